This design comes from an exercise in tuning for small area on the open sky130 flow, not from production work. RTL that was checked went through simulation tests only; none was proved equivalent to the original. The runs stand in the order in which they began. Some may have run side by side, so a run need not build on the results above it, and the first need not be the original design. Not every run is shown, and edits may drop behaviour that the tests do not exercise. Function not checked in runs 1 and 8 to 16: the RTL went through the layout flow alone. Power figures rest on the tool's default switching activity, not on a simulated workload. The flow treats the clock pin as an ideal source, which a real chip does not have.

### flow/design.v
package sobel_pkg;
  localparam int PIX_W   = 8;     
  localparam int GRAD_W  = 11;    
  localparam int COEF_R  = 77;
  localparam int COEF_G  = 150;
  localparam int COEF_B  = 29;
  localparam int SAT_MAX = 255;   
  typedef logic [PIX_W-1:0] pix_t;
  typedef struct packed {
    pix_t r;
    pix_t g;
    pix_t b;
  } rgb_t;
  function automatic pix_t rgb_to_gray(input rgb_t p);
    logic [15:0] acc;
    acc = 16'(COEF_R) * 16'(p.r) + 16'(COEF_G) * 16'(p.g) + 16'(COEF_B) * 16'(p.b);
    rgb_to_gray = acc[15:8];
  endfunction
endpackage
module line_buffer
#(
  parameter int DEPTH = 100
) (
  input  logic clk,
  input  logic en,
  input  sobel_pkg::pix_t din,
  output sobel_pkg::pix_t dout
);
  sobel_pkg::pix_t mem [0:DEPTH-1];
  assign dout = mem[DEPTH-1];
  always_ff @(posedge clk) begin
    if (en) begin
      mem[0] <= din;
      for (int i = 1; i < DEPTH; i++) begin
        mem[i] <= mem[i-1];
      end
    end
  end
endmodule
module sobel_image_processor
#(
  parameter int WIDTH      = 100,
  parameter int DATA_WIDTH = 8
) (
  input  logic                    clk,
  input  logic                    rst_n,
  input  logic                    shift_en,
  input  logic [3*DATA_WIDTH-1:0] data_in,
  output logic [3*DATA_WIDTH-1:0] out_pixel
);
  localparam int COL_W = (WIDTH > 1) ? $clog2(WIDTH) : 1;
  logic [COL_W-1:0] col_reg;
  logic [1:0]       row_reg;
  always_ff @(posedge clk or negedge rst_n) begin
    if (!rst_n) begin
      col_reg <= '0;
      row_reg <= '0;
    end else if (shift_en) begin
      if (col_reg == COL_W'(WIDTH - 1)) begin
        col_reg <= '0;
        if (row_reg != 2'd3) row_reg <= row_reg + 2'd1;
      end else begin
        col_reg <= col_reg + 1'b1;
      end
    end
  end
  sobel_pkg::pix_t y_reg;
  always_ff @(posedge clk) begin
    if (shift_en) y_reg <= sobel_pkg::rgb_to_gray(sobel_pkg::rgb_t'(data_in));
  end
  sobel_pkg::pix_t lb1_out, lb2_out;
  line_buffer #(.DEPTH(WIDTH)) u_lb1 (
    .clk (clk), .en(shift_en), .din(y_reg),   .dout(lb1_out)
  );
  line_buffer #(.DEPTH(WIDTH)) u_lb2 (
    .clk (clk), .en(shift_en), .din(lb1_out), .dout(lb2_out)
  );
  logic [9:0]        cs0, cs1, cs2;    
  logic signed [8:0] d0, d1, d2;       
  assign cs0 = 10'(y_reg) + {1'b0, lb1_out, 1'b0} + 10'(lb2_out);
  assign d0  = $signed({1'b0, y_reg}) - $signed({1'b0, lb2_out});
  always_ff @(posedge clk) begin
    if (shift_en) begin
      cs1 <= cs0;
      cs2 <= cs1;
      d1  <= d0;
      d2  <= d1;
    end
  end
  logic signed [10:0] gx, gy;
  logic [9:0]         gx_abs, gy_abs;
  logic [10:0]        mag_sum;
  sobel_pkg::pix_t    mag, mag_reg;
  always_comb begin
    gx      = $signed({1'b0, cs0}) - $signed({1'b0, cs2});
    gy      = 11'(d0) + 11'(d1 * 2) + 11'(d2);
    gx_abs  = gx[10] ? 10'(-gx) : gx[9:0];
    gy_abs  = gy[10] ? 10'(-gy) : gy[9:0];
    mag_sum = 11'(gx_abs) + 11'(gy_abs);
    mag     = (mag_sum > 11'd255) ? 8'd255 : mag_sum[7:0];
  end
  always_ff @(posedge clk) begin
    if (shift_en) mag_reg <= mag;
  end
  logic valid;
  assign valid = ((col_reg >= COL_W'(4)) && (row_reg >= 2'd2)) ||
                 ((col_reg <  COL_W'(2)) && (row_reg == 2'd3));
  sobel_pkg::pix_t out_reg;
  always_ff @(posedge clk or negedge rst_n) begin
    if (!rst_n) begin
      out_reg <= '0;
    end else if (shift_en) begin
      out_reg <= valid ? mag_reg : '0;
    end
  end
  assign out_pixel = {3{out_reg}};
endmodule
### flow/run.sh
#!/bin/bash
# synth_recipe.tcl (not shown) runs the flow's synth.tcl, then flattens the netlist and writes it again
# the make line also repeats each setting of config.mk as NAME=value (left out here)
make -C /OpenROAD-flow-scripts/flow DESIGN_CONFIG=/design/flow/config.mk WORK_HOME=/design/flow/orfs CLKGATE_MAP_FILE= SYNTH_SCRIPT=/design/flow/synth_recipe.tcl finish
### flow/config.mk
export PLATFORM = sky130hd
export DESIGN_NAME = sobel_image_processor
export DESIGN_NICKNAME = sobel_image_processor
export VERILOG_FILES = /design/flow/design.v
export SDC_FILE = /design/flow/constraint.sdc
export NUM_CORES = 4
export LEC_CHECK = 0
export CAP_MARGIN = 20
export CORE_MARGIN = 2
export CORE_UTILIZATION = 40
export SLEW_MARGIN = 20
### flow/constraint.sdc
create_clock -name core_clock -period 10.0 [get_ports {clk}]
set_input_delay 2.0000 -clock core_clock [delete_from_list [all_inputs] [get_ports {clk}]]
set_output_delay 2.0000 -clock core_clock [all_outputs]
set_load 0.01 [all_outputs]
==> results of run 1 <==
-- critical path: cells and delay by family --
family                   cells  cell delay [ns]
adder cells (fa/ha/maj)     10             4.12
AO/OA/AOI/OAI                3             1.05
buffers and inverters        5             0.74
AND/OR/NAND/NOR              3             0.43
XOR/XNOR                     2             0.36
-- path summary, 6_finish.rpt --
kind / to / start
max: y_reg[5] / data_in[12]
min: u_lb1.mem[5][2] / u_lb1.mem[4][2]
max reg2reg: mag_reg[2] / y_reg[0]
min reg2reg: u_lb1.mem[5][2] / u_lb1.mem[4][2]
max in group asynchronous: out_reg[1] / rst_n
min in group asynchronous: row_reg[1] / rst_n
-- cell families (layout without fill, tap and decap cells) --
| group | after synthesis | in the layout |
|---|---|---|
| simple gates | 129 | 129 |
| mux | 1 | 1 |
| fa+ha+maj | 214 | 214 |
| buf+inv | 202 | 528 |
| xor+xnor | 66 | 66 |
| compound gates | 137 | 137 |
| flops | 1669 | 1669 |
-- layer usage --
metal  wire (um)  up-vias
met5           0        -
met1       38000    10698
met4        1760        0
met2       29500      302
li1            -     9694
met3        2730      150
-- layout make-up --
class                           count  share of cell area
Sequential cell                  1669               0.779
Inverter                          183              0.0107
Tap cell                         1876              0.0366
Clock inverter                     79              0.0127
Clock buffer                      202              0.0655
Timing Repair Buffer               64              0.0109
Multi-Input combinational cell    547              0.0844
-- layout by cell type, fill, tap and decap left out, types with 8 or more instances in the layout --
master and n:
sky130_fd_sc_hd__a21o_1 10, sky130_fd_sc_hd__xnor2_1 40, sky130_fd_sc_hd__clkdlybuf4s50_1 49, sky130_fd_sc_hd__o21bai_1 8
sky130_fd_sc_hd__o21ai_0 33, sky130_fd_sc_hd__nand2_1 27, sky130_fd_sc_hd__clkinv_1 31, sky130_fd_sc_hd__xor2_1 25
sky130_fd_sc_hd__clkbuf_16 162, sky130_fd_sc_hd__buf_4 8, sky130_fd_sc_hd__clkinv_2 19, sky130_fd_sc_hd__bufinv_16 13
sky130_fd_sc_hd__dfrtp_1 17, sky130_fd_sc_hd__nor2b_1 12, sky130_fd_sc_hd__nor3_1 11, sky130_fd_sc_hd__clkbuf_1 40
sky130_fd_sc_hd__fa_1 76, sky130_fd_sc_hd__ha_1 138, sky130_fd_sc_hd__edfxtp_1 1652, sky130_fd_sc_hd__inv_1 182
sky130_fd_sc_hd__nor2_1 39, sky130_fd_sc_hd__a21oi_1 39
-- per-stage QoR --
step	cell area [um^2]	util	hold slack [ns]
final	64200	0.460	0.406
after global routing	64200	0.460	0.407
after CTS	64200	0.460	0.400
after detailed placement	59200	0.424	0.405
after global placement	59200	0.424	0.400
after floorplan	56300	-	0.400
==> out/summary.txt, run 1 <==
FINISH
-----------------------------------------------------------------------------------
Sequential cell area                                                    50,000 um^2
Area of the multi-input gates                                             5420 um^2
Count of placed standard cells in the final layout, fillers left out          4,620
Area added between synthesis and finish                                       14.1%
Top flop regs                                                          u_lb1.mem (800), u_lb2.mem (800)
Antenna Diode Count                                                               0
Proportion of layout cells with a drive suffix above 1                       0.0878
Layout fillers                                                               11,445
Nets                                                                          2,863

STA
-----------------------------------------------------------------------------------
Slew margin rel.                                                              0.296
Worst-Margin Slew                                                           1.06 ns
Min cycle time layout                                                       8.23 ns
Total Neg Setup Slack                                                          0 ns
Count of endpoints failing hold in the final timing report                        0
RSZ-0062 raised after global routing                                             no
Clk_skew                                                                  0.0251 ns
Endpoints failing setup                                                           0
Achievable Freq                                                             121 MHz
Ratio of final minimum period to clock period                                 0.823
Pins Over Slew Limit                                                              0
Setup slack of the critical path after layout                               1.77 ns

CLOCKING
-----------------------------------------------------------------------------------
Clock tree buffer depth                                                           3
Inserted Clock Buffers                                                          157
Post-CTS Hold Fix Bufs                                                            0
Clock root buffer                                                      sky130_fd_sc_hd__clkbuf_16
Level count of the clock H-tree                                                   4
Clock Pin Slew Worst Setup and Hold Paths                                   0.06 ns
Post_cts resized                                                                  0
Number of setup buffers added after CTS                                           0
Clock latency of the later-clocked register in the worst-skew pair          0.74 ns
Number of clock sinks                                                         1,669
CTS tree                                                                       done

YOSYS
-----------------------------------------------------------------------------------
Synthesized net count                                                         2,659
Main flop type after synthesis                                         sky130_fd_sc_hd__edfxtp_1
Area fraction in compound gates after synthesis                              0.0166
Cell area after synthesis                                               56,300 um^2
Share of synthesized cell area in and, or, nand and nor gates                0.0112
Most frequent cell after synthesis                                     sky130_fd_sc_hd__edfxtp_1
Synthesis-stage register bit count                                            1,669
Area share of fa/ha/maj cells after synthesis                                0.0577
Combinational family with the most area after synthesis                 adder cells
Top cells by area, synth                                               sky130_fd_sc_hd__edfxtp_1, sky130_fd_sc_hd__ha_1, sky130_fd_sc_hd__fa_1
Count of cell types in the netlist                                               61
Cells after Synth                                                             2,418
Synthesis Warnings                                                                3
Area share of the largest cell type after synthesis                           0.882
XOR/XNOR share of the synthesized area                                       0.0105
Library cell with the largest summed area after synthesis              sky130_fd_sc_hd__edfxtp_1
Portion of the post-synthesis area used by sequential elements                0.889
Average size of a mapped cell                                             23.3 um^2
Share of async-settable or async-resettable flops after synthesis            0.0102
Most used standard cells in the synthesized netlist                    sky130_fd_sc_hd__edfxtp_1, sky130_fd_sc_hd__inv_1, sky130_fd_sc_hd__ha_1, sky130_fd_sc_hd__fa_1, sky130_fd_sc_hd__xnor2_1
EDFF count, synth                                                             1,652
Proportion of synthesized area in mux cells                                0.000267

WORST SETUP PATH
-----------------------------------------------------------------------------------
Register-to-Register Path Depth                                                  26
Longest individual stage delay on the worst path                            0.62 ns
Critical path capture point type                                               flop
Worst path slowest cell                                                sky130_fd_sc_hd__a2111oi_2
Type of the setup path with the least slack                               in -> reg
Cell mode on critical path                                             sky130_fd_sc_hd__fa_1
Crit Path Max Fanout                                                              5
CP cell instances                                                      clkdlybuf4s50_1, ha_1, ha_1, inv_1, fa_1, fa_1, inv_1, ha_1, xnor2_1, fa_1, inv_1, fa_1, fa_1, inv_1, fa_1, ha_1, and2_1, a221o_1, nor3_1, a2111oi_2, o21ai_0, nor2b_1, xnor2_1
Startpoint kind of the worst setup timing path                         primary input
Data required time of the critical path                                    10.47 ns
R2R Setup Slk                                                               3.23 ns
Worst EP arrival                                                            8.70 ns

GRT
-----------------------------------------------------------------------------------
Final global-route overflow total                                                 0
Met2 layer usage reported by global route                                     0.135
Pin count of the biggest net entering global routing                            208
Global-route wire length before repair                                   116,000 um
Met1 track demand over resource in global routing                             0.159
Layer with the highest usage after global routing                              met1
GRT Resource Usage Total                                                      0.101
Met3 Use GR                                                                  0.0222
Number of global-route vias before repair                                    21,209
Number of antenna violations at the first check in global routing                 0

PLACED DESIGN
-----------------------------------------------------------------------------------
Detailed placer's ending HPWL                                             35,700 um
Port Buffers                                                                     50
Post-placement cell count                                                     4,339
Global placer's final weighted congestion                                     0.771
Worst slack at placement                                                    1.04 ns

DIE
-----------------------------------------------------------------------------------
Effective utilization at floorplan                                            0.403
Core outline area                                                      140,000 um^2
Number of placement rows                                                        137
Die H                                                                        379 um
Area enclosed by the die boundary                                      144,000 um^2
Number of top-level pins                                                         51
DIE WIDTH                                                                    379 um

ROUTING
-----------------------------------------------------------------------------------
Average routed wire per standard cell                                       15.6 um
Antenna viol nets, final                                                          0
Iteration-0 DRC count of the detailed router                                  1,845
Post-route DRC violation count                                                    0
Routed wire length                                                        72,000 um
Iteration count of the initial detailed-routing pass                              5
Average vias per placed instance                                               4.51
Via count                                                                    20,844

RUN STATUS
-----------------------------------------------------------------------------------
Outcome                                                                finished clean

FLOW RUN
-----------------------------------------------------------------------------------
Maxcap violations                                                                 0

WORST HOLD PATH
-----------------------------------------------------------------------------------
Class of the most critical hold timing path                              reg -> reg
Number of cells traversed by the worst hold path                                  0

Power of run 1 is not shown: the default activity estimate is doubtful for this run.
==> inputs of run 2 (changes only) <==
==> flow/design.v (replaced) <==
package sobel_pkg;
  localparam int PIX_W   = 8;     
  localparam int GRAD_W  = 11;    
  localparam int COEF_R  = 77;
  localparam int COEF_G  = 150;
  localparam int COEF_B  = 29;
  localparam int SAT_MAX = 255;   
  typedef logic [PIX_W-1:0] pix_t;
  typedef struct packed {
    pix_t r;
    pix_t g;
    pix_t b;
  } rgb_t;
  function automatic pix_t rgb_to_gray(input rgb_t p);
    logic [15:0] acc;
    acc = 16'(COEF_R) * 16'(p.r) + 16'(COEF_G) * 16'(p.g) + 16'(COEF_B) * 16'(p.b);
    rgb_to_gray = acc[15:8];
  endfunction
endpackage
module line_buffer
#(
  parameter int DEPTH = 100
) (
  input  logic clk,
  input  logic en,
  input  sobel_pkg::pix_t din,
  output sobel_pkg::pix_t dout
);
  sobel_pkg::pix_t mem [0:DEPTH-1];
  assign dout = mem[DEPTH-1];
  always_ff @(posedge clk) begin
    if (en) begin
      mem[0] <= din;
      for (int i = 1; i < DEPTH; i++) begin
        mem[i] <= mem[i-1];
      end
    end
  end
endmodule
module sobel_image_processor
#(
  parameter int WIDTH      = 100,
  parameter int DATA_WIDTH = 8
) (
  input  logic                    clk,
  input  logic                    rst_n,
  input  logic                    shift_en,
  input  logic [3*DATA_WIDTH-1:0] data_in,
  output logic [3*DATA_WIDTH-1:0] out_pixel
);
  localparam int COL_W = (WIDTH > 1) ? $clog2(WIDTH) : 1;
  logic [COL_W-1:0] col_reg;
  logic [1:0]       row_reg;
  always_ff @(posedge clk or negedge rst_n) begin
    if (!rst_n) begin
      col_reg <= '0;
      row_reg <= '0;
    end else if (shift_en) begin
      if (col_reg == COL_W'(WIDTH - 1)) begin
        col_reg <= '0;
        if (row_reg != 2'd3) row_reg <= row_reg + 2'd1;
      end else begin
        col_reg <= col_reg + 1'b1;
      end
    end
  end
  sobel_pkg::pix_t y_comb, y_reg;
  sobel_gray u_gray (.rgb(data_in), .y(y_comb));
  always_ff @(posedge clk) begin
    if (shift_en) y_reg <= y_comb;
  end
  sobel_pkg::pix_t w [3][3];
  sobel_pkg::pix_t lb_out [2];
  line_buffer #(.DEPTH(WIDTH - 3)) u_lb1 (
    .clk (clk), .en(shift_en), .din(w[0][2]), .dout(lb_out[0])
  );
  line_buffer #(.DEPTH(WIDTH - 3)) u_lb2 (
    .clk (clk), .en(shift_en), .din(w[1][2]), .dout(lb_out[1])
  );
  always_ff @(posedge clk) begin
    if (shift_en) begin
      w[0][0] <= y_reg;
      w[1][0] <= lb_out[0];
      w[2][0] <= lb_out[1];
      for (int r = 0; r < 3; r++) begin
        w[r][1] <= w[r][0];
        w[r][2] <= w[r][1];
      end
    end
  end
  sobel_pkg::pix_t mag;
  sobel_mag u_mag (
    .p00(w[0][0]), .p01(w[0][1]), .p02(w[0][2]),
    .p10(w[1][0]), .p11(w[1][1]), .p12(w[1][2]),
    .p20(w[2][0]), .p21(w[2][1]), .p22(w[2][2]),
    .mag(mag)
  );
  logic valid;
  assign valid = ((col_reg >= COL_W'(4)) && (row_reg >= 2'd2)) ||
                 ((col_reg <  COL_W'(2)) && (row_reg == 2'd3));
  sobel_pkg::pix_t out_reg;
  always_ff @(posedge clk or negedge rst_n) begin
    if (!rst_n) begin
      out_reg <= '0;
    end else if (shift_en) begin
      out_reg <= valid ? mag : '0;
    end
  end
  assign out_pixel = {3{out_reg}};
endmodule
module sobel_gray (
  input  logic [23:0] rgb,
  output logic [7:0]  y
);
  logic [7:0] r, g, b;
  assign {r, g, b} = rgb;
  wire [8:0] rb;
  wire gs_1, gs_2, gs_3, gs_4, gs_5, gs_6, gs_7, gs_8, gs_9, gs_10, gs_11, gs_12, gs_13, gs_14, gs_15, gs_16;
  assign gs_1 = r[0] ^ b[0];
  assign gs_2 = r[0] & b[0];
  assign gs_3 = r[1] ^ b[1] ^ gs_2;
  assign gs_4 = (r[1] & b[1]) | (r[1] & gs_2) | (b[1] & gs_2);
  assign gs_5 = r[2] ^ b[2] ^ gs_4;
  assign gs_6 = (r[2] & b[2]) | (r[2] & gs_4) | (b[2] & gs_4);
  assign gs_7 = r[3] ^ b[3] ^ gs_6;
  assign gs_8 = (r[3] & b[3]) | (r[3] & gs_6) | (b[3] & gs_6);
  assign gs_9 = r[4] ^ b[4] ^ gs_8;
  assign gs_10 = (r[4] & b[4]) | (r[4] & gs_8) | (b[4] & gs_8);
  assign gs_11 = r[5] ^ b[5] ^ gs_10;
  assign gs_12 = (r[5] & b[5]) | (r[5] & gs_10) | (b[5] & gs_10);
  assign gs_13 = r[6] ^ b[6] ^ gs_12;
  assign gs_14 = (r[6] & b[6]) | (r[6] & gs_12) | (b[6] & gs_12);
  assign gs_15 = r[7] ^ b[7] ^ gs_14;
  assign gs_16 = (r[7] & b[7]) | (r[7] & gs_14) | (b[7] & gs_14);
  assign rb[0] = gs_1;
  assign rb[1] = gs_3;
  assign rb[2] = gs_5;
  assign rb[3] = gs_7;
  assign rb[4] = gs_9;
  assign rb[5] = gs_11;
  assign rb[6] = gs_13;
  assign rb[7] = gs_15;
  assign rb[8] = gs_16;
  wire [9:0] rgb3;
  wire gt_1, gt_2, gt_3, gt_4, gt_5, gt_6, gt_7, gt_8, gt_9, gt_10, gt_11, gt_12, gt_13, gt_14, gt_15, gt_16, gt_17, gt_18;
  assign gt_1 = g[0] ^ rb[0];
  assign gt_2 = g[0] & rb[0];
  assign gt_3 = g[1] ^ rb[1] ^ gt_2;
  assign gt_4 = (g[1] & rb[1]) | (g[1] & gt_2) | (rb[1] & gt_2);
  assign gt_5 = g[2] ^ rb[2] ^ gt_4;
  assign gt_6 = (g[2] & rb[2]) | (g[2] & gt_4) | (rb[2] & gt_4);
  assign gt_7 = g[3] ^ rb[3] ^ gt_6;
  assign gt_8 = (g[3] & rb[3]) | (g[3] & gt_6) | (rb[3] & gt_6);
  assign gt_9 = g[4] ^ rb[4] ^ gt_8;
  assign gt_10 = (g[4] & rb[4]) | (g[4] & gt_8) | (rb[4] & gt_8);
  assign gt_11 = g[5] ^ rb[5] ^ gt_10;
  assign gt_12 = (g[5] & rb[5]) | (g[5] & gt_10) | (rb[5] & gt_10);
  assign gt_13 = g[6] ^ rb[6] ^ gt_12;
  assign gt_14 = (g[6] & rb[6]) | (g[6] & gt_12) | (rb[6] & gt_12);
  assign gt_15 = g[7] ^ rb[7] ^ gt_14;
  assign gt_16 = (g[7] & rb[7]) | (g[7] & gt_14) | (rb[7] & gt_14);
  assign gt_17 = rb[8] ^ gt_16;
  assign gt_18 = rb[8] & gt_16;
  assign rgb3[0] = gt_1;
  assign rgb3[1] = gt_3;
  assign rgb3[2] = gt_5;
  assign rgb3[3] = gt_7;
  assign rgb3[4] = gt_9;
  assign rgb3[5] = gt_11;
  assign rgb3[6] = gt_13;
  assign rgb3[7] = gt_15;
  assign rgb3[8] = gt_17;
  assign rgb3[9] = gt_18;
  wire [8:0] gb;
  wire gu_1, gu_2, gu_3, gu_4, gu_5, gu_6, gu_7, gu_8, gu_9, gu_10, gu_11, gu_12, gu_13, gu_14, gu_15, gu_16;
  assign gu_1 = g[0] ^ b[0];
  assign gu_2 = g[0] & b[0];
  assign gu_3 = g[1] ^ b[1] ^ gu_2;
  assign gu_4 = (g[1] & b[1]) | (g[1] & gu_2) | (b[1] & gu_2);
  assign gu_5 = g[2] ^ b[2] ^ gu_4;
  assign gu_6 = (g[2] & b[2]) | (g[2] & gu_4) | (b[2] & gu_4);
  assign gu_7 = g[3] ^ b[3] ^ gu_6;
  assign gu_8 = (g[3] & b[3]) | (g[3] & gu_6) | (b[3] & gu_6);
  assign gu_9 = g[4] ^ b[4] ^ gu_8;
  assign gu_10 = (g[4] & b[4]) | (g[4] & gu_8) | (b[4] & gu_8);
  assign gu_11 = g[5] ^ b[5] ^ gu_10;
  assign gu_12 = (g[5] & b[5]) | (g[5] & gu_10) | (b[5] & gu_10);
  assign gu_13 = g[6] ^ b[6] ^ gu_12;
  assign gu_14 = (g[6] & b[6]) | (g[6] & gu_12) | (b[6] & gu_12);
  assign gu_15 = g[7] ^ b[7] ^ gu_14;
  assign gu_16 = (g[7] & b[7]) | (g[7] & gu_14) | (b[7] & gu_14);
  assign gb[0] = gu_1;
  assign gb[1] = gu_3;
  assign gb[2] = gu_5;
  assign gb[3] = gu_7;
  assign gb[4] = gu_9;
  assign gb[5] = gu_11;
  assign gb[6] = gu_13;
  assign gb[7] = gu_15;
  assign gb[8] = gu_16;
  wire gy_1, gy_2, gy_3, gy_4, gy_5, gy_6, gy_7, gy_8, gy_9, gy_10, gy_11, gy_12, gy_13, gy_14, gy_15, gy_16, gy_17, gy_18, gy_19, gy_20, gy_21, gy_22, gy_23, gy_24, gy_25, gy_26, gy_27, gy_28, gy_29, gy_30, gy_31, gy_32, gy_33, gy_34, gy_35, gy_36, gy_37, gy_38, gy_39, gy_40, gy_41, gy_42, gy_43, gy_44, gy_45, gy_46, gy_47, gy_48, gy_49, gy_50, gy_51, gy_52, gy_53, gy_54, gy_55, gy_56, gy_57, gy_58, gy_59, gy_60, gy_61, gy_62, gy_63, gy_64, gy_65, gy_66, gy_67, gy_68, gy_69, gy_70, gy_71, gy_72, gy_73, gy_74, gy_75, gy_76, gy_77, gy_78, gy_79, gy_80, gy_81, gy_82, gy_83, gy_84, gy_85, gy_86, gy_87, gy_88, gy_89, gy_90, gy_91, gy_92, gy_93, gy_94, gy_95, gy_96, gy_97, gy_98, gy_99, gy_100, gy_101, gy_102, gy_103, gy_104, gy_105, gy_106, gy_107, gy_108, gy_109, gy_110, gy_111, gy_112;
  assign gy_1 = g[0] ^ rb[1];
  assign gy_2 = g[0] & rb[1];
  assign gy_3 = g[1] ^ rb[2] ^ gy_2;
  assign gy_4 = (g[1] & rb[2]) | (g[1] & gy_2) | (rb[2] & gy_2);
  assign gy_5 = gy_3 ^ rgb3[0];
  assign gy_6 = gy_3 & rgb3[0];
  assign gy_7 = g[2] ^ rb[3] ^ rb[0];
  assign gy_8 = (g[2] & rb[3]) | (g[2] & rb[0]) | (rb[3] & rb[0]);
  assign gy_9 = gy_7 ^ gy_4 ^ rgb3[1];
  assign gy_10 = (gy_7 & gy_4) | (gy_7 & rgb3[1]) | (gy_4 & rgb3[1]);
  assign gy_11 = gy_6 ^ gy_9;
  assign gy_12 = gy_6 & gy_9;
  assign gy_13 = g[3] ^ rb[4] ^ rb[1];
  assign gy_14 = (g[3] & rb[4]) | (g[3] & rb[1]) | (rb[4] & rb[1]);
  assign gy_15 = gb[0] ^ gy_8 ^ gy_13;
  assign gy_16 = (gb[0] & gy_8) | (gb[0] & gy_13) | (gy_8 & gy_13);
  assign gy_17 = gy_15 ^ rgb3[2] ^ gy_10;
  assign gy_18 = (gy_15 & rgb3[2]) | (gy_15 & gy_10) | (rgb3[2] & gy_10);
  assign gy_19 = gy_12 ^ gy_17;
  assign gy_20 = gy_12 & gy_17;
  assign gy_21 = g[4] ^ rb[5] ^ rb[2];
  assign gy_22 = (g[4] & rb[5]) | (g[4] & rb[2]) | (rb[5] & rb[2]);
  assign gy_23 = gb[1] ^ gy_14 ^ gy_21;
  assign gy_24 = (gb[1] & gy_14) | (gb[1] & gy_21) | (gy_14 & gy_21);
  assign gy_25 = gy_16 ^ gy_23 ^ rgb3[3];
  assign gy_26 = (gy_16 & gy_23) | (gy_16 & rgb3[3]) | (gy_23 & rgb3[3]);
  assign gy_27 = gy_25 ^ gy_18 ^ gy_20;
  assign gy_28 = (gy_25 & gy_18) | (gy_25 & gy_20) | (gy_18 & gy_20);
  assign gy_29 = g[5] ^ r[0] ^ rb[6];
  assign gy_30 = (g[5] & r[0]) | (g[5] & rb[6]) | (r[0] & rb[6]);
  assign gy_31 = rb[3] ^ gb[2] ^ gy_22;
  assign gy_32 = (rb[3] & gb[2]) | (rb[3] & gy_22) | (gb[2] & gy_22);
  assign gy_33 = gy_29 ^ gy_24 ^ gy_31;
  assign gy_34 = (gy_29 & gy_24) | (gy_29 & gy_31) | (gy_24 & gy_31);
  assign gy_35 = gy_33 ^ rgb3[4] ^ gy_26;
  assign gy_36 = (gy_33 & rgb3[4]) | (gy_33 & gy_26) | (rgb3[4] & gy_26);
  assign gy_37 = gy_35 ^ gy_28;
  assign gy_38 = gy_35 & gy_28;
  assign gy_39 = g[6] ^ r[1] ^ g[0];
  assign gy_40 = (g[6] & r[1]) | (g[6] & g[0]) | (r[1] & g[0]);
  assign gy_41 = gy_39 ^ rb[7] ^ rb[4];
  assign gy_42 = (gy_39 & rb[7]) | (gy_39 & rb[4]) | (rb[7] & rb[4]);
  assign gy_43 = gb[3] ^ gy_30 ^ gy_41;
  assign gy_44 = (gb[3] & gy_30) | (gb[3] & gy_41) | (gy_30 & gy_41);
  assign gy_45 = gy_32 ^ gy_43 ^ gy_34;
  assign gy_46 = (gy_32 & gy_43) | (gy_32 & gy_34) | (gy_43 & gy_34);
  assign gy_47 = gy_45 ^ rgb3[5] ^ gy_36;
  assign gy_48 = (gy_45 & rgb3[5]) | (gy_45 & gy_36) | (rgb3[5] & gy_36);
  assign gy_49 = gy_47 ^ gy_38;
  assign gy_50 = gy_47 & gy_38;
  assign gy_51 = g[7] ^ r[2] ^ g[1];
  assign gy_52 = (g[7] & r[2]) | (g[7] & g[1]) | (r[2] & g[1]);
  assign gy_53 = gy_40 ^ gy_51 ^ rb[8];
  assign gy_54 = (gy_40 & gy_51) | (gy_40 & rb[8]) | (gy_51 & rb[8]);
  assign gy_55 = rb[5] ^ gb[4] ^ gy_42;
  assign gy_56 = (rb[5] & gb[4]) | (rb[5] & gy_42) | (gb[4] & gy_42);
  assign gy_57 = gy_53 ^ gy_44 ^ gy_55;
  assign gy_58 = (gy_53 & gy_44) | (gy_53 & gy_55) | (gy_44 & gy_55);
  assign gy_59 = gy_57 ^ gy_46 ^ rgb3[6];
  assign gy_60 = (gy_57 & gy_46) | (gy_57 & rgb3[6]) | (gy_46 & rgb3[6]);
  assign gy_61 = gy_59 ^ gy_48 ^ gy_50;
  assign gy_62 = (gy_59 & gy_48) | (gy_59 & gy_50) | (gy_48 & gy_50);
  assign gy_63 = r[3] ^ g[2] ^ gy_52;
  assign gy_64 = (r[3] & g[2]) | (r[3] & gy_52) | (g[2] & gy_52);
  assign gy_65 = gy_63 ^ rb[6] ^ gb[5];
  assign gy_66 = (gy_63 & rb[6]) | (gy_63 & gb[5]) | (rb[6] & gb[5]);
  assign gy_67 = gy_54 ^ gy_65 ^ gy_56;
  assign gy_68 = (gy_54 & gy_65) | (gy_54 & gy_56) | (gy_65 & gy_56);
  assign gy_69 = gy_58 ^ gy_67 ^ rgb3[7];
  assign gy_70 = (gy_58 & gy_67) | (gy_58 & rgb3[7]) | (gy_67 & rgb3[7]);
  assign gy_71 = gy_60 ^ gy_69 ^ gy_62;
  assign gy_72 = (gy_60 & gy_69) | (gy_60 & gy_62) | (gy_69 & gy_62);
  assign gy_73 = r[4] ^ g[3] ^ gy_64;
  assign gy_74 = (r[4] & g[3]) | (r[4] & gy_64) | (g[3] & gy_64);
  assign gy_75 = gy_73 ^ rb[7] ^ gb[6];
  assign gy_76 = (gy_73 & rb[7]) | (gy_73 & gb[6]) | (rb[7] & gb[6]);
  assign gy_77 = gy_66 ^ gy_75 ^ gy_68;
  assign gy_78 = (gy_66 & gy_75) | (gy_66 & gy_68) | (gy_75 & gy_68);
  assign gy_79 = gy_77 ^ rgb3[8] ^ gy_70;
  assign gy_80 = (gy_77 & rgb3[8]) | (gy_77 & gy_70) | (rgb3[8] & gy_70);
  assign gy_81 = gy_79 ^ gy_72;
  assign gy_82 = gy_79 & gy_72;
  assign gy_83 = r[5] ^ g[4] ^ gy_74;
  assign gy_84 = (r[5] & g[4]) | (r[5] & gy_74) | (g[4] & gy_74);
  assign gy_85 = gy_83 ^ rb[8] ^ gb[7];
  assign gy_86 = (gy_83 & rb[8]) | (gy_83 & gb[7]) | (rb[8] & gb[7]);
  assign gy_87 = gy_76 ^ gy_85 ^ gy_78;
  assign gy_88 = (gy_76 & gy_85) | (gy_76 & gy_78) | (gy_85 & gy_78);
  assign gy_89 = gy_87 ^ rgb3[9] ^ gy_80;
  assign gy_90 = (gy_87 & rgb3[9]) | (gy_87 & gy_80) | (rgb3[9] & gy_80);
  assign gy_91 = gy_89 ^ gy_82;
  assign gy_92 = gy_89 & gy_82;
  assign gy_93 = r[6] ^ g[5] ^ gy_84;
  assign gy_94 = (r[6] & g[5]) | (r[6] & gy_84) | (g[5] & gy_84);
  assign gy_95 = gy_93 ^ gb[8] ^ gy_86;
  assign gy_96 = (gy_93 & gb[8]) | (gy_93 & gy_86) | (gb[8] & gy_86);
  assign gy_97 = gy_95 ^ gy_88 ^ gy_90;
  assign gy_98 = (gy_95 & gy_88) | (gy_95 & gy_90) | (gy_88 & gy_90);
  assign gy_99 = gy_97 ^ gy_92;
  assign gy_100 = gy_97 & gy_92;
  assign gy_101 = r[7] ^ g[6] ^ gy_94;
  assign gy_102 = (r[7] & g[6]) | (r[7] & gy_94) | (g[6] & gy_94);
  assign gy_103 = gy_101 ^ gy_96 ^ gy_98;
  assign gy_104 = (gy_101 & gy_96) | (gy_101 & gy_98) | (gy_96 & gy_98);
  assign gy_105 = gy_103 ^ gy_100;
  assign gy_106 = gy_103 & gy_100;
  assign gy_107 = g[7] ^ gy_102 ^ gy_104;
  assign gy_108 = (g[7] & gy_102) | (g[7] & gy_104) | (gy_102 & gy_104);
  assign gy_109 = gy_107 ^ gy_106;
  assign gy_110 = gy_107 & gy_106;
  assign gy_111 = gy_108 ^ gy_110;
  assign gy_112 = gy_108 & gy_110;
  assign y[0] = gy_61;
  assign y[1] = gy_71;
  assign y[2] = gy_81;
  assign y[3] = gy_91;
  assign y[4] = gy_99;
  assign y[5] = gy_105;
  assign y[6] = gy_109;
  assign y[7] = gy_111;
endmodule
module sobel_mag (
  input  logic [7:0] p00, p01, p02, p10, p11, p12, p20, p21, p22,
  output logic [7:0] mag
);
  wire [8:0] u;
  wire du_1, du_2, du_3, du_4, du_5, du_6, du_7, du_8, du_9, du_10, du_11, du_12, du_13, du_14, du_15, du_16, du_17, du_18;
  assign du_1 = p00[0] ^ ~p22[0] ^ 1'b1;
  assign du_2 = (p00[0] & ~p22[0]) | (p00[0] & 1'b1) | (~p22[0] & 1'b1);
  assign du_3 = p00[1] ^ ~p22[1] ^ du_2;
  assign du_4 = (p00[1] & ~p22[1]) | (p00[1] & du_2) | (~p22[1] & du_2);
  assign du_5 = p00[2] ^ ~p22[2] ^ du_4;
  assign du_6 = (p00[2] & ~p22[2]) | (p00[2] & du_4) | (~p22[2] & du_4);
  assign du_7 = p00[3] ^ ~p22[3] ^ du_6;
  assign du_8 = (p00[3] & ~p22[3]) | (p00[3] & du_6) | (~p22[3] & du_6);
  assign du_9 = p00[4] ^ ~p22[4] ^ du_8;
  assign du_10 = (p00[4] & ~p22[4]) | (p00[4] & du_8) | (~p22[4] & du_8);
  assign du_11 = p00[5] ^ ~p22[5] ^ du_10;
  assign du_12 = (p00[5] & ~p22[5]) | (p00[5] & du_10) | (~p22[5] & du_10);
  assign du_13 = p00[6] ^ ~p22[6] ^ du_12;
  assign du_14 = (p00[6] & ~p22[6]) | (p00[6] & du_12) | (~p22[6] & du_12);
  assign du_15 = p00[7] ^ ~p22[7] ^ du_14;
  assign du_16 = (p00[7] & ~p22[7]) | (p00[7] & du_14) | (~p22[7] & du_14);
  assign du_17 = 1'b1 ^ du_16;
  assign du_18 = 1'b1 & du_16;
  assign u[0] = du_1;
  assign u[1] = du_3;
  assign u[2] = du_5;
  assign u[3] = du_7;
  assign u[4] = du_9;
  assign u[5] = du_11;
  assign u[6] = du_13;
  assign u[7] = du_15;
  assign u[8] = du_17;
  wire [8:0] v;
  wire dv_1, dv_2, dv_3, dv_4, dv_5, dv_6, dv_7, dv_8, dv_9, dv_10, dv_11, dv_12, dv_13, dv_14, dv_15, dv_16, dv_17, dv_18;
  assign dv_1 = p20[0] ^ ~p02[0] ^ 1'b1;
  assign dv_2 = (p20[0] & ~p02[0]) | (p20[0] & 1'b1) | (~p02[0] & 1'b1);
  assign dv_3 = p20[1] ^ ~p02[1] ^ dv_2;
  assign dv_4 = (p20[1] & ~p02[1]) | (p20[1] & dv_2) | (~p02[1] & dv_2);
  assign dv_5 = p20[2] ^ ~p02[2] ^ dv_4;
  assign dv_6 = (p20[2] & ~p02[2]) | (p20[2] & dv_4) | (~p02[2] & dv_4);
  assign dv_7 = p20[3] ^ ~p02[3] ^ dv_6;
  assign dv_8 = (p20[3] & ~p02[3]) | (p20[3] & dv_6) | (~p02[3] & dv_6);
  assign dv_9 = p20[4] ^ ~p02[4] ^ dv_8;
  assign dv_10 = (p20[4] & ~p02[4]) | (p20[4] & dv_8) | (~p02[4] & dv_8);
  assign dv_11 = p20[5] ^ ~p02[5] ^ dv_10;
  assign dv_12 = (p20[5] & ~p02[5]) | (p20[5] & dv_10) | (~p02[5] & dv_10);
  assign dv_13 = p20[6] ^ ~p02[6] ^ dv_12;
  assign dv_14 = (p20[6] & ~p02[6]) | (p20[6] & dv_12) | (~p02[6] & dv_12);
  assign dv_15 = p20[7] ^ ~p02[7] ^ dv_14;
  assign dv_16 = (p20[7] & ~p02[7]) | (p20[7] & dv_14) | (~p02[7] & dv_14);
  assign dv_17 = 1'b1 ^ dv_16;
  assign dv_18 = 1'b1 & dv_16;
  assign v[0] = dv_1;
  assign v[1] = dv_3;
  assign v[2] = dv_5;
  assign v[3] = dv_7;
  assign v[4] = dv_9;
  assign v[5] = dv_11;
  assign v[6] = dv_13;
  assign v[7] = dv_15;
  assign v[8] = dv_17;
  wire [8:0] e;
  wire de_1, de_2, de_3, de_4, de_5, de_6, de_7, de_8, de_9, de_10, de_11, de_12, de_13, de_14, de_15, de_16, de_17, de_18;
  assign de_1 = p10[0] ^ ~p12[0] ^ 1'b1;
  assign de_2 = (p10[0] & ~p12[0]) | (p10[0] & 1'b1) | (~p12[0] & 1'b1);
  assign de_3 = p10[1] ^ ~p12[1] ^ de_2;
  assign de_4 = (p10[1] & ~p12[1]) | (p10[1] & de_2) | (~p12[1] & de_2);
  assign de_5 = p10[2] ^ ~p12[2] ^ de_4;
  assign de_6 = (p10[2] & ~p12[2]) | (p10[2] & de_4) | (~p12[2] & de_4);
  assign de_7 = p10[3] ^ ~p12[3] ^ de_6;
  assign de_8 = (p10[3] & ~p12[3]) | (p10[3] & de_6) | (~p12[3] & de_6);
  assign de_9 = p10[4] ^ ~p12[4] ^ de_8;
  assign de_10 = (p10[4] & ~p12[4]) | (p10[4] & de_8) | (~p12[4] & de_8);
  assign de_11 = p10[5] ^ ~p12[5] ^ de_10;
  assign de_12 = (p10[5] & ~p12[5]) | (p10[5] & de_10) | (~p12[5] & de_10);
  assign de_13 = p10[6] ^ ~p12[6] ^ de_12;
  assign de_14 = (p10[6] & ~p12[6]) | (p10[6] & de_12) | (~p12[6] & de_12);
  assign de_15 = p10[7] ^ ~p12[7] ^ de_14;
  assign de_16 = (p10[7] & ~p12[7]) | (p10[7] & de_14) | (~p12[7] & de_14);
  assign de_17 = 1'b1 ^ de_16;
  assign de_18 = 1'b1 & de_16;
  assign e[0] = de_1;
  assign e[1] = de_3;
  assign e[2] = de_5;
  assign e[3] = de_7;
  assign e[4] = de_9;
  assign e[5] = de_11;
  assign e[6] = de_13;
  assign e[7] = de_15;
  assign e[8] = de_17;
  wire [8:0] f;
  wire df_1, df_2, df_3, df_4, df_5, df_6, df_7, df_8, df_9, df_10, df_11, df_12, df_13, df_14, df_15, df_16, df_17, df_18;
  assign df_1 = p01[0] ^ ~p21[0] ^ 1'b1;
  assign df_2 = (p01[0] & ~p21[0]) | (p01[0] & 1'b1) | (~p21[0] & 1'b1);
  assign df_3 = p01[1] ^ ~p21[1] ^ df_2;
  assign df_4 = (p01[1] & ~p21[1]) | (p01[1] & df_2) | (~p21[1] & df_2);
  assign df_5 = p01[2] ^ ~p21[2] ^ df_4;
  assign df_6 = (p01[2] & ~p21[2]) | (p01[2] & df_4) | (~p21[2] & df_4);
  assign df_7 = p01[3] ^ ~p21[3] ^ df_6;
  assign df_8 = (p01[3] & ~p21[3]) | (p01[3] & df_6) | (~p21[3] & df_6);
  assign df_9 = p01[4] ^ ~p21[4] ^ df_8;
  assign df_10 = (p01[4] & ~p21[4]) | (p01[4] & df_8) | (~p21[4] & df_8);
  assign df_11 = p01[5] ^ ~p21[5] ^ df_10;
  assign df_12 = (p01[5] & ~p21[5]) | (p01[5] & df_10) | (~p21[5] & df_10);
  assign df_13 = p01[6] ^ ~p21[6] ^ df_12;
  assign df_14 = (p01[6] & ~p21[6]) | (p01[6] & df_12) | (~p21[6] & df_12);
  assign df_15 = p01[7] ^ ~p21[7] ^ df_14;
  assign df_16 = (p01[7] & ~p21[7]) | (p01[7] & df_14) | (~p21[7] & df_14);
  assign df_17 = 1'b1 ^ df_16;
  assign df_18 = 1'b1 & df_16;
  assign f[0] = df_1;
  assign f[1] = df_3;
  assign f[2] = df_5;
  assign f[3] = df_7;
  assign f[4] = df_9;
  assign f[5] = df_11;
  assign f[6] = df_13;
  assign f[7] = df_15;
  assign f[8] = df_17;
  wire [10:0] gx, gy;
  wire gx_1, gx_2, gx_3, gx_4, gx_5, gx_6, gx_7, gx_8, gx_9, gx_10, gx_11, gx_12, gx_13, gx_14, gx_15, gx_16, gx_17, gx_18, gx_19, gx_20, gx_21, gx_22, gx_23, gx_24, gx_25, gx_26, gx_27, gx_28, gx_29, gx_30, gx_31, gx_32, gx_33, gx_34, gx_35, gx_36, gx_37, gx_38;
  assign gx_1 = u[0] ^ v[0];
  assign gx_2 = u[0] & v[0];
  assign gx_3 = u[1] ^ v[1] ^ e[0];
  assign gx_4 = (u[1] & v[1]) | (u[1] & e[0]) | (v[1] & e[0]);
  assign gx_5 = gx_2 ^ gx_3;
  assign gx_6 = gx_2 & gx_3;
  assign gx_7 = u[2] ^ v[2] ^ e[1];
  assign gx_8 = (u[2] & v[2]) | (u[2] & e[1]) | (v[2] & e[1]);
  assign gx_9 = gx_4 ^ gx_7 ^ gx_6;
  assign gx_10 = (gx_4 & gx_7) | (gx_4 & gx_6) | (gx_7 & gx_6);
  assign gx_11 = u[3] ^ v[3] ^ e[2];
  assign gx_12 = (u[3] & v[3]) | (u[3] & e[2]) | (v[3] & e[2]);
  assign gx_13 = gx_8 ^ gx_11 ^ gx_10;
  assign gx_14 = (gx_8 & gx_11) | (gx_8 & gx_10) | (gx_11 & gx_10);
  assign gx_15 = u[4] ^ v[4] ^ e[3];
  assign gx_16 = (u[4] & v[4]) | (u[4] & e[3]) | (v[4] & e[3]);
  assign gx_17 = gx_12 ^ gx_15 ^ gx_14;
  assign gx_18 = (gx_12 & gx_15) | (gx_12 & gx_14) | (gx_15 & gx_14);
  assign gx_19 = u[5] ^ v[5] ^ e[4];
  assign gx_20 = (u[5] & v[5]) | (u[5] & e[4]) | (v[5] & e[4]);
  assign gx_21 = gx_16 ^ gx_19 ^ gx_18;
  assign gx_22 = (gx_16 & gx_19) | (gx_16 & gx_18) | (gx_19 & gx_18);
  assign gx_23 = u[6] ^ v[6] ^ e[5];
  assign gx_24 = (u[6] & v[6]) | (u[6] & e[5]) | (v[6] & e[5]);
  assign gx_25 = gx_20 ^ gx_23 ^ gx_22;
  assign gx_26 = (gx_20 & gx_23) | (gx_20 & gx_22) | (gx_23 & gx_22);
  assign gx_27 = u[7] ^ v[7] ^ e[6];
  assign gx_28 = (u[7] & v[7]) | (u[7] & e[6]) | (v[7] & e[6]);
  assign gx_29 = gx_24 ^ gx_27 ^ gx_26;
  assign gx_30 = (gx_24 & gx_27) | (gx_24 & gx_26) | (gx_27 & gx_26);
  assign gx_31 = ~u[8] ^ ~v[8] ^ e[7];
  assign gx_32 = (~u[8] & ~v[8]) | (~u[8] & e[7]) | (~v[8] & e[7]);
  assign gx_33 = gx_28 ^ gx_31 ^ gx_30;
  assign gx_34 = (gx_28 & gx_31) | (gx_28 & gx_30) | (gx_31 & gx_30);
  assign gx_35 = ~e[8] ^ gx_32 ^ gx_34;
  assign gx_36 = (~e[8] & gx_32) | (~e[8] & gx_34) | (gx_32 & gx_34);
  assign gx_37 = 1'b1 ^ gx_36;
  assign gx_38 = 1'b1 & gx_36;
  assign gx[0] = gx_1;
  assign gx[1] = gx_5;
  assign gx[2] = gx_9;
  assign gx[3] = gx_13;
  assign gx[4] = gx_17;
  assign gx[5] = gx_21;
  assign gx[6] = gx_25;
  assign gx[7] = gx_29;
  assign gx[8] = gx_33;
  assign gx[9] = gx_35;
  assign gx[10] = gx_37;
  wire gy_1, gy_2, gy_3, gy_4, gy_5, gy_6, gy_7, gy_8, gy_9, gy_10, gy_11, gy_12, gy_13, gy_14, gy_15, gy_16, gy_17, gy_18, gy_19, gy_20, gy_21, gy_22, gy_23, gy_24, gy_25, gy_26, gy_27, gy_28, gy_29, gy_30, gy_31, gy_32, gy_33, gy_34, gy_35, gy_36, gy_37, gy_38;
  assign gy_1 = 1'b1 ^ u[0] ^ ~v[0];
  assign gy_2 = (1'b1 & u[0]) | (1'b1 & ~v[0]) | (u[0] & ~v[0]);
  assign gy_3 = u[1] ^ ~v[1] ^ f[0];
  assign gy_4 = (u[1] & ~v[1]) | (u[1] & f[0]) | (~v[1] & f[0]);
  assign gy_5 = gy_2 ^ gy_3;
  assign gy_6 = gy_2 & gy_3;
  assign gy_7 = u[2] ^ ~v[2] ^ f[1];
  assign gy_8 = (u[2] & ~v[2]) | (u[2] & f[1]) | (~v[2] & f[1]);
  assign gy_9 = gy_4 ^ gy_7 ^ gy_6;
  assign gy_10 = (gy_4 & gy_7) | (gy_4 & gy_6) | (gy_7 & gy_6);
  assign gy_11 = u[3] ^ ~v[3] ^ f[2];
  assign gy_12 = (u[3] & ~v[3]) | (u[3] & f[2]) | (~v[3] & f[2]);
  assign gy_13 = gy_8 ^ gy_11 ^ gy_10;
  assign gy_14 = (gy_8 & gy_11) | (gy_8 & gy_10) | (gy_11 & gy_10);
  assign gy_15 = u[4] ^ ~v[4] ^ f[3];
  assign gy_16 = (u[4] & ~v[4]) | (u[4] & f[3]) | (~v[4] & f[3]);
  assign gy_17 = gy_12 ^ gy_15 ^ gy_14;
  assign gy_18 = (gy_12 & gy_15) | (gy_12 & gy_14) | (gy_15 & gy_14);
  assign gy_19 = u[5] ^ ~v[5] ^ f[4];
  assign gy_20 = (u[5] & ~v[5]) | (u[5] & f[4]) | (~v[5] & f[4]);
  assign gy_21 = gy_16 ^ gy_19 ^ gy_18;
  assign gy_22 = (gy_16 & gy_19) | (gy_16 & gy_18) | (gy_19 & gy_18);
  assign gy_23 = u[6] ^ ~v[6] ^ f[5];
  assign gy_24 = (u[6] & ~v[6]) | (u[6] & f[5]) | (~v[6] & f[5]);
  assign gy_25 = gy_20 ^ gy_23 ^ gy_22;
  assign gy_26 = (gy_20 & gy_23) | (gy_20 & gy_22) | (gy_23 & gy_22);
  assign gy_27 = u[7] ^ ~v[7] ^ f[6];
  assign gy_28 = (u[7] & ~v[7]) | (u[7] & f[6]) | (~v[7] & f[6]);
  assign gy_29 = gy_24 ^ gy_27 ^ gy_26;
  assign gy_30 = (gy_24 & gy_27) | (gy_24 & gy_26) | (gy_27 & gy_26);
  assign gy_31 = ~u[8] ^ v[8] ^ f[7];
  assign gy_32 = (~u[8] & v[8]) | (~u[8] & f[7]) | (v[8] & f[7]);
  assign gy_33 = gy_28 ^ gy_31 ^ gy_30;
  assign gy_34 = (gy_28 & gy_31) | (gy_28 & gy_30) | (gy_31 & gy_30);
  assign gy_35 = ~f[8] ^ gy_32 ^ gy_34;
  assign gy_36 = (~f[8] & gy_32) | (~f[8] & gy_34) | (gy_32 & gy_34);
  assign gy_37 = 1'b1 ^ gy_36;
  assign gy_38 = 1'b1 & gy_36;
  assign gy[0] = gy_1;
  assign gy[1] = gy_5;
  assign gy[2] = gy_9;
  assign gy[3] = gy_13;
  assign gy[4] = gy_17;
  assign gy[5] = gy_21;
  assign gy[6] = gy_25;
  assign gy[7] = gy_29;
  assign gy[8] = gy_33;
  assign gy[9] = gy_35;
  assign gy[10] = gy_37;
  wire [9:0] ax, ay;
  assign ax = gx[9:0] ^ {10{gx[10]}};
  assign ay = gy[9:0] ^ {10{gy[10]}};
  wire [10:0] sum;
  wire sm_1, sm_2, sm_3, sm_4, sm_5, sm_6, sm_7, sm_8, sm_9, sm_10, sm_11, sm_12, sm_13, sm_14, sm_15, sm_16, sm_17, sm_18, sm_19, sm_20, sm_21, sm_22, sm_23, sm_24, sm_25, sm_26, sm_27, sm_28, sm_29, sm_30, sm_31, sm_32, sm_33, sm_34, sm_35, sm_36, sm_37, sm_38, sm_39, sm_40, sm_41, sm_42;
  assign sm_1 = ax[0] ^ ay[0] ^ gx[10];
  assign sm_2 = (ax[0] & ay[0]) | (ax[0] & gx[10]) | (ay[0] & gx[10]);
  assign sm_3 = gy[10] ^ sm_1;
  assign sm_4 = gy[10] & sm_1;
  assign sm_5 = ax[1] ^ ay[1] ^ sm_2;
  assign sm_6 = (ax[1] & ay[1]) | (ax[1] & sm_2) | (ay[1] & sm_2);
  assign sm_7 = sm_4 ^ sm_5;
  assign sm_8 = sm_4 & sm_5;
  assign sm_9 = ax[2] ^ ay[2] ^ sm_6;
  assign sm_10 = (ax[2] & ay[2]) | (ax[2] & sm_6) | (ay[2] & sm_6);
  assign sm_11 = sm_8 ^ sm_9;
  assign sm_12 = sm_8 & sm_9;
  assign sm_13 = ax[3] ^ ay[3] ^ sm_10;
  assign sm_14 = (ax[3] & ay[3]) | (ax[3] & sm_10) | (ay[3] & sm_10);
  assign sm_15 = sm_12 ^ sm_13;
  assign sm_16 = sm_12 & sm_13;
  assign sm_17 = ax[4] ^ ay[4] ^ sm_14;
  assign sm_18 = (ax[4] & ay[4]) | (ax[4] & sm_14) | (ay[4] & sm_14);
  assign sm_19 = sm_16 ^ sm_17;
  assign sm_20 = sm_16 & sm_17;
  assign sm_21 = ax[5] ^ ay[5] ^ sm_18;
  assign sm_22 = (ax[5] & ay[5]) | (ax[5] & sm_18) | (ay[5] & sm_18);
  assign sm_23 = sm_20 ^ sm_21;
  assign sm_24 = sm_20 & sm_21;
  assign sm_25 = ax[6] ^ ay[6] ^ sm_22;
  assign sm_26 = (ax[6] & ay[6]) | (ax[6] & sm_22) | (ay[6] & sm_22);
  assign sm_27 = sm_24 ^ sm_25;
  assign sm_28 = sm_24 & sm_25;
  assign sm_29 = ax[7] ^ ay[7] ^ sm_26;
  assign sm_30 = (ax[7] & ay[7]) | (ax[7] & sm_26) | (ay[7] & sm_26);
  assign sm_31 = sm_28 ^ sm_29;
  assign sm_32 = sm_28 & sm_29;
  assign sm_33 = ax[8] ^ ay[8] ^ sm_30;
  assign sm_34 = (ax[8] & ay[8]) | (ax[8] & sm_30) | (ay[8] & sm_30);
  assign sm_35 = sm_32 ^ sm_33;
  assign sm_36 = sm_32 & sm_33;
  assign sm_37 = ax[9] ^ ay[9] ^ sm_34;
  assign sm_38 = (ax[9] & ay[9]) | (ax[9] & sm_34) | (ay[9] & sm_34);
  assign sm_39 = sm_36 ^ sm_37;
  assign sm_40 = sm_36 & sm_37;
  assign sm_41 = sm_38 ^ sm_40;
  assign sm_42 = sm_38 & sm_40;
  assign sum[0] = sm_3;
  assign sum[1] = sm_7;
  assign sum[2] = sm_11;
  assign sum[3] = sm_15;
  assign sum[4] = sm_19;
  assign sum[5] = sm_23;
  assign sum[6] = sm_27;
  assign sum[7] = sm_31;
  assign sum[8] = sm_35;
  assign sum[9] = sm_39;
  assign sum[10] = sm_41;
  assign mag = (|sum[10:8]) ? 8'd255 : sum[7:0];
endmodule
--- a/flow/config.mk
+++ b/flow/config.mk
@@ -7,5 +7,8 @@
 export LEC_CHECK = 0
 export CAP_MARGIN = 20
 export CORE_MARGIN = 2
-export CORE_UTILIZATION = 40
+export CORE_UTILIZATION = 60
+export CTS_BUF_LIST = sky130_fd_sc_hd__clkbuf_8
+export CTS_CLUSTER_DIAMETER = 50
+export CTS_CLUSTER_SIZE = 20
 export SLEW_MARGIN = 20
==> run 2 against run 1 <==
Effect of this change: still clean; flip-flop and latch count decreased by 20; worst hold slack worse by 0.0036 ns; setup slack worse by 1.4 ns; register-to-register slack got worse by 2.9 ns; via count is 11% lower; wire length down 7.7%; maximum frequency fell by 15%; global-route usage is 4.4 points higher; synthesized cell count down 12%; non-clock buffer count is 9 higher; cell area is 8.0% lower; die area down 36%.
==> out/summary.txt, run 2 <==
RUN STATUS
-------------------------------------------------------------------------------------
Outcome                                                                  finished clean

WORST SETUP PATH
-------------------------------------------------------------------------------------
Longest individual stage delay on the worst path                              0.50 ns
Cell mode on critical path                                               sky130_fd_sc_hd__fa_1
Type of the setup path with the least slack                                reg -> reg
Worst path slowest cell                                                  sky130_fd_sc_hd__fa_1
Worst EP arrival                                                             10.37 ns
Startpoint of the worst setup timing path                                     w[6][0]
Data required time of the critical path                                      10.70 ns
FF-to-FF Start                                                                w[6][0]
Startpoint kind of the worst setup timing path                                   flop
Critical path capture point type                                                 flop
Crit Path Max Fanout                                                                8

STA
-------------------------------------------------------------------------------------
Total Neg Setup Slack                                                            0 ns
Worst-Margin Slew                                                             1.13 ns
Pins Over Slew Limit                                                                0
RSZ-0062 raised after global routing                                               no
Endpoints failing setup                                                             0
Count of endpoints failing hold in the final timing report                          0
Slew margin rel.                                                                0.244
Setup slack of the critical path after layout                                0.335 ns
Tightest hold margin                                                         0.402 ns
Ratio of final minimum period to clock period                                   0.967
Clk_skew                                                                    0.0310 ns
Achievable Freq                                                               103 MHz
Min cycle time layout                                                         9.67 ns

ROUTING
-------------------------------------------------------------------------------------
Routed wire length                                                          66,400 um
Iteration count of the initial detailed-routing pass                                5
Routed metal-1 wire length                                                  34,300 um
Average routed wire per standard cell                                         18.5 um
Post-route DRC violation count                                                      0
Sum of met2 wire segment lengths after detailed routing                     27,800 um
Sum of met3 wire segment lengths after detailed routing                       2630 um
Antenna viol nets, final                                                            0
Iteration-0 DRC count of the detailed router                                    1,867
Via count                                                                      18,511
Max Used Layer                                                                   met4
Average vias per placed instance                                                 5.16

YOSYS
-------------------------------------------------------------------------------------
Synthesis-stage register bit count                                              1,649
Top cells by area, synth                                                 sky130_fd_sc_hd__edfxtp_1, sky130_fd_sc_hd__fa_1, sky130_fd_sc_hd__inv_1
Main flop type after synthesis                                           sky130_fd_sc_hd__edfxtp_1
Share of synthesized cell area in and, or, nand and nor gates                 0.00442
Proportion of synthesized area in mux cells                                  0.000556
Combinational family with the most area after synthesis                   adder cells
Cells after Synth                                                               2,121
Count of cell types in the netlist                                                 34
Synthesis Warnings                                                                  6
XOR/XNOR share of the synthesized area                                        0.00503
Synthesized net count                                                           2,313
EDFF count, synth                                                               1,632
Area fraction in compound gates after synthesis                               0.00389
Area share of the largest cell type after synthesis                             0.907
Area share of fa/ha/maj cells after synthesis                                  0.0560
Average size of a mapped cell                                               25.5 um^2
Most frequent cell after synthesis                                       sky130_fd_sc_hd__edfxtp_1
Portion of the post-synthesis area used by sequential elements                  0.915
Library cell with the largest summed area after synthesis                sky130_fd_sc_hd__edfxtp_1
Most used standard cells in the synthesized netlist                      sky130_fd_sc_hd__edfxtp_1, sky130_fd_sc_hd__inv_1, sky130_fd_sc_hd__fa_1, sky130_fd_sc_hd__ha_1, sky130_fd_sc_hd__dfrtp_1
Share of async-settable or async-resettable flops after synthesis              0.0103
Cell area after synthesis                                                 54,000 um^2

FINISH
-------------------------------------------------------------------------------------
Top flop regs                                                            u_lb1.mem (776), u_lb2.mem (776), w (72)
Count of placed standard cells in the final layout, fillers left out            3,590
Finished Core Util                                                              0.659
Nets                                                                            2,499
Proportion of layout cells with a drive suffix above 1                          0.113
Area added between synthesis and finish                                         9.32%
Total non-filler cell area in the finished layout                         59,100 um^2
Commonest cells after routing, fill and taps aside                       sky130_fd_sc_hd__edfxtp_1, sky130_fd_sc_hd__inv_1, sky130_fd_sc_hd__clkbuf_8, sky130_fd_sc_hd__fa_1, sky130_fd_sc_hd__clkdlybuf4s50_1
Sequential cell area                                                      49,400 um^2
Area of the multi-input gates                                               3860 um^2
Layout fillers                                                                  5,631
Most frequent standard cell in the layout excluding fill and tap cells   sky130_fd_sc_hd__edfxtp_1

CLOCKING
-------------------------------------------------------------------------------------
Clock tree buffer depth                                                             3
Level count of the clock H-tree                                                     4
Number of clock sinks                                                           1,649
Clock Pin Slew Worst Setup and Hold Paths                                     0.10 ns
Post-CTS Hold Fix Bufs                                                              0
Inserted Clock Buffers                                                            135
Clock latency of the later-clocked register in the worst-skew pair            0.80 ns
CTS tree                                                                         done
Clock root buffer                                                        sky130_fd_sc_hd__clkbuf_8

WORST HOLD PATH
-------------------------------------------------------------------------------------
Class of the most critical hold timing path                                reg -> reg
Startpoint of the tightest hold check path                               u_lb1.mem[4][2]

GRT
-------------------------------------------------------------------------------------
Number of antenna violations at the first check in global routing                   1
Final global-route overflow total                                                   0
GRT Resource Usage Total                                                        0.145
Pin count of the biggest net entering global routing                              209
Global-route wire length before repair                                     104,000 um
Number of global-route vias before repair                                      18,565

DIE
-------------------------------------------------------------------------------------
DIE WIDTH                                                                      304 um
Effective utilization at floorplan                                              0.603
Number of placement rows                                                          110
Core outline area                                                         89,600 um^2
Area enclosed by the die boundary                                         92,500 um^2
Number of top-level pins                                                           51
Die H                                                                          304 um

FLOW RUN
-------------------------------------------------------------------------------------
Maxcap violations                                                                   0

PLACED DESIGN
-------------------------------------------------------------------------------------
Worst slack at placement                                                    -0.310 ns
Global placer's final weighted congestion                                       0.766
Post-placement cell count                                                       3,342
Post-placement cell area                                                  56,100 um^2
Detailed placer's ending HPWL                                               32,200 um
Port Buffers                                                                       50

PWR
-------------------------------------------------------------------------------------
Worst vdd rail ir drop                                                       0.649 mV
P_leak                                                                        20.4 nW
Power, Total                                                                  16.7 mW
Cell Pwr Density                                                          282 nW/um^2

==> run 2: final timing paths <==
path	to	slack [ns]	cells after the start
max	out_reg[3]	0.33	31
min	u_lb1.mem[5][2]	0.40	0
max reg2reg	out_reg[3]	0.33	31
min reg2reg	u_lb1.mem[5][2]	0.40	0
max in group asynchronous	col_reg[4]	7.85	1
min in group asynchronous	col_reg[1]	1.67	1
==> run 2: critical path: cells and delay by family, from the launching register on <==
kind | cells | cell delay, ns
adders and majority gates | 21 | 7.92
AOI/OAI and AO/OA | 3 | 0.54
xor gates and xnor gates | 2 | 0.40
DFF | 1 | 0.38
buffers and inverters | 4 | 0.26
and+or+nand+nor | 1 | 0.09
==> run 2: final cells by class <==
cell class | count | area share
clock inverters | 104 | 0.0159
well taps | 1176 | 0.0249
diodes | 1 | 0.0000424
clock buffers | 139 | 0.0324
inverters | 176 | 0.0112
flip-flops and latches | 1649 | 0.837
repair buffers | 73 | 0.0133
multi-input cells | 272 | 0.0654
==> run 2: report_power, final <==
| group | internal (mW) | switching, mW |
|---|---|---|
| logic | 1.96 | 2.57 |
| clock network | 1.62 | 2.18 |
| registers | 8.15 | 0.181 |
| total | 11.7 | 4.93 |
==> run 2: repair_timing <==
action	4_1_cts	5_1_grt
gates resized for setup	10	11
setup endpoints to repair	8	8
pin swaps	0	3
setup buffers	1	2
cloned	0	0
==> run 2: logic make-up after synthesis <==
logic type | after synthesis
xor+xnor | 31
buf+inv | 200
compound gates | 28
fa+ha+maj | 166
flops | 1649
mux | 3
simple gates | 44
==> run 2: per-layer routing <==
layer,track usage,vias up
met1,0.239,9649
met5,0,-
met4,0.0565,0
met3,0.0322,129
met2,0.192,308
li1,-,8425
==> inputs of run 3 (changes only) <==
--- a/flow/config.mk
+++ b/flow/config.mk
@@ -8,7 +8,6 @@
 export CAP_MARGIN = 20
 export CORE_MARGIN = 2
 export CORE_UTILIZATION = 60
-export CTS_BUF_LIST = sky130_fd_sc_hd__clkbuf_8
-export CTS_CLUSTER_DIAMETER = 50
-export CTS_CLUSTER_SIZE = 20
+export CTS_CLUSTER_DIAMETER = 60
+export CTS_CLUSTER_SIZE = 30
 export SLEW_MARGIN = 20
==> run 3 against run 2 <==
Effect of this change: still clean on timing, DRC and antenna; sequential share of layout area down 1.3 points; final cell count down 1.8%; worst hold slack worse by 0.013 ns; first-iteration DRC count down 8.1%; non-clock buffer count unchanged; combinational power about the same; critical path type unchanged; highest routed layer unchanged.
==> out/summary.txt, run 3 <==
CLOCKING
-------------------------------------------------------------------------------------
Level count of the clock H-tree                                                     3
Inserted Clock Buffers                                                             97
Clock tree buffer depth                                                             3
CTS tree                                                                         done
Clock Pin Slew Worst Setup and Hold Paths                                     0.10 ns
Number of clock sinks                                                           1,649
Clock latency of the later-clocked register in the worst-skew pair            0.69 ns
Clock root buffer                                                        sky130_fd_sc_hd__clkbuf_16

YOSYS
-------------------------------------------------------------------------------------
Share of async-settable or async-resettable flops after synthesis              0.0103
Cells after Synth                                                               2,121
Synthesis-stage register bit count                                              1,649
Average size of a mapped cell                                               25.5 um^2
Most used standard cells in the synthesized netlist                      sky130_fd_sc_hd__edfxtp_1, sky130_fd_sc_hd__inv_1, sky130_fd_sc_hd__fa_1, sky130_fd_sc_hd__ha_1, sky130_fd_sc_hd__dfrtp_1
Synthesis Warnings                                                                  6
Cell area after synthesis                                                 54,000 um^2
EDFF count, synth                                                               1,632
Count of cell types in the netlist                                                 34
XOR/XNOR share of the synthesized area                                        0.00503
Proportion of synthesized area in mux cells                                  0.000556
Combinational family with the most area after synthesis                   adder cells
Area fraction in compound gates after synthesis                               0.00389
Synthesized net count                                                           2,313
Top cells by area, synth                                                 sky130_fd_sc_hd__edfxtp_1, sky130_fd_sc_hd__fa_1, sky130_fd_sc_hd__inv_1
Main flop type after synthesis                                           sky130_fd_sc_hd__edfxtp_1
Area share of fa/ha/maj cells after synthesis                                  0.0560
Area share of the largest cell type after synthesis                             0.907
Most frequent cell after synthesis                                       sky130_fd_sc_hd__edfxtp_1
Share of synthesized cell area in and, or, nand and nor gates                 0.00442
Portion of the post-synthesis area used by sequential elements                  0.915
Library cell with the largest summed area after synthesis                sky130_fd_sc_hd__edfxtp_1

FINISH
-------------------------------------------------------------------------------------
Finished Core Util                                                              0.670
Nets                                                                            2,461
Top flop regs                                                            u_lb1.mem (776), u_lb2.mem (776), w (72)
Antenna Diode Count                                                                 0
Area added between synthesis and finish                                         11.1%
Commonest cells after routing, fill and taps aside                       sky130_fd_sc_hd__edfxtp_1, sky130_fd_sc_hd__inv_1, sky130_fd_sc_hd__fa_1, sky130_fd_sc_hd__clkbuf_16, sky130_fd_sc_hd__clkdlybuf4s50_1
Most frequent standard cell in the layout excluding fill and tap cells   sky130_fd_sc_hd__edfxtp_1
Proportion of layout cells with a drive suffix above 1                          0.101

STA
-------------------------------------------------------------------------------------
Endpoints failing setup                                                             0
Pins Over Slew Limit                                                                0
Clk_skew                                                                    0.0284 ns
Count of endpoints failing hold in the final timing report                          0
Worst-Margin Slew                                                             1.16 ns
Min cycle time layout                                                         9.67 ns
Slew margin rel.                                                                0.224
Tightest hold margin                                                         0.390 ns
Ratio of final minimum period to clock period                                   0.967
Setup slack of the critical path after layout                                0.331 ns
Achievable Freq                                                               103 MHz

WORST HOLD PATH
-------------------------------------------------------------------------------------
Class of the most critical hold timing path                                reg -> reg
Startpoint of the tightest hold check path                                    w[4][2]
Number of cells traversed by the worst hold path                                    0
Hold Crit Endpoint                                                            w[5][2]

WORST SETUP PATH
-------------------------------------------------------------------------------------
Register-to-Register Path Depth                                                    30
FF-to-FF Start                                                                w[2][0]
Longest individual stage delay on the worst path                              0.50 ns
Reg-to-Reg End                                                             out_reg[1]
Startpoint kind of the worst setup timing path                                   flop
Worst EP arrival                                                             10.28 ns
Cell mode on critical path                                               sky130_fd_sc_hd__fa_1
R2R Setup Slk                                                                 0.33 ns
Critical path capture point type                                                 flop
Crit Path Max Fanout                                                                8
Data required time of the critical path                                      10.61 ns
Worst path slowest cell                                                  sky130_fd_sc_hd__fa_1
Type of the setup path with the least slack                                reg -> reg

DIE
-------------------------------------------------------------------------------------
DIE WIDTH                                                                      304 um
Effective utilization at floorplan                                              0.603
Number of top-level pins                                                           51
Die H                                                                          304 um
Number of placement rows                                                          110
Area enclosed by the die boundary                                         92,500 um^2
Core outline area                                                         89,600 um^2

GRT
-------------------------------------------------------------------------------------
Global-route wire length before repair                                     103,000 um
GRT Resource Usage Total                                                        0.142
Pin count of the biggest net entering global routing                              209
Number of antenna violations at the first check in global routing                   1
Number of global-route vias before repair                                      18,174
Final global-route overflow total                                                   0

ROUTING
-------------------------------------------------------------------------------------
Via count                                                                      18,430
Antenna viol nets, final                                                            0
Post-route DRC violation count                                                      0
Iteration count of the initial detailed-routing pass                                5
Routed wire length                                                          65,500 um
Average vias per placed instance                                                 5.23
Average routed wire per standard cell                                         18.6 um
Iteration-0 DRC count of the detailed router                                    1,716

PLACED DESIGN
-------------------------------------------------------------------------------------
Worst slack at placement                                                    -0.310 ns
Global placer's final weighted congestion                                       0.766
Detailed placer's ending HPWL                                               32,200 um
Port Buffers                                                                       50

RUN STATUS
-------------------------------------------------------------------------------------
Outcome                                                                  finished clean

PWR
-------------------------------------------------------------------------------------
P_leak                                                                        20.8 nW
Power, Total                                                                  17.6 mW
Cell Pwr Density                                                          293 nW/um^2
Worst vdd rail ir drop                                                       0.651 mV

FLOW RUN
-------------------------------------------------------------------------------------
Maxcap violations                                                                   0

==> run 3: layout make-up <==
class / count / area, um^2
Tap cell: 1176 / 1470
Inverter: 176 / 661
Timing Repair Buffer: 73 / 786
Sequential cell: 1649 / 49400
Clock buffer: 101 / 2480
Clock inverter: 79 / 1300
Multi-Input combinational cell: 272 / 3870
Fill cell: 5496 / 29600
==> run 3: worst max-delay path by stage <==
stage,start,endpoint,cells after the start
global placement,w[2][0],out_reg[0],31
CTS,w[2][0],out_reg[1],31
floorplan,w[2][0],out_reg[1],33
detailed placement,w[2][0],out_reg[3],31
finish,w[2][0],out_reg[1],30
global route,w[8][0],out_reg[1],30
==> run 3: routing by layer <==
layer	global-route usage	vias to the layer above	part of all wire
met2	0.191	265	0.42
met5	0	-	0
met3	0.0281	122	0.034
met1	0.237	9696	0.52
li1	-	8347	-
met4	0.0458	0	0.028
==> run 3: through the flow <==
| stage | setup TNS, ns | area, um^2 | instances |
|---|---|---|---|
| 6_report | 0 | 60000 | 3526 |
| 3_5_place_dp | -2.31 | 56100 | 3342 |
| 3_3_place_gp | -0.494 | 56100 | 3342 |
| 4_1_cts | 0 | 59900 | 3523 |
| 5_1_grt | -0.0134 | 60000 | 3526 |
| 2_1_floorplan | 0 | 54000 | 2121 |
==> run 3: what timing repair did <==
item | in CTS | in global routing
pin swaps | 0 | 4
endpoints found under the setup margin | 8 | 8
resized for setup | 10 | 13
setup buffers | 1 | 2
hold buffers | 0 | 0
==> run 3: power breakdown <==
part | switching (mW) | total (mW) | internal, mW
sequential | 0.181 | 8.33 | 8.15
clock | 2.51 | 4.68 | 2.16
combinational | 2.59 | 4.56 | 1.97
total | 5.29 | 17.6 | 12.3
==> run 3: logic make-up after synthesis <==
logic type / after synthesis
xor gates and xnor gates: 31
AOI/OAI and AO/OA: 28
adders and majority gates: 166
and+or+nand+nor: 44
muxes: 3
buffers and inverters: 200
DFF: 1649
==> run 3: worst max-delay path, delay by kind of cell (launching register included) <==
kind,cells,cell delay (ns)
flops,1,0.44
buf+inv,3,0.18
fa+ha+maj,21,8.08
simple gates,2,0.16
xor+xnor,1,0.19
compound gates,3,0.55
==> inputs of run 4 (changes only) <==
--- a/flow/config.mk
+++ b/flow/config.mk
@@ -7,7 +7,8 @@
 export LEC_CHECK = 0
 export CAP_MARGIN = 20
 export CORE_MARGIN = 2
-export CORE_UTILIZATION = 60
-export CTS_CLUSTER_DIAMETER = 60
-export CTS_CLUSTER_SIZE = 30
+export CORE_UTILIZATION = 70
+export CTS_BUF_LIST = sky130_fd_sc_hd__clkbuf_16
+export CTS_CLUSTER_DIAMETER = 40
+export CTS_CLUSTER_SIZE = 40
 export SLEW_MARGIN = 20
==> run 4 against run 3 <==
Effect of this change: still clean on timing, DRC and antenna; register-to-register slack worse by 0.07 ns; clock skew is 0.011 ns higher; critical path depth unchanged; flip-flop and latch count did not move; final cell count decreased by 2.0%; power is 6.8% higher; critical path type unchanged; sequential share of layout area fell by 1.1 points; wire length up 20%; largest power group unchanged; critical endpoint unchanged; die area shrank 14%; clock power grew about 20%; sequential power is essentially flat; maximum frequency is 0.69% lower.
==> out/summary.txt, run 4 <==
RUN STATUS
-------------------------------------------------------------------------------------
Outcome                                                                  finished clean

PLACED DESIGN
-------------------------------------------------------------------------------------
Post-placement cell area                                                  55,900 um^2
Worst slack at placement                                                    -0.379 ns
Detailed placer's ending HPWL                                               31,600 um
Port Buffers                                                                       50
Global placer's final weighted congestion                                       0.806

FINISH
-------------------------------------------------------------------------------------
Nets                                                                            2,504
Commonest cells after routing, fill and taps aside                       sky130_fd_sc_hd__edfxtp_1, sky130_fd_sc_hd__inv_1, sky130_fd_sc_hd__clkbuf_16, sky130_fd_sc_hd__fa_1, sky130_fd_sc_hd__clkdlybuf4s50_1
Top flop regs                                                            u_lb1.mem (776), u_lb2.mem (776), w (72)
Most frequent standard cell in the layout excluding fill and tap cells   sky130_fd_sc_hd__edfxtp_1
Antenna Diode Count                                                                 0
Area added between synthesis and finish                                         12.6%
Proportion of layout cells with a drive suffix above 1                          0.124
Total non-filler cell area in the finished layout                         60,800 um^2

WORST SETUP PATH
-------------------------------------------------------------------------------------
Type of the setup path with the least slack                                reg -> reg
Crit Path Max Fanout                                                                8
Buf/Inv on CP                                                                       3
Longest individual stage delay on the worst path                              0.49 ns
Reg-to-Reg End                                                             out_reg[1]
Worst path slowest cell                                                  sky130_fd_sc_hd__fa_1
Startpoint kind of the worst setup timing path                                   flop
Cell mode on critical path                                               sky130_fd_sc_hd__fa_2
Worst EP arrival                                                             10.34 ns
Data required time of the critical path                                      10.61 ns
Instance count on the critical path                                                30
Startpoint of the worst setup timing path                                     w[2][0]
Register-to-Register Path Depth                                                    30
R2R Setup Slk                                                                 0.26 ns
Critical path endpoint                                                     out_reg[1]
Top Family by Delay on Critical Path                                      adder cells
FF-to-FF Start                                                                w[2][0]
Critical path capture point type                                                 flop

WORST HOLD PATH
-------------------------------------------------------------------------------------
Number of cells traversed by the worst hold path                                    0
Class of the most critical hold timing path                                reg -> reg
Startpoint of the tightest hold check path                               u_lb2.mem[36][6]

ROUTING
-------------------------------------------------------------------------------------
Iteration count of the initial detailed-routing pass                                5
Average routed wire per standard cell                                         22.8 um
Average vias per placed instance                                                 5.54
Antenna viol nets, final                                                            0
Via count                                                                      19,134
Routed wire length                                                          78,700 um
Post-route DRC violation count                                                      0
Iteration-0 DRC count of the detailed router                                    1,721

CLOCKING
-------------------------------------------------------------------------------------
Clock latency of the later-clocked register in the worst-skew pair            0.74 ns
CTS tree                                                                         done
Number of clock sinks                                                           1,649
Level count of the clock H-tree                                                     4
Clock tree buffer depth                                                             3
Inserted Clock Buffers                                                            140
Clock Pin Slew Worst Setup and Hold Paths                                     0.10 ns
Clock root buffer                                                        sky130_fd_sc_hd__clkbuf_16

YOSYS
-------------------------------------------------------------------------------------
Proportion of synthesized area in mux cells                                  0.000556
Synthesized net count                                                           2,313
Area share of fa/ha/maj cells after synthesis                                  0.0560
Synthesis-stage register bit count                                              1,649
Top cells by area, synth                                                 sky130_fd_sc_hd__edfxtp_1, sky130_fd_sc_hd__fa_1, sky130_fd_sc_hd__inv_1
Share of synthesized cell area in and, or, nand and nor gates                 0.00442
Synthesis Warnings                                                                  6
Library cell with the largest summed area after synthesis                sky130_fd_sc_hd__edfxtp_1
Area fraction in compound gates after synthesis                               0.00389
Most frequent cell after synthesis                                       sky130_fd_sc_hd__edfxtp_1
EDFF count, synth                                                               1,632
Share of async-settable or async-resettable flops after synthesis              0.0103
Cells after Synth                                                               2,121
Area share of the largest cell type after synthesis                             0.907
XOR/XNOR share of the synthesized area                                        0.00503
Most used standard cells in the synthesized netlist                      sky130_fd_sc_hd__edfxtp_1, sky130_fd_sc_hd__inv_1, sky130_fd_sc_hd__fa_1, sky130_fd_sc_hd__ha_1, sky130_fd_sc_hd__dfrtp_1
Combinational family with the most area after synthesis                   adder cells
Average size of a mapped cell                                               25.5 um^2
Portion of the post-synthesis area used by sequential elements                  0.915
Main flop type after synthesis                                           sky130_fd_sc_hd__edfxtp_1
Count of cell types in the netlist                                                 34
Cell area after synthesis                                                 54,000 um^2

GRT
-------------------------------------------------------------------------------------
Number of global-route vias before repair                                      19,755
Final global-route overflow total                                                   0
GRT Resource Usage Total                                                        0.203
Number of antenna violations at the first check in global routing                   7
Pin count of the biggest net entering global routing                              223
Global-route wire length before repair                                     117,000 um

FLOW RUN
-------------------------------------------------------------------------------------
Maxcap violations                                                                   0

STA
-------------------------------------------------------------------------------------
Ratio of final minimum period to clock period                                   0.974
Min cycle time layout                                                         9.74 ns
Count of endpoints failing hold in the final timing report                          0
RSZ-0062 raised after global routing                                               no
Achievable Freq                                                               103 MHz
Slew margin rel.                                                                0.308
Endpoints failing setup                                                             0
Worst-Margin Slew                                                             1.04 ns
Pins Over Slew Limit                                                                0
Setup slack of the critical path after layout                                0.264 ns
Clk_skew                                                                    0.0390 ns

PWR
-------------------------------------------------------------------------------------
Flop pwr share                                                                  0.445
Worst vdd rail ir drop                                                        1.02 mV
P_leak                                                                        21.3 nW
Relative contribution of the clock network to total power                       0.300
Gate power share                                                                0.254
Share of total power consumed by net switching                                  0.295
Cell Pwr Density                                                          308 nW/um^2
Internal power contribution                                                   13.2 mW
Net Switching                                                                 5.53 mW

DIE
-------------------------------------------------------------------------------------
Die H                                                                          282 um
Core outline area                                                         76,200 um^2
DIE WIDTH                                                                      282 um
Number of placement rows                                                          101
Effective utilization at floorplan                                              0.709
Number of top-level pins                                                           51
Area enclosed by the die boundary                                         79,400 um^2

run 4: cell count changes in the layout (fill, tap and decap cells not counted), sizes merged:
cell / delta
clkbuf: +41
clkinv: +14
clkinvlp: +12
bufinv: +9
run 4: worst min path at each step:
| stage | slack, ns | endpoint |
|---|---|---|
| 2_1_floorplan | 0.40 | u_lb1.mem[10][0] |
| 3_3_place_gp | 0.40 | u_lb1.mem[59][0] |
| 3_5_place_dp | 0.40 | u_lb1.mem[11][0] |
| 4_1_cts | 0.39 | u_lb2.mem[37][6] |
| 5_1_grt | 0.39 | u_lb2.mem[37][6] |
| 6_report | 0.39 | u_lb2.mem[37][6] |
run 4: timing repair:
action,4_1_cts,5_1_grt
gates resized for setup,15,13
pin swaps,2,4
hold buffers,0,0
endpoints found under the setup margin,8,8
setup buffers,2,1
run 4: cell families after synthesis:
kind of cell	count (synthesis)
and+or+nand+nor	44
xor gates and xnor gates	31
buffers and inverters	200
AOI/OAI and AO/OA	28
adders and majority gates	166
muxes	3
DFF	1649
run 4: layout make-up:
class / count / area, um^2
inverters: 176 / 661
well taps: 1030 / 1290
fillers: 3522 / 15400
flip-flops and latches: 1649 / 49400
repair buffers: 73 / 786
clock buffers: 142 / 3550
clock inverters: 114 / 1240
multi-input cells: 272 / 3880
run 4: per-stage QoR:
| stage | setup TNS (ns) | std cells | hold WS (ns) | total power, mW | utilization |
|---|---|---|---|---|---|
| 4_1_cts | 0 | 3454 | 0.390 | 18.7 | 0.797 |
| 3_3_place_gp | -0.742 | 3196 | 0.401 | 12.4 | 0.734 |
| 6_report | 0 | 3456 | 0.393 | 18.8 | 0.798 |
| 3_5_place_dp | -2.95 | 3196 | 0.405 | 12.6 | 0.734 |
| 2_1_floorplan | 0 | 2121 | 0.400 | 11.3 | - |
| 5_1_grt | 0 | 3456 | 0.392 | 19.8 | 0.798 |
run 4: routing by layer:
layer / track usage / wire length, um
met3: 0.0416 / 3920
met2: 0.315 / 38100
met5: 0 / 21
met4: 0.0698 / 1930
met1: 0.297 / 34700
run 4: power groups by stage:
stage / combinational (mW) / clock (mW) / sequential [mW]
after global routing: 5.39 / 6.00 / 8.39
after global placement: 3.94 / 0 / 8.47
after floorplan: 2.96 / 0 / 8.39
after detailed placement: 4.14 / 0 / 8.47
after CTS: 4.55 / 5.79 / 8.37
final: 4.77 / 5.63 / 8.36
==> inputs of run 5 (changes only) <==
--- a/flow/config.mk
+++ b/flow/config.mk
@@ -8,7 +8,7 @@
 export CAP_MARGIN = 20
 export CORE_MARGIN = 2
 export CORE_UTILIZATION = 70
-export CTS_BUF_LIST = sky130_fd_sc_hd__clkbuf_16
+export CTS_BUF_LIST = sky130_fd_sc_hd__clkbuf_8
 export CTS_CLUSTER_DIAMETER = 40
-export CTS_CLUSTER_SIZE = 40
+export CTS_CLUSTER_SIZE = 24
 export SLEW_MARGIN = 20
==> run 5 against run 4 <==
Effect of this change: global-route usage fell by 4.2 points; synthesized area unchanged; worst hold slack hardly changed; clock power down 29%; largest cell class unchanged; final cell count barely moved; wire length decreased by 20%; clock-buffer cell count unchanged; highest routed layer is now met4; utilization down 2.2 points.
==> out/summary.txt, run 5 <==
DIE
-------------------------------------------------------------------------------------
DIE WIDTH                                                                      282 um
Number of top-level pins                                                           51
Effective utilization at floorplan                                              0.709
Core outline area                                                         76,200 um^2
Die H                                                                          282 um
Area enclosed by the die boundary                                         79,400 um^2
Number of placement rows                                                          101

PWR
-------------------------------------------------------------------------------------
Flop pwr share                                                                  0.494
Share of total power consumed by net switching                                  0.293
Cell Pwr Density                                                          284 nW/um^2
Internal power contribution                                                   11.9 mW
Relative contribution of the clock network to total power                       0.237
P_leak                                                                        20.5 nW
Gate power share                                                                0.268
Worst vdd rail ir drop                                                       0.633 mV
Net Switching                                                                 4.94 mW

GRT
-------------------------------------------------------------------------------------
Met2 layer usage reported by global route                                       0.213
Pin count of the biggest net entering global routing                              223
Met1 track demand over resource in global routing                               0.270
Global-route wire length before repair                                      96,900 um
Final global-route overflow total                                                   0
GRT Resource Usage Total                                                        0.161
Number of global-route vias before repair                                      18,111
Met3 Use GR                                                                    0.0355
Number of antenna violations at the first check in global routing                   9
Layer with the highest usage after global routing                                met1

WORST SETUP PATH
-------------------------------------------------------------------------------------
Data required time of the critical path                                      10.67 ns
Crit Path Max Fanout                                                                8
Startpoint kind of the worst setup timing path                                   flop
Worst EP arrival                                                             10.42 ns
Critical path capture point type                                                 flop
Worst path slowest cell                                                  sky130_fd_sc_hd__fa_1
Type of the setup path with the least slack                                reg -> reg
Longest individual stage delay on the worst path                              0.49 ns
Cell mode on critical path                                               sky130_fd_sc_hd__fa_2

PLACED DESIGN
-------------------------------------------------------------------------------------
Port Buffers                                                                       50
Detailed placer's ending HPWL                                               31,600 um
Global placer's final weighted congestion                                       0.806
Worst slack at placement                                                    -0.379 ns

YOSYS
-------------------------------------------------------------------------------------
Synthesized net count                                                           2,313
Most used standard cells in the synthesized netlist                      sky130_fd_sc_hd__edfxtp_1, sky130_fd_sc_hd__inv_1, sky130_fd_sc_hd__fa_1, sky130_fd_sc_hd__ha_1, sky130_fd_sc_hd__dfrtp_1
Synthesis-stage register bit count                                              1,649
Library cell with the largest summed area after synthesis                sky130_fd_sc_hd__edfxtp_1
Synthesis Warnings                                                                  6
Count of cell types in the netlist                                                 34
Portion of the post-synthesis area used by sequential elements                  0.915
EDFF count, synth                                                               1,632
Most frequent cell after synthesis                                       sky130_fd_sc_hd__edfxtp_1
Area share of the largest cell type after synthesis                             0.907
Top cells by area, synth                                                 sky130_fd_sc_hd__edfxtp_1, sky130_fd_sc_hd__fa_1, sky130_fd_sc_hd__inv_1
Cells after Synth                                                               2,121
Cell area after synthesis                                                 54,000 um^2
Share of async-settable or async-resettable flops after synthesis              0.0103
Main flop type after synthesis                                           sky130_fd_sc_hd__edfxtp_1
Average size of a mapped cell                                               25.5 um^2

ROUTING
-------------------------------------------------------------------------------------
Via count                                                                      18,493
Average routed wire per standard cell                                         18.2 um
Iteration count of the initial detailed-routing pass                                5
Routed wire length                                                          63,000 um
Post-route DRC violation count                                                      0
Iteration-0 DRC count of the detailed router                                    1,615
Average vias per placed instance                                                 5.35
Antenna viol nets, final                                                            0

STA
-------------------------------------------------------------------------------------
Endpoints failing setup                                                             0
Total Neg Setup Slack                                                            0 ns
Tightest hold margin                                                         0.394 ns
Achievable Freq                                                               103 MHz
Count of endpoints failing hold in the final timing report                          0
Setup slack of the critical path after layout                                0.250 ns
Pins Over Slew Limit                                                                0
Ratio of final minimum period to clock period                                   0.975
Slew margin rel.                                                                0.331
Clk_skew                                                                    0.0376 ns
Worst-Margin Slew                                                             1.00 ns
Min cycle time layout                                                         9.75 ns

FLOW RUN
-------------------------------------------------------------------------------------
Maxcap violations                                                                   0

RUN STATUS
-------------------------------------------------------------------------------------
Outcome                                                                  finished clean

CLOCKING
-------------------------------------------------------------------------------------
Inserted Clock Buffers                                                            140
Number of clock sinks                                                           1,649
Clock latency of the later-clocked register in the worst-skew pair            0.78 ns
Post-CTS Hold Fix Bufs                                                              0
Clock tree buffer depth                                                             3
Clock Pin Slew Worst Setup and Hold Paths                                     0.10 ns
CTS tree                                                                         done
Clock root buffer                                                        sky130_fd_sc_hd__clkbuf_8
Level count of the clock H-tree                                                     4

FINISH
-------------------------------------------------------------------------------------
Finished Core Util                                                              0.776
Top flop regs                                                            u_lb1.mem (776), u_lb2.mem (776), w (72)
Proportion of layout cells with a drive suffix above 1                          0.122
Nets                                                                            2,504
Layout fillers                                                                  3,793
Area added between synthesis and finish                                         9.50%
Most frequent standard cell in the layout excluding fill and tap cells   sky130_fd_sc_hd__edfxtp_1
Commonest cells after routing, fill and taps aside                       sky130_fd_sc_hd__edfxtp_1, sky130_fd_sc_hd__inv_1, sky130_fd_sc_hd__clkbuf_8, sky130_fd_sc_hd__fa_1, sky130_fd_sc_hd__clkdlybuf4s50_1

WORST HOLD PATH
-------------------------------------------------------------------------------------
Class of the most critical hold timing path                                reg -> reg

==> run 5: cell counts after synthesis <==
Identical to the previous run, type by type.
==> run 5: worst paths after layout <==
kind	to	cells after the start	from	slack (ns)
setup / recovery	out_reg[1]	30	w[2][0]	0.25
min in group asynchronous	out_reg[3]	1	rst_n	1.66
max in group asynchronous	out_reg[0]	1	rst_n	7.85
hold reg to reg	u_lb2.mem[4][1]	0	u_lb2.mem[3][1]	0.39
hold / removal	u_lb2.mem[4][1]	0	u_lb2.mem[3][1]	0.39
setup reg to reg	out_reg[1]	30	w[2][0]	0.25
==> run 5: logic make-up after synthesis <==
kind of cell,count (synthesis),share of synthesized area
adder cells (fa/ha/maj),166,0.0560
buffers and inverters,200,0.0152
multiplexers,3,0.000556
AND/OR/NAND/NOR,44,0.00442
flip-flops,1649,0.915
AO/OA/AOI/OAI,28,0.00389
XOR/XNOR,31,0.00503
==> run 5: layout make-up <==
class	count	area [um^2]	share of cell area
multi-input combinational	272	3860	0.0653
sequential	1649	49400	0.835
timing repair buffer	73	786	0.0133
clock inverter	115	1180	0.0199
tap	1030	1290	0.0218
clock buffer	142	1950	0.0330
inverter	176	661	0.0112
antenna	1	2.50	0.0000423
==> run 5: power groups by stage <==
stage	Combinational [mW]	Sequential (mW)	Clock, mW
floorplan	2.96	8.39	0
global placement	3.94	8.47	0
detailed placement	4.14	8.47	0
CTS	4.49	8.33	4.16
global route	5.19	8.36	4.39
finish	4.52	8.32	3.99
==> run 5: what timing repair did <==
action	4_1_cts	5_1_grt
resized for setup	15	9
setup buffers	2	1
pin swaps	2	4
endpoints found under the setup margin	8	8
==> run 5: critical path: cells and delay by family, from the launching register on <==
| kind | cells | cell delay, ns |
|---|---|---|
| adder cells (fa/ha/maj) | 21 | 7.94 |
| AO/OA/AOI/OAI | 3 | 0.59 |
| buffers and inverters | 3 | 0.18 |
| flip-flops | 1 | 0.44 |
| XOR/XNOR | 2 | 0.41 |
| AND/OR/NAND/NOR | 1 | 0.10 |
==> run 5: per-layer routing <==
| layer | vias to the layer above | share of wire |
|---|---|---|
| met5 | - | 0 |
| li1 | 8466 | - |
| met2 | 318 | 0.42 |
| met4 | 0 | 0.023 |
| met1 | 9592 | 0.52 |
| met3 | 117 | 0.041 |
==> run 5: through the flow <==
step | power, mW | std cells | cell area (um^2)
6_report | 16.8 | 3458 | 59200
3_3_place_gp | 12.4 | 3196 | 55900
5_1_grt | 17.9 | 3458 | 59200
3_5_place_dp | 12.6 | 3196 | 55900
2_1_floorplan | 11.3 | 2121 | 54000
4_1_cts | 17.0 | 3455 | 59100
==> inputs of run 6 (changes only) <==
==> flow/flow/run.sh (new file) <==
#!/bin/bash
# Layout flow: the standard flow (standard.sh) with three changes.
#  1. After the standard synthesis, fa_polarity.py picks for every full-adder
#     cell its plain or its dual form (FA(~a,~b,~c) = ~FA(a,b,c)) so that the
#     netlist needs fewer inverters; registers are not touched.
#  2. Clock tree synthesis runs without dummy loads.
#  3. Ports are buffered with sky130_fd_sc_hd__buf_1.
# Each tool's output goes to a log of its own in this folder.
set -euo pipefail
source flow/settings.sh
bash standard.sh synth > standard_synth.log 2>&1
R=orfs/results/sky130hd/sobel_image_processor/base
cp $R/1_2_yosys.v $R/1_2_yosys_standard.v
python3 flow/fa_polarity.py $R/1_2_yosys_standard.v $R/1_2_yosys.v > fa_polarity.log 2>&1
rm -f $R/1_synth.odb $R/1_synth.sdc
bash standard.sh finish > standard_finish.log 2>&1
==> flow/flow/fa_polarity.py (new file) <==
#!/usr/bin/env python3
"""Remove inverters around full adders in a Yosys netlist.

A full adder is self-dual: FA(~a, ~b, ~c) = (~sum, ~cout). Yosys's adder
extraction often leaves inverters on full-adder pins. This pass picks, for
each sky130 fa_1 cell, whether to use it as is or in its dual form, so as to
need as few inverters as possible, and rebuilds the inverters accordingly.
The circuit's function is unchanged; no register is touched.

usage: fa_polarity.py IN.v OUT.v
"""
import re
import sys
from collections import defaultdict

INV = "sky130_fd_sc_hd__inv_1"
FA_PREFIX = "sky130_fd_sc_hd__fa_"
OUT_PINS = {"X", "Y", "Q", "Q_N", "SUM", "COUT", "HI", "LO"}

src = open(sys.argv[1]).read()

# ---- parse the single module ----
m = re.search(r"^module\s+(\S+)\s*\((.*?)\);", src, re.S | re.M)
cell_re = re.compile(r"^\s*(sky130_fd_sc_hd__\w+)\s+(\S+)\s*\((.*?)\);\s*$", re.S | re.M)
pin_re = re.compile(r"\.(\w+)\(([^()]*)\)")

cells = {}      # name -> [type, {pin: net}, span]
order = []
for cm in cell_re.finditer(src):
    typ, name, body = cm.group(1), cm.group(2), cm.group(3)
    pins = {p: n.strip() for p, n in pin_re.findall(body)}
    cells[name] = [typ, pins, cm.span()]
    order.append(name)

# nets referenced outside cells (assigns, ports) count as fixed-polarity loads
outside = src
for name in reversed(order):
    s, e = cells[name][2]
    outside = outside[:s] + outside[e:]
def norm(n):
    return n.strip()
ext_refs = set()
assigns = "\n".join(re.findall(r"^\s*assign\s.*?;", outside, re.S | re.M))
for tok in re.findall(r"(\\\S+\s|[A-Za-z_][\w$]*(?:\[\d+\])?)", assigns + " " + m.group(2)):
    ext_refs.add(tok.strip())
ext_refs.discard("assign")

driver = {}
loads = defaultdict(list)   # net -> [(cell, pin)]
for name, (typ, pins, _) in cells.items():
    for p, n in pins.items():
        if p in OUT_PINS:
            driver[n] = (name, p)
        else:
            loads[n].append((name, p))

def is_inv(c):
    return cells[c][0] == INV

def base_of(net):
    """(base net, inverted) following inverter chains"""
    inv = False
    seen = 0
    while net in driver and is_inv(driver[net][0]) and seen < 8:
        net = cells[driver[net][0]][1]["A"]
        inv = not inv
        seen += 1
    return net, inv

fas = [c for c in order if cells[c][0].startswith(FA_PREFIX)]
fa_set = set(fas)

# base signals touched: inputs (via inverters) and outputs of FAs
# For each base signal: list of load references (cell, pin, inverted_now)
# An inverter-output net that is referenced externally is treated as fixed.
bases = set()
for f in fas:
    pins = cells[f][1]
    for p in ("A", "B", "CIN"):
        bases.add(base_of(pins[p])[0])
    for p in ("SUM", "COUT"):
        bases.add(pins[p])

# skip bases whose inverter tree has something unusual (inverter outputs
# referenced outside cells, or non-inv_1 inverters)
def inv_tree_ok(b, depth=0):
    for (c, p) in loads[b]:
        if is_inv(c):
            y = cells[c][1]["Y"]
            if y in ext_refs or depth > 3:
                return False
            if not inv_tree_ok(y, depth + 1):
                return False
    return True
bases = {b for b in bases if inv_tree_ok(b)}

def collect(b):
    """all non-inverter loads of base b: (cell, pin, inv)"""
    res = []
    inv_cells = []
    stack = [(b, False)]
    while stack:
        net, inv = stack.pop()
        for (c, p) in loads[net]:
            if is_inv(c):
                inv_cells.append(c)
                stack.append((cells[c][1]["Y"], not inv))
            else:
                res.append((c, p, inv))
    return res, inv_cells

info = {b: collect(b) for b in bases}
ext_inv_need = {}   # base -> (needs_true, needs_inv) from external refs
for b in bases:
    t = b in ext_refs or b.split('[')[0].lstrip('\\') in ext_refs or b.split('[')[0] in ext_refs
    ext_inv_need[b] = t

flip = {f: False for f in fas}
drv_fa = {}
for b in bases:
    if b in driver and driver[b][0] in fa_set:
        drv_fa[b] = driver[b][0]

def base_cost(b):
    x = flip[drv_fa[b]] if b in drv_fa else False
    need_inv = False
    if ext_inv_need[b] and x:
        need_inv = True
    for (c, p, inv) in info[b][0]:
        want = inv
        if c in fa_set and flip[c]:
            want = not want
        if want != x:
            need_inv = True
            break
    return 1 if need_inv else 0

fa_bases = defaultdict(set)
for b in bases:
    if b in drv_fa:
        fa_bases[drv_fa[b]].add(b)
    for (c, p, inv) in info[b][0]:
        if c in fa_set:
            fa_bases[c].add(b)

before = sum(base_cost(b) for b in bases)
import random, math
rng = random.Random(1)
cur = before
best = cur
best_flip = dict(flip)
steps = 40000
for step in range(steps):
    T = 2.0 * (1 - step / steps) + 0.01
    f = fas[rng.randrange(len(fas))]
    bs = fa_bases[f]
    c0 = sum(base_cost(b) for b in bs)
    flip[f] = not flip[f]
    c1 = sum(base_cost(b) for b in bs)
    d = c1 - c0
    if d <= 0 or rng.random() < math.exp(-d / T):
        cur += d
        if cur < best:
            best = cur
            best_flip = dict(flip)
    else:
        flip[f] = not flip[f]
flip.update(best_flip)
after = sum(base_cost(b) for b in bases)
old_invs = set()
for b in bases:
    old_invs.update(info[b][1])
sys.stderr.write(f"fa_polarity: {len(fas)} full adders, {sum(flip.values())} flipped; "
                 f"inverters on these signals {len(old_invs)} -> {after} (model {before})\n")

# ---- rewrite ----
# new pin connections
newpin = defaultdict(dict)   # cell -> {pin: net}
new_invs = []                # (name, in, out)
k = 0
for b in sorted(bases):
    x = flip[drv_fa[b]] if b in drv_fa else False
    needs = []
    for (c, p, inv) in info[b][0]:
        want = inv ^ (c in fa_set and flip[c])
        needs.append((c, p, want != x))
    ext_bad = ext_inv_need[b] and x
    if ext_bad:
        # rename: the driver now makes the complement, so give the driver a
        # new net and rebuild b with an inverter
        c, p = driver[b]
        phys = f"fapol_n{k}"; k += 1
        newpin[c][p] = phys
        new_invs.append((f"fapol_i{k}", phys, b)); k += 1
        for (c2, p2, ninv) in needs:
            # loads want true value (b) if not ninv; physical is inverted
            newpin[c2][p2] = b if ninv else phys
        continue
    if any(n for (_, _, n) in needs):
        y = f"fapol_n{k}"; k += 1
        new_invs.append((f"fapol_i{k}", b, y)); k += 1
    for (c, p, ninv) in needs:
        newpin[c][p] = y if ninv else b

def esc(n):
    return n + " " if n.startswith("\\") else n

out = src
# delete old inverters and patch cells, from the end to keep spans valid
edits = []
for name in order:
    typ, pins, (s, e) = cells[name]
    if name in old_invs:
        edits.append((s, e, ""))
    elif name in newpin or (typ.startswith(FA_PREFIX) and flip[name]):
        p2 = dict(pins)
        p2.update(newpin.get(name, {}))
        body = ",\n".join(f"    .{p}({esc(n)})" for p, n in p2.items())
        edits.append((s, e, f"  {typ} {name} (\n{body}\n  );"))
for s, e, t in sorted(edits, reverse=True):
    out = out[:s] + t + out[e:]
decl = "".join(f"  wire {y};\n" for (_, a, y) in new_invs if y.startswith("fapol_n")) + \
       "".join(f"  wire {a};\n" for (_, a, y) in new_invs if a.startswith("fapol_n"))
insts = "".join(f"  {INV} {n} (\n    .A({esc(a)}),\n    .Y({esc(y)})\n  );\n" for (n, a, y) in new_invs)
pos = out.rfind("endmodule")
out = out[:pos] + decl + insts + out[pos:]
open(sys.argv[2], "w").write(out)
==> flow/flow/settings.sh (new file) <==
# Settings for run.sh, read by the ORFS make through the environment.
export CTS_ARGS="-sink_clustering_enable -repair_clock_nets -dont_use_dummy_load -sink_clustering_size 20 -sink_clustering_max_diameter 50 -buf_list sky130_fd_sc_hd__clkbuf_8"
export BUFFER_PORTS_ARGS="-buffer_cell sky130_fd_sc_hd__buf_1"
==> flow/standard.sh (new file) <==
#!/bin/bash
# synth_recipe.tcl (not shown) runs the flow's synth.tcl, then flattens the netlist and writes it again
# the make line also repeats each setting of config.mk as NAME=value (left out here)
make -C /OpenROAD-flow-scripts/flow DESIGN_CONFIG=/design/flow/config.mk WORK_HOME=/design/flow/orfs CLKGATE_MAP_FILE= SYNTH_SCRIPT=/design/flow/synth_recipe.tcl "${@:-finish}"
--- a/flow/config.mk
+++ b/flow/config.mk
@@ -7,8 +7,5 @@
 export LEC_CHECK = 0
 export CAP_MARGIN = 20
 export CORE_MARGIN = 2
-export CORE_UTILIZATION = 70
-export CTS_BUF_LIST = sky130_fd_sc_hd__clkbuf_8
-export CTS_CLUSTER_DIAMETER = 40
-export CTS_CLUSTER_SIZE = 24
+export CORE_UTILIZATION = 60
 export SLEW_MARGIN = 20
removed: flow/run.sh
==> run 6 against run 5 <==
Effect of this change: still clean on timing, DRC and antenna; combinational power fell by 2%; utilization fell by 13 points; wire length about the same; cell area is 3.0% lower; sequential power barely moved; sequential share of layout area up 2.6 points; clock-buffer cell count decreased by 10; global-route usage is 2.1 points lower; critical endpoint unchanged; final cell count shrank 2.4%.
==> out/summary.txt, run 6 <==
RUN STATUS
-------------------------------------------------------------------------------------
Outcome                                                                  finished clean

WORST SETUP PATH
-------------------------------------------------------------------------------------
Longest individual stage delay on the worst path                              0.56 ns
Cell mode on critical path                                               sky130_fd_sc_hd__fa_2
Register-to-Register Path Depth                                                    32
Type of the setup path with the least slack                                reg -> reg
Crit Path Max Fanout                                                                8
Worst path slowest cell                                                  sky130_fd_sc_hd__fa_2
FF-to-FF Start                                                                w[2][0]
R2R Setup Slk                                                                 0.33 ns
Reg-to-Reg End                                                             out_reg[1]
Critical path capture point type                                                 flop
Worst EP arrival                                                             10.39 ns
Startpoint kind of the worst setup timing path                                   flop
Data required time of the critical path                                      10.72 ns

CLOCKING
-------------------------------------------------------------------------------------
Inserted Clock Buffers                                                            132
Post-CTS Hold Fix Bufs                                                              0
Number of setup buffers added after CTS                                             0
Number of clock sinks                                                           1,649
Level count of the clock H-tree                                                     4
Clock root buffer                                                        sky130_fd_sc_hd__clkbuf_8
Clock latency of the later-clocked register in the worst-skew pair            0.80 ns
CTS tree                                                                         done
Clock tree buffer depth                                                             3
Clock Pin Slew Worst Setup and Hold Paths                                     0.11 ns

FINISH
-------------------------------------------------------------------------------------
Commonest cells after routing, fill and taps aside                       sky130_fd_sc_hd__edfxtp_1, sky130_fd_sc_hd__clkbuf_8, sky130_fd_sc_hd__fa_1, sky130_fd_sc_hd__inv_1, sky130_fd_sc_hd__buf_1
Total non-filler cell area in the finished layout                         57,400 um^2
Top flop regs                                                            u_lb1.mem (776), u_lb2.mem (776), w (72)
Nets                                                                            2,401
Area added between synthesis and finish                                         6.92%
Proportion of layout cells with a drive suffix above 1                         0.0924
Most frequent standard cell in the layout excluding fill and tap cells   sky130_fd_sc_hd__edfxtp_1

ROUTING
-------------------------------------------------------------------------------------
Iteration count of the initial detailed-routing pass                                5
Antenna viol nets, final                                                            0
Average routed wire per standard cell                                         18.7 um
Sum of met2 wire segment lengths after detailed routing                     25,600 um
Sum of met3 wire segment lengths after detailed routing                       2430 um
Average vias per placed instance                                                 5.32
Via count                                                                      17,958
Post-route DRC violation count                                                      0
Max Used Layer                                                                   met4
Iteration-0 DRC count of the detailed router                                    1,828
Routed metal-1 wire length                                                  33,200 um
Routed wire length                                                          63,000 um

FLOW RUN
-------------------------------------------------------------------------------------
Maxcap violations                                                                   0

YOSYS
-------------------------------------------------------------------------------------
Cell area after synthesis                                                 53,700 um^2
Synthesis Warnings                                                                  6
Synthesized net count                                                           2,216
Cells after Synth                                                               2,024
Average size of a mapped cell                                               26.5 um^2

PWR
-------------------------------------------------------------------------------------
Worst vdd rail ir drop                                                       0.961 mV
Power, Total                                                                  15.8 mW
Cell Pwr Density                                                          275 nW/um^2
P_leak                                                                        19.3 nW

GRT
-------------------------------------------------------------------------------------
Number of global-route vias before repair                                      17,881
GRT Resource Usage Total                                                        0.139
Final global-route overflow total                                                   0
Number of antenna violations at the first check in global routing                   6
Global-route wire length before repair                                      98,500 um
Pin count of the biggest net entering global routing                              208

DIE
-------------------------------------------------------------------------------------
Area enclosed by the die boundary                                         91,900 um^2
Effective utilization at floorplan                                              0.606
DIE WIDTH                                                                      303 um
Core outline area                                                         88,500 um^2
Number of top-level pins                                                           51
Die H                                                                          303 um
Number of placement rows                                                          109

STA
-------------------------------------------------------------------------------------
Pins Over Slew Limit                                                                0
RSZ-0062 raised after global routing                                               no
Achievable Freq                                                               103 MHz
Clk_skew                                                                    0.0847 ns
Ratio of final minimum period to clock period                                   0.967
Total Neg Setup Slack                                                            0 ns
Worst-Margin Slew                                                             1.05 ns
Endpoints failing setup                                                             0
Min cycle time layout                                                         9.67 ns
Count of endpoints failing hold in the final timing report                          0
Slew margin rel.                                                                0.299

WORST HOLD PATH
-------------------------------------------------------------------------------------
Startpoint of the tightest hold check path                               u_lb1.mem[23][3]
Hold Crit Endpoint                                                       u_lb1.mem[24][3]
Class of the most critical hold timing path                                reg -> reg
Number of cells traversed by the worst hold path                                    0

PLACED DESIGN
-------------------------------------------------------------------------------------
Detailed placer's ending HPWL                                               30,300 um
Port Buffers                                                                       50
Global placer's final weighted congestion                                       0.749
Post-placement cell area                                                  55,500 um^2

## run 6: power breakdown
group          leakage (nW)  total [mW]  internal (mW)  switching (mW)
registers              16.2        8.32           8.15           0.178
logic                  2.17        4.42           1.96            2.47
clock network         0.949        3.04           1.18            1.86
total                  19.3        15.8           11.3            4.50
## run 6: worst max-delay path by stage
stage	cells past startpoint	end	slack [ns]	start
global route	32	out_reg[4]	0.02	w[2][0]
global placement	32	out_reg[6]	-0.15	w[2][0]
CTS	32	out_reg[1]	0.04	w[2][0]
detailed placement	32	out_reg[1]	-0.44	w[2][0]
finish	32	out_reg[1]	0.33	w[2][0]
floorplan	34	out_reg[1]	0.05	w[2][0]
## run 6: routing by layer
layer	global-route usage	up-vias
li1	-	8101
met1	0.234	9434
met2	0.178	284
met3	0.0314	139
met4	0.0578	0
met5	0	-
## run 6: final cells by class
cell class,instances,area (um^2)
fill,5569,31100
tap,1165,1460
multi-input combinational,272,3890
clock buffer,132,1820
antenna,3,7.51
timing repair buffer,75,479
sequential,1649,49400
inverter,79,297
## run 6: what timing repair did
action | 4_1_cts | 5_1_grt
pin swaps | 1 | 4
resized for setup | 15 | 12
setup endpoints to repair | 8 | 8
hold endpoints to repair | 0 | 0
## run 6: critical path, delay by kind of cell, from the launching register on
family	cells	cell delay, ns
fa+ha+maj	21	7.98
xor+xnor	1	0.16
flops	1	0.43
compound gates	3	0.57
mux	1	0.09
buf+inv	4	0.30
simple gates	2	0.12
## run 6: stage by stage
stage | hold WS (ns) | util | setup WS, ns | instances
after detailed placement | 0.405 | 0.627 | -0.439 | 3240
final | 0.364 | 0.648 | 0.329 | 3375
after floorplan | 0.400 | - | 0.0485 | 2024
after global placement | 0.403 | 0.627 | -0.151 | 3240
after global routing | 0.357 | 0.648 | 0.0222 | 3374
after CTS | 0.357 | 0.648 | 0.0377 | 3372
==> inputs of run 7 (changes only) <==
==> flow/flow/settings.sh (replaced) <==
# Settings for run.sh, read by the ORFS make through the environment.
export CTS_ARGS="-sink_clustering_enable -repair_clock_nets -dont_use_dummy_load -sink_clustering_size 30 -sink_clustering_max_diameter 80 -buf_list sky130_fd_sc_hd__clkbuf_16"
export BUFFER_PORTS_ARGS="-buffer_cell sky130_fd_sc_hd__buf_1"
==> run 7 against run 6 <==
Effect of this change: clock skew down 0.020 ns; register-to-register slack gained 0.06 ns; synthesized area did not move; worst hold slack improved by 0.027 ns; synthesized cell count unchanged; power decreased by 0.18%; cell area fell by 0.29%; global-route usage is 0.62 points lower; clock power shrank 2%; setup slack improved by 0.056 ns.
==> out/summary.txt, run 7 <==
RUN STATUS
-------------------------------------------------------------------------------------
Outcome                                                                  finished clean

PLACED DESIGN
-------------------------------------------------------------------------------------
Port Buffers                                                                       50
Global placer's final weighted congestion                                       0.749
Detailed placer's ending HPWL                                               30,300 um

CLOCKING
-------------------------------------------------------------------------------------
Post-CTS Hold Fix Bufs                                                              0
Clock root buffer                                                        sky130_fd_sc_hd__clkbuf_16
Clock Pin Slew Worst Setup and Hold Paths                                     0.11 ns
Clock tree buffer depth                                                             3
Level count of the clock H-tree                                                     3
CTS tree                                                                         done
Clock latency of the later-clocked register in the worst-skew pair            0.63 ns
Inserted Clock Buffers                                                             66
Number of clock sinks                                                           1,649

YOSYS
-------------------------------------------------------------------------------------
Cells after Synth                                                               2,024
Synthesized net count                                                           2,216
Cell area after synthesis                                                 53,700 um^2
Average size of a mapped cell                                               26.5 um^2
Synthesis Warnings                                                                  6

PWR
-------------------------------------------------------------------------------------
Gate power share                                                                0.283
Relative contribution of the clock network to total power                       0.188
Flop pwr share                                                                  0.528
Net Switching                                                                 4.45 mW
Share of total power consumed by net switching                                  0.282
Internal power contribution                                                   11.3 mW
P_leak                                                                        19.1 nW
Cell Pwr Density                                                          275 nW/um^2
Worst vdd rail ir drop                                                       0.955 mV

FINISH
-------------------------------------------------------------------------------------
Commonest cells after routing, fill and taps aside                       sky130_fd_sc_hd__edfxtp_1, sky130_fd_sc_hd__fa_1, sky130_fd_sc_hd__inv_1, sky130_fd_sc_hd__clkbuf_16, sky130_fd_sc_hd__buf_1
Top flop regs                                                            u_lb1.mem (776), u_lb2.mem (776), w (72)
Antenna Diode Count                                                                 0
Most frequent standard cell in the layout excluding fill and tap cells   sky130_fd_sc_hd__edfxtp_1
Area added between synthesis and finish                                         6.61%
Proportion of layout cells with a drive suffix above 1                         0.0654
Nets                                                                            2,335
Finished Core Util                                                              0.646

WORST HOLD PATH
-------------------------------------------------------------------------------------
Class of the most critical hold timing path                                reg -> reg
Number of cells traversed by the worst hold path                                    0

ROUTING
-------------------------------------------------------------------------------------
Routed wire length                                                          61,200 um
Via count                                                                      17,672
Average vias per placed instance                                                 5.35
Iteration count of the initial detailed-routing pass                                5
Antenna viol nets, final                                                            0
Post-route DRC violation count                                                      0
Average routed wire per standard cell                                         18.5 um
Iteration-0 DRC count of the detailed router                                    1,806

GRT
-------------------------------------------------------------------------------------
Number of antenna violations at the first check in global routing                   4
Final global-route overflow total                                                   0
Global-route wire length before repair                                      95,700 um
Number of global-route vias before repair                                      17,225
GRT Resource Usage Total                                                        0.133
Pin count of the biggest net entering global routing                              208

WORST SETUP PATH
-------------------------------------------------------------------------------------
Data required time of the critical path                                      10.52 ns
Crit Path Max Fanout                                                                8
Type of the setup path with the least slack                                reg -> reg
Worst EP arrival                                                             10.14 ns
Longest individual stage delay on the worst path                              0.51 ns
Worst path slowest cell                                                  sky130_fd_sc_hd__fa_1
Critical path capture point type                                                 flop
Register-to-Register Path Depth                                                    33
Startpoint kind of the worst setup timing path                                   flop

STA
-------------------------------------------------------------------------------------
Clk_skew                                                                    0.0650 ns
Count of endpoints failing hold in the final timing report                          0
Total Neg Setup Slack                                                            0 ns
Tightest hold margin                                                         0.391 ns
Ratio of final minimum period to clock period                                   0.962
RSZ-0062 raised after global routing                                               no
Endpoints failing setup                                                             0
Pins Over Slew Limit                                                                0
Worst-Margin Slew                                                             1.06 ns
Min cycle time layout                                                         9.62 ns
Achievable Freq                                                               104 MHz
Slew margin rel.                                                                0.292

DIE
-------------------------------------------------------------------------------------
Area enclosed by the die boundary                                         91,900 um^2
Die H                                                                          303 um
Core outline area                                                         88,500 um^2
Number of placement rows                                                          109
DIE WIDTH                                                                      303 um
Number of top-level pins                                                           51
Effective utilization at floorplan                                              0.606

FLOW RUN
-------------------------------------------------------------------------------------
Maxcap violations                                                                   0

-- run 7: path summary, 6_finish.rpt --
check | startpoint | end | slack [ns]
max reg2reg | w[0][0] | out_reg[0] | 0.38
min in group asynchronous | rst_n | col_reg[1] | 1.49
min | u_lb2.mem[87][4] | u_lb2.mem[88][4] | 0.39
max | w[0][0] | out_reg[0] | 0.38
max in group asynchronous | rst_n | out_reg[7] | 7.89
min reg2reg | u_lb2.mem[87][4] | u_lb2.mem[88][4] | 0.39
-- run 7: cell type report --
cell class,count,area (um^2)
Clock buffer,66,1650
Fill cell,5583,31300
Inverter,79,297
Multi-Input combinational cell,272,3900
Sequential cell,1649,49400
Tap cell,1165,1460
Timing Repair Buffer,75,479
-- run 7: stage by stage --
step | instance area, um^2 | cells | power (mW) | setup WS, ns
floorplan | 53700 | 2024 | 11.4 | 0.0485
global placement | 55500 | 3240 | 12.4 | -0.151
detailed placement | 55500 | 3240 | 12.6 | -0.439
CTS | 57200 | 3306 | 15.9 | 0.0335
global route | 57200 | 3306 | 16.9 | 0.0456
finish | 57200 | 3306 | 15.8 | 0.385
-- run 7: routing by layer --
layer / wire length (um) / part of all wire / GRT usage / up-vias
li1: - / - / - / 7982
met1: 32500 / 0.53 / 0.230 / 9388
met2: 25200 / 0.41 / 0.177 / 214
met3: 1880 / 0.031 / 0.0238 / 88
met4: 1490 / 0.024 / 0.0378 / 0
met5: 0 / 0 / 0 / -
-- run 7: critical path: cells and delay by family, from the launching register on --
kind,cells,cell delay (ns)
adder cells (fa/ha/maj),21,7.63
XOR/XNOR,3,0.54
AO/OA/AOI/OAI,3,0.53
buffers and inverters,5,0.40
flip-flops,1,0.36
AND/OR/NAND/NOR,1,0.08
-- run 7: timing repair --
action                                  CTS  global route
pin swaps                                 1             6
setup buffers                             0             0
resized for setup                        16            13
endpoints found under the setup margin    8             8
-- run 7: power groups by stage --
stage / Clock, mW / Combinational [mW] / Sequential [mW]
floorplan: 0 / 2.99 / 8.39
global placement: 0 / 3.96 / 8.47
detailed placement: 0 / 4.08 / 8.47
CTS: 3.13 / 4.40 / 8.33
global route: 3.35 / 5.23 / 8.37
finish: 2.97 / 4.47 / 8.32
==> inputs of run 8 (changes only) <==
--- a/flow/design.v
+++ b/flow/design.v
@@ -67,7 +67,7 @@
   sobel_pkg::pix_t y_comb, y_reg;
   sobel_gray u_gray (.rgb(data_in), .y(y_comb));
   always_ff @(posedge clk) begin
-    if (shift_en) y_reg <= y_comb;
+    if (shift_en) y_reg <= ~y_comb;
   end
   sobel_pkg::pix_t w [3][3];
   sobel_pkg::pix_t lb_out [2];
@@ -84,14 +84,14 @@
       w[2][0] <= lb_out[1];
       for (int r = 0; r < 3; r++) begin
         w[r][1] <= w[r][0];
-        w[r][2] <= w[r][1];
+        w[r][2] <= (r == 1) ? ~w[r][1] : w[r][1];
       end
     end
   end
   sobel_pkg::pix_t mag;
   sobel_mag u_mag (
-    .p00(w[0][0]), .p01(w[0][1]), .p02(w[0][2]),
-    .p10(w[1][0]), .p11(w[1][1]), .p12(w[1][2]),
+    .n00(w[0][0]), .n01(w[0][1]), .n02(w[0][2]),
+    .n10(w[1][0]), .n11(w[1][1]), .p12(w[1][2]),
     .p20(w[2][0]), .p21(w[2][1]), .p22(w[2][2]),
     .mag(mag)
   );
@@ -321,27 +321,27 @@
   assign y[7] = gy_111;
 endmodule
 module sobel_mag (
-  input  logic [7:0] p00, p01, p02, p10, p11, p12, p20, p21, p22,
+  input  logic [7:0] n00, n01, n02, n10, n11, p12, p20, p21, p22,
   output logic [7:0] mag
 );
   wire [8:0] u;
   wire du_1, du_2, du_3, du_4, du_5, du_6, du_7, du_8, du_9, du_10, du_11, du_12, du_13, du_14, du_15, du_16, du_17, du_18;
-  assign du_1 = p00[0] ^ ~p22[0] ^ 1'b1;
-  assign du_2 = (p00[0] & ~p22[0]) | (p00[0] & 1'b1) | (~p22[0] & 1'b1);
-  assign du_3 = p00[1] ^ ~p22[1] ^ du_2;
-  assign du_4 = (p00[1] & ~p22[1]) | (p00[1] & du_2) | (~p22[1] & du_2);
-  assign du_5 = p00[2] ^ ~p22[2] ^ du_4;
-  assign du_6 = (p00[2] & ~p22[2]) | (p00[2] & du_4) | (~p22[2] & du_4);
-  assign du_7 = p00[3] ^ ~p22[3] ^ du_6;
-  assign du_8 = (p00[3] & ~p22[3]) | (p00[3] & du_6) | (~p22[3] & du_6);
-  assign du_9 = p00[4] ^ ~p22[4] ^ du_8;
-  assign du_10 = (p00[4] & ~p22[4]) | (p00[4] & du_8) | (~p22[4] & du_8);
-  assign du_11 = p00[5] ^ ~p22[5] ^ du_10;
-  assign du_12 = (p00[5] & ~p22[5]) | (p00[5] & du_10) | (~p22[5] & du_10);
-  assign du_13 = p00[6] ^ ~p22[6] ^ du_12;
-  assign du_14 = (p00[6] & ~p22[6]) | (p00[6] & du_12) | (~p22[6] & du_12);
-  assign du_15 = p00[7] ^ ~p22[7] ^ du_14;
-  assign du_16 = (p00[7] & ~p22[7]) | (p00[7] & du_14) | (~p22[7] & du_14);
+  assign du_1 = p22[0] ^ n00[0] ^ 1'b1;
+  assign du_2 = (p22[0] & n00[0]) | (p22[0] & 1'b1) | (n00[0] & 1'b1);
+  assign du_3 = p22[1] ^ n00[1] ^ du_2;
+  assign du_4 = (p22[1] & n00[1]) | (p22[1] & du_2) | (n00[1] & du_2);
+  assign du_5 = p22[2] ^ n00[2] ^ du_4;
+  assign du_6 = (p22[2] & n00[2]) | (p22[2] & du_4) | (n00[2] & du_4);
+  assign du_7 = p22[3] ^ n00[3] ^ du_6;
+  assign du_8 = (p22[3] & n00[3]) | (p22[3] & du_6) | (n00[3] & du_6);
+  assign du_9 = p22[4] ^ n00[4] ^ du_8;
+  assign du_10 = (p22[4] & n00[4]) | (p22[4] & du_8) | (n00[4] & du_8);
+  assign du_11 = p22[5] ^ n00[5] ^ du_10;
+  assign du_12 = (p22[5] & n00[5]) | (p22[5] & du_10) | (n00[5] & du_10);
+  assign du_13 = p22[6] ^ n00[6] ^ du_12;
+  assign du_14 = (p22[6] & n00[6]) | (p22[6] & du_12) | (n00[6] & du_12);
+  assign du_15 = p22[7] ^ n00[7] ^ du_14;
+  assign du_16 = (p22[7] & n00[7]) | (p22[7] & du_14) | (n00[7] & du_14);
   assign du_17 = 1'b1 ^ du_16;
   assign du_18 = 1'b1 & du_16;
   assign u[0] = du_1;
@@ -355,22 +355,22 @@
   assign u[8] = du_17;
   wire [8:0] v;
   wire dv_1, dv_2, dv_3, dv_4, dv_5, dv_6, dv_7, dv_8, dv_9, dv_10, dv_11, dv_12, dv_13, dv_14, dv_15, dv_16, dv_17, dv_18;
-  assign dv_1 = p20[0] ^ ~p02[0] ^ 1'b1;
-  assign dv_2 = (p20[0] & ~p02[0]) | (p20[0] & 1'b1) | (~p02[0] & 1'b1);
-  assign dv_3 = p20[1] ^ ~p02[1] ^ dv_2;
-  assign dv_4 = (p20[1] & ~p02[1]) | (p20[1] & dv_2) | (~p02[1] & dv_2);
-  assign dv_5 = p20[2] ^ ~p02[2] ^ dv_4;
-  assign dv_6 = (p20[2] & ~p02[2]) | (p20[2] & dv_4) | (~p02[2] & dv_4);
-  assign dv_7 = p20[3] ^ ~p02[3] ^ dv_6;
-  assign dv_8 = (p20[3] & ~p02[3]) | (p20[3] & dv_6) | (~p02[3] & dv_6);
-  assign dv_9 = p20[4] ^ ~p02[4] ^ dv_8;
-  assign dv_10 = (p20[4] & ~p02[4]) | (p20[4] & dv_8) | (~p02[4] & dv_8);
-  assign dv_11 = p20[5] ^ ~p02[5] ^ dv_10;
-  assign dv_12 = (p20[5] & ~p02[5]) | (p20[5] & dv_10) | (~p02[5] & dv_10);
-  assign dv_13 = p20[6] ^ ~p02[6] ^ dv_12;
-  assign dv_14 = (p20[6] & ~p02[6]) | (p20[6] & dv_12) | (~p02[6] & dv_12);
-  assign dv_15 = p20[7] ^ ~p02[7] ^ dv_14;
-  assign dv_16 = (p20[7] & ~p02[7]) | (p20[7] & dv_14) | (~p02[7] & dv_14);
+  assign dv_1 = p20[0] ^ n02[0] ^ 1'b1;
+  assign dv_2 = (p20[0] & n02[0]) | (p20[0] & 1'b1) | (n02[0] & 1'b1);
+  assign dv_3 = p20[1] ^ n02[1] ^ dv_2;
+  assign dv_4 = (p20[1] & n02[1]) | (p20[1] & dv_2) | (n02[1] & dv_2);
+  assign dv_5 = p20[2] ^ n02[2] ^ dv_4;
+  assign dv_6 = (p20[2] & n02[2]) | (p20[2] & dv_4) | (n02[2] & dv_4);
+  assign dv_7 = p20[3] ^ n02[3] ^ dv_6;
+  assign dv_8 = (p20[3] & n02[3]) | (p20[3] & dv_6) | (n02[3] & dv_6);
+  assign dv_9 = p20[4] ^ n02[4] ^ dv_8;
+  assign dv_10 = (p20[4] & n02[4]) | (p20[4] & dv_8) | (n02[4] & dv_8);
+  assign dv_11 = p20[5] ^ n02[5] ^ dv_10;
+  assign dv_12 = (p20[5] & n02[5]) | (p20[5] & dv_10) | (n02[5] & dv_10);
+  assign dv_13 = p20[6] ^ n02[6] ^ dv_12;
+  assign dv_14 = (p20[6] & n02[6]) | (p20[6] & dv_12) | (n02[6] & dv_12);
+  assign dv_15 = p20[7] ^ n02[7] ^ dv_14;
+  assign dv_16 = (p20[7] & n02[7]) | (p20[7] & dv_14) | (n02[7] & dv_14);
   assign dv_17 = 1'b1 ^ dv_16;
   assign dv_18 = 1'b1 & dv_16;
   assign v[0] = dv_1;
@@ -384,22 +384,22 @@
   assign v[8] = dv_17;
   wire [8:0] e;
   wire de_1, de_2, de_3, de_4, de_5, de_6, de_7, de_8, de_9, de_10, de_11, de_12, de_13, de_14, de_15, de_16, de_17, de_18;
-  assign de_1 = p10[0] ^ ~p12[0] ^ 1'b1;
-  assign de_2 = (p10[0] & ~p12[0]) | (p10[0] & 1'b1) | (~p12[0] & 1'b1);
-  assign de_3 = p10[1] ^ ~p12[1] ^ de_2;
-  assign de_4 = (p10[1] & ~p12[1]) | (p10[1] & de_2) | (~p12[1] & de_2);
-  assign de_5 = p10[2] ^ ~p12[2] ^ de_4;
-  assign de_6 = (p10[2] & ~p12[2]) | (p10[2] & de_4) | (~p12[2] & de_4);
-  assign de_7 = p10[3] ^ ~p12[3] ^ de_6;
-  assign de_8 = (p10[3] & ~p12[3]) | (p10[3] & de_6) | (~p12[3] & de_6);
-  assign de_9 = p10[4] ^ ~p12[4] ^ de_8;
-  assign de_10 = (p10[4] & ~p12[4]) | (p10[4] & de_8) | (~p12[4] & de_8);
-  assign de_11 = p10[5] ^ ~p12[5] ^ de_10;
-  assign de_12 = (p10[5] & ~p12[5]) | (p10[5] & de_10) | (~p12[5] & de_10);
-  assign de_13 = p10[6] ^ ~p12[6] ^ de_12;
-  assign de_14 = (p10[6] & ~p12[6]) | (p10[6] & de_12) | (~p12[6] & de_12);
-  assign de_15 = p10[7] ^ ~p12[7] ^ de_14;
-  assign de_16 = (p10[7] & ~p12[7]) | (p10[7] & de_14) | (~p12[7] & de_14);
+  assign de_1 = p12[0] ^ n10[0] ^ 1'b1;
+  assign de_2 = (p12[0] & n10[0]) | (p12[0] & 1'b1) | (n10[0] & 1'b1);
+  assign de_3 = p12[1] ^ n10[1] ^ de_2;
+  assign de_4 = (p12[1] & n10[1]) | (p12[1] & de_2) | (n10[1] & de_2);
+  assign de_5 = p12[2] ^ n10[2] ^ de_4;
+  assign de_6 = (p12[2] & n10[2]) | (p12[2] & de_4) | (n10[2] & de_4);
+  assign de_7 = p12[3] ^ n10[3] ^ de_6;
+  assign de_8 = (p12[3] & n10[3]) | (p12[3] & de_6) | (n10[3] & de_6);
+  assign de_9 = p12[4] ^ n10[4] ^ de_8;
+  assign de_10 = (p12[4] & n10[4]) | (p12[4] & de_8) | (n10[4] & de_8);
+  assign de_11 = p12[5] ^ n10[5] ^ de_10;
+  assign de_12 = (p12[5] & n10[5]) | (p12[5] & de_10) | (n10[5] & de_10);
+  assign de_13 = p12[6] ^ n10[6] ^ de_12;
+  assign de_14 = (p12[6] & n10[6]) | (p12[6] & de_12) | (n10[6] & de_12);
+  assign de_15 = p12[7] ^ n10[7] ^ de_14;
+  assign de_16 = (p12[7] & n10[7]) | (p12[7] & de_14) | (n10[7] & de_14);
   assign de_17 = 1'b1 ^ de_16;
   assign de_18 = 1'b1 & de_16;
   assign e[0] = de_1;
@@ -413,22 +413,22 @@
   assign e[8] = de_17;
   wire [8:0] f;
   wire df_1, df_2, df_3, df_4, df_5, df_6, df_7, df_8, df_9, df_10, df_11, df_12, df_13, df_14, df_15, df_16, df_17, df_18;
-  assign df_1 = p01[0] ^ ~p21[0] ^ 1'b1;
-  assign df_2 = (p01[0] & ~p21[0]) | (p01[0] & 1'b1) | (~p21[0] & 1'b1);
-  assign df_3 = p01[1] ^ ~p21[1] ^ df_2;
-  assign df_4 = (p01[1] & ~p21[1]) | (p01[1] & df_2) | (~p21[1] & df_2);
-  assign df_5 = p01[2] ^ ~p21[2] ^ df_4;
-  assign df_6 = (p01[2] & ~p21[2]) | (p01[2] & df_4) | (~p21[2] & df_4);
-  assign df_7 = p01[3] ^ ~p21[3] ^ df_6;
-  assign df_8 = (p01[3] & ~p21[3]) | (p01[3] & df_6) | (~p21[3] & df_6);
-  assign df_9 = p01[4] ^ ~p21[4] ^ df_8;
-  assign df_10 = (p01[4] & ~p21[4]) | (p01[4] & df_8) | (~p21[4] & df_8);
-  assign df_11 = p01[5] ^ ~p21[5] ^ df_10;
-  assign df_12 = (p01[5] & ~p21[5]) | (p01[5] & df_10) | (~p21[5] & df_10);
-  assign df_13 = p01[6] ^ ~p21[6] ^ df_12;
-  assign df_14 = (p01[6] & ~p21[6]) | (p01[6] & df_12) | (~p21[6] & df_12);
-  assign df_15 = p01[7] ^ ~p21[7] ^ df_14;
-  assign df_16 = (p01[7] & ~p21[7]) | (p01[7] & df_14) | (~p21[7] & df_14);
+  assign df_1 = p21[0] ^ n01[0] ^ 1'b1;
+  assign df_2 = (p21[0] & n01[0]) | (p21[0] & 1'b1) | (n01[0] & 1'b1);
+  assign df_3 = p21[1] ^ n01[1] ^ df_2;
+  assign df_4 = (p21[1] & n01[1]) | (p21[1] & df_2) | (n01[1] & df_2);
+  assign df_5 = p21[2] ^ n01[2] ^ df_4;
+  assign df_6 = (p21[2] & n01[2]) | (p21[2] & df_4) | (n01[2] & df_4);
+  assign df_7 = p21[3] ^ n01[3] ^ df_6;
+  assign df_8 = (p21[3] & n01[3]) | (p21[3] & df_6) | (n01[3] & df_6);
+  assign df_9 = p21[4] ^ n01[4] ^ df_8;
+  assign df_10 = (p21[4] & n01[4]) | (p21[4] & df_8) | (n01[4] & df_8);
+  assign df_11 = p21[5] ^ n01[5] ^ df_10;
+  assign df_12 = (p21[5] & n01[5]) | (p21[5] & df_10) | (n01[5] & df_10);
+  assign df_13 = p21[6] ^ n01[6] ^ df_12;
+  assign df_14 = (p21[6] & n01[6]) | (p21[6] & df_12) | (n01[6] & df_12);
+  assign df_15 = p21[7] ^ n01[7] ^ df_14;
+  assign df_16 = (p21[7] & n01[7]) | (p21[7] & df_14) | (n01[7] & df_14);
   assign df_17 = 1'b1 ^ df_16;
   assign df_18 = 1'b1 & df_16;
   assign f[0] = df_1;
@@ -442,38 +442,38 @@
   assign f[8] = df_17;
   wire [10:0] gx, gy;
   wire gx_1, gx_2, gx_3, gx_4, gx_5, gx_6, gx_7, gx_8, gx_9, gx_10, gx_11, gx_12, gx_13, gx_14, gx_15, gx_16, gx_17, gx_18, gx_19, gx_20, gx_21, gx_22, gx_23, gx_24, gx_25, gx_26, gx_27, gx_28, gx_29, gx_30, gx_31, gx_32, gx_33, gx_34, gx_35, gx_36, gx_37, gx_38;
-  assign gx_1 = u[0] ^ v[0];
-  assign gx_2 = u[0] & v[0];
-  assign gx_3 = u[1] ^ v[1] ^ e[0];
-  assign gx_4 = (u[1] & v[1]) | (u[1] & e[0]) | (v[1] & e[0]);
+  assign gx_1 = 1'b1 ^ u[0] ^ ~v[0];
+  assign gx_2 = (1'b1 & u[0]) | (1'b1 & ~v[0]) | (u[0] & ~v[0]);
+  assign gx_3 = u[1] ^ ~v[1] ^ e[0];
+  assign gx_4 = (u[1] & ~v[1]) | (u[1] & e[0]) | (~v[1] & e[0]);
   assign gx_5 = gx_2 ^ gx_3;
   assign gx_6 = gx_2 & gx_3;
-  assign gx_7 = u[2] ^ v[2] ^ e[1];
-  assign gx_8 = (u[2] & v[2]) | (u[2] & e[1]) | (v[2] & e[1]);
+  assign gx_7 = u[2] ^ ~v[2] ^ e[1];
+  assign gx_8 = (u[2] & ~v[2]) | (u[2] & e[1]) | (~v[2] & e[1]);
   assign gx_9 = gx_4 ^ gx_7 ^ gx_6;
   assign gx_10 = (gx_4 & gx_7) | (gx_4 & gx_6) | (gx_7 & gx_6);
-  assign gx_11 = u[3] ^ v[3] ^ e[2];
-  assign gx_12 = (u[3] & v[3]) | (u[3] & e[2]) | (v[3] & e[2]);
+  assign gx_11 = u[3] ^ ~v[3] ^ e[2];
+  assign gx_12 = (u[3] & ~v[3]) | (u[3] & e[2]) | (~v[3] & e[2]);
   assign gx_13 = gx_8 ^ gx_11 ^ gx_10;
   assign gx_14 = (gx_8 & gx_11) | (gx_8 & gx_10) | (gx_11 & gx_10);
-  assign gx_15 = u[4] ^ v[4] ^ e[3];
-  assign gx_16 = (u[4] & v[4]) | (u[4] & e[3]) | (v[4] & e[3]);
+  assign gx_15 = u[4] ^ ~v[4] ^ e[3];
+  assign gx_16 = (u[4] & ~v[4]) | (u[4] & e[3]) | (~v[4] & e[3]);
   assign gx_17 = gx_12 ^ gx_15 ^ gx_14;
   assign gx_18 = (gx_12 & gx_15) | (gx_12 & gx_14) | (gx_15 & gx_14);
-  assign gx_19 = u[5] ^ v[5] ^ e[4];
-  assign gx_20 = (u[5] & v[5]) | (u[5] & e[4]) | (v[5] & e[4]);
+  assign gx_19 = u[5] ^ ~v[5] ^ e[4];
+  assign gx_20 = (u[5] & ~v[5]) | (u[5] & e[4]) | (~v[5] & e[4]);
   assign gx_21 = gx_16 ^ gx_19 ^ gx_18;
   assign gx_22 = (gx_16 & gx_19) | (gx_16 & gx_18) | (gx_19 & gx_18);
-  assign gx_23 = u[6] ^ v[6] ^ e[5];
-  assign gx_24 = (u[6] & v[6]) | (u[6] & e[5]) | (v[6] & e[5]);
+  assign gx_23 = u[6] ^ ~v[6] ^ e[5];
+  assign gx_24 = (u[6] & ~v[6]) | (u[6] & e[5]) | (~v[6] & e[5]);
   assign gx_25 = gx_20 ^ gx_23 ^ gx_22;
   assign gx_26 = (gx_20 & gx_23) | (gx_20 & gx_22) | (gx_23 & gx_22);
-  assign gx_27 = u[7] ^ v[7] ^ e[6];
-  assign gx_28 = (u[7] & v[7]) | (u[7] & e[6]) | (v[7] & e[6]);
+  assign gx_27 = u[7] ^ ~v[7] ^ e[6];
+  assign gx_28 = (u[7] & ~v[7]) | (u[7] & e[6]) | (~v[7] & e[6]);
   assign gx_29 = gx_24 ^ gx_27 ^ gx_26;
   assign gx_30 = (gx_24 & gx_27) | (gx_24 & gx_26) | (gx_27 & gx_26);
-  assign gx_31 = ~u[8] ^ ~v[8] ^ e[7];
-  assign gx_32 = (~u[8] & ~v[8]) | (~u[8] & e[7]) | (~v[8] & e[7]);
+  assign gx_31 = ~u[8] ^ v[8] ^ e[7];
+  assign gx_32 = (~u[8] & v[8]) | (~u[8] & e[7]) | (v[8] & e[7]);
   assign gx_33 = gx_28 ^ gx_31 ^ gx_30;
   assign gx_34 = (gx_28 & gx_31) | (gx_28 & gx_30) | (gx_31 & gx_30);
   assign gx_35 = ~e[8] ^ gx_32 ^ gx_34;
@@ -492,38 +492,38 @@
   assign gx[9] = gx_35;
   assign gx[10] = gx_37;
   wire gy_1, gy_2, gy_3, gy_4, gy_5, gy_6, gy_7, gy_8, gy_9, gy_10, gy_11, gy_12, gy_13, gy_14, gy_15, gy_16, gy_17, gy_18, gy_19, gy_20, gy_21, gy_22, gy_23, gy_24, gy_25, gy_26, gy_27, gy_28, gy_29, gy_30, gy_31, gy_32, gy_33, gy_34, gy_35, gy_36, gy_37, gy_38;
-  assign gy_1 = 1'b1 ^ u[0] ^ ~v[0];
-  assign gy_2 = (1'b1 & u[0]) | (1'b1 & ~v[0]) | (u[0] & ~v[0]);
-  assign gy_3 = u[1] ^ ~v[1] ^ f[0];
-  assign gy_4 = (u[1] & ~v[1]) | (u[1] & f[0]) | (~v[1] & f[0]);
+  assign gy_1 = u[0] ^ v[0];
+  assign gy_2 = u[0] & v[0];
+  assign gy_3 = u[1] ^ v[1] ^ f[0];
+  assign gy_4 = (u[1] & v[1]) | (u[1] & f[0]) | (v[1] & f[0]);
   assign gy_5 = gy_2 ^ gy_3;
   assign gy_6 = gy_2 & gy_3;
-  assign gy_7 = u[2] ^ ~v[2] ^ f[1];
-  assign gy_8 = (u[2] & ~v[2]) | (u[2] & f[1]) | (~v[2] & f[1]);
+  assign gy_7 = u[2] ^ v[2] ^ f[1];
+  assign gy_8 = (u[2] & v[2]) | (u[2] & f[1]) | (v[2] & f[1]);
   assign gy_9 = gy_4 ^ gy_7 ^ gy_6;
   assign gy_10 = (gy_4 & gy_7) | (gy_4 & gy_6) | (gy_7 & gy_6);
-  assign gy_11 = u[3] ^ ~v[3] ^ f[2];
-  assign gy_12 = (u[3] & ~v[3]) | (u[3] & f[2]) | (~v[3] & f[2]);
+  assign gy_11 = u[3] ^ v[3] ^ f[2];
+  assign gy_12 = (u[3] & v[3]) | (u[3] & f[2]) | (v[3] & f[2]);
   assign gy_13 = gy_8 ^ gy_11 ^ gy_10;
   assign gy_14 = (gy_8 & gy_11) | (gy_8 & gy_10) | (gy_11 & gy_10);
-  assign gy_15 = u[4] ^ ~v[4] ^ f[3];
-  assign gy_16 = (u[4] & ~v[4]) | (u[4] & f[3]) | (~v[4] & f[3]);
+  assign gy_15 = u[4] ^ v[4] ^ f[3];
+  assign gy_16 = (u[4] & v[4]) | (u[4] & f[3]) | (v[4] & f[3]);
   assign gy_17 = gy_12 ^ gy_15 ^ gy_14;
   assign gy_18 = (gy_12 & gy_15) | (gy_12 & gy_14) | (gy_15 & gy_14);
-  assign gy_19 = u[5] ^ ~v[5] ^ f[4];
-  assign gy_20 = (u[5] & ~v[5]) | (u[5] & f[4]) | (~v[5] & f[4]);
+  assign gy_19 = u[5] ^ v[5] ^ f[4];
+  assign gy_20 = (u[5] & v[5]) | (u[5] & f[4]) | (v[5] & f[4]);
   assign gy_21 = gy_16 ^ gy_19 ^ gy_18;
   assign gy_22 = (gy_16 & gy_19) | (gy_16 & gy_18) | (gy_19 & gy_18);
-  assign gy_23 = u[6] ^ ~v[6] ^ f[5];
-  assign gy_24 = (u[6] & ~v[6]) | (u[6] & f[5]) | (~v[6] & f[5]);
+  assign gy_23 = u[6] ^ v[6] ^ f[5];
+  assign gy_24 = (u[6] & v[6]) | (u[6] & f[5]) | (v[6] & f[5]);
   assign gy_25 = gy_20 ^ gy_23 ^ gy_22;
   assign gy_26 = (gy_20 & gy_23) | (gy_20 & gy_22) | (gy_23 & gy_22);
-  assign gy_27 = u[7] ^ ~v[7] ^ f[6];
-  assign gy_28 = (u[7] & ~v[7]) | (u[7] & f[6]) | (~v[7] & f[6]);
+  assign gy_27 = u[7] ^ v[7] ^ f[6];
+  assign gy_28 = (u[7] & v[7]) | (u[7] & f[6]) | (v[7] & f[6]);
   assign gy_29 = gy_24 ^ gy_27 ^ gy_26;
   assign gy_30 = (gy_24 & gy_27) | (gy_24 & gy_26) | (gy_27 & gy_26);
-  assign gy_31 = ~u[8] ^ v[8] ^ f[7];
-  assign gy_32 = (~u[8] & v[8]) | (~u[8] & f[7]) | (v[8] & f[7]);
+  assign gy_31 = ~u[8] ^ ~v[8] ^ f[7];
+  assign gy_32 = (~u[8] & ~v[8]) | (~u[8] & f[7]) | (~v[8] & f[7]);
   assign gy_33 = gy_28 ^ gy_31 ^ gy_30;
   assign gy_34 = (gy_28 & gy_31) | (gy_28 & gy_30) | (gy_31 & gy_30);
   assign gy_35 = ~f[8] ^ gy_32 ^ gy_34;
@@ -544,8 +544,8 @@
   wire [9:0] ax, ay;
   assign ax = gx[9:0] ^ {10{gx[10]}};
   assign ay = gy[9:0] ^ {10{gy[10]}};
-  wire [10:0] sum;
-  wire sm_1, sm_2, sm_3, sm_4, sm_5, sm_6, sm_7, sm_8, sm_9, sm_10, sm_11, sm_12, sm_13, sm_14, sm_15, sm_16, sm_17, sm_18, sm_19, sm_20, sm_21, sm_22, sm_23, sm_24, sm_25, sm_26, sm_27, sm_28, sm_29, sm_30, sm_31, sm_32, sm_33, sm_34, sm_35, sm_36, sm_37, sm_38, sm_39, sm_40, sm_41, sm_42;
+  wire [8:0] sum;
+  wire sm_1, sm_2, sm_3, sm_4, sm_5, sm_6, sm_7, sm_8, sm_9, sm_10, sm_11, sm_12, sm_13, sm_14, sm_15, sm_16, sm_17, sm_18, sm_19, sm_20, sm_21, sm_22, sm_23, sm_24, sm_25, sm_26, sm_27, sm_28, sm_29, sm_30, sm_31, sm_32, sm_33, sm_34;
   assign sm_1 = ax[0] ^ ay[0] ^ gx[10];
   assign sm_2 = (ax[0] & ay[0]) | (ax[0] & gx[10]) | (ay[0] & gx[10]);
   assign sm_3 = gy[10] ^ sm_1;
@@ -578,16 +578,8 @@
   assign sm_30 = (ax[7] & ay[7]) | (ax[7] & sm_26) | (ay[7] & sm_26);
   assign sm_31 = sm_28 ^ sm_29;
   assign sm_32 = sm_28 & sm_29;
-  assign sm_33 = ax[8] ^ ay[8] ^ sm_30;
-  assign sm_34 = (ax[8] & ay[8]) | (ax[8] & sm_30) | (ay[8] & sm_30);
-  assign sm_35 = sm_32 ^ sm_33;
-  assign sm_36 = sm_32 & sm_33;
-  assign sm_37 = ax[9] ^ ay[9] ^ sm_34;
-  assign sm_38 = (ax[9] & ay[9]) | (ax[9] & sm_34) | (ay[9] & sm_34);
-  assign sm_39 = sm_36 ^ sm_37;
-  assign sm_40 = sm_36 & sm_37;
-  assign sm_41 = sm_38 ^ sm_40;
-  assign sm_42 = sm_38 & sm_40;
+  assign sm_33 = sm_30 ^ sm_32;
+  assign sm_34 = sm_30 & sm_32;
   assign sum[0] = sm_3;
   assign sum[1] = sm_7;
   assign sum[2] = sm_11;
@@ -596,8 +588,6 @@
   assign sum[5] = sm_23;
   assign sum[6] = sm_27;
   assign sum[7] = sm_31;
-  assign sum[8] = sm_35;
-  assign sum[9] = sm_39;
-  assign sum[10] = sm_41;
-  assign mag = (|sum[10:8]) ? 8'd255 : sum[7:0];
+  assign sum[8] = sm_33;
+  assign mag = (sum[8] | (|ax[9:8]) | (|ay[9:8])) ? 8'd255 : sum[7:0];
 endmodule
==> flow/flow/settings.sh (replaced) <==
# Settings for run.sh, read by the ORFS make through the environment.
export CTS_ARGS="-sink_clustering_enable -repair_clock_nets -dont_use_dummy_load -sink_clustering_size 36 -sink_clustering_max_diameter 70 -buf_list sky130_fd_sc_hd__clkbuf_16"
export BUFFER_PORTS_ARGS="-buffer_cell sky130_fd_sc_hd__buf_1"
==> run 8 against run 7 <==
Effect of this change: still clean on timing, DRC and antenna; non-clock buffer count down 7; synthesized cell count down 1.6%; setup slack worse by 0.074 ns; clock power down 5%; wire length up 0.20%; largest cell class unchanged; largest power group unchanged; highest routed layer unchanged.
==> out/summary.txt, run 8 <==
GRT
-------------------------------------------------------------------------------------
GRT Resource Usage Total                                                        0.135
Pin count of the biggest net entering global routing                              190
Final global-route overflow total                                                   0
Number of antenna violations at the first check in global routing                   3
Number of global-route vias before repair                                      17,227
Global-route wire length before repair                                      97,000 um

PLACED DESIGN
-------------------------------------------------------------------------------------
Worst slack at placement                                                   -0.0300 ns
Detailed placer's ending HPWL                                               30,700 um
Port Buffers                                                                       50
Global placer's final weighted congestion                                       0.797

FINISH
-------------------------------------------------------------------------------------
Area added between synthesis and finish                                         6.09%
Nets                                                                            2,287
Finished Core Util                                                              0.642
Antenna Diode Count                                                                 0
Most frequent standard cell in the layout excluding fill and tap cells   sky130_fd_sc_hd__edfxtp_1
Top flop regs                                                            u_lb1.mem (776), u_lb2.mem (776), w (72)
Commonest cells after routing, fill and taps aside                       sky130_fd_sc_hd__edfxtp_1, sky130_fd_sc_hd__fa_1, sky130_fd_sc_hd__inv_1, sky130_fd_sc_hd__clkbuf_16, sky130_fd_sc_hd__buf_1
Proportion of layout cells with a drive suffix above 1                         0.0453

STA
-------------------------------------------------------------------------------------
Worst-Margin Slew                                                             1.00 ns
Slew margin rel.                                                                0.334
Ratio of final minimum period to clock period                                   0.969
Endpoints failing setup                                                             0
Total Neg Setup Slack                                                            0 ns
Count of endpoints failing hold in the final timing report                          0
Pins Over Slew Limit                                                                0
Setup slack of the critical path after layout                                0.310 ns
RSZ-0062 raised after global routing                                               no
Achievable Freq                                                               103 MHz
Min cycle time layout                                                         9.69 ns
Clk_skew                                                                    0.0840 ns

WORST HOLD PATH
-------------------------------------------------------------------------------------
Class of the most critical hold timing path                                reg -> reg
Hold Crit Endpoint                                                       u_lb2.mem[71][3]
Number of cells traversed by the worst hold path                                    0
Startpoint of the tightest hold check path                               u_lb2.mem[70][3]

CLOCKING
-------------------------------------------------------------------------------------
CTS tree                                                                         done
Clock Pin Slew Worst Setup and Hold Paths                                     0.12 ns
Post-CTS Hold Fix Bufs                                                              0
Inserted Clock Buffers                                                             59
Level count of the clock H-tree                                                     2
Clock latency of the later-clocked register in the worst-skew pair            0.68 ns
Clock tree buffer depth                                                             3
Clock root buffer                                                        sky130_fd_sc_hd__clkbuf_16
Number of clock sinks                                                           1,649

DIE
-------------------------------------------------------------------------------------
Core outline area                                                         88,200 um^2
DIE WIDTH                                                                      302 um
Area enclosed by the die boundary                                         91,400 um^2
Number of placement rows                                                          109
Number of top-level pins                                                           51
Effective utilization at floorplan                                              0.605
Die H                                                                          302 um

WORST SETUP PATH
-------------------------------------------------------------------------------------
Longest individual stage delay on the worst path                              0.57 ns
Cell mode on critical path                                               sky130_fd_sc_hd__fa_1
Critical path capture point type                                                 flop
FF-to-FF Start                                                                w[6][0]
Crit Path Max Fanout                                                                8
Register-to-Register Path Depth                                                    30
Worst path slowest cell                                                  sky130_fd_sc_hd__fa_2
Worst EP arrival                                                             10.15 ns
Reg-to-Reg End                                                             out_reg[1]
Startpoint kind of the worst setup timing path                                   flop
Data required time of the critical path                                      10.46 ns
Type of the setup path with the least slack                                reg -> reg
R2R Setup Slk                                                                 0.31 ns

ROUTING
-------------------------------------------------------------------------------------
Average routed wire per standard cell                                         18.8 um
Iteration count of the initial detailed-routing pass                                5
Iteration-0 DRC count of the detailed router                                    1,554
Post-route DRC violation count                                                      0
Antenna viol nets, final                                                            0
Average vias per placed instance                                                 5.31
Via count                                                                      17,330
Routed wire length                                                          61,300 um

FLOW RUN
-------------------------------------------------------------------------------------
Maxcap violations                                                                   0

PWR
-------------------------------------------------------------------------------------
P_leak                                                                        18.9 nW
Cell Pwr Density                                                          247 nW/um^2
Worst vdd rail ir drop                                                       0.457 mV

RUN STATUS
-------------------------------------------------------------------------------------
Outcome                                                                  finished clean

YOSYS
-------------------------------------------------------------------------------------
Cells after Synth                                                               1,991
Synthesized net count                                                           2,178
Cell area after synthesis                                                 53,400 um^2
Synthesis Warnings                                                                  6
Average size of a mapped cell                                               26.8 um^2

-- run 8: cell count changes in the layout (fill, tap and decap cells not counted), sizes merged, moves of 4 or more --
cell / change
ha: -5
a31o: -8
o22ai: +8
nor2: -4
nor3: -7
o21ai: +5
nand2b: +5
buf: -7
clkbuf: -7
xor2: -5
a21oi: -12
-- run 8: how the worst max path moves through the flow --
stage          startpoint          to  cells after the start
2_1_floorplan     w[6][0]  out_reg[0]                     32
5_1_grt           w[6][0]  out_reg[1]                     30
3_5_place_dp      w[6][0]  out_reg[3]                     31
3_3_place_gp      w[2][0]  out_reg[7]                     31
6_report          w[6][0]  out_reg[1]                     30
4_1_cts           w[6][0]  out_reg[3]                     31
-- run 8: power breakdown --
| group | internal [mW] | switching, mW |
|---|---|---|
| Combinational | 1.25 | 1.62 |
| Clock | 1.06 | 1.75 |
| Sequential | 8.13 | 0.176 |
| Total | 10.5 | 3.55 |
-- run 8: final cells by class --
type                            count  area, um^2
Clock buffer                       59        1480
Fill cell                        5614       31600
Inverter                           76         285
Multi-Input combinational cell    246        3590
Sequential cell                  1649       49400
Tap cell                         1165        1460
Timing Repair Buffer               68         414
-- run 8: stage by stage --
step	hold slack [ns]	area (um^2)	std cells	power, mW
floorplan	0.400	53400	1991	10.3
CTS	0.362	56600	3262	14.2
detailed placement	0.405	55100	3203	11.3
global route	0.347	56700	3263	14.9
finish	0.373	56700	3263	14.0
global placement	0.402	55100	3203	11.2
-- run 8: timing repair --
action	in CTS	in global routing
endpoints found under the setup margin	8	8
setup buffers	0	1
gates resized for setup	3	10
pin swaps	1	5
-- run 8: critical path: cells and delay by family (launching register included) --
kind / cells / cell delay [ns]
xor gates and xnor gates: 2 / 0.29
buffers and inverters: 5 / 0.33
DFF: 1 / 0.40
adders and majority gates: 20 / 8.08
and+or+nand+nor: 1 / 0.17
AOI/OAI and AO/OA: 2 / 0.25
-- run 8: layer usage --
metal	global-route usage	vias up	routed length [um]
met4	0.0332	0	1270
met2	0.182	177	25600
li1	-	7847	-
met3	0.0210	76	1880
met1	0.236	9230	32500
met5	0	-	0
==> inputs of run 9 (changes only) <==
==> flow/flow/settings.sh (replaced) <==
# Settings for run.sh, read by the ORFS make through the environment.
export CTS_ARGS="-sink_clustering_enable -repair_clock_nets -dont_use_dummy_load -sink_clustering_size 40 -sink_clustering_max_diameter 60 -buf_list sky130_fd_sc_hd__clkbuf_16"
export BUFFER_PORTS_ARGS="-buffer_cell sky130_fd_sc_hd__buf_1"
--- a/flow/config.mk
+++ b/flow/config.mk
@@ -7,5 +7,6 @@
 export LEC_CHECK = 0
 export CAP_MARGIN = 20
 export CORE_MARGIN = 2
-export CORE_UTILIZATION = 60
+export CORE_UTILIZATION = 70
+export PLACE_DENSITY = 0.8
 export SLEW_MARGIN = 20
==> run 9 against run 8 <==
Effect of this change: still clean; flip-flop and latch count unchanged; utilization is 11 points higher; setup slack got worse by 0.033 ns; synthesized area unchanged; register-to-register slack got worse by 0.03 ns; clock-buffer cell count is 13 higher; largest cell class unchanged.
==> out/summary.txt, run 9 <==
RUN STATUS
-------------------------------------------------------------------------------------
Outcome                                                                  finished clean

PWR
-------------------------------------------------------------------------------------
Worst vdd rail ir drop                                                       0.374 mV
P_leak                                                                        19.1 nW
Relative contribution of the clock network to total power                       0.216
Power, Total                                                                  14.4 mW
Share of total power consumed by net switching                                  0.257
Gate power share                                                                0.204
Flop pwr share                                                                  0.580
Cell Pwr Density                                                          253 nW/um^2
Net Switching                                                                 3.69 mW
Internal power contribution                                                   10.7 mW

WORST HOLD PATH
-------------------------------------------------------------------------------------
Class of the most critical hold timing path                                reg -> reg
Startpoint of the tightest hold check path                               u_lb1.mem[30][0]
Number of cells traversed by the worst hold path                                    0

WORST SETUP PATH
-------------------------------------------------------------------------------------
Buf/Inv on CP                                                                       4
Worst path slowest cell                                                  sky130_fd_sc_hd__fa_1
Longest individual stage delay on the worst path                              0.53 ns
Critical path capture point type                                                 flop
Register-to-Register Path Depth                                                    29
Crit Path Max Fanout                                                                8
Worst EP arrival                                                             10.19 ns
Startpoint kind of the worst setup timing path                                   flop
Type of the setup path with the least slack                                reg -> reg
Startpoint of the worst setup timing path                                     w[6][0]
FF-to-FF Start                                                                w[6][0]
Data required time of the critical path                                      10.47 ns
Instance count on the critical path                                                29
Cell mode on critical path                                               sky130_fd_sc_hd__fa_1
Top Family by Delay on Critical Path                                      adder cells

YOSYS
-------------------------------------------------------------------------------------
Cells after Synth                                                               1,991
Synthesis Warnings                                                                  6
Synthesized net count                                                           2,178
Cell area after synthesis                                                 53,400 um^2
Average size of a mapped cell                                               26.8 um^2

STA
-------------------------------------------------------------------------------------
Tightest hold margin                                                         0.298 ns
Min cycle time layout                                                         9.72 ns
Endpoints failing setup                                                             0
RSZ-0062 raised after global routing                                               no
Ratio of final minimum period to clock period                                   0.972
Worst-Margin Slew                                                             1.03 ns
Slew margin rel.                                                                0.313
Achievable Freq                                                               103 MHz
Setup slack of the critical path after layout                                0.278 ns
Clk_skew                                                                     0.109 ns
Count of endpoints failing hold in the final timing report                          0
Pins Over Slew Limit                                                                0

FINISH
-------------------------------------------------------------------------------------
Total non-filler cell area in the finished layout                         56,800 um^2
Area added between synthesis and finish                                         6.33%
Nets                                                                            2,304
Commonest cells after routing, fill and taps aside                       sky130_fd_sc_hd__edfxtp_1, sky130_fd_sc_hd__fa_1, sky130_fd_sc_hd__inv_1, sky130_fd_sc_hd__clkbuf_16, sky130_fd_sc_hd__buf_1
Top flop regs                                                            u_lb1.mem (776), u_lb2.mem (776), w (72)
Finished Core Util                                                              0.750
Proportion of layout cells with a drive suffix above 1                         0.0530
Most frequent standard cell in the layout excluding fill and tap cells   sky130_fd_sc_hd__edfxtp_1
Antenna Diode Count                                                                 0

PLACED DESIGN
-------------------------------------------------------------------------------------
Global placer's final weighted congestion                                       0.775
Port Buffers                                                                       50
Worst slack at placement                                                  -0.00921 ns
Detailed placer's ending HPWL                                               35,300 um
Post-placement cell area                                                  54,900 um^2

CLOCKING
-------------------------------------------------------------------------------------
Level count of the clock H-tree                                                     3
Clock tree buffer depth                                                             3
Clock root buffer                                                        sky130_fd_sc_hd__clkbuf_16
Number of clock sinks                                                           1,649
Inserted Clock Buffers                                                             72
CTS tree                                                                         done
Clock Pin Slew Worst Setup and Hold Paths                                     0.12 ns
Clock latency of the later-clocked register in the worst-skew pair            0.66 ns

FLOW RUN
-------------------------------------------------------------------------------------
Maxcap violations                                                                   0

GRT
-------------------------------------------------------------------------------------
Final global-route overflow total                                                   0
Pin count of the biggest net entering global routing                              219
Global-route wire length before repair                                     106,000 um
GRT Resource Usage Total                                                        0.183
Number of global-route vias before repair                                      17,845
Number of antenna violations at the first check in global routing                   2

DIE
-------------------------------------------------------------------------------------
Area enclosed by the die boundary                                         78,500 um^2
Die H                                                                          280 um
DIE WIDTH                                                                      280 um
Core outline area                                                         75,700 um^2
Number of placement rows                                                          101
Effective utilization at floorplan                                              0.705
Number of top-level pins                                                           51

ROUTING
-------------------------------------------------------------------------------------
Antenna viol nets, final                                                            0
Average vias per placed instance                                                 5.74
Iteration-0 DRC count of the detailed router                                    1,794
Routed wire length                                                          72,000 um
Post-route DRC violation count                                                      0
Iteration count of the initial detailed-routing pass                                7
Via count                                                                      17,749
Average routed wire per standard cell                                         23.3 um

-- run 9: cell types whose count changed in the layout (fill, tap and decap cells not counted), sizes merged --
cell,before,now
buf,67,71
clkbuf,60,73
-- run 9: power groups by stage --
stage | clock, mW | combinational [mW] | sequential [mW]
floorplan | 0 | 1.97 | 8.38
global placement | 0 | 2.72 | 8.46
detailed placement | 0 | 2.83 | 8.48
CTS | 3.21 | 2.93 | 8.35
global route | 3.39 | 3.32 | 8.38
finish | 3.11 | 2.93 | 8.34
-- run 9: path summary, 6_finish.rpt --
| path | endpoint | slack (ns) |
|---|---|---|
| worst max-delay path | out_reg[3] | 0.28 |
| worst min-delay path | u_lb1.mem[31][0] | 0.30 |
| worst max register to register | out_reg[3] | 0.28 |
| worst min register to register | u_lb1.mem[31][0] | 0.30 |
| max in group asynchronous | row_reg[0] | 7.92 |
| min in group asynchronous | out_reg[3] | 1.48 |
-- run 9: repair_timing --
action,CTS,global route
gates resized for setup,3,9
hold buffers,0,0
setup buffers,2,1
pin swaps,2,3
setup endpoints to repair,2,8
-- run 9: layout make-up --
cell class | count | area (um^2)
tap | 978 | 1220
clock buffer | 72 | 1800
timing repair buffer | 72 | 468
multi-input combinational | 246 | 3570
inverter | 76 | 285
fill | 3766 | 18900
sequential | 1649 | 49400
-- run 9: routing by layer --
layer  vias up  part of all wire  track usage
li1       7872                 -            -
met1      9380              0.45        0.273
met2       398              0.49        0.295
met3        99             0.042       0.0290
met4         0             0.019       0.0435
met5         -                 0            0
-- run 9: per-stage QoR --
step,setup TNS [ns],cells
5_1_grt,0,3093
2_1_floorplan,0,1991
4_1_cts,0,3091
3_5_place_dp,-0.00921,3017
6_report,0,3093
3_3_place_gp,0,3017
==> inputs of run 10 (changes only) <==
--- a/flow/design.v
+++ b/flow/design.v
@@ -141,36 +141,6 @@
   assign rb[6] = gs_13;
   assign rb[7] = gs_15;
   assign rb[8] = gs_16;
-  wire [9:0] rgb3;
-  wire gt_1, gt_2, gt_3, gt_4, gt_5, gt_6, gt_7, gt_8, gt_9, gt_10, gt_11, gt_12, gt_13, gt_14, gt_15, gt_16, gt_17, gt_18;
-  assign gt_1 = g[0] ^ rb[0];
-  assign gt_2 = g[0] & rb[0];
-  assign gt_3 = g[1] ^ rb[1] ^ gt_2;
-  assign gt_4 = (g[1] & rb[1]) | (g[1] & gt_2) | (rb[1] & gt_2);
-  assign gt_5 = g[2] ^ rb[2] ^ gt_4;
-  assign gt_6 = (g[2] & rb[2]) | (g[2] & gt_4) | (rb[2] & gt_4);
-  assign gt_7 = g[3] ^ rb[3] ^ gt_6;
-  assign gt_8 = (g[3] & rb[3]) | (g[3] & gt_6) | (rb[3] & gt_6);
-  assign gt_9 = g[4] ^ rb[4] ^ gt_8;
-  assign gt_10 = (g[4] & rb[4]) | (g[4] & gt_8) | (rb[4] & gt_8);
-  assign gt_11 = g[5] ^ rb[5] ^ gt_10;
-  assign gt_12 = (g[5] & rb[5]) | (g[5] & gt_10) | (rb[5] & gt_10);
-  assign gt_13 = g[6] ^ rb[6] ^ gt_12;
-  assign gt_14 = (g[6] & rb[6]) | (g[6] & gt_12) | (rb[6] & gt_12);
-  assign gt_15 = g[7] ^ rb[7] ^ gt_14;
-  assign gt_16 = (g[7] & rb[7]) | (g[7] & gt_14) | (rb[7] & gt_14);
-  assign gt_17 = rb[8] ^ gt_16;
-  assign gt_18 = rb[8] & gt_16;
-  assign rgb3[0] = gt_1;
-  assign rgb3[1] = gt_3;
-  assign rgb3[2] = gt_5;
-  assign rgb3[3] = gt_7;
-  assign rgb3[4] = gt_9;
-  assign rgb3[5] = gt_11;
-  assign rgb3[6] = gt_13;
-  assign rgb3[7] = gt_15;
-  assign rgb3[8] = gt_17;
-  assign rgb3[9] = gt_18;
   wire [8:0] gb;
   wire gu_1, gu_2, gu_3, gu_4, gu_5, gu_6, gu_7, gu_8, gu_9, gu_10, gu_11, gu_12, gu_13, gu_14, gu_15, gu_16;
   assign gu_1 = g[0] ^ b[0];
@@ -201,124 +171,124 @@
   wire gy_1, gy_2, gy_3, gy_4, gy_5, gy_6, gy_7, gy_8, gy_9, gy_10, gy_11, gy_12, gy_13, gy_14, gy_15, gy_16, gy_17, gy_18, gy_19, gy_20, gy_21, gy_22, gy_23, gy_24, gy_25, gy_26, gy_27, gy_28, gy_29, gy_30, gy_31, gy_32, gy_33, gy_34, gy_35, gy_36, gy_37, gy_38, gy_39, gy_40, gy_41, gy_42, gy_43, gy_44, gy_45, gy_46, gy_47, gy_48, gy_49, gy_50, gy_51, gy_52, gy_53, gy_54, gy_55, gy_56, gy_57, gy_58, gy_59, gy_60, gy_61, gy_62, gy_63, gy_64, gy_65, gy_66, gy_67, gy_68, gy_69, gy_70, gy_71, gy_72, gy_73, gy_74, gy_75, gy_76, gy_77, gy_78, gy_79, gy_80, gy_81, gy_82, gy_83, gy_84, gy_85, gy_86, gy_87, gy_88, gy_89, gy_90, gy_91, gy_92, gy_93, gy_94, gy_95, gy_96, gy_97, gy_98, gy_99, gy_100, gy_101, gy_102, gy_103, gy_104, gy_105, gy_106, gy_107, gy_108, gy_109, gy_110, gy_111, gy_112;
   assign gy_1 = g[0] ^ rb[1];
   assign gy_2 = g[0] & rb[1];
-  assign gy_3 = g[1] ^ rb[2] ^ gy_2;
-  assign gy_4 = (g[1] & rb[2]) | (g[1] & gy_2) | (rb[2] & gy_2);
-  assign gy_5 = gy_3 ^ rgb3[0];
-  assign gy_6 = gy_3 & rgb3[0];
-  assign gy_7 = g[2] ^ rb[3] ^ rb[0];
-  assign gy_8 = (g[2] & rb[3]) | (g[2] & rb[0]) | (rb[3] & rb[0]);
-  assign gy_9 = gy_7 ^ gy_4 ^ rgb3[1];
-  assign gy_10 = (gy_7 & gy_4) | (gy_7 & rgb3[1]) | (gy_4 & rgb3[1]);
-  assign gy_11 = gy_6 ^ gy_9;
-  assign gy_12 = gy_6 & gy_9;
-  assign gy_13 = g[3] ^ rb[4] ^ rb[1];
-  assign gy_14 = (g[3] & rb[4]) | (g[3] & rb[1]) | (rb[4] & rb[1]);
-  assign gy_15 = gb[0] ^ gy_8 ^ gy_13;
-  assign gy_16 = (gb[0] & gy_8) | (gb[0] & gy_13) | (gy_8 & gy_13);
-  assign gy_17 = gy_15 ^ rgb3[2] ^ gy_10;
-  assign gy_18 = (gy_15 & rgb3[2]) | (gy_15 & gy_10) | (rgb3[2] & gy_10);
-  assign gy_19 = gy_12 ^ gy_17;
-  assign gy_20 = gy_12 & gy_17;
-  assign gy_21 = g[4] ^ rb[5] ^ rb[2];
-  assign gy_22 = (g[4] & rb[5]) | (g[4] & rb[2]) | (rb[5] & rb[2]);
-  assign gy_23 = gb[1] ^ gy_14 ^ gy_21;
-  assign gy_24 = (gb[1] & gy_14) | (gb[1] & gy_21) | (gy_14 & gy_21);
-  assign gy_25 = gy_16 ^ gy_23 ^ rgb3[3];
-  assign gy_26 = (gy_16 & gy_23) | (gy_16 & rgb3[3]) | (gy_23 & rgb3[3]);
-  assign gy_27 = gy_25 ^ gy_18 ^ gy_20;
-  assign gy_28 = (gy_25 & gy_18) | (gy_25 & gy_20) | (gy_18 & gy_20);
-  assign gy_29 = g[5] ^ r[0] ^ rb[6];
-  assign gy_30 = (g[5] & r[0]) | (g[5] & rb[6]) | (r[0] & rb[6]);
-  assign gy_31 = rb[3] ^ gb[2] ^ gy_22;
-  assign gy_32 = (rb[3] & gb[2]) | (rb[3] & gy_22) | (gb[2] & gy_22);
-  assign gy_33 = gy_29 ^ gy_24 ^ gy_31;
-  assign gy_34 = (gy_29 & gy_24) | (gy_29 & gy_31) | (gy_24 & gy_31);
-  assign gy_35 = gy_33 ^ rgb3[4] ^ gy_26;
-  assign gy_36 = (gy_33 & rgb3[4]) | (gy_33 & gy_26) | (rgb3[4] & gy_26);
-  assign gy_37 = gy_35 ^ gy_28;
-  assign gy_38 = gy_35 & gy_28;
-  assign gy_39 = g[6] ^ r[1] ^ g[0];
-  assign gy_40 = (g[6] & r[1]) | (g[6] & g[0]) | (r[1] & g[0]);
-  assign gy_41 = gy_39 ^ rb[7] ^ rb[4];
-  assign gy_42 = (gy_39 & rb[7]) | (gy_39 & rb[4]) | (rb[7] & rb[4]);
-  assign gy_43 = gb[3] ^ gy_30 ^ gy_41;
-  assign gy_44 = (gb[3] & gy_30) | (gb[3] & gy_41) | (gy_30 & gy_41);
-  assign gy_45 = gy_32 ^ gy_43 ^ gy_34;
-  assign gy_46 = (gy_32 & gy_43) | (gy_32 & gy_34) | (gy_43 & gy_34);
-  assign gy_47 = gy_45 ^ rgb3[5] ^ gy_36;
-  assign gy_48 = (gy_45 & rgb3[5]) | (gy_45 & gy_36) | (rgb3[5] & gy_36);
-  assign gy_49 = gy_47 ^ gy_38;
-  assign gy_50 = gy_47 & gy_38;
-  assign gy_51 = g[7] ^ r[2] ^ g[1];
-  assign gy_52 = (g[7] & r[2]) | (g[7] & g[1]) | (r[2] & g[1]);
-  assign gy_53 = gy_40 ^ gy_51 ^ rb[8];
-  assign gy_54 = (gy_40 & gy_51) | (gy_40 & rb[8]) | (gy_51 & rb[8]);
-  assign gy_55 = rb[5] ^ gb[4] ^ gy_42;
-  assign gy_56 = (rb[5] & gb[4]) | (rb[5] & gy_42) | (gb[4] & gy_42);
-  assign gy_57 = gy_53 ^ gy_44 ^ gy_55;
-  assign gy_58 = (gy_53 & gy_44) | (gy_53 & gy_55) | (gy_44 & gy_55);
-  assign gy_59 = gy_57 ^ gy_46 ^ rgb3[6];
-  assign gy_60 = (gy_57 & gy_46) | (gy_57 & rgb3[6]) | (gy_46 & rgb3[6]);
-  assign gy_61 = gy_59 ^ gy_48 ^ gy_50;
-  assign gy_62 = (gy_59 & gy_48) | (gy_59 & gy_50) | (gy_48 & gy_50);
-  assign gy_63 = r[3] ^ g[2] ^ gy_52;
-  assign gy_64 = (r[3] & g[2]) | (r[3] & gy_52) | (g[2] & gy_52);
-  assign gy_65 = gy_63 ^ rb[6] ^ gb[5];
-  assign gy_66 = (gy_63 & rb[6]) | (gy_63 & gb[5]) | (rb[6] & gb[5]);
-  assign gy_67 = gy_54 ^ gy_65 ^ gy_56;
-  assign gy_68 = (gy_54 & gy_65) | (gy_54 & gy_56) | (gy_65 & gy_56);
-  assign gy_69 = gy_58 ^ gy_67 ^ rgb3[7];
-  assign gy_70 = (gy_58 & gy_67) | (gy_58 & rgb3[7]) | (gy_67 & rgb3[7]);
-  assign gy_71 = gy_60 ^ gy_69 ^ gy_62;
-  assign gy_72 = (gy_60 & gy_69) | (gy_60 & gy_62) | (gy_69 & gy_62);
-  assign gy_73 = r[4] ^ g[3] ^ gy_64;
-  assign gy_74 = (r[4] & g[3]) | (r[4] & gy_64) | (g[3] & gy_64);
-  assign gy_75 = gy_73 ^ rb[7] ^ gb[6];
-  assign gy_76 = (gy_73 & rb[7]) | (gy_73 & gb[6]) | (rb[7] & gb[6]);
-  assign gy_77 = gy_66 ^ gy_75 ^ gy_68;
-  assign gy_78 = (gy_66 & gy_75) | (gy_66 & gy_68) | (gy_75 & gy_68);
-  assign gy_79 = gy_77 ^ rgb3[8] ^ gy_70;
-  assign gy_80 = (gy_77 & rgb3[8]) | (gy_77 & gy_70) | (rgb3[8] & gy_70);
-  assign gy_81 = gy_79 ^ gy_72;
-  assign gy_82 = gy_79 & gy_72;
-  assign gy_83 = r[5] ^ g[4] ^ gy_74;
-  assign gy_84 = (r[5] & g[4]) | (r[5] & gy_74) | (g[4] & gy_74);
-  assign gy_85 = gy_83 ^ rb[8] ^ gb[7];
-  assign gy_86 = (gy_83 & rb[8]) | (gy_83 & gb[7]) | (rb[8] & gb[7]);
-  assign gy_87 = gy_76 ^ gy_85 ^ gy_78;
-  assign gy_88 = (gy_76 & gy_85) | (gy_76 & gy_78) | (gy_85 & gy_78);
-  assign gy_89 = gy_87 ^ rgb3[9] ^ gy_80;
-  assign gy_90 = (gy_87 & rgb3[9]) | (gy_87 & gy_80) | (rgb3[9] & gy_80);
-  assign gy_91 = gy_89 ^ gy_82;
-  assign gy_92 = gy_89 & gy_82;
-  assign gy_93 = r[6] ^ g[5] ^ gy_84;
-  assign gy_94 = (r[6] & g[5]) | (r[6] & gy_84) | (g[5] & gy_84);
-  assign gy_95 = gy_93 ^ gb[8] ^ gy_86;
-  assign gy_96 = (gy_93 & gb[8]) | (gy_93 & gy_86) | (gb[8] & gy_86);
-  assign gy_97 = gy_95 ^ gy_88 ^ gy_90;
-  assign gy_98 = (gy_95 & gy_88) | (gy_95 & gy_90) | (gy_88 & gy_90);
-  assign gy_99 = gy_97 ^ gy_92;
-  assign gy_100 = gy_97 & gy_92;
-  assign gy_101 = r[7] ^ g[6] ^ gy_94;
-  assign gy_102 = (r[7] & g[6]) | (r[7] & gy_94) | (g[6] & gy_94);
-  assign gy_103 = gy_101 ^ gy_96 ^ gy_98;
-  assign gy_104 = (gy_101 & gy_96) | (gy_101 & gy_98) | (gy_96 & gy_98);
-  assign gy_105 = gy_103 ^ gy_100;
-  assign gy_106 = gy_103 & gy_100;
-  assign gy_107 = g[7] ^ gy_102 ^ gy_104;
-  assign gy_108 = (g[7] & gy_102) | (g[7] & gy_104) | (gy_102 & gy_104);
-  assign gy_109 = gy_107 ^ gy_106;
-  assign gy_110 = gy_107 & gy_106;
-  assign gy_111 = gy_108 ^ gy_110;
-  assign gy_112 = gy_108 & gy_110;
-  assign y[0] = gy_61;
-  assign y[1] = gy_71;
-  assign y[2] = gy_81;
-  assign y[3] = gy_91;
-  assign y[4] = gy_99;
-  assign y[5] = gy_105;
-  assign y[6] = gy_109;
-  assign y[7] = gy_111;
+  assign gy_3 = g[0] ^ g[1] ^ rb[2];
+  assign gy_4 = (g[0] & g[1]) | (g[0] & rb[2]) | (g[1] & rb[2]);
+  assign gy_5 = rb[0] ^ gy_2 ^ gy_3;
+  assign gy_6 = (rb[0] & gy_2) | (rb[0] & gy_3) | (gy_2 & gy_3);
+  assign gy_7 = g[1] ^ g[2] ^ rb[3];
+  assign gy_8 = (g[1] & g[2]) | (g[1] & rb[3]) | (g[2] & rb[3]);
+  assign gy_9 = rb[0] ^ rb[1] ^ gy_4;
+  assign gy_10 = (rb[0] & rb[1]) | (rb[0] & gy_4) | (rb[1] & gy_4);
+  assign gy_11 = gy_7 ^ gy_6 ^ gy_9;
+  assign gy_12 = (gy_7 & gy_6) | (gy_7 & gy_9) | (gy_6 & gy_9);
+  assign gy_13 = g[2] ^ g[3] ^ rb[4];
+  assign gy_14 = (g[2] & g[3]) | (g[2] & rb[4]) | (g[3] & rb[4]);
+  assign gy_15 = rb[1] ^ rb[2] ^ gb[0];
+  assign gy_16 = (rb[1] & rb[2]) | (rb[1] & gb[0]) | (rb[2] & gb[0]);
+  assign gy_17 = gy_8 ^ gy_13 ^ gy_15;
+  assign gy_18 = (gy_8 & gy_13) | (gy_8 & gy_15) | (gy_13 & gy_15);
+  assign gy_19 = gy_10 ^ gy_17 ^ gy_12;
+  assign gy_20 = (gy_10 & gy_17) | (gy_10 & gy_12) | (gy_17 & gy_12);
+  assign gy_21 = g[3] ^ g[4] ^ rb[5];
+  assign gy_22 = (g[3] & g[4]) | (g[3] & rb[5]) | (g[4] & rb[5]);
+  assign gy_23 = rb[2] ^ rb[3] ^ gb[1];
+  assign gy_24 = (rb[2] & rb[3]) | (rb[2] & gb[1]) | (rb[3] & gb[1]);
+  assign gy_25 = gy_14 ^ gy_16 ^ gy_21;
+  assign gy_26 = (gy_14 & gy_16) | (gy_14 & gy_21) | (gy_16 & gy_21);
+  assign gy_27 = gy_23 ^ gy_18 ^ gy_25;
+  assign gy_28 = (gy_23 & gy_18) | (gy_23 & gy_25) | (gy_18 & gy_25);
+  assign gy_29 = gy_27 ^ gy_20;
+  assign gy_30 = gy_27 & gy_20;
+  assign gy_31 = g[4] ^ g[5] ^ r[0];
+  assign gy_32 = (g[4] & g[5]) | (g[4] & r[0]) | (g[5] & r[0]);
+  assign gy_33 = gy_31 ^ rb[6] ^ rb[3];
+  assign gy_34 = (gy_31 & rb[6]) | (gy_31 & rb[3]) | (rb[6] & rb[3]);
+  assign gy_35 = rb[4] ^ gb[2] ^ gy_22;
+  assign gy_36 = (rb[4] & gb[2]) | (rb[4] & gy_22) | (gb[2] & gy_22);
+  assign gy_37 = gy_24 ^ gy_33 ^ gy_26;
+  assign gy_38 = (gy_24 & gy_33) | (gy_24 & gy_26) | (gy_33 & gy_26);
+  assign gy_39 = gy_35 ^ gy_28 ^ gy_37;
+  assign gy_40 = (gy_35 & gy_28) | (gy_35 & gy_37) | (gy_28 & gy_37);
+  assign gy_41 = gy_39 ^ gy_30;
+  assign gy_42 = gy_39 & gy_30;
+  assign gy_43 = g[5] ^ g[6] ^ r[1];
+  assign gy_44 = (g[5] & g[6]) | (g[5] & r[1]) | (g[6] & r[1]);
+  assign gy_45 = g[0] ^ gy_32 ^ gy_43;
+  assign gy_46 = (g[0] & gy_32) | (g[0] & gy_43) | (gy_32 & gy_43);
+  assign gy_47 = gy_45 ^ rb[7] ^ rb[4];
+  assign gy_48 = (gy_45 & rb[7]) | (gy_45 & rb[4]) | (rb[7] & rb[4]);
+  assign gy_49 = rb[5] ^ gb[3] ^ gy_34;
+  assign gy_50 = (rb[5] & gb[3]) | (rb[5] & gy_34) | (gb[3] & gy_34);
+  assign gy_51 = gy_47 ^ gy_36 ^ gy_49;
+  assign gy_52 = (gy_47 & gy_36) | (gy_47 & gy_49) | (gy_36 & gy_49);
+  assign gy_53 = gy_38 ^ gy_51 ^ gy_40;
+  assign gy_54 = (gy_38 & gy_51) | (gy_38 & gy_40) | (gy_51 & gy_40);
+  assign gy_55 = gy_53 ^ gy_42;
+  assign gy_56 = gy_53 & gy_42;
+  assign gy_57 = g[6] ^ g[7] ^ r[2];
+  assign gy_58 = (g[6] & g[7]) | (g[6] & r[2]) | (g[7] & r[2]);
+  assign gy_59 = g[1] ^ gy_44 ^ gy_57;
+  assign gy_60 = (g[1] & gy_44) | (g[1] & gy_57) | (gy_44 & gy_57);
+  assign gy_61 = gy_46 ^ gy_59 ^ rb[8];
+  assign gy_62 = (gy_46 & gy_59) | (gy_46 & rb[8]) | (gy_59 & rb[8]);
+  assign gy_63 = rb[5] ^ rb[6] ^ gb[4];
+  assign gy_64 = (rb[5] & rb[6]) | (rb[5] & gb[4]) | (rb[6] & gb[4]);
+  assign gy_65 = gy_48 ^ gy_61 ^ gy_63;
+  assign gy_66 = (gy_48 & gy_61) | (gy_48 & gy_63) | (gy_61 & gy_63);
+  assign gy_67 = gy_50 ^ gy_65 ^ gy_52;
+  assign gy_68 = (gy_50 & gy_65) | (gy_50 & gy_52) | (gy_65 & gy_52);
+  assign gy_69 = gy_67 ^ gy_54 ^ gy_56;
+  assign gy_70 = (gy_67 & gy_54) | (gy_67 & gy_56) | (gy_54 & gy_56);
+  assign gy_71 = g[7] ^ r[3] ^ g[2];
+  assign gy_72 = (g[7] & r[3]) | (g[7] & g[2]) | (r[3] & g[2]);
+  assign gy_73 = gy_58 ^ gy_71 ^ gy_60;
+  assign gy_74 = (gy_58 & gy_71) | (gy_58 & gy_60) | (gy_71 & gy_60);
+  assign gy_75 = gy_73 ^ rb[6] ^ rb[7];
+  assign gy_76 = (gy_73 & rb[6]) | (gy_73 & rb[7]) | (rb[6] & rb[7]);
+  assign gy_77 = gb[5] ^ gy_62 ^ gy_64;
+  assign gy_78 = (gb[5] & gy_62) | (gb[5] & gy_64) | (gy_62 & gy_64);
+  assign gy_79 = gy_75 ^ gy_66 ^ gy_77;
+  assign gy_80 = (gy_75 & gy_66) | (gy_75 & gy_77) | (gy_66 & gy_77);
+  assign gy_81 = gy_79 ^ gy_68 ^ gy_70;
+  assign gy_82 = (gy_79 & gy_68) | (gy_79 & gy_70) | (gy_68 & gy_70);
+  assign gy_83 = r[4] ^ g[3] ^ gy_72;
+  assign gy_84 = (r[4] & g[3]) | (r[4] & gy_72) | (g[3] & gy_72);
+  assign gy_85 = gy_83 ^ gy_74 ^ rb[7];
+  assign gy_86 = (gy_83 & gy_74) | (gy_83 & rb[7]) | (gy_74 & rb[7]);
+  assign gy_87 = rb[8] ^ gb[6] ^ gy_76;
+  assign gy_88 = (rb[8] & gb[6]) | (rb[8] & gy_76) | (gb[6] & gy_76);
+  assign gy_89 = gy_85 ^ gy_78 ^ gy_87;
+  assign gy_90 = (gy_85 & gy_78) | (gy_85 & gy_87) | (gy_78 & gy_87);
+  assign gy_91 = gy_80 ^ gy_89 ^ gy_82;
+  assign gy_92 = (gy_80 & gy_89) | (gy_80 & gy_82) | (gy_89 & gy_82);
+  assign gy_93 = r[5] ^ g[4] ^ gy_84;
+  assign gy_94 = (r[5] & g[4]) | (r[5] & gy_84) | (g[4] & gy_84);
+  assign gy_95 = gy_93 ^ rb[8] ^ gb[7];
+  assign gy_96 = (gy_93 & rb[8]) | (gy_93 & gb[7]) | (rb[8] & gb[7]);
+  assign gy_97 = gy_86 ^ gy_95 ^ gy_88;
+  assign gy_98 = (gy_86 & gy_95) | (gy_86 & gy_88) | (gy_95 & gy_88);
+  assign gy_99 = gy_90 ^ gy_97 ^ gy_92;
+  assign gy_100 = (gy_90 & gy_97) | (gy_90 & gy_92) | (gy_97 & gy_92);
+  assign gy_101 = r[6] ^ g[5] ^ gy_94;
+  assign gy_102 = (r[6] & g[5]) | (r[6] & gy_94) | (g[5] & gy_94);
+  assign gy_103 = gy_101 ^ gb[8] ^ gy_96;
+  assign gy_104 = (gy_101 & gb[8]) | (gy_101 & gy_96) | (gb[8] & gy_96);
+  assign gy_105 = gy_103 ^ gy_98 ^ gy_100;
+  assign gy_106 = (gy_103 & gy_98) | (gy_103 & gy_100) | (gy_98 & gy_100);
+  assign gy_107 = r[7] ^ g[6] ^ gy_102;
+  assign gy_108 = (r[7] & g[6]) | (r[7] & gy_102) | (g[6] & gy_102);
+  assign gy_109 = gy_107 ^ gy_104 ^ gy_106;
+  assign gy_110 = (gy_107 & gy_104) | (gy_107 & gy_106) | (gy_104 & gy_106);
+  assign gy_111 = g[7] ^ gy_108 ^ gy_110;
+  assign gy_112 = (g[7] & gy_108) | (g[7] & gy_110) | (gy_108 & gy_110);
+  assign y[0] = gy_69;
+  assign y[1] = gy_81;
+  assign y[2] = gy_91;
+  assign y[3] = gy_99;
+  assign y[4] = gy_105;
+  assign y[5] = gy_109;
+  assign y[6] = gy_111;
+  assign y[7] = gy_112;
 endmodule
 module sobel_mag (
   input  logic [7:0] n00, n01, n02, n10, n11, p12, p20, p21, p22,
==> flow/flow/settings.sh (replaced) <==
# Settings for run.sh, read by the ORFS make through the environment.
export CTS_ARGS="-sink_clustering_enable -repair_clock_nets -dont_use_dummy_load -sink_clustering_size 30 -sink_clustering_max_diameter 80 -buf_list sky130_fd_sc_hd__clkbuf_16"
export BUFFER_PORTS_ARGS="-buffer_cell sky130_fd_sc_hd__buf_1"
--- a/flow/config.mk
+++ b/flow/config.mk
@@ -7,6 +7,5 @@
 export LEC_CHECK = 0
 export CAP_MARGIN = 20
 export CORE_MARGIN = 2
-export CORE_UTILIZATION = 70
-export PLACE_DENSITY = 0.8
+export CORE_UTILIZATION = 60
 export SLEW_MARGIN = 20
==> run 10 against run 9 <==
Effect of this change: still clean on timing, DRC and antenna; critical path depth grew 3; sequential power is essentially flat; flip-flop and latch count is the same; utilization shrank 11 points; wire length shrank 12%; via count shrank 2.0%; combinational power shrank 7.8%; clock skew shrank 0.043 ns; worst hold slack gained 0.086 ns; global-route usage shrank 4.4 points; final cell count grew 5.5%; critical path type unchanged; critical endpoint is now out_reg[2].
==> out/summary.txt, run 10 <==
RUN STATUS
-------------------------------------------------------------------------------------
Outcome                                                                  finished clean

DIE
-------------------------------------------------------------------------------------
Number of top-level pins                                                           51
Area enclosed by the die boundary                                         91,200 um^2
Die H                                                                          302 um
Number of placement rows                                                          109
Core outline area                                                         88,200 um^2
Effective utilization at floorplan                                              0.604
DIE WIDTH                                                                      302 um

WORST SETUP PATH
-------------------------------------------------------------------------------------
Worst path slowest cell                                                  sky130_fd_sc_hd__fa_1
Data required time of the critical path                                      10.43 ns
Type of the setup path with the least slack                                reg -> reg
Startpoint kind of the worst setup timing path                                   flop
Cell mode on critical path                                               sky130_fd_sc_hd__fa_1
Worst EP arrival                                                             10.00 ns
Crit Path Max Fanout                                                                8
Longest individual stage delay on the worst path                              0.53 ns
R2R Setup Slk                                                                 0.42 ns
Critical path capture point type                                                 flop

STA
-------------------------------------------------------------------------------------
Achievable Freq                                                               104 MHz
Total Neg Setup Slack                                                            0 ns
Ratio of final minimum period to clock period                                   0.958
Pins Over Slew Limit                                                                0
Worst-Margin Slew                                                            0.969 ns
Min cycle time layout                                                         9.58 ns
Count of endpoints failing hold in the final timing report                          0
RSZ-0062 raised after global routing                                               no
Clk_skew                                                                    0.0656 ns
Endpoints failing setup                                                             0
Setup slack of the critical path after layout                                0.425 ns
Slew margin rel.                                                                0.354

YOSYS
-------------------------------------------------------------------------------------
Synthesis Warnings                                                                  6
Average size of a mapped cell                                               27.0 um^2
Synthesized net count                                                           2,154
Cell area after synthesis                                                 53,300 um^2
Cells after Synth                                                               1,975

FINISH
-------------------------------------------------------------------------------------
Commonest cells after routing, fill and taps aside                       sky130_fd_sc_hd__edfxtp_1, sky130_fd_sc_hd__fa_1, sky130_fd_sc_hd__inv_1, sky130_fd_sc_hd__clkbuf_16, sky130_fd_sc_hd__buf_1
Most frequent standard cell in the layout excluding fill and tap cells   sky130_fd_sc_hd__edfxtp_1
Antenna Diode Count                                                                 0
Proportion of layout cells with a drive suffix above 1                         0.0510
Sequential cell area                                                      49,400 um^2
Top flop regs                                                            u_lb1.mem (776), u_lb2.mem (776), w (72)
Total non-filler cell area in the finished layout                         56,800 um^2
Area of the multi-input gates                                               3480 um^2
Layout fillers                                                                  5,613
Finished Core Util                                                              0.644
Nets                                                                            2,278
Area added between synthesis and finish                                         6.59%

CLOCKING
-------------------------------------------------------------------------------------
Inserted Clock Buffers                                                             67
Number of clock sinks                                                           1,649
Post-CTS Hold Fix Bufs                                                              0
Clock tree buffer depth                                                             3
Level count of the clock H-tree                                                     3
Clock root buffer                                                        sky130_fd_sc_hd__clkbuf_16
Clock Pin Slew Worst Setup and Hold Paths                                     0.10 ns
Clock latency of the later-clocked register in the worst-skew pair            0.64 ns
CTS tree                                                                         done

GRT
-------------------------------------------------------------------------------------
Pin count of the biggest net entering global routing                              187
Number of antenna violations at the first check in global routing                   5
GRT Resource Usage Total                                                        0.139
Number of global-route vias before repair                                      17,096
Final global-route overflow total                                                   0
Global-route wire length before repair                                      97,800 um

PWR
-------------------------------------------------------------------------------------
Worst vdd rail ir drop                                                       0.294 mV
P_leak                                                                        18.9 nW
Cell Pwr Density                                                          247 nW/um^2

ROUTING
-------------------------------------------------------------------------------------
Iteration count of the initial detailed-routing pass                                5
Iteration-0 DRC count of the detailed router                                    1,749
Antenna viol nets, final                                                            0
Routed wire length                                                          63,600 um
Average routed wire per standard cell                                         19.5 um
Average vias per placed instance                                                 5.33
Via count                                                                      17,397
Post-route DRC violation count                                                      0

PLACED DESIGN
-------------------------------------------------------------------------------------
Global placer's final weighted congestion                                       0.761
Post-placement cell area                                                  55,000 um^2
Port Buffers                                                                       50
Detailed placer's ending HPWL                                               32,400 um
Worst slack at placement                                                    -0.135 ns

WORST HOLD PATH
-------------------------------------------------------------------------------------
Class of the most critical hold timing path                                reg -> reg

FLOW RUN
-------------------------------------------------------------------------------------
Maxcap violations                                                                   0

run 10: cell count changes in the layout (fill, tap and decap cells not counted), sizes merged, moves of 2 or more:
cell and delta:
a21oi +3, buf +3, clkbuf -5, ha -7
inv -7, nand2 -2, nand3 -2, o22ai -2
run 10: metrics by stage:
stage	instances	power [mW]	hold WS [ns]
detailed placement	3193	11.1	0.405
global route	3262	14.9	0.390
finish	3262	14.0	0.385
floorplan	1975	10.3	0.400
CTS	3260	14.2	0.389
global placement	3193	11.1	0.403
run 10: final cells by class:
| type | count | share of cell area |
|---|---|---|
| sequential | 1649 | 0.870 |
| tap | 1165 | 0.0257 |
| multi-input combinational | 237 | 0.0613 |
| inverter | 69 | 0.00456 |
| clock buffer | 67 | 0.0295 |
| timing repair buffer | 75 | 0.00842 |
run 10: worst paths after layout:
kind	start	to	cells past startpoint
worst max-delay path	w[2][0]	out_reg[2]	32
worst min-delay path	u_lb1.mem[11][6]	u_lb1.mem[12][6]	0
worst max register to register	w[2][0]	out_reg[2]	32
worst min register to register	u_lb1.mem[11][6]	u_lb1.mem[12][6]	0
max in group asynchronous	rst_n	out_reg[2]	2
min in group asynchronous	rst_n	col_reg[1]	1
run 10: worst max-delay path: cells and delay by family, from the launching register on:
family / cells / cell delay (ns)
adder cells (fa/ha/maj): 20 / 7.77
XOR/XNOR: 3 / 0.44
flip-flops: 1 / 0.40
buffers and inverters: 6 / 0.38
AO/OA/AOI/OAI: 2 / 0.24
AND/OR/NAND/NOR: 1 / 0.15
run 10: timing repair:
item / 4_1_cts / 5_1_grt
resized for setup: 2 / 10
endpoints found under the setup margin: 8 / 8
pin swaps: 0 / 2
setup buffers: 0 / 1
run 10: where the power goes:
group / internal, mW / switching (mW)
logic: 1.18 / 1.53
registers: 8.13 / 0.198
clock network: 1.21 / 1.78
total: 10.5 / 3.51
run 10: layer usage:
metal  GRT usage  up-vias  wire (um)
met2       0.186      213      26700
met3      0.0223       76       2290
met1       0.241     9276      33500
met5           0        -          0
li1            -     7832          -
met4      0.0378        0       1080
==> inputs of run 11 (changes only) <==
==> flow/flow/settings.sh (replaced) <==
# Settings for run.sh, read by the ORFS make through the environment.
export CTS_ARGS="-sink_clustering_enable -repair_clock_nets -dont_use_dummy_load -sink_clustering_size 34 -sink_clustering_max_diameter 70 -buf_list sky130_fd_sc_hd__clkbuf_16"
export BUFFER_PORTS_ARGS="-buffer_cell sky130_fd_sc_hd__buf_1"
==> run 11 against run 10 <==
Effect of this change: first-iteration DRC count grew 3.7%; highest routed layer unchanged; still clean; utilization is essentially flat; sequential power is essentially flat; largest cell class unchanged; largest power group unchanged; final cell count is essentially flat.
==> out/summary.txt, run 11 <==
GRT
-------------------------------------------------------------------------------------
Number of antenna violations at the first check in global routing                   5
Number of global-route vias before repair                                      17,028
Global-route wire length before repair                                      97,700 um
Final global-route overflow total                                                   0
Pin count of the biggest net entering global routing                              187
GRT Resource Usage Total                                                        0.138

WORST SETUP PATH
-------------------------------------------------------------------------------------
Critical path capture point type                                                 flop
Type of the setup path with the least slack                                reg -> reg
Worst path slowest cell                                                  sky130_fd_sc_hd__fa_1
Data required time of the critical path                                      10.43 ns
Worst EP arrival                                                              9.97 ns
Startpoint kind of the worst setup timing path                                   flop
Cell mode on critical path                                               sky130_fd_sc_hd__fa_1
Longest individual stage delay on the worst path                              0.53 ns
Crit Path Max Fanout                                                                8

ROUTING
-------------------------------------------------------------------------------------
Iteration-0 DRC count of the detailed router                                    1,813
Post-route DRC violation count                                                      0
Routed wire length                                                          63,500 um
Iteration count of the initial detailed-routing pass                                5
Antenna viol nets, final                                                            0
Average routed wire per standard cell                                         19.5 um
Average vias per placed instance                                                 5.37
Via count                                                                      17,504

STA
-------------------------------------------------------------------------------------
Slew margin rel.                                                                0.345
Count of endpoints failing hold in the final timing report                          0
Ratio of final minimum period to clock period                                   0.954
Total Neg Setup Slack                                                            0 ns
Min cycle time layout                                                         9.54 ns
Pins Over Slew Limit                                                                0
Achievable Freq                                                               105 MHz
Setup slack of the critical path after layout                                0.462 ns
Clk_skew                                                                    0.0511 ns
Worst-Margin Slew                                                            0.982 ns
Tightest hold margin                                                         0.377 ns
Endpoints failing setup                                                             0

FINISH
-------------------------------------------------------------------------------------
Antenna Diode Count                                                                 0
Area added between synthesis and finish                                         6.54%
Top flop regs                                                            u_lb1.mem (776), u_lb2.mem (776), w (72)
Commonest cells after routing, fill and taps aside                       sky130_fd_sc_hd__edfxtp_1, sky130_fd_sc_hd__fa_1, sky130_fd_sc_hd__inv_1, sky130_fd_sc_hd__clkbuf_16, sky130_fd_sc_hd__buf_1
Proportion of layout cells with a drive suffix above 1                         0.0516
Nets                                                                            2,276
Count of placed standard cells in the final layout, fillers left out            3,260
Most frequent standard cell in the layout excluding fill and tap cells   sky130_fd_sc_hd__edfxtp_1

DIE
-------------------------------------------------------------------------------------
Die H                                                                          302 um
DIE WIDTH                                                                      302 um
Effective utilization at floorplan                                              0.604
Number of top-level pins                                                           51
Core outline area                                                         88,200 um^2
Area enclosed by the die boundary                                         91,200 um^2
Number of placement rows                                                          109

PWR
-------------------------------------------------------------------------------------
P_leak                                                                        18.9 nW
Worst vdd rail ir drop                                                       0.302 mV
Cell Pwr Density                                                          248 nW/um^2

CLOCKING
-------------------------------------------------------------------------------------
Clock latency of the later-clocked register in the worst-skew pair            0.62 ns
Level count of the clock H-tree                                                     3
CTS tree                                                                         done
Number of clock sinks                                                           1,649
Clock Pin Slew Worst Setup and Hold Paths                                     0.12 ns
Clock tree buffer depth                                                             3
Inserted Clock Buffers                                                             66
Clock root buffer                                                        sky130_fd_sc_hd__clkbuf_16

PLACED DESIGN
-------------------------------------------------------------------------------------
Detailed placer's ending HPWL                                               32,400 um
Worst slack at placement                                                    -0.135 ns
Post-placement cell count                                                       3,193
Global placer's final weighted congestion                                       0.761
Port Buffers                                                                       50

YOSYS
-------------------------------------------------------------------------------------
Cells after Synth                                                               1,975
Cell area after synthesis                                                 53,300 um^2
Average size of a mapped cell                                               27.0 um^2
Synthesis Warnings                                                                  6
Synthesized net count                                                           2,154

RUN STATUS
-------------------------------------------------------------------------------------
Outcome                                                                  finished clean

FLOW RUN
-------------------------------------------------------------------------------------
Maxcap violations                                                                   0

WORST HOLD PATH
-------------------------------------------------------------------------------------
Class of the most critical hold timing path                                reg -> reg

run 11: timing repair:
item / in CTS / in global routing
setup endpoints to repair: 8 / 8
pin swaps: 1 / 2
cloned: 0 / 0
setup buffers: 1 / 0
gates resized for setup: 2 / 13
hold buffers: 0 / 0
run 11: final timing paths:
path | start | slack [ns] | cells past startpoint | to
max | w[2][0] | 0.46 | 32 | out_reg[2]
min | u_lb2.mem[96][7] | 0.38 | 0 | w[6][7]
max reg2reg | w[2][0] | 0.46 | 32 | out_reg[2]
min reg2reg | u_lb2.mem[96][7] | 0.38 | 0 | w[6][7]
max in group asynchronous | rst_n | 7.90 | 1 | out_reg[2]
min in group asynchronous | rst_n | 1.49 | 1 | col_reg[4]
run 11: area by class of cell:
type / count / area [um^2]
Clock buffer: 66 / 1650
Fill cell: 5620 / 31500
Inverter: 69 / 259
Multi-Input combinational cell: 237 / 3490
Sequential cell: 1649 / 49400
Tap cell: 1165 / 1460
Timing Repair Buffer: 74 / 467
run 11: power by group:
group | internal [mW] | total [mW] | leakage [nW] | switching (mW)
Combinational | 1.19 | 2.75 | 1.91 | 1.55
Sequential | 8.13 | 8.33 | 16.2 | 0.200
Clock | 1.20 | 2.98 | 0.813 | 1.78
Total | 10.5 | 14.0 | 18.9 | 3.53
run 11: stage by stage:
step | util | power [mW] | cell area (um^2)
global route | 0.643 | 14.9 | 56800
detailed placement | 0.624 | 11.1 | 55000
finish | 0.643 | 14.0 | 56800
global placement | 0.624 | 11.1 | 55000
CTS | 0.643 | 14.2 | 56700
floorplan | - | 10.3 | 53300
run 11: per-layer routing:
layer / up-vias / global-route usage / routed length (um)
met2: 227 / 0.186 / 26700
met4: 0 / 0.0339 / 1040
li1: 7829 / - / -
met5: - / 0 / 0
met1: 9372 / 0.241 / 33600
met3: 76 / 0.0226 / 2250
run 11: worst max-delay path, delay by kind of cell, from the launching register on:
kind	cells	cell delay, ns
compound gates	2	0.25
xor+xnor	3	0.44
fa+ha+maj	20	7.71
buf+inv	6	0.38
flops	1	0.41
simple gates	1	0.15
==> inputs of run 12 (changes only) <==
==> flow/flow/settings.sh (replaced) <==
# Settings for run.sh, read by the ORFS make through the environment.
export CTS_ARGS="-sink_clustering_enable -repair_clock_nets -dont_use_dummy_load -sink_clustering_size 36 -sink_clustering_max_diameter 60 -buf_list sky130_fd_sc_hd__clkbuf_16"
export BUFFER_PORTS_ARGS="-buffer_cell sky130_fd_sc_hd__buf_1"
==> run 12 against run 11 <==
Effect of this change: clock power increased by 21%; combinational power about the same; largest power group unchanged; worst hold slack got worse by 0.034 ns; flip-flop and latch count unchanged; clock skew increased by 0.020 ns.
==> out/summary.txt, run 12 <==
CLOCKING
-------------------------------------------------------------------------------------
Clock root buffer                                                        sky130_fd_sc_hd__clkbuf_16
Clock Pin Slew Worst Setup and Hold Paths                                     0.10 ns
Clock tree buffer depth                                                             3
Level count of the clock H-tree                                                     3
Number of clock sinks                                                           1,649
Post-CTS Hold Fix Bufs                                                              0
Inserted Clock Buffers                                                             97
Clock latency of the later-clocked register in the worst-skew pair            0.67 ns
CTS tree                                                                         done

FINISH
-------------------------------------------------------------------------------------
Area of the multi-input gates                                               3490 um^2
Area added between synthesis and finish                                         7.99%
Commonest cells after routing, fill and taps aside                       sky130_fd_sc_hd__edfxtp_1, sky130_fd_sc_hd__fa_1, sky130_fd_sc_hd__clkbuf_16, sky130_fd_sc_hd__inv_1, sky130_fd_sc_hd__buf_1
Nets                                                                            2,307
Layout fillers                                                                  5,540
Most frequent standard cell in the layout excluding fill and tap cells   sky130_fd_sc_hd__edfxtp_1
Top flop regs                                                            u_lb1.mem (776), u_lb2.mem (776), w (72)
Sequential cell area                                                      49,400 um^2
Antenna Diode Count                                                                 0
Proportion of layout cells with a drive suffix above 1                         0.0649

PWR
-------------------------------------------------------------------------------------
Share of total power consumed by net switching                                  0.249
Relative contribution of the clock network to total power                       0.246
Gate power share                                                                0.187
P_leak                                                                        19.3 nW
Net Switching                                                                 3.66 mW
Internal power contribution                                                   11.0 mW
Flop pwr share                                                                  0.567
Worst vdd rail ir drop                                                       0.300 mV
Cell Pwr Density                                                          255 nW/um^2

WORST SETUP PATH
-------------------------------------------------------------------------------------
Critical path capture point type                                                 flop
Worst EP arrival                                                             10.04 ns
Type of the setup path with the least slack                                reg -> reg
Crit Path Max Fanout                                                                8
Worst path slowest cell                                                  sky130_fd_sc_hd__fa_1
Longest individual stage delay on the worst path                              0.51 ns
Data required time of the critical path                                      10.45 ns
Cell mode on critical path                                               sky130_fd_sc_hd__fa_1
Startpoint kind of the worst setup timing path                                   flop

GRT
-------------------------------------------------------------------------------------
Global-route wire length before repair                                      99,200 um
Number of antenna violations at the first check in global routing                   5
Final global-route overflow total                                                   0
GRT Resource Usage Total                                                        0.141
Pin count of the biggest net entering global routing                              187
Number of global-route vias before repair                                      17,287

DIE
-------------------------------------------------------------------------------------
Die H                                                                          302 um
Number of top-level pins                                                           51
Area enclosed by the die boundary                                         91,200 um^2
Effective utilization at floorplan                                              0.604
DIE WIDTH                                                                      302 um
Core outline area                                                         88,200 um^2
Number of placement rows                                                          109

YOSYS
-------------------------------------------------------------------------------------
Average size of a mapped cell                                               27.0 um^2
Cells after Synth                                                               1,975
Cell area after synthesis                                                 53,300 um^2
Synthesized net count                                                           2,154
Synthesis Warnings                                                                  6

WORST HOLD PATH
-------------------------------------------------------------------------------------
Class of the most critical hold timing path                                reg -> reg

STA
-------------------------------------------------------------------------------------
Endpoints failing setup                                                             0
Ratio of final minimum period to clock period                                   0.959
Clk_skew                                                                    0.0707 ns
Pins Over Slew Limit                                                                0
RSZ-0062 raised after global routing                                               no
Setup slack of the critical path after layout                                0.411 ns
Min cycle time layout                                                         9.59 ns
Worst-Margin Slew                                                            0.974 ns
Total Neg Setup Slack                                                            0 ns
Slew margin rel.                                                                0.350
Count of endpoints failing hold in the final timing report                          0
Achievable Freq                                                               104 MHz

PLACED DESIGN
-------------------------------------------------------------------------------------
Global placer's final weighted congestion                                       0.761
Port Buffers                                                                       50
Worst slack at placement                                                    -0.135 ns
Detailed placer's ending HPWL                                               32,400 um

ROUTING
-------------------------------------------------------------------------------------
Routed wire length                                                          64,500 um
Antenna viol nets, final                                                            0
Average vias per placed instance                                                 5.35
Average routed wire per standard cell                                         19.6 um
Iteration count of the initial detailed-routing pass                                5
Via count                                                                      17,621
Iteration-0 DRC count of the detailed router                                    1,672
Post-route DRC violation count                                                      0

RUN STATUS
-------------------------------------------------------------------------------------
Outcome                                                                  finished clean

FLOW RUN
-------------------------------------------------------------------------------------
Maxcap violations                                                                   0

[run 12: power by group through the flow]
stage	logic, mW	clock network [mW]	registers, mW
final	2.74	3.62	8.33
after floorplan	1.87	0	8.38
after detailed placement	2.63	0	8.48
after CTS	2.68	3.79	8.34
after global routing	3.16	4.01	8.38
after global placement	2.60	0	8.48
[run 12: layout make-up]
| cell class | count | area share |
|---|---|---|
| flip-flops and latches | 1649 | 0.859 |
| multi-input cells | 237 | 0.0606 |
| clock buffers | 97 | 0.0422 |
| well taps | 1165 | 0.0253 |
| repair buffers | 74 | 0.00811 |
| inverters | 69 | 0.00450 |
[run 12: per-stage QoR]
step / std cells / cell area (um^2) / power [mW] / hold WS (ns) / util
floorplan: 1975 / 53300 / 10.3 / 0.400 / -
global placement: 3193 / 55000 / 11.1 / 0.403 / 0.624
detailed placement: 3193 / 55000 / 11.1 / 0.405 / 0.624
CTS: 3290 / 57500 / 14.8 / 0.339 / 0.651
global route: 3291 / 57500 / 15.5 / 0.340 / 0.652
finish: 3291 / 57500 / 14.7 / 0.344 / 0.652
[run 12: repair_timing]
action | in CTS | in global routing
pin swaps | 1 | 2
setup buffers | 0 | 1
endpoints found under the setup margin | 8 | 8
gates resized for setup | 3 | 11
gates cloned | 0 | 0
[run 12: final timing paths]
kind | slack (ns) | cells after the start | startpoint | end
max | 0.41 | 31 | w[0][0] | out_reg[0]
min | 0.34 | 0 | u_lb2.mem[96][3] | w[6][3]
max reg2reg | 0.41 | 31 | w[0][0] | out_reg[0]
min reg2reg | 0.34 | 0 | u_lb2.mem[96][3] | w[6][3]
max in group asynchronous | 7.93 | 1 | rst_n | out_reg[4]
min in group asynchronous | 1.46 | 1 | rst_n | col_reg[4]
[run 12: per-layer routing]
metal  share of wire  wire length, um  GRT usage
met1            0.53            34000      0.244
met2            0.42            26800      0.186
met3           0.034             2180     0.0260
met4           0.023             1520     0.0430
met5               0                0          0
[run 12: worst max-delay path: cells and delay by family, from the launching register on]
family / cells / cell delay, ns
AOI/OAI and AO/OA: 2 / 0.25
xor gates and xnor gates: 3 / 0.44
adders and majority gates: 20 / 7.82
buffers and inverters: 5 / 0.31
DFF: 1 / 0.39
and+or+nand+nor: 1 / 0.15
==> inputs of run 13 (changes only) <==
==> flow/flow/settings.sh (replaced) <==
# Settings for run.sh, read by the ORFS make through the environment.
export CTS_ARGS="-sink_clustering_enable -repair_clock_nets -dont_use_dummy_load -sink_buffer_max_cap_derate 0.5 -buf_list sky130_fd_sc_hd__clkbuf_16"
export BUFFER_PORTS_ARGS="-buffer_cell sky130_fd_sc_hd__buf_1"
==> run 13 against run 12 <==
Effect of this change: worst hold slack better by 0.035 ns; synthesized cell count stayed put; via count is 2.2% higher; global-route usage is 0.58 points higher; critical endpoint is now out_reg[2]; still clean on timing, DRC and antenna; sequential share of layout area is 2.2 points lower; final cell count is 1.8% higher.
==> out/summary.txt, run 13 <==
CLOCKING
-------------------------------------------------------------------------------------
Level count of the clock H-tree                                                     4
Inserted Clock Buffers                                                            157
Clock latency of the later-clocked register in the worst-skew pair            0.73 ns
Clock tree buffer depth                                                             3
Clock root buffer                                                        sky130_fd_sc_hd__clkbuf_16
Number of setup buffers added after CTS                                             0
Clock Pin Slew Worst Setup and Hold Paths                                     0.06 ns
Number of clock sinks                                                           1,649
CTS tree                                                                         done

GRT
-------------------------------------------------------------------------------------
Number of global-route vias before repair                                      18,098
Global-route wire length before repair                                     102,000 um
Pin count of the biggest net entering global routing                              187
Number of antenna violations at the first check in global routing                   5
GRT Resource Usage Total                                                        0.147
Final global-route overflow total                                                   0

FINISH
-------------------------------------------------------------------------------------
Nets                                                                            2,366
Proportion of layout cells with a drive suffix above 1                         0.0902
Top flop regs                                                            u_lb1.mem (776), u_lb2.mem (776), w (72)
Most frequent standard cell in the layout excluding fill and tap cells   sky130_fd_sc_hd__edfxtp_1
Total non-filler cell area in the finished layout                         59,000 um^2
Antenna Diode Count                                                                 0
Commonest cells after routing, fill and taps aside                       sky130_fd_sc_hd__edfxtp_1, sky130_fd_sc_hd__clkbuf_16, sky130_fd_sc_hd__fa_1, sky130_fd_sc_hd__inv_1, sky130_fd_sc_hd__buf_1
Area added between synthesis and finish                                         10.8%
Layout fillers                                                                  5,401

WORST SETUP PATH
-------------------------------------------------------------------------------------
Longest individual stage delay on the worst path                              0.51 ns
Crit Path Max Fanout                                                                8
Worst EP arrival                                                             10.10 ns
Critical path capture point type                                                 flop
Top Family by Delay on Critical Path                                      adder cells
Cell mode on critical path                                               sky130_fd_sc_hd__fa_1
Buf/Inv on CP                                                                       5
Startpoint kind of the worst setup timing path                                   flop
Type of the setup path with the least slack                                reg -> reg
Worst path slowest cell                                                  sky130_fd_sc_hd__fa_1
Data required time of the critical path                                      10.52 ns

YOSYS
-------------------------------------------------------------------------------------
Synthesis Warnings                                                                  6
Average size of a mapped cell                                               27.0 um^2
Cells after Synth                                                               1,975
Synthesized net count                                                           2,154
Cell area after synthesis                                                 53,300 um^2

FLOW RUN
-------------------------------------------------------------------------------------
Maxcap violations                                                                   0

DIE
-------------------------------------------------------------------------------------
Number of top-level pins                                                           51
DIE WIDTH                                                                      302 um
Effective utilization at floorplan                                              0.604
Core outline area                                                         88,200 um^2
Number of placement rows                                                          109
Die H                                                                          302 um
Area enclosed by the die boundary                                         91,200 um^2

STA
-------------------------------------------------------------------------------------
Achievable Freq                                                               104 MHz
Min cycle time layout                                                         9.58 ns
RSZ-0062 raised after global routing                                               no
Count of endpoints failing hold in the final timing report                          0
Clk_skew                                                                    0.0576 ns
Endpoints failing setup                                                             0
Pins Over Slew Limit                                                                0
Slew margin rel.                                                                0.358
Worst-Margin Slew                                                            0.962 ns
Ratio of final minimum period to clock period                                   0.958

ROUTING
-------------------------------------------------------------------------------------
Via count                                                                      18,003
Post-route DRC violation count                                                      0
Antenna viol nets, final                                                            0
Iteration count of the initial detailed-routing pass                                5
Iteration-0 DRC count of the detailed router                                    1,634
Average vias per placed instance                                                 5.37
Average routed wire per standard cell                                         19.7 um
Routed wire length                                                          66,000 um

PWR
-------------------------------------------------------------------------------------
P_leak                                                                        20.0 nW
Flop pwr share                                                                  0.523
Power, Total                                                                  16.0 mW
Cell Pwr Density                                                          270 nW/um^2
Share of total power consumed by net switching                                  0.243
Gate power share                                                                0.172
Worst vdd rail ir drop                                                       0.299 mV
Net Switching                                                                 3.89 mW
Internal power contribution                                                   12.1 mW
Relative contribution of the clock network to total power                       0.306

PLACED DESIGN
-------------------------------------------------------------------------------------
Global placer's final weighted congestion                                       0.761
Port Buffers                                                                       50
Post-placement cell area                                                  55,000 um^2
Detailed placer's ending HPWL                                               32,400 um

RUN STATUS
-------------------------------------------------------------------------------------
Outcome                                                                  finished clean

WORST HOLD PATH
-------------------------------------------------------------------------------------
Class of the most critical hold timing path                                reg -> reg

run 13: layer usage:
layer | global-route usage | vias up | share of wire
li1 | - | 8013 | -
met1 | 0.248 | 9547 | 0.52
met2 | 0.189 | 324 | 0.41
met3 | 0.0332 | 119 | 0.040
met4 | 0.0568 | 0 | 0.023
met5 | 0 | - | 0
run 13: stage by stage:
step | hold slack, ns | setup slack, ns | utilization | TNS, ns | instances
2_1_floorplan | 0.400 | 0.323 | - | 0 | 1975
3_3_place_gp | 0.403 | 0.0495 | 0.624 | 0 | 3193
3_5_place_dp | 0.405 | -0.135 | 0.624 | -0.947 | 3193
4_1_cts | 0.383 | 0.00634 | 0.668 | 0 | 3350
5_1_grt | 0.385 | 0.0196 | 0.669 | 0 | 3350
6_report | 0.378 | 0.421 | 0.669 | 0 | 3350
run 13: worst reg2reg max path: cells and delay by family (launching register included):
family / cells / cell delay [ns]
AOI/OAI and AO/OA: 2 / 0.27
xor gates and xnor gates: 3 / 0.44
buffers and inverters: 5 / 0.31
adders and majority gates: 20 / 7.83
and+or+nand+nor: 1 / 0.14
DFF: 1 / 0.39
run 13: final timing paths:
kind | from | end | slack, ns | cells past startpoint
min in group asynchronous | rst_n | col_reg[4] | 1.42 | 1
worst min-delay path | u_lb1.mem[2][1] | u_lb1.mem[3][1] | 0.38 | 0
max in group asynchronous | rst_n | out_reg[1] | 7.99 | 1
worst min register to register | u_lb1.mem[2][1] | u_lb1.mem[3][1] | 0.38 | 0
worst max register to register | w[0][0] | out_reg[2] | 0.42 | 31
worst max-delay path | w[0][0] | out_reg[2] | 0.42 | 31
run 13: what timing repair did:
item | in CTS | in global routing
endpoints found under the setup margin | 8 | 8
pin swaps | 1 | 2
resized for setup | 2 | 12
cloned | 0 | 0
hold buffers | 0 | 0
run 13: final cells by class:
type,instances,area (um^2),area share
sequential,1649,49400,0.837
tap,1165,1460,0.0247
inverter,69,259,0.00439
multi-input combinational,237,3490,0.0591
clock buffer,157,3930,0.0666
timing repair buffer,73,459,0.00778
run 13: power groups by stage:
| stage | registers [mW] | logic, mW | clock network, mW |
|---|---|---|---|
| global placement | 8.48 | 2.60 | 0 |
| detailed placement | 8.48 | 2.63 | 0 |
| CTS | 8.35 | 2.68 | 5.07 |
| floorplan | 8.38 | 1.87 | 0 |
| global route | 8.38 | 3.16 | 5.32 |
| finish | 8.34 | 2.74 | 4.88 |
==> inputs of run 14 (changes only) <==
==> flow/flow/settings.sh (replaced) <==
# Settings for run.sh, read by the ORFS make through the environment.
export CTS_ARGS="-sink_clustering_enable -repair_clock_nets -dont_use_dummy_load -sink_clustering_size 32 -sink_clustering_max_diameter 90 -buf_list sky130_fd_sc_hd__clkbuf_16"
export BUFFER_PORTS_ARGS="-buffer_cell sky130_fd_sc_hd__buf_1"
==> run 14 against run 13 <==
Effect of this change: critical path depth increased by 1; flip-flop and latch count unchanged; still clean on timing, DRC and antenna; die area unchanged; synthesized area unchanged; clock-buffer cell count is 99 lower; clock skew down 0.0039 ns; critical path type unchanged; cell area fell by 4.2%; largest cell class unchanged; critical endpoint unchanged; setup slack improved by 0.044 ns.
==> out/summary.txt, run 14 <==
RUN STATUS
-------------------------------------------------------------------------------------
Outcome                                                                  finished clean

WORST HOLD PATH
-------------------------------------------------------------------------------------
Number of cells traversed by the worst hold path                                    0
Startpoint of the tightest hold check path                               u_lb1.mem[94][6]
Hold Crit Endpoint                                                       u_lb1.mem[95][6]
Class of the most critical hold timing path                                reg -> reg

PLACED DESIGN
-------------------------------------------------------------------------------------
Worst slack at placement                                                    -0.135 ns
Detailed placer's ending HPWL                                               32,400 um
Post-placement cell area                                                  55,000 um^2
Global placer's final weighted congestion                                       0.761
Port Buffers                                                                       50

STA
-------------------------------------------------------------------------------------
Slew margin rel.                                                                0.312
Achievable Freq                                                               105 MHz
Endpoints failing setup                                                             0
RSZ-0062 raised after global routing                                               no
Ratio of final minimum period to clock period                                   0.954
Setup slack of the critical path after layout                                0.465 ns
Total Neg Setup Slack                                                            0 ns
Count of endpoints failing hold in the final timing report                          0
Min cycle time layout                                                         9.54 ns
Pins Over Slew Limit                                                                0
Clk_skew                                                                    0.0536 ns
Worst-Margin Slew                                                             1.03 ns

DIE
-------------------------------------------------------------------------------------
DIE WIDTH                                                                      302 um
Number of top-level pins                                                           51
Core outline area                                                         88,200 um^2
Area enclosed by the die boundary                                         91,200 um^2
Number of placement rows                                                          109
Effective utilization at floorplan                                              0.604
Die H                                                                          302 um

FINISH
-------------------------------------------------------------------------------------
Most frequent standard cell in the layout excluding fill and tap cells   sky130_fd_sc_hd__edfxtp_1
Layout fillers                                                                  5,637
Proportion of layout cells with a drive suffix above 1                         0.0474
Total non-filler cell area in the finished layout                         56,600 um^2
Top flop regs                                                            u_lb1.mem (776), u_lb2.mem (776), w (72)
Finished Core Util                                                              0.641
Area added between synthesis and finish                                         6.17%
Antenna Diode Count                                                                 0
Commonest cells after routing, fill and taps aside                       sky130_fd_sc_hd__edfxtp_1, sky130_fd_sc_hd__fa_1, sky130_fd_sc_hd__inv_1, sky130_fd_sc_hd__clkbuf_16, sky130_fd_sc_hd__buf_1
Nets                                                                            2,269

PWR
-------------------------------------------------------------------------------------
Relative contribution of the clock network to total power                       0.202
Flop pwr share                                                                  0.602
Internal power contribution                                                   10.4 mW
Cell Pwr Density                                                          244 nW/um^2
Share of total power consumed by net switching                                  0.251
P_leak                                                                        18.8 nW
Net Switching                                                                 3.47 mW
Worst vdd rail ir drop                                                       0.296 mV
Gate power share                                                                0.196

WORST SETUP PATH
-------------------------------------------------------------------------------------
Critical path capture point type                                                 flop
Type of the setup path with the least slack                                reg -> reg
Worst EP arrival                                                              9.99 ns
Longest individual stage delay on the worst path                              0.53 ns
R2R Setup Slk                                                                 0.46 ns
Crit Path Max Fanout                                                                8
Register-to-Register Path Depth                                                    32
Worst path slowest cell                                                  sky130_fd_sc_hd__fa_1
Top Family by Delay on Critical Path                                      adder cells
FF-to-FF Start                                                                w[2][0]
Data required time of the critical path                                      10.46 ns
Startpoint kind of the worst setup timing path                                   flop
Cell mode on critical path                                               sky130_fd_sc_hd__fa_1
Reg-to-Reg End                                                             out_reg[2]
Buf/Inv on CP                                                                       6

CLOCKING
-------------------------------------------------------------------------------------
Number of clock sinks                                                           1,649
Inserted Clock Buffers                                                             58
Clock latency of the later-clocked register in the worst-skew pair            0.65 ns
Clock tree buffer depth                                                             3
Clock root buffer                                                        sky130_fd_sc_hd__clkbuf_16
CTS tree                                                                         done
Clock Pin Slew Worst Setup and Hold Paths                                     0.11 ns
Post-CTS Hold Fix Bufs                                                              0
Level count of the clock H-tree                                                     2

FLOW RUN
-------------------------------------------------------------------------------------
Maxcap violations                                                                   0

GRT
-------------------------------------------------------------------------------------
Global-route wire length before repair                                      97,200 um
Pin count of the biggest net entering global routing                              187
GRT Resource Usage Total                                                        0.137
Number of global-route vias before repair                                      16,953
Number of antenna violations at the first check in global routing                   5
Final global-route overflow total                                                   0

ROUTING
-------------------------------------------------------------------------------------
Iteration-0 DRC count of the detailed router                                    1,750
Average vias per placed instance                                                 5.35
Iteration count of the initial detailed-routing pass                                5
Average routed wire per standard cell                                         19.4 um
Antenna viol nets, final                                                            0
Post-route DRC violation count                                                      0
Routed wire length                                                          63,100 um
Via count                                                                      17,388

YOSYS
-------------------------------------------------------------------------------------
Cell area after synthesis                                                 53,300 um^2
Average size of a mapped cell                                               27.0 um^2
Synthesized net count                                                           2,154
Cells after Synth                                                               1,975
Synthesis Warnings                                                                  6

-- run 14: cell type report --
type                       instances  area, um^2  area share
tap                             1165        1460      0.0258
inverter                          69         259     0.00458
sequential                      1649       49400       0.874
timing repair buffer              75         478     0.00845
clock buffer                      58        1450      0.0257
multi-input combinational        237        3490      0.0616
-- run 14: worst max path at each step --
stage / startpoint / end / slack (ns) / cells past startpoint
2_1_floorplan: w[6][0] / out_reg[0] / 0.32 / 33
3_3_place_gp: w[2][0] / out_reg[7] / 0.05 / 32
3_5_place_dp: w[6][0] / out_reg[3] / -0.14 / 32
4_1_cts: w[2][0] / out_reg[2] / 0.02 / 32
5_1_grt: w[2][0] / out_reg[2] / 0.04 / 30
6_report: w[2][0] / out_reg[2] / 0.46 / 32
-- run 14: worst reg2reg max path, delay by kind of cell (launching register included) --
family / cells / cell delay [ns]
adder cells (fa/ha/maj): 20 / 7.73
XOR/XNOR: 3 / 0.44
flip-flops: 1 / 0.40
AND/OR/NAND/NOR: 1 / 0.15
AO/OA/AOI/OAI: 2 / 0.24
buffers and inverters: 6 / 0.39
-- run 14: power groups by stage --
stage / clock (mW) / combinational, mW / sequential [mW]
after global routing: 3.15 / 3.12 / 8.37
after detailed placement: 0 / 2.63 / 8.48
after global placement: 0 / 2.60 / 8.48
final: 2.79 / 2.71 / 8.32
after floorplan: 0 / 1.87 / 8.38
after CTS: 2.95 / 2.68 / 8.34
-- run 14: repair_timing --
item	4_1_cts	5_1_grt
setup buffers	0	1
pin swaps	0	2
endpoints found under the setup margin	8	8
resized for setup	3	10
-- run 14: through the flow --
step / total power [mW] / hold slack, ns / std cells
2_1_floorplan: 10.3 / 0.400 / 1975
3_3_place_gp: 11.1 / 0.403 / 3193
3_5_place_dp: 11.1 / 0.405 / 3193
4_1_cts: 14.0 / 0.378 / 3251
5_1_grt: 14.6 / 0.382 / 3253
6_report: 13.8 / 0.380 / 3253
-- run 14: metal layers --
metal	GRT usage	vias up	part of all wire	wire [um]
met3	0.0213	78	0.033	2090
met1	0.240	9293	0.53	33400
met5	0	-	0	0
met4	0.0301	0	0.016	1040
met2	0.185	206	0.42	26600
li1	-	7811	-	-
==> inputs of run 15 (changes only) <==
==> flow/flow/settings.sh (replaced) <==
# Settings for run.sh, read by the ORFS make through the environment.
export CTS_ARGS="-sink_clustering_enable -repair_clock_nets -dont_use_dummy_load -sink_clustering_size 36 -sink_clustering_max_diameter 70 -buf_list sky130_fd_sc_hd__clkbuf_16"
export BUFFER_PORTS_ARGS="-buffer_cell sky130_fd_sc_hd__buf_1"
==> run 15 against run 14 <==
Effect of this change: power is 0.49% higher; register-to-register slack lost 0.04 ns; clock power hardly changed; synthesized cell count unchanged; wire length increased by 0.40%; sequential power hardly changed; critical path depth unchanged; synthesized area unchanged.
==> out/summary.txt, run 15 <==
WORST SETUP PATH
-------------------------------------------------------------------------------------
Worst EP arrival                                                             10.05 ns
Reg-to-Reg End                                                             out_reg[2]
FF-to-FF Start                                                                w[2][0]
Register-to-Register Path Depth                                                    32
Longest individual stage delay on the worst path                              0.53 ns
Startpoint kind of the worst setup timing path                                   flop
Worst path slowest cell                                                  sky130_fd_sc_hd__fa_1
Cell mode on critical path                                               sky130_fd_sc_hd__fa_1
Critical path capture point type                                                 flop
R2R Setup Slk                                                                 0.42 ns
Data required time of the critical path                                      10.47 ns
Type of the setup path with the least slack                                reg -> reg
Crit Path Max Fanout                                                                8

DIE
-------------------------------------------------------------------------------------
Core outline area                                                         88,200 um^2
Die H                                                                          302 um
Number of placement rows                                                          109
Area enclosed by the die boundary                                         91,200 um^2
Effective utilization at floorplan                                              0.604
DIE WIDTH                                                                      302 um
Number of top-level pins                                                           51

GRT
-------------------------------------------------------------------------------------
Met1 track demand over resource in global routing                               0.241
Met2 layer usage reported by global route                                       0.186
Final global-route overflow total                                                   0
GRT Resource Usage Total                                                        0.138
Layer with the highest usage after global routing                                met1
Number of global-route vias before repair                                      16,960
Number of antenna violations at the first check in global routing                   5
Met3 Use GR                                                                    0.0210
Global-route wire length before repair                                      97,600 um
Pin count of the biggest net entering global routing                              187

CLOCKING
-------------------------------------------------------------------------------------
Clock root buffer                                                        sky130_fd_sc_hd__clkbuf_16
Inserted Clock Buffers                                                             59
Number of clock sinks                                                           1,649
Clock tree buffer depth                                                             3
Level count of the clock H-tree                                                     2
CTS tree                                                                         done
Post-CTS Hold Fix Bufs                                                              0
Clock Pin Slew Worst Setup and Hold Paths                                     0.12 ns
Clock latency of the later-clocked register in the worst-skew pair            0.68 ns

FINISH
-------------------------------------------------------------------------------------
Count of placed standard cells in the final layout, fillers left out            3,253
Commonest cells after routing, fill and taps aside                       sky130_fd_sc_hd__edfxtp_1, sky130_fd_sc_hd__fa_1, sky130_fd_sc_hd__inv_1, sky130_fd_sc_hd__clkbuf_16, sky130_fd_sc_hd__buf_1
Nets                                                                            2,269
Most frequent standard cell in the layout excluding fill and tap cells   sky130_fd_sc_hd__edfxtp_1
Area added between synthesis and finish                                         6.21%
Antenna Diode Count                                                                 0
Layout fillers                                                                  5,634
Proportion of layout cells with a drive suffix above 1                         0.0489
Finished Core Util                                                              0.641
Top flop regs                                                            u_lb1.mem (776), u_lb2.mem (776), w (72)

ROUTING
-------------------------------------------------------------------------------------
Antenna viol nets, final                                                            0
Post-route DRC violation count                                                      0
Routed wire length                                                          63,400 um
Iteration count of the initial detailed-routing pass                                5
Via count                                                                      17,389
Iteration-0 DRC count of the detailed router                                    1,692
Average routed wire per standard cell                                         19.5 um
Average vias per placed instance                                                 5.35

RUN STATUS
-------------------------------------------------------------------------------------
Outcome                                                                  finished clean

STA
-------------------------------------------------------------------------------------
Achievable Freq                                                               104 MHz
Pins Over Slew Limit                                                                0
Slew margin rel.                                                                0.354
Total Neg Setup Slack                                                            0 ns
Count of endpoints failing hold in the final timing report                          0
Clk_skew                                                                    0.0606 ns
Worst-Margin Slew                                                            0.969 ns
Min cycle time layout                                                         9.58 ns
Endpoints failing setup                                                             0
Ratio of final minimum period to clock period                                   0.958

PWR
-------------------------------------------------------------------------------------
P_leak                                                                        18.8 nW
Worst vdd rail ir drop                                                       0.297 mV
Gate power share                                                                0.197
Net Switching                                                                 3.51 mW
Cell Pwr Density                                                          245 nW/um^2
Relative contribution of the clock network to total power                       0.203
Share of total power consumed by net switching                                  0.253
Flop pwr share                                                                  0.599
Internal power contribution                                                   10.4 mW

PLACED DESIGN
-------------------------------------------------------------------------------------
Post-placement cell count                                                       3,193
Port Buffers                                                                       50
Global placer's final weighted congestion                                       0.761
Detailed placer's ending HPWL                                               32,400 um

WORST HOLD PATH
-------------------------------------------------------------------------------------
Hold Crit Endpoint                                                       u_lb2.mem[14][7]
Number of cells traversed by the worst hold path                                    0
Startpoint of the tightest hold check path                               u_lb2.mem[13][7]
Class of the most critical hold timing path                                reg -> reg

YOSYS
-------------------------------------------------------------------------------------
Cell area after synthesis                                                 53,300 um^2
Cells after Synth                                                               1,975
Synthesis Warnings                                                                  6
Synthesized net count                                                           2,154
Average size of a mapped cell                                               27.0 um^2

FLOW RUN
-------------------------------------------------------------------------------------
Maxcap violations                                                                   0

==> run 15: per-stage QoR <==
stage	setup slack [ns]	cell area (um^2)	hold slack [ns]	total power [mW]
3_3_place_gp	0.0495	55000	0.403	11.1
6_report	0.422	56600	0.358	13.9
4_1_cts	0.0578	56500	0.360	14.0
3_5_place_dp	-0.135	55000	0.405	11.1
5_1_grt	-0.0296	56600	0.352	14.7
2_1_floorplan	0.323	53300	0.400	10.3
==> run 15: how the worst max path moves through the flow <==
stage / from / end / slack [ns] / cells past startpoint
finish: w[2][0] / out_reg[2] / 0.42 / 32
detailed placement: w[6][0] / out_reg[3] / -0.14 / 32
global route: w[2][0] / out_reg[2] / -0.03 / 32
global placement: w[2][0] / out_reg[7] / 0.05 / 32
CTS: w[2][0] / out_reg[3] / 0.06 / 32
floorplan: w[6][0] / out_reg[0] / 0.32 / 33
==> run 15: layer usage <==
layer  part of all wire  vias to the layer above  routed length (um)
met5                  0                        -                   0
met4              0.018                        0                1160
met3              0.032                       76                2040
met2               0.42                      193               26700
met1               0.53                     9303               33500
li1                   -                     7817                   -
==> run 15: area by class of cell <==
class                      instances  area (um^2)  share of cell area
tap                             1165         1460              0.0258
multi-input combinational        237         3490              0.0617
clock buffer                      59         1480              0.0261
inverter                          69          259             0.00458
sequential                      1649        49400               0.874
timing repair buffer              74          467             0.00825
==> run 15: what timing repair did <==
action                     4_1_cts  5_1_grt
gates resized for setup          4       12
setup endpoints to repair        8        8
pin swaps                        1        2
setup buffers                    1        0
==> run 15: critical path, delay by kind of cell (launching register included) <==
kind	cells	cell delay [ns]
buffers and inverters	6	0.38
AOI/OAI and AO/OA	2	0.25
and+or+nand+nor	1	0.15
DFF	1	0.41
adders and majority gates	20	7.72
xor gates and xnor gates	3	0.44
==> run 15: power groups by stage <==
stage               sequential [mW]  combinational (mW)  clock (mW)
floorplan                      8.38                1.87           0
global placement               8.48                2.60           0
detailed placement             8.48                2.63           0
CTS                            8.34                2.68        2.99
global route                   8.37                3.18        3.18
finish                         8.32                2.74        2.82
==> inputs of run 16 (changes only) <==
--- a/flow/config.mk
+++ b/flow/config.mk
@@ -7,5 +7,5 @@
 export LEC_CHECK = 0
 export CAP_MARGIN = 20
 export CORE_MARGIN = 2
-export CORE_UTILIZATION = 60
+export CORE_UTILIZATION = 55
 export SLEW_MARGIN = 20
==> run 16 against run 15 <==
Effect of this change: critical path depth grew 1; non-clock buffer count grew 1; maximum frequency grew 0.45%; clock skew grew 0.0074 ns; wire length grew 1.8%; final cell count grew 3.8%; clock power grew 9.9%; critical path type unchanged.
==> out/summary.txt, run 16 <==
STA
-------------------------------------------------------------------------------------
RSZ-0062 raised after global routing                                               no
Worst-Margin Slew                                                             1.11 ns
Count of endpoints failing hold in the final timing report                          0
Slew margin rel.                                                                0.261
Achievable Freq                                                               105 MHz
Endpoints failing setup                                                             0
Min cycle time layout                                                         9.54 ns
Pins Over Slew Limit                                                                0
Ratio of final minimum period to clock period                                   0.954
Total Neg Setup Slack                                                            0 ns
Clk_skew                                                                    0.0680 ns

FINISH
-------------------------------------------------------------------------------------
Antenna Diode Count                                                                 0
Proportion of layout cells with a drive suffix above 1                         0.0538
Area added between synthesis and finish                                         7.07%
Commonest cells after routing, fill and taps aside                       sky130_fd_sc_hd__edfxtp_1, sky130_fd_sc_hd__fa_1, sky130_fd_sc_hd__clkbuf_16, sky130_fd_sc_hd__inv_1, sky130_fd_sc_hd__buf_1
Top flop regs                                                            u_lb1.mem (776), u_lb2.mem (776), w (72)
Finished Core Util                                                              0.592
Most frequent standard cell in the layout excluding fill and tap cells   sky130_fd_sc_hd__edfxtp_1
Count of placed standard cells in the final layout, fillers left out            3,378
Nets                                                                            2,283

GRT
-------------------------------------------------------------------------------------
Global-route wire length before repair                                     100,000 um
Final global-route overflow total                                                   0
Number of antenna violations at the first check in global routing                   1
GRT Resource Usage Total                                                        0.131
Pin count of the biggest net entering global routing                              219
Number of global-route vias before repair                                      17,335

CLOCKING
-------------------------------------------------------------------------------------
Number of clock sinks                                                           1,649
CTS tree                                                                         done
Clock Pin Slew Worst Setup and Hold Paths                                     0.11 ns
Clock latency of the later-clocked register in the worst-skew pair            0.62 ns
Inserted Clock Buffers                                                             72
Level count of the clock H-tree                                                     3
Clock tree buffer depth                                                             3
Clock root buffer                                                        sky130_fd_sc_hd__clkbuf_16
Post-CTS Hold Fix Bufs                                                              0

DIE
-------------------------------------------------------------------------------------
DIE WIDTH                                                                      315 um
Number of top-level pins                                                           51
Die H                                                                          315 um
Area enclosed by the die boundary                                         99,400 um^2
Core outline area                                                         96,300 um^2
Effective utilization at floorplan                                              0.553
Number of placement rows                                                          114

WORST SETUP PATH
-------------------------------------------------------------------------------------
Type of the setup path with the least slack                                reg -> reg
Buf/Inv on CP                                                                       7
Top Family by Delay on Critical Path                                      adder cells
Worst EP arrival                                                              9.98 ns
Worst path slowest cell                                                  sky130_fd_sc_hd__fa_2
Startpoint kind of the worst setup timing path                                   flop
Longest individual stage delay on the worst path                              0.55 ns
Cell mode on critical path                                               sky130_fd_sc_hd__fa_2
Data required time of the critical path                                      10.44 ns
Critical path capture point type                                                 flop
Crit Path Max Fanout                                                                8
R2R Setup Slk                                                                 0.46 ns

YOSYS
-------------------------------------------------------------------------------------
Cell area after synthesis                                                 53,300 um^2
Synthesized net count                                                           2,154
Synthesis Warnings                                                                  6
Cells after Synth                                                               1,975
Average size of a mapped cell                                               27.0 um^2

PWR
-------------------------------------------------------------------------------------
Cell Pwr Density                                                          248 nW/um^2
Flop pwr share                                                                  0.589
Net Switching                                                                 3.54 mW
Worst vdd rail ir drop                                                       0.298 mV
Relative contribution of the clock network to total power                       0.219
Share of total power consumed by net switching                                  0.250
P_leak                                                                        19.0 nW
Power, Total                                                                  14.1 mW
Internal power contribution                                                   10.6 mW
Gate power share                                                                0.192

FLOW RUN
-------------------------------------------------------------------------------------
Maxcap violations                                                                   0

PLACED DESIGN
-------------------------------------------------------------------------------------
Detailed placer's ending HPWL                                               33,200 um
Global placer's final weighted congestion                                       0.742
Post-placement cell count                                                       3,304
Port Buffers                                                                       50

ROUTING
-------------------------------------------------------------------------------------
Routed wire length                                                          64,500 um
Iteration-0 DRC count of the detailed router                                    2,002
Antenna viol nets, final                                                            0
Post-route DRC violation count                                                      0
Average vias per placed instance                                                 5.16
Average routed wire per standard cell                                         19.1 um
Iteration count of the initial detailed-routing pass                                5
Via count                                                                      17,419

RUN STATUS
-------------------------------------------------------------------------------------
Outcome                                                                  finished clean

WORST HOLD PATH
-------------------------------------------------------------------------------------
Class of the most critical hold timing path                                reg -> reg

==> run 16: power groups by stage <==
stage | sequential [mW] | clock (mW) | combinational (mW)
after floorplan | 8.38 | 0 | 1.87
after global placement | 8.48 | 0 | 2.63
after detailed placement | 8.48 | 0 | 2.72
after CTS | 8.34 | 3.28 | 2.76
after global routing | 8.38 | 3.48 | 3.14
final | 8.33 | 3.10 | 2.72
==> run 16: worst paths after layout <==
| check | from | cells past startpoint | end |
|---|---|---|---|
| min in group asynchronous | rst_n | 1 | col_reg[4] |
| hold / removal | u_lb1.mem[91][6] | 0 | u_lb1.mem[92][6] |
| hold reg to reg | u_lb1.mem[91][6] | 0 | u_lb1.mem[92][6] |
| max in group asynchronous | rst_n | 1 | out_reg[1] |
| setup / recovery | w[6][0] | 33 | out_reg[4] |
| setup reg to reg | w[6][0] | 33 | out_reg[4] |
==> run 16: routing by layer <==
metal	global-route usage	vias to the layer above	part of all wire
li1	-	7853	-
met4	0.0344	0	0.021
met3	0.0232	80	0.033
met2	0.177	209	0.42
met1	0.221	9277	0.53
met5	0	-	0
==> run 16: cell type report <==
cell class / count / area [um^2]
clock buffer: 72 / 1800
fill: 6647 / 39200
inverter: 69 / 259
multi-input combinational: 237 / 3470
sequential: 1649 / 49400
tap: 1276 / 1600
timing repair buffer: 75 / 487
==> run 16: repair_timing <==
item	in CTS	in global routing
pin swaps	0	1
endpoints found under the setup margin	8	8
setup buffers	1	0
resized for setup	2	10
==> run 16: metrics by stage <==
stage	cell area, um^2	worst slack [ns]	hold WS (ns)
6_report	57000	0.465	0.348
5_1_grt	57000	0.0358	0.355
4_1_cts	57000	0.00603	0.353
3_5_place_dp	55200	-0.0498	0.405
3_3_place_gp	55200	0.0853	0.402
2_1_floorplan	53300	0.323	0.400

[static timing again, ports no longer ideal]
The flow's constraints put no driver on any port. The routed layouts listed below were extracted and timed again, unchanged, in two steps.
Step 1: set_driving_cell puts a clkbuf_16 on clk and a buf_2 on each other input, an assumption about the parent block.
Step 2 moves the port delays by t, midway between the first and last clock arrival at a register: inputs arrive t later, outputs are due t later. That takes back most of the time a late clock gives input paths.
Slacks: ideal ports / drivers / drivers and shift; pairs: ideal ports / drivers.
run	shift t [ns]	setup WS [ns]	pins driven straight from the clock port
run 1	0.792	1.769 / 1.811 / 1.018	1
run 2	0.845	0.335 / 0.335 / 0.251	1
run 3	0.741	0.331 / 0.331 / 0.235	1
run 4	0.778	0.264 / 0.264 / 0.118	1
run 5	0.824	0.250 / 0.250 / 0.250	1
run 6	0.828	0.329 / 0.329 / 0.269	1
run 7	0.663	0.385 / 0.385 / 0.273	1
run 8	0.697	0.310 / 0.310 / 0.310	1
run 9	0.675	0.278 / 0.278 / 0.160	1
run 10	0.669	0.425 / 0.425 / -0.024	1
run 11	0.663	0.462 / 0.462 / 0.010	1
run 12	0.709	0.411 / 0.411 / -0.036	1
run 13	0.768	0.421 / 0.421 / -0.012	1
run 14	0.689	0.465 / 0.465 / 0.038	1
run 15	0.714	0.422 / 0.422 / 0.041	1
run 16	0.666	0.465 / 0.465 / -0.002	1
Met with ideal ports but missed after step 2: setup timing in run 10, run 12, run 13 and run 16. For run 1, which loses most, drivers alone change the setup slack by +0.042 ns; drivers and shift together by -0.751 ns.
